Context: an optimization exercise on an open-source flow, tuned for small area. The choices shown serve that exercise and are no tape-out recipe. The RTL was checked by simulation tests, not by an equivalence proof against the original design. Runs are listed by start time; runs that overlapped did not see each other's results, and the first one shown may already differ from the original design. Not every run is shown, and edits may drop behaviour that the tests do not exercise. Power figures rest on the tool's default switching activity, not on a simulated workload. The clock port is modelled as an ideal driver; clocking choices that lean on that would not hold on a real chip.

### design.v
`default_nettype none
module dmem_responder #(
  parameter int DEPTH   = 32,   
  parameter int LATENCY = 2     
) (
  input  logic        clk,
  input  logic        reset,
  input  logic        req_valid,
  output logic        req_ready,
  input  logic        req_write,
  input  logic [31:0] req_addr,
  input  logic [31:0] req_wdata,
  input  logic [3:0]  req_be,
  output logic        resp_valid,
  input  logic        resp_ready,
  output logic [31:0] resp_rdata,
  output logic        resp_err
);
  localparam int AW = $clog2(DEPTH);
  localparam int CW = $clog2(LATENCY + 1);
  localparam logic [CW-1:0] CNT_ONE  = CW'(1);
  localparam logic [CW-1:0] CNT_LOAD = CW'(LATENCY - 1);
  typedef enum logic [1:0] {
    IDLE = 2'd0,
    WAIT = 2'd1,
    RESP = 2'd2
  } state_t;
  state_t         state_q, state_d;
  logic [CW-1:0]  cnt_q, cnt_d;
  logic           accept;
  logic           enter_resp;
  logic           write_q;
  logic [31:0]    addr_q;
  logic [31:0]    wdata_q;
  logic [3:0]     be_q;
  logic [31:0]    rdata_q;
  logic           err_q;
  logic [31:0]    mem_q [DEPTH];
  logic           a_write;
  logic [31:0]    a_addr;
  logic [31:0]    a_wdata;
  logic [3:0]     a_be;
  logic [AW-1:0]  a_index;
  logic           a_err;
  assign req_ready  = (state_q == IDLE) && !reset;
  assign resp_valid = (state_q == RESP);
  assign resp_rdata = rdata_q;
  assign resp_err   = err_q;
  always_comb begin
    a_write = write_q;
    a_addr  = addr_q;
    a_wdata = wdata_q;
    a_be    = be_q;
    if (state_q == IDLE) begin
      a_write = req_write;
      a_addr  = req_addr;
      a_wdata = req_wdata;
      a_be    = req_be;
    end
    a_index = a_addr[AW+1:2];
    a_err   = (|a_addr[1:0]) || (|a_addr[31:AW+2]);
  end
  always_comb begin
    state_d    = state_q;
    cnt_d      = cnt_q;
    accept     = 1'b0;
    enter_resp = 1'b0;
    case (state_q)
      IDLE: begin
        if (req_valid) begin
          accept = 1'b1;
          if (LATENCY == 1) begin
            state_d    = RESP;
            enter_resp = 1'b1;
          end else begin
            cnt_d   = CNT_LOAD;
            state_d = WAIT;
          end
        end
      end
      WAIT: begin
        cnt_d = cnt_q - CNT_ONE;
        if (cnt_q == CNT_ONE) begin
          state_d    = RESP;
          enter_resp = 1'b1;
        end
      end
      RESP: begin
        if (resp_ready) begin
          state_d = IDLE;
        end
      end
      default: begin
        state_d = IDLE;
      end
    endcase
  end
  always_ff @(posedge clk) begin
    if (reset) begin
      state_q <= IDLE;
      cnt_q   <= '0;
      write_q <= 1'b0;
      addr_q  <= '0;
      wdata_q <= '0;
      be_q    <= '0;
      rdata_q <= '0;
      err_q   <= 1'b0;
      for (int i = 0; i < DEPTH; i++) begin
        mem_q[i] <= '0;
      end
    end else begin
      state_q <= state_d;
      cnt_q   <= cnt_d;
      if (accept) begin
        write_q <= req_write;
        addr_q  <= req_addr;
        wdata_q <= req_wdata;
        be_q    <= req_be;
      end
      if (enter_resp) begin
        err_q   <= a_err;
        rdata_q <= (!a_err && !a_write) ? mem_q[a_index] : 32'h0;
        if (!a_err && a_write) begin
          for (int b = 0; b < 4; b++) begin
            if (a_be[b]) begin
              mem_q[a_index][8*b +: 8] <= a_wdata[8*b +: 8];
            end
          end
        end
      end
    end
  end
endmodule
`default_nettype wire
### run.sh
#!/bin/bash
# synth_recipe.tcl (not shown) runs the flow's synth.tcl, then flattens the netlist and writes it again
# the make line also repeats each setting of config.mk as NAME=value (left out here)
make -C /OpenROAD-flow-scripts/flow DESIGN_CONFIG=/design/flow/config.mk WORK_HOME=/design/flow/orfs CLKGATE_MAP_FILE= SYNTH_SCRIPT=/design/flow/synth_recipe.tcl finish
### config.mk
export PLATFORM = sky130hd
export DESIGN_NAME = dmem_responder
export DESIGN_NICKNAME = dmem_responder
export VERILOG_FILES = /design/flow/design.v
export SDC_FILE = /design/flow/constraint.sdc
export NUM_CORES = 4
export LEC_CHECK = 0
export CAP_MARGIN = 20
export CORE_MARGIN = 2
export CORE_UTILIZATION = 40
export SLEW_MARGIN = 20
### constraint.sdc
create_clock -name core_clock -period 5.0 [get_ports {clk}]
set_input_delay 1.0000 -clock core_clock [delete_from_list [all_inputs] [get_ports {clk}]]
set_output_delay 1.0000 -clock core_clock [all_outputs]
set_load 0.01 [all_outputs]
==> results of run 1 <==
-- worst paths after layout --
| path | startpoint | end | slack [ns] | cells after the start |
|---|---|---|---|---|
| max | state_q[1] | mem_q[13][14] | 0.73 | 5 |
| max reg2reg | state_q[1] | mem_q[13][14] | 0.73 | 5 |
| min | wdata_q[6] | wdata_q[6] | 0.45 | 2 |
| min reg2reg | wdata_q[6] | wdata_q[6] | 0.45 | 2 |
-- cells by family (layout without fill, tap and decap cells) --
group	Yosys count	count (layout)
fa+ha+maj	1	1
buf+inv	442	609
simple gates	1776	1776
flops	1130	1130
other cells	0	3
compound gates	790	790
mux	189	189
-- cell usage after synthesis (all sizes together), types with 9 or more instances --
master and count:
nor2 1071, edfxtp 1024, nand2 387, clkbuf 272, a21oi 180, o21ai 180, buf 168, o21bai 128
nor3 107, dfxtp 106, mux2i 99, mux4 87, and3 84, nand3 69, a211oi 67, a32oi 39
a21o 36, a41o 26, o31ai 19, a32o 16, a2111oi 15, nand4 14, o2111ai 13, a22oi 12
nor4 12, nand2b 11, a31oi 9
-- worst register-to-register path, stage by stage, from the launching register on --
cell,delay [ns]
dfxtp_1,0.94
or2_2,0.56
mux2_2,0.66
nor3_1,0.62
nand2_2,0.37
o21bai_1,0.77
-- cells in the final DEF, fill, tap and decap left out, types with 12 or more instances in the layout --
| cell | netlist | layout |
|---|---|---|
| clkdlybuf4s50_1 | 0 | 106 |
| buf_4 | 22 | 277 |
| edfxtp_1 | 1024 | 1024 |
| clkbuf_1 | 272 | 37 |
| a211oi_1 | 67 | 67 |
| nor4_1 | 12 | 12 |
| mux2i_1 | 99 | 96 |
| a41o_1 | 26 | 26 |
| nand4_1 | 14 | 14 |
| nor3_1 | 101 | 100 |
| clkinv_2 | 0 | 15 |
| a32oi_1 | 39 | 39 |
| a32o_1 | 16 | 16 |
| mux4_2 | 79 | 79 |
| a2111oi_0 | 15 | 15 |
| nand3_2 | 10 | 18 |
| o31ai_2 | 14 | 15 |
| o21bai_1 | 128 | 128 |
| a22oi_1 | 12 | 12 |
| dfxtp_1 | 106 | 106 |
| o21ai_0 | 162 | 161 |
| a21o_1 | 36 | 36 |
| o2111ai_1 | 13 | 13 |
| o21ai_1 | 14 | 14 |
| and3_1 | 84 | 84 |
| nor2_1 | 1069 | 1068 |
| nand2_1 | 379 | 376 |
| a21oi_1 | 180 | 179 |
| clkbuf_16 | 0 | 117 |
| nand3_1 | 59 | 51 |
| clkinv_1 | 0 | 18 |
-- routing by layer --
layer  GRT usage (%)  vias up
li1                -    15800
met1            35.3    18300
met2            39.7     2028
met3            4.44      293
met4            9.52        6
met5               0        -
-- through the flow --
stage / cells / instance area, um2 / setup WS (ns) / hold slack [ns] / utilization (%)
floorplan: 4328 / 50700 / 1.79 / 0.436 / -
global placement: 5932 / 54300 / 0.454 / 0.442 / 43.2
detailed placement: 5932 / 54300 / 0.448 / 0.447 / 43.2
CTS: 6145 / 58000 / 0.743 / 0.455 / 46.1
global route: 6146 / 58000 / 0.607 / 0.468 / 46.1
finish: 6148 / 58000 / 0.730 / 0.453 / 46.1
-- report_power, final --
group | internal, mW | leakage (nW) | switching [mW] | total (mW)
Combinational | 0.766 | 5.81 | 1.60 | 2.36
Sequential | 10.6 | 11.4 | 0.114 | 10.7
Clock | 4.93 | 1.79 | 3.66 | 8.59
Total | 16.3 | 19.0 | 5.37 | 21.7
-- final cells by class --
class,count,share of cell area (%)
clock inverter,50,0.874
multi-input combinational,2756,27.6
antenna,3,0.0129
sequential,1130,56.7
inverter,2,0.0129
timing repair buffer,394,5.78
clock buffer,163,5.50
tap,1650,3.56
-- state kept, by name, summed over array words and instances (netlist names) --
register	count
write_q	1
be_q	4
addr_q	32
rdata_q	32
state_q	2
mem_q	1024
err_q	1
wdata_q	32
cnt_q	2
==> run_summary.xml, run 1 <==
<?xml version="1.0" encoding="UTF-8"?>
<metrics>
  <group name="layout">
    <metric name="area.sequential" unit="um2">32900</metric>
    <metric name="drive_above_1_share" unit="%">13.5</metric>
    <metric name="area_delta_synth_final" unit="%">14.3</metric>
    <metric name="filler_cell_count" unit="">11400</metric>
    <metric name="multi_input_area" unit="um2">16000</metric>
    <metric name="layout.nets" unit="">4474</metric>
  </group>
  <group name="cts">
    <metric name="clock_path_buffers" unit="">3</metric>
    <metric name="cts.reportedPaths.clkPinSlew" unit="ns">0.06</metric>
    <metric name="cts-root-buf" unit="">clkbuf_16</metric>
    <metric name="cts_tree" unit="">built</metric>
    <metric name="cts.htree.levels" unit="">3</metric>
    <metric name="post-cts-setup-buffer-count" unit="">0</metric>
    <metric name="ctsResizeCount" unit="">0</metric>
    <metric name="ctsHoldBuffers" unit="">0</metric>
    <metric name="clock_insertion_delay_worst_skew" unit="ns">0.72</metric>
    <metric name="clock_sink_count" unit="">1130</metric>
    <metric name="cts-buffers-inserted" unit="">116</metric>
  </group>
  <group name="timing">
    <metric name="final_setup_violation_count" unit="">0</metric>
    <metric name="final_min_period_over_clock_period" unit="%">85.4</metric>
    <metric name="finClkSkew" unit="ns">0.0241</metric>
    <metric name="grt_setup_unrepaired" unit="">false</metric>
    <metric name="max_slew.worst_pin.slew" unit="ns">1.14</metric>
    <metric name="slew_headroom" unit="%">23.7</metric>
    <metric name="fin_setup_tns" unit="ns">0</metric>
    <metric name="final_max_slew_viol_count" unit="">0</metric>
    <metric name="final-hold-violation-count" unit="">0</metric>
    <metric name="clock.fmax" unit="GHz">0.234</metric>
    <metric name="period_minus_slack" unit="ns">4.27</metric>
  </group>
  <group name="synth">
    <metric name="post_synth_inst_count" unit="">4328</metric>
    <metric name="synthesis.nets" unit="">4402</metric>
    <metric name="synth_comb_area_leader" unit="">simple AND/OR/NAND/NOR gates</metric>
    <metric name="synth_top_cell_area_share" unit="%">60.6</metric>
    <metric name="area_share_of_xor_xnor_cells_in_the_synthesized_design" unit="%">0</metric>
    <metric name="synth_fa_ha_area_share" unit="%">0.0247</metric>
    <metric name="synth_area_per_cell" unit="um2">11.7</metric>
    <metric name="synth-edff-count" unit="">1024</metric>
    <metric name="post_synth_instance_area" unit="um2">50700</metric>
    <metric name="ys.warnings.count" unit="">1</metric>
    <metric name="yosys.area_share.simple" unit="%">14.7</metric>
    <metric name="ys_ff_latch" unit="">1130</metric>
    <metric name="synth_top_cell_by_area" unit="">edfxtp_1</metric>
    <metric name="synth.mux.area_fraction" unit="%">5.94</metric>
    <metric name="synth_cell_type_count" unit="">75</metric>
    <metric name="synthTopCellsByArea" unit="">edfxtp_1, nor2_1, dfxtp_1</metric>
    <metric name="register_area_share_after_synthesis" unit="%">64.8</metric>
    <metric name="ys_dominant_reg_cell" unit="">edfxtp_1</metric>
    <metric name="synth_async_sr_flop_share" unit="%">0</metric>
    <metric name="synth-compound-area-share" unit="%">10.5</metric>
  </group>
  <group name="global_route">
    <metric name="grt_pass1_wl" unit="mm">243</metric>
    <metric name="grt_max_degree" unit="">160</metric>
    <metric name="grt_use_total" unit="%">25.4</metric>
    <metric name="via_count_of_the_first_global_routing_pass" unit="">34700</metric>
    <metric name="grt-ovfl-total" unit="">0</metric>
    <metric name="initial_antenna_violation_count" unit="">6</metric>
  </group>
  <group name="critical_path">
    <metric name="path_cells" unit="">or2_2 &gt; mux2_2 &gt; nor3_1 &gt; nand2_2 &gt; o21bai_1</metric>
    <metric name="critical_path.startpoint_type" unit="">flip-flop</metric>
    <metric name="worst_path_max_delay_cell" unit="">dfxtp_1</metric>
    <metric name="arrival" unit="ns">4.60</metric>
    <metric name="required" unit="ns">5.33</metric>
    <metric name="critical_path.endpoint_type" unit="">flip-flop</metric>
    <metric name="worstSetupPathType" unit="">flip-flop to flip-flop</metric>
    <metric name="worst_path_dominant_cell_family" unit="">simple AND/OR/NAND/NOR gates</metric>
    <metric name="cp_num_buf_inv" unit="">0</metric>
    <metric name="slowest_delay" unit="ns">0.94</metric>
    <metric name="worstPathMaxFanout" unit="">19</metric>
  </group>
  <group name="floorplanning">
    <metric name="placement_rows" unit="">130</metric>
    <metric name="die_area" unit="um2">130000</metric>
    <metric name="num_io_pins" unit="">108</metric>
    <metric name="core" unit="um2">126000</metric>
    <metric name="fp.dieH" unit="um">360</metric>
    <metric name="initial_utilization" unit="%">40.4</metric>
    <metric name="die-width" unit="um">360</metric>
  </group>
  <group name="detailed_routing">
    <metric name="dr_wl_met3" unit="mm">17.1</metric>
    <metric name="route.final.wire_length" unit="mm">167</metric>
    <metric name="wl_met1" unit="mm">66.7</metric>
    <metric name="antenna_violating_nets_post_route" unit="">0</metric>
    <metric name="remaining_drc_errors" unit="">0</metric>
    <metric name="detailroute.via_count" unit="">36500</metric>
    <metric name="wl_met2" unit="mm">76.9</metric>
    <metric name="routed_via_density" unit="">5.93</metric>
    <metric name="number_of_detailed_routing_iterations_run_before_antenna_repair" unit="">6</metric>
    <metric name="detail_route.wl_per_cell" unit="um">27.2</metric>
    <metric name="top_layer" unit="">met5</metric>
    <metric name="drtIter0Drc" unit="">4952</metric>
  </group>
  <group name="pwr">
    <metric name="power_density" unit="nW/um2">373</metric>
    <metric name="leakage" unit="nW">19.0</metric>
    <metric name="peakVddDrop" unit="mV">0.271</metric>
    <metric name="report.power.total" unit="mW">21.7</metric>
  </group>
  <group name="placed_design">
    <metric name="place.gp.congestion" unit="">0.865</metric>
    <metric name="dp_hpwl" unit="mm">108</metric>
    <metric name="port_buffers" unit="">107</metric>
  </group>
  <group name="run">
    <metric name="timing.max_cap.violations" unit="">0</metric>
  </group>
  <group name="status">
    <metric name="outcome" unit="">timing/DRC/antenna clean</metric>
  </group>
  <group name="hold_path">
    <metric name="hold_class" unit="">flip-flop to flip-flop</metric>
  </group>
</metrics>
==> run 2: changes to the inputs <==
==> design.v (replaced) <==
`default_nettype none
module dmem_responder #(
  parameter int DEPTH   = 32,   
  parameter int LATENCY = 2     
) (
  input  logic        clk,
  input  logic        reset,
  input  logic        req_valid,
  output logic        req_ready,
  input  logic        req_write,
  input  logic [31:0] req_addr,
  input  logic [31:0] req_wdata,
  input  logic [3:0]  req_be,
  output logic        resp_valid,
  input  logic        resp_ready,
  output logic [31:0] resp_rdata,
  output logic        resp_err
);
  localparam int AW = $clog2(DEPTH);
  localparam int NW = (LATENCY > 1) ? LATENCY - 1 : 1;
  logic          resp_q;             
  logic [NW-1:0] wait_q;             
  logic          idle;
  logic          accept;
  assign idle       = ~resp_q & ~(|wait_q);
  assign req_ready  = idle & ~reset;
  assign accept     = req_valid & req_ready;
  assign resp_valid = resp_q;
  generate
    if (LATENCY > 1) begin : g_wait
      always_ff @(posedge clk) begin
        for (int i = 0; i < NW; i++) begin
          if (reset)       wait_q[i] <= 1'b0;
          else if (i == 0) wait_q[i] <= accept;
          else             wait_q[i] <= wait_q[(i == 0) ? 0 : i - 1];
        end
      end
      always_ff @(posedge clk) begin
        if (reset) resp_q <= 1'b0;
        else       resp_q <= wait_q[NW-1] | (resp_q & ~resp_ready);
      end
    end else begin : g_nowait
      assign wait_q = 1'b0;
      always_ff @(posedge clk) begin
        if (reset) resp_q <= 1'b0;
        else       resp_q <= accept | (resp_q & ~resp_ready);
      end
    end
  endgenerate
  logic          in_err;
  assign in_err = (|req_addr[1:0]) | (|req_addr[31:AW+2]);
  logic [AW-1:0] idx_q;
  logic          ld_q;               
  logic          st_q;               
  logic          err_q;
  logic [3:0]    be_q;
  logic [31:0]   wd_q;               
  always_ff @(posedge clk) begin
    if (idle) begin
      idx_q <= req_addr[AW+1:2];
      ld_q  <= ~req_write & ~in_err;
      err_q <= in_err;
      be_q  <= req_be;
      for (int b = 0; b < 4; b++) begin
        wd_q[8*b +: 8] <= req_wdata[8*b +: 8] & {8{req_be[b]}};
      end
    end
  end
  always_ff @(posedge clk) begin
    if (reset)     st_q <= 1'b0;
    else if (idle) st_q <= req_valid & req_write & ~in_err;
  end
  assign resp_err = err_q;
  logic [AW-1:0] rot_q;              
  logic [AW-1:0] pos;                
  always_ff @(posedge clk) begin
    if (reset) rot_q <= '0;
    else       rot_q <= rot_q + AW'(1);
  end
  assign pos = idx_q + rot_q;
  logic [31:0]      slot_q [DEPTH];
  logic [DEPTH-1:0] vld_q;
  logic [DEPTH-1:0] rsel;
  genvar p, b;
  generate
    for (p = 0; p < DEPTH; p++) begin : g_slot
      localparam int S = (p == 0) ? DEPTH - 1 : p - 1;    
      if (S % 3 == 0) begin : g_ins
        logic ins;
        assign ins = st_q & (pos == AW'(S));
        always_ff @(posedge clk) begin
          vld_q[p] <= ~reset & (vld_q[S] | ins);
        end
        for (b = 0; b < 4; b++) begin : g_byte
          logic we;
          assign we = ins & (be_q[b] | ~vld_q[S]);
          always_ff @(posedge clk) begin
            slot_q[p][8*b +: 8] <= we ? wd_q[8*b +: 8] : slot_q[S][8*b +: 8];
          end
        end
      end else begin : g_pass
        always_ff @(posedge clk) begin
          vld_q[p]  <= ~reset & vld_q[S];
          slot_q[p] <= slot_q[S];
        end
      end
      assign rsel[p] = ld_q & vld_q[p] & (pos == AW'(p));
    end
  endgenerate
  always_comb begin
    resp_rdata = '0;
    for (int i = 0; i < DEPTH; i++) begin
      resp_rdata = resp_rdata | (slot_q[i] & {32{rsel[i]}});
    end
  end
endmodule
`default_nettype wire
==> run 2 against run 1 <==
Now fails the layout checks on negative setup slack. Combinational power down 65%. Sequential power shrank 15%. Total power is 14% lower. Maximum frequency shrank 17%. Die area down 30%. Sequential share of layout area is 5.9 points lower. Worst hold slack got worse by 0.12 ns.
==> run_summary.xml, run 2 <==
<?xml version="1.0" encoding="UTF-8"?>
<metrics>
  <group name="cts">
    <metric name="ctsHoldBuffers" unit="">0</metric>
    <metric name="cts-buffers-inserted" unit="">106</metric>
    <metric name="cts_tree" unit="">built</metric>
    <metric name="clock_sink_count" unit="">1107</metric>
    <metric name="cts.reportedPaths.clkPinSlew" unit="ns">0.06</metric>
    <metric name="clock_path_buffers" unit="">3</metric>
    <metric name="cts.htree.levels" unit="">3</metric>
    <metric name="cts-root-buf" unit="">clkbuf_16</metric>
    <metric name="clock_insertion_delay_worst_skew" unit="ns">0.71</metric>
  </group>
  <group name="detailed_routing">
    <metric name="drtIter0Drc" unit="">3679</metric>
    <metric name="antenna_violating_nets_post_route" unit="">0</metric>
    <metric name="detail_route.wl_per_cell" unit="um">34.0</metric>
    <metric name="remaining_drc_errors" unit="">0</metric>
    <metric name="route.final.wire_length" unit="mm">145</metric>
    <metric name="number_of_detailed_routing_iterations_run_before_antenna_repair" unit="">8</metric>
    <metric name="detailroute.via_count" unit="">26300</metric>
    <metric name="routed_via_density" unit="">6.16</metric>
  </group>
  <group name="placed_design">
    <metric name="port_buffers" unit="">107</metric>
    <metric name="dp_hpwl" unit="mm">96.8</metric>
    <metric name="place.gp.congestion" unit="">1.01</metric>
    <metric name="place_ws" unit="ns">-0.253</metric>
    <metric name="place_inst" unit="">4003</metric>
  </group>
  <group name="critical_path">
    <metric name="reg2reg_setup_slack" unit="ns">1.18</metric>
    <metric name="arrival" unit="ns">4.14</metric>
    <metric name="critical_path.endpoint_type" unit="">output port</metric>
    <metric name="r2r-end" unit="">slot_q[25][19]</metric>
    <metric name="critical_path.startpoint_type" unit="">flip-flop</metric>
    <metric name="required" unit="ns">4.00</metric>
    <metric name="worstPathMaxFanout" unit="">6</metric>
    <metric name="timing.reg2reg.worst_path_depth" unit="">8</metric>
    <metric name="timing.rr.start" unit="">idx_q[1]</metric>
    <metric name="worstSetupPathType" unit="">flip-flop to output port</metric>
  </group>
  <group name="layout">
    <metric name="layout.nets" unit="">3100</metric>
    <metric name="drive_above_1_share" unit="%">33.4</metric>
    <metric name="largest_register" unit="">slot_q</metric>
    <metric name="final-instance-count-excl-fill" unit="">4280</metric>
    <metric name="final_common_cell" unit="">dfxtp_1</metric>
    <metric name="largest_register_ff_count" unit="">1024</metric>
    <metric name="area_delta_synth_final" unit="%">25.9</metric>
    <metric name="largest_registers" unit="">slot_q (1024), vld_q (32), wd_q (32)</metric>
    <metric name="filler_cell_count" unit="">7453</metric>
    <metric name="mostFrequentLayoutCells" unit="">dfxtp_1, mux2_2, a22oi_1, buf_4</metric>
  </group>
  <group name="run">
    <metric name="timing.max_cap.violations" unit="">0</metric>
  </group>
  <group name="global_route">
    <metric name="grt_max_degree" unit="">40</metric>
    <metric name="via_count_of_the_first_global_routing_pass" unit="">26400</metric>
    <metric name="grt_use_total" unit="%">31.4</metric>
    <metric name="grt_pass1_wl" unit="mm">200</metric>
    <metric name="grt.met1_usage" unit="%">41.1</metric>
    <metric name="grtUsageMet2" unit="%">47.0</metric>
    <metric name="initial_antenna_violation_count" unit="">9</metric>
    <metric name="grt_most_used_layer" unit="">met2</metric>
    <metric name="met3_usage" unit="%">7.85</metric>
    <metric name="grt-ovfl-total" unit="">0</metric>
  </group>
  <group name="pwr">
    <metric name="net_switching_power" unit="mW">4.22</metric>
    <metric name="report.power.total" unit="mW">18.5</metric>
    <metric name="leakage" unit="nW">16.9</metric>
    <metric name="switching_share" unit="%">22.8</metric>
    <metric name="clockPowerShare" unit="%">46.6</metric>
    <metric name="peakVddDrop" unit="mV">0.303</metric>
    <metric name="combinationalPowerShare" unit="%">4.4</metric>
    <metric name="p_seq_share" unit="%">49.0</metric>
    <metric name="internal-power" unit="mW">14.3</metric>
    <metric name="power_density" unit="nW/um2">416</metric>
  </group>
  <group name="synth">
    <metric name="post_synth_inst_count" unit="">2715</metric>
    <metric name="synth-edff-count" unit="">43</metric>
    <metric name="synth_top_cell_by_area" unit="">dfxtp_1</metric>
    <metric name="ys_top_cells_by_count" unit="">dfxtp_1, mux2_2, a22oi_1</metric>
    <metric name="ys.warnings.count" unit="">2</metric>
    <metric name="ys_dominant_reg_cell" unit="">dfxtp_1</metric>
    <metric name="ys_ff_latch" unit="">1107</metric>
    <metric name="register_area_share_after_synthesis" unit="%">63.9</metric>
    <metric name="synthTopCellsByArea" unit="">dfxtp_1, mux2_2, a22oi_1</metric>
    <metric name="synth_cell_type_count" unit="">76</metric>
    <metric name="synth_top_cell_area_share" unit="%">60.2</metric>
    <metric name="synthesis.nets" unit="">2794</metric>
    <metric name="synthMostInstantiatedCell" unit="">dfxtp_1</metric>
    <metric name="synth_async_sr_flop_share" unit="%">0</metric>
    <metric name="synth_area_per_cell" unit="um2">13.0</metric>
    <metric name="post_synth_instance_area" unit="um2">35400</metric>
  </group>
  <group name="timing">
    <metric name="grt_setup_unrepaired" unit="">true</metric>
    <metric name="final-hold-violation-count" unit="">0</metric>
    <metric name="final_min_period_over_clock_period" unit="%">103</metric>
    <metric name="slew_headroom" unit="%">20.7</metric>
    <metric name="worst_slack" unit="ns">-0.144</metric>
    <metric name="max_slew.worst_pin.slew" unit="ns">1.19</metric>
    <metric name="final_max_slew_viol_count" unit="">0</metric>
    <metric name="final_setup_violation_count" unit="">6</metric>
    <metric name="fin_setup_tns" unit="ns">-0.323</metric>
    <metric name="clock.fmax" unit="GHz">0.194</metric>
    <metric name="finClkSkew" unit="ns">0.0415</metric>
    <metric name="period_minus_slack" unit="ns">5.14</metric>
  </group>
  <group name="hold_path">
    <metric name="hold_path.startpoint" unit="">slot_q[7][15]</metric>
    <metric name="hold_class" unit="">flip-flop to flip-flop</metric>
    <metric name="min_to" unit="">slot_q[8][15]</metric>
    <metric name="min_delay_path_depth" unit="">0</metric>
  </group>
  <group name="status">
    <metric name="outcome" unit="">complete, but fails checks</metric>
    <metric name="so.violations" unit="">negative setup slack</metric>
  </group>
  <group name="floorplanning">
    <metric name="die-width" unit="um">301</metric>
    <metric name="core" unit="um2">88000</metric>
    <metric name="die_area" unit="um2">90800</metric>
    <metric name="initial_utilization" unit="%">40.2</metric>
    <metric name="fp.dieH" unit="um">301</metric>
    <metric name="placement_rows" unit="">109</metric>
    <metric name="num_io_pins" unit="">108</metric>
  </group>
</metrics>
-- run 2: worst max-delay path by stage --
stage | from | endpoint | slack (ns) | depth (start not counted)
after floorplan | idx_q[0] | resp_rdata[14] | 0.95 | 10
after global placement | idx_q[0] | resp_rdata[1] | -0.42 | 10
after detailed placement | idx_q[0] | resp_rdata[1] | -0.25 | 13
after CTS | idx_q[0] | resp_rdata[1] | -0.12 | 12
after global routing | idx_q[1] | resp_rdata[1] | -0.25 | 12
final | idx_q[1] | resp_rdata[1] | -0.14 | 12
-- run 2: area by class of cell --
cell class,count,area [um2],share of cell area [%]
sequential,1107,22600,50.7
tap,1165,1460,3.27
antenna,3,7.51,0.0169
multi-input combinational,1400,12700,28.5
inverter,17,63.8,0.143
clock buffer,139,3050,6.86
clock inverter,60,726,1.63
timing repair buffer,389,3960,8.89
-- run 2: power by group through the flow --
stage                     combinational (mW)  sequential [mW]  clock (mW)
final                                  0.818             9.09        8.64
after global routing                   0.831             9.10        9.00
after CTS                              0.765             9.09        8.68
after detailed placement               0.663             9.28           0
after global placement                 0.653             9.28           0
after floorplan                        0.327             9.17           0
-- run 2: cells by family (layout without fill, tap and decap cells) --
family	after synthesis	count (layout)	synth area share (%)
flops	1107	1107	63.9
fa+ha+maj	6	6	0.233
compound gates	686	686	15.3
buf+inv	208	605	2.51
other cells	0	3	0
xor+xnor	6	6	0.170
simple gates	348	348	6.02
mux	354	354	11.9
-- run 2: critical path, cell delays in order (launching register included) --
cell,delay [ns]
edfxtp_1,0.47
buf_6,0.16
fa_2,0.48
xor2_4,0.22
buf_6,0.17
and4_4,0.21
buf_8,0.15
a222oi_1,0.29
a21o_1,0.19
a21oi_2,0.05
a2111oi_4,0.31
nand4_1,0.43
buf_2,0.30
-- run 2: through the flow --
| stage | cell area, um2 | util, % | hold slack (ns) |
|---|---|---|---|
| floorplan | 35400 | - | 0.323 |
| global placement | 39200 | 44.5 | 0.329 |
| detailed placement | 39200 | 44.5 | 0.332 |
| CTS | 44100 | 50.1 | 0.336 |
| global route | 44500 | 50.6 | 0.343 |
| finish | 44500 | 50.6 | 0.335 |
-- run 2: repair_timing --
action | in CTS | in global routing
pin swaps | 92 | 82
setup buffers | 52 | 27
gates resized for setup | 292 | 89
cloned | 2 | 0
endpoints found under the setup margin | 32 | 31
endpoints found under the hold margin | 0 | 0
-- run 2: per-layer routing --
| metal | routed length, um | up-vias |
|---|---|---|
| met1 | 58400 | 13300 |
| met4 | 9170 | 10 |
| met3 | 15200 | 452 |
| met5 | 67 | - |
| met2 | 62600 | 1770 |
| li1 | - | 10800 |
==> run 3: changes to the inputs <==
==> design.v (replaced) <==
`default_nettype none
module dmem_responder #(
  parameter int DEPTH   = 32,   
  parameter int LATENCY = 2     
) (
  input  logic        clk,
  input  logic        reset,
  input  logic        req_valid,
  output logic        req_ready,
  input  logic        req_write,
  input  logic [31:0] req_addr,
  input  logic [31:0] req_wdata,
  input  logic [3:0]  req_be,
  output logic        resp_valid,
  input  logic        resp_ready,
  output logic [31:0] resp_rdata,
  output logic        resp_err
);
  localparam int AW = $clog2(DEPTH);
  localparam int NW = LATENCY - 1;
  logic          resp_q;             
  logic [NW-1:0] wait_q;             
  logic          idle;
  logic          accept;
  assign idle       = ~resp_q & ~(|wait_q);
  assign req_ready  = idle & ~reset;
  assign accept     = req_valid & req_ready;
  assign resp_valid = resp_q;
  always_ff @(posedge clk) begin
    for (int i = 0; i < NW; i++) begin
      if (reset)       wait_q[i] <= 1'b0;
      else if (i == 0) wait_q[i] <= accept;
      else             wait_q[i] <= wait_q[(i == 0) ? 0 : i - 1];
    end
  end
  always_ff @(posedge clk) begin
    if (reset) resp_q <= 1'b0;
    else       resp_q <= wait_q[NW-1] | (resp_q & ~resp_ready);
  end
  logic          in_err;
  logic          in_ld;
  assign in_err = (|req_addr[1:0]) | (|req_addr[31:AW+2]);
  assign in_ld  = ~req_write & ~in_err;
  logic [AW-1:0] rot_q;              
  logic [AW-1:0] pos_q;              
  logic [AW-1:0] pos;                
  logic          ld;                 
  always_ff @(posedge clk) begin
    if (reset) rot_q <= '0;
    else       rot_q <= rot_q + AW'(1);
  end
  logic          ld_q;               
  logic          st_q;               
  logic          err_q;
  logic          late_q;             
  logic [3:0]    be_q;
  logic [31:0]   wd_q;               
  assign pos = idle ? req_addr[AW+1:2] + rot_q : pos_q;
  assign ld  = idle ? in_ld : ld_q;
  always_ff @(posedge clk) begin
    pos_q <= pos + AW'(1);
    if (idle) begin
      ld_q  <= in_ld;
      err_q <= in_err;
      be_q  <= req_be;
      for (int b = 0; b < 4; b++) begin
        wd_q[8*b +: 8] <= req_wdata[8*b +: 8] & {8{req_be[b]}};
      end
    end
  end
  always_ff @(posedge clk) begin
    if (reset)     st_q <= 1'b0;
    else if (idle) st_q <= req_valid & req_write & ~in_err;
  end
  assign resp_err = err_q;
  logic [31:0]      slot_q [DEPTH];
  logic [DEPTH-1:0] vld_q;
  logic [DEPTH-1:0] rsel;
  logic [DEPTH-1:0] at_src;
  genvar p, b;
  generate
    for (p = 0; p < DEPTH; p++) begin : g_slot
      localparam int S = (p == 0) ? DEPTH - 1 : p - 1;    
      localparam bit S_SRC = ((S % 3) == 0) && (S <= DEPTH - 2);
      localparam bit P_SRC = ((p % 3) == 0) && (p <= DEPTH - 2);
      if (S_SRC) begin : g_ins
        logic ins;
        assign ins = st_q & (pos_q == AW'(S));
        always_ff @(posedge clk) begin
          vld_q[p] <= ~reset & (vld_q[S] | ins);
        end
        for (b = 0; b < 4; b++) begin : g_byte
          logic we;
          assign we = ins & (be_q[b] | ~vld_q[S]);
          always_ff @(posedge clk) begin
            slot_q[p][8*b +: 8] <= we ? wd_q[8*b +: 8] : slot_q[S][8*b +: 8];
          end
        end
      end else begin : g_pass
        always_ff @(posedge clk) begin
          vld_q[p]  <= ~reset & vld_q[S];
          slot_q[p] <= slot_q[S];
        end
      end
      if (P_SRC) begin : g_notap
        assign rsel[p] = 1'b0;
      end else begin : g_tap
        assign rsel[p] = ld & vld_q[p] & (pos == AW'(p));
      end
      assign at_src[p] = P_SRC && (pos == AW'(p));
    end
  endgenerate
  logic [31:0] rd;
  logic [31:0] rdata_q;
  always_comb begin
    rd = '0;
    for (int i = 0; i < DEPTH; i++) begin
      rd = rd | (slot_q[i] & {32{rsel[i]}});
    end
  end
  always_ff @(posedge clk) begin
    if (idle) late_q <= |at_src;
    if (idle | (wait_q[0] & late_q)) rdata_q <= rd;
  end
  assign resp_rdata = rdata_q;
endmodule
`default_nettype wire
==> run 3 against run 2 <==
The run now finishes clean. Cell count shrank 4.8%. Critical path depth is 2 higher. Setup slack better by 0.90 ns. Cell area down 6.4%. Wire length down 17%. Register-to-register slack worse by 0.10 ns. Via count is 12% lower. Worst hold slack improved by 0.0015 ns. Total power up 0.79%. Clock skew shrank 0.0096 ns. Flip-flop and latch count up 33. Critical path type is now input port to flip-flop.
==> run_summary.xml, run 3 <==
<?xml version="1.0" encoding="UTF-8"?>
<metrics>
  <group name="status">
    <metric name="outcome" unit="">timing/DRC/antenna clean</metric>
  </group>
  <group name="critical_path">
    <metric name="required" unit="ns">5.51</metric>
    <metric name="critical_path.endpoint_type" unit="">flip-flop</metric>
    <metric name="critical_path.startpoint_type" unit="">input port</metric>
    <metric name="arrival" unit="ns">4.75</metric>
    <metric name="worstPathMaxFanout" unit="">19</metric>
    <metric name="worstSetupPathType" unit="">input port to flip-flop</metric>
  </group>
  <group name="cts">
    <metric name="ctsHoldBuffers" unit="">0</metric>
    <metric name="cts-buffers-inserted" unit="">109</metric>
    <metric name="ctsResizeCount" unit="">0</metric>
    <metric name="cts-root-buf" unit="">clkbuf_16</metric>
    <metric name="cts.htree.levels" unit="">3</metric>
    <metric name="clock_insertion_delay_worst_skew" unit="ns">0.68</metric>
    <metric name="post-cts-setup-buffer-count" unit="">0</metric>
    <metric name="cts_tree" unit="">built</metric>
    <metric name="cts.reportedPaths.clkPinSlew" unit="ns">0.07</metric>
    <metric name="clock_path_buffers" unit="">3</metric>
    <metric name="clock_sink_count" unit="">1140</metric>
  </group>
  <group name="timing">
    <metric name="final-hold-violation-count" unit="">0</metric>
    <metric name="final_max_slew_viol_count" unit="">0</metric>
    <metric name="finClkSkew" unit="ns">0.0320</metric>
    <metric name="final.hold.worst_slack" unit="ns">0.336</metric>
    <metric name="fin_setup_tns" unit="ns">0</metric>
    <metric name="max_slew.worst_pin.slew" unit="ns">1.19</metric>
    <metric name="final_setup_violation_count" unit="">0</metric>
    <metric name="final_min_period_over_clock_period" unit="%">84.8</metric>
    <metric name="slew_headroom" unit="%">20.0</metric>
    <metric name="grt_setup_unrepaired" unit="">false</metric>
    <metric name="clock.fmax" unit="GHz">0.236</metric>
    <metric name="period_minus_slack" unit="ns">4.24</metric>
  </group>
  <group name="global_route">
    <metric name="initial_antenna_violation_count" unit="">4</metric>
    <metric name="grt-ovfl-total" unit="">0</metric>
    <metric name="met3_usage" unit="%">4.86</metric>
    <metric name="grt_pass1_wl" unit="mm">170</metric>
    <metric name="grt_max_degree" unit="">50</metric>
    <metric name="via_count_of_the_first_global_routing_pass" unit="">23500</metric>
    <metric name="grt.met1_usage" unit="%">35.1</metric>
    <metric name="grt_use_total" unit="%">26.6</metric>
    <metric name="grtUsageMet2" unit="%">42.1</metric>
    <metric name="grt_most_used_layer" unit="">met2</metric>
  </group>
  <group name="layout">
    <metric name="drive_above_1_share" unit="%">26.0</metric>
    <metric name="largest_register_ff_count" unit="">1024</metric>
    <metric name="final-instance-count-excl-fill" unit="">4075</metric>
    <metric name="largest_register" unit="">slot_q</metric>
    <metric name="area_delta_synth_final" unit="%">21.1</metric>
    <metric name="filler_cell_count" unit="">7445</metric>
    <metric name="utilization" unit="%">48.9</metric>
    <metric name="final_common_cell" unit="">dfxtp_1</metric>
    <metric name="layout.nets" unit="">2920</metric>
    <metric name="mostFrequentLayoutCells" unit="">dfxtp_1, mux2_2, buf_4, a22oi_1, clkbuf_16</metric>
  </group>
  <group name="placed_design">
    <metric name="port_buffers" unit="">107</metric>
    <metric name="dp_hpwl" unit="mm">79.5</metric>
    <metric name="place_inst" unit="">3868</metric>
    <metric name="place.gp.congestion" unit="">0.960</metric>
  </group>
  <group name="detailed_routing">
    <metric name="remaining_drc_errors" unit="">0</metric>
    <metric name="number_of_detailed_routing_iterations_run_before_antenna_repair" unit="">8</metric>
    <metric name="routed_via_density" unit="">5.71</metric>
    <metric name="route.final.wire_length" unit="mm">121</metric>
    <metric name="drtIter0Drc" unit="">2637</metric>
    <metric name="detailroute.via_count" unit="">23300</metric>
    <metric name="detail_route.wl_per_cell" unit="um">29.6</metric>
    <metric name="antenna_violating_nets_post_route" unit="">0</metric>
  </group>
  <group name="synth">
    <metric name="synth_top_cell_by_area" unit="">dfxtp_1</metric>
    <metric name="synth_top_cell_area_share" unit="%">62.2</metric>
    <metric name="post_synth_inst_count" unit="">2581</metric>
    <metric name="post_synth_instance_area" unit="um2">34400</metric>
    <metric name="synth_area_per_cell" unit="um2">13.3</metric>
    <metric name="ys_dominant_reg_cell" unit="">dfxtp_1</metric>
    <metric name="synthTopCellsByArea" unit="">dfxtp_1, mux2_2, edfxtp_1</metric>
    <metric name="synth-edff-count" unit="">70</metric>
    <metric name="synthMostInstantiatedCell" unit="">dfxtp_1</metric>
    <metric name="synth_cell_type_count" unit="">69</metric>
    <metric name="ys.warnings.count" unit="">2</metric>
    <metric name="ys_ff_latch" unit="">1140</metric>
    <metric name="register_area_share_after_synthesis" unit="%">68.3</metric>
    <metric name="ys_top_cells_by_count" unit="">dfxtp_1, mux2_2, a22oi_1</metric>
    <metric name="synth_async_sr_flop_share" unit="%">0</metric>
    <metric name="synthesis.nets" unit="">2666</metric>
  </group>
  <group name="floorplanning">
    <metric name="placement_rows" unit="">107</metric>
    <metric name="die-width" unit="um">297</metric>
    <metric name="core" unit="um2">85300</metric>
    <metric name="fp.dieH" unit="um">297</metric>
    <metric name="initial_utilization" unit="%">40.4</metric>
    <metric name="die_area" unit="um2">88400</metric>
    <metric name="num_io_pins" unit="">108</metric>
  </group>
  <group name="pwr">
    <metric name="peakVddDrop" unit="mV">0.317</metric>
    <metric name="leakage" unit="nW">16.4</metric>
    <metric name="power_density" unit="nW/um2">449</metric>
  </group>
  <group name="run">
    <metric name="timing.max_cap.violations" unit="">0</metric>
  </group>
  <group name="hold_path">
    <metric name="hold_class" unit="">flip-flop to flip-flop</metric>
  </group>
</metrics>
==> run 3: changes by cell type after synthesis, moves of 42 or more <==
cell | previous run | this run
a22oi_1 | 265 | 138
mux2_2 | 267 | 355
a21oi_1 | 119 | 55
mux2_4 | 64 | 0
nand2_1 | 43 | 93
a222oi_1 | 56 | 14
==> run 3: worst paths after layout <==
check | startpoint | to | slack, ns | cells past startpoint
worst min register to register | slot_q[16][15] | slot_q[17][15] | 0.34 | 0
worst max register to register | wait_q | rdata_q[16] | 1.08 | 13
worst min-delay path | slot_q[16][15] | slot_q[17][15] | 0.34 | 0
worst max-delay path | req_addr[2] | rdata_q[16] | 0.76 | 14
==> run 3: worst max-delay path, stage by stage <==
cell and delay, ns:
clkdlybuf4s50_1 0.42, ha_1 0.24, fa_1 0.42, nand3_1 0.18, a211oi_1 0.15, nor3_4 0.27, inv_2 0.08, buf_4 0.23
buf_4 0.23, nor3_1 0.84, buf_4 0.26, a22oi_1 0.09, and4_1 0.22, nand4_1 0.09
==> run 3: layer usage <==
layer  vias up  part of all wire (%)
met5         -                0.0099
met4         2                   5.1
met3       290                   8.3
met2      1200                    45
met1     11800                    41
li1       9971                     -
==> run 3: kinds of logic after synthesis <==
family / Yosys count / share of synthesized area [%]
AND/OR/NAND/NOR: 450 / 7.21
multiplexers: 367 / 12.0
flip-flops: 1140 / 68.3
XOR/XNOR: 7 / 0.178
adder cells (fa/ha/maj): 12 / 0.458
buffers and inverters: 172 / 2.22
AO/OA/AOI/OAI: 433 / 9.63
==> run 3: per-stage QoR <==
step	total power [mW]	instance area, um2	worst slack [ns]
2_1_floorplan	9.97	34400	0.385
6_report	18.7	41700	0.759
4_1_cts	18.8	41700	0.851
5_1_grt	19.2	41700	0.698
3_5_place_dp	10.5	38000	0.182
3_3_place_gp	10.5	37900	0.225
==> run 3: cell type report <==
cell class | count | area (um2) | area share [%]
sequential | 1140 | 23500 | 56.5
inverter | 23 | 86.3 | 0.207
timing repair buffer | 292 | 2650 | 6.36
tap | 1144 | 1430 | 3.44
clock buffer | 161 | 3230 | 7.74
multi-input combinational | 1269 | 10300 | 24.6
antenna | 2 | 5.00 | 0.0120
clock inverter | 44 | 480 | 1.15
==> run 3: report_power, final <==
group          switching, mW  internal, mW
registers              0.166          9.29
logic                  0.518         0.305
clock network           3.49          4.94
total                   4.17          14.5
==> run 4: changes to the inputs <==
--- a/config.mk
+++ b/config.mk
@@ -7,5 +7,7 @@
 export LEC_CHECK = 0
 export CAP_MARGIN = 20
 export CORE_MARGIN = 2
-export CORE_UTILIZATION = 40
+export CORE_UTILIZATION = 60
+export CTS_BUF_LIST = sky130_fd_sc_hd__clkbuf_8
+export CTS_CLUSTER_SIZE = 30
 export SLEW_MARGIN = 20
==> run 4 against run 3 <==
Via count is 2.6% higher. Cell count is 6.8% lower. Worst hold slack worse by 0.0018 ns. Global-route usage is 12 points higher. Combinational power is 3.0% lower. Sequential power hardly changed. Setup slack better by 0.076 ns. Register-to-register slack worse by 0.10 ns. Largest power group unchanged. Highest routed layer is now met4.
==> run_summary.xml, run 4 <==
<?xml version="1.0" encoding="UTF-8"?>
<metrics>
  <group name="synth">
    <metric name="synth_cell_type_count" unit="">69</metric>
    <metric name="synth.mux.area_fraction" unit="%">12.0</metric>
    <metric name="synth_area_per_cell" unit="um2">13.3</metric>
    <metric name="ys.warnings.count" unit="">2</metric>
    <metric name="ys_ff_latch" unit="">1140</metric>
    <metric name="ys_top_cells_by_count" unit="">dfxtp_1, mux2_2, a22oi_1</metric>
    <metric name="yosys.area_share.simple" unit="%">7.21</metric>
    <metric name="synthesis.nets" unit="">2666</metric>
    <metric name="register_area_share_after_synthesis" unit="%">68.3</metric>
    <metric name="area_share_of_xor_xnor_cells_in_the_synthesized_design" unit="%">0.178</metric>
    <metric name="synth_fa_ha_area_share" unit="%">0.458</metric>
    <metric name="synthTopCellsByArea" unit="">dfxtp_1, mux2_2, edfxtp_1</metric>
    <metric name="post_synth_instance_area" unit="um2">34400</metric>
    <metric name="ys_dominant_reg_cell" unit="">dfxtp_1</metric>
    <metric name="synth-compound-area-share" unit="%">9.63</metric>
    <metric name="synth_top_cell_by_area" unit="">dfxtp_1</metric>
    <metric name="synth-edff-count" unit="">70</metric>
    <metric name="synth_comb_area_leader" unit="">multiplexers</metric>
    <metric name="synthMostInstantiatedCell" unit="">dfxtp_1</metric>
    <metric name="synth_top_cell_area_share" unit="%">62.2</metric>
    <metric name="synth_async_sr_flop_share" unit="%">0</metric>
    <metric name="post_synth_inst_count" unit="">2581</metric>
  </group>
  <group name="cts">
    <metric name="cts-root-buf" unit="">clkbuf_8</metric>
    <metric name="clock_sink_count" unit="">1140</metric>
    <metric name="ctsResizeCount" unit="">0</metric>
    <metric name="clock_path_buffers" unit="">3</metric>
    <metric name="cts-buffers-inserted" unit="">171</metric>
    <metric name="clock_insertion_delay_worst_skew" unit="ns">0.85</metric>
    <metric name="post-cts-setup-buffer-count" unit="">0</metric>
    <metric name="cts.htree.levels" unit="">4</metric>
    <metric name="cts_tree" unit="">built</metric>
    <metric name="cts.reportedPaths.clkPinSlew" unit="ns">0.06</metric>
    <metric name="ctsHoldBuffers" unit="">0</metric>
  </group>
  <group name="critical_path">
    <metric name="worstSetupPathType" unit="">input port to flip-flop</metric>
    <metric name="worstPathMaxFanout" unit="">18</metric>
    <metric name="arrival" unit="ns">4.86</metric>
    <metric name="critical_path.startpoint_type" unit="">input port</metric>
    <metric name="timing.reg2reg.worst_path_depth" unit="">13</metric>
    <metric name="required" unit="ns">5.70</metric>
    <metric name="critical_path.endpoint_type" unit="">flip-flop</metric>
  </group>
  <group name="detailed_routing">
    <metric name="top_layer" unit="">met4</metric>
    <metric name="routed_via_density" unit="">6.29</metric>
    <metric name="wl_met2" unit="mm">52.2</metric>
    <metric name="wl_met1" unit="mm">46.6</metric>
    <metric name="detailroute.via_count" unit="">23900</metric>
    <metric name="detail_route.wl_per_cell" unit="um">30.8</metric>
    <metric name="number_of_detailed_routing_iterations_run_before_antenna_repair" unit="">8</metric>
    <metric name="remaining_drc_errors" unit="">0</metric>
    <metric name="drtIter0Drc" unit="">2724</metric>
    <metric name="route.final.wire_length" unit="mm">117</metric>
    <metric name="dr_wl_met3" unit="mm">12.3</metric>
    <metric name="antenna_violating_nets_post_route" unit="">0</metric>
  </group>
  <group name="layout">
    <metric name="final_common_cell" unit="">dfxtp_1</metric>
    <metric name="drive_above_1_share" unit="%">26.7</metric>
    <metric name="layout.nets" unit="">2981</metric>
    <metric name="mostFrequentLayoutCells" unit="">dfxtp_1, mux2_2, clkbuf_8, buf_4, a22oi_1</metric>
    <metric name="utilization" unit="%">72.2</metric>
    <metric name="largest_register_ff_count" unit="">1024</metric>
    <metric name="filler_cell_count" unit="">3996</metric>
    <metric name="largest_register" unit="">slot_q</metric>
    <metric name="area_delta_synth_final" unit="%">18.8</metric>
  </group>
  <group name="floorplanning">
    <metric name="num_io_pins" unit="">108</metric>
    <metric name="core" unit="um2">56600</metric>
    <metric name="placement_rows" unit="">87</metric>
    <metric name="fp.dieH" unit="um">244</metric>
    <metric name="initial_utilization" unit="%">60.8</metric>
    <metric name="die_area" unit="um2">59300</metric>
    <metric name="die-width" unit="um">244</metric>
  </group>
  <group name="status">
    <metric name="outcome" unit="">timing/DRC/antenna clean</metric>
  </group>
  <group name="timing">
    <metric name="slew_headroom" unit="%">27.5</metric>
    <metric name="final_min_period_over_clock_period" unit="%">83.3</metric>
    <metric name="max_slew.worst_pin.slew" unit="ns">1.09</metric>
    <metric name="period_minus_slack" unit="ns">4.17</metric>
    <metric name="grt_setup_unrepaired" unit="">false</metric>
    <metric name="final_max_slew_viol_count" unit="">0</metric>
    <metric name="clock.fmax" unit="GHz">0.240</metric>
    <metric name="fin_setup_tns" unit="ns">0</metric>
    <metric name="final_setup_violation_count" unit="">0</metric>
    <metric name="finClkSkew" unit="ns">0.0367</metric>
    <metric name="final-hold-violation-count" unit="">0</metric>
  </group>
  <group name="run">
    <metric name="timing.max_cap.violations" unit="">0</metric>
  </group>
  <group name="hold_path">
    <metric name="hold_class" unit="">flip-flop to flip-flop</metric>
    <metric name="min_delay_path_depth" unit="">0</metric>
  </group>
  <group name="placed_design">
    <metric name="place.gp.congestion" unit="">1.01</metric>
    <metric name="port_buffers" unit="">107</metric>
    <metric name="dp_hpwl" unit="mm">75.7</metric>
  </group>
  <group name="pwr">
    <metric name="leakage" unit="nW">16.6</metric>
    <metric name="peakVddDrop" unit="mV">0.317</metric>
    <metric name="power_density" unit="nW/um2">434</metric>
  </group>
  <group name="global_route">
    <metric name="grt-ovfl-total" unit="">0</metric>
    <metric name="grt_max_degree" unit="">67</metric>
    <metric name="via_count_of_the_first_global_routing_pass" unit="">23900</metric>
    <metric name="grt_use_total" unit="%">39.0</metric>
    <metric name="grt_pass1_wl" unit="mm">165</metric>
    <metric name="initial_antenna_violation_count" unit="">5</metric>
  </group>
</metrics>
==> run 4: cell count changes in the layout (fill, tap and decap cells not counted), sizes merged <==
cell and change:
inv +77, clkbuf +48, bufinv -8, clkinv -6
diode +2, buf -1, clkinvlp -1
==> run 4: worst paths after layout <==
| kind | start | end | slack [ns] |
|---|---|---|---|
| worst max register to register | wait_q | rdata_q[27] | 0.98 |
| worst min register to register | slot_q[8][30] | slot_q[9][30] | 0.33 |
| worst max-delay path | req_addr[2] | rdata_q[27] | 0.83 |
| worst min-delay path | slot_q[8][30] | slot_q[9][30] | 0.33 |
==> run 4: area by class of cell <==
class | instances | area [um2] | area share [%]
flip-flops and latches | 1140 | 23500 | 57.5
multi-input cells | 1269 | 10200 | 25.0
clock buffers | 209 | 2880 | 7.04
repair buffers | 291 | 2650 | 6.49
well taps | 756 | 946 | 2.31
clock inverters | 106 | 553 | 1.35
inverters | 23 | 86.3 | 0.211
diodes | 4 | 10.0 | 0.0245
==> run 4: power by group <==
| part | switching [mW] | total, mW | internal [mW] |
|---|---|---|---|
| Sequential | 0.172 | 9.46 | 9.29 |
| Combinational | 0.503 | 0.798 | 0.295 |
| Clock | 3.60 | 7.47 | 3.87 |
| Total | 4.28 | 17.7 | 13.4 |
==> run 4: cells by family after synthesis <==
family | after synthesis
and+or+nand+nor | 450
muxes | 367
DFF | 1140
buffers and inverters | 172
AOI/OAI and AO/OA | 433
xor gates and xnor gates | 7
adders and majority gates | 12
==> run 4: worst max-delay path, cell delays in order <==
cell	delay [ns]
clkdlybuf4s50_1	0.46
ha_1	0.18
fa_1	0.22
nand3_1	0.17
a211oi_1	0.55
nor3_4	0.11
inv_2	0.15
buf_4	0.32
and4_1	0.82
buf_4	0.39
buf_4	0.18
a22o_1	0.14
nor3_1	0.06
nand3_1	0.09
==> run 4: metal layers <==
| layer | GRT usage (%) | vias to the layer above |
|---|---|---|
| li1 | - | 10100 |
| met1 | 51.9 | 11900 |
| met2 | 59.2 | 1567 |
| met3 | 10.1 | 357 |
| met4 | 19.9 | 0 |
| met5 | 0 | - |
==> run 4: through the flow <==
stage                     hold WS [ns]  setup WS, ns  instances  total power [mW]  cell area [um2]
after floorplan                  0.323         0.385       2581              9.97            34400
after global placement           0.332         0.133       3479              10.4            37400
after detailed placement         0.334         0.109       3479              10.4            37400
after CTS                        0.323         0.980       3794              17.7            40900
after global routing             0.334         0.773       3796              18.2            40900
final                            0.335         0.835       3798              17.7            40900
==> run 5: changes to the inputs <==
==> flow/run.sh (new file) <==
#!/bin/bash
# Layout flow: the standard ORFS flow (standard.sh), with two changes:
#  - CTS without dummy loads (they only add area to balance the tree);
#  - port buffers use a plain small buffer instead of a delay cell.
# Each tool's full output stays in ORFS's own logs under orfs/logs/; the make
# output goes to standard.log.
set -euo pipefail
cat >> config.mk <<'EOC'
export CTS_ARGS = -sink_clustering_enable -repair_clock_nets -dont_use_dummy_load
export BUFFER_PORTS_ARGS = -buffer_cell sky130_fd_sc_hd__buf_2
EOC
bash standard.sh > standard.log 2>&1
==> standard.sh (new file) <==
#!/bin/bash
# synth_recipe.tcl (not shown) runs the flow's synth.tcl, then flattens the netlist and writes it again
# the make line also repeats each setting of config.mk as NAME=value (left out here)
make -C /OpenROAD-flow-scripts/flow DESIGN_CONFIG=/design/flow/config.mk WORK_HOME=/design/flow/orfs CLKGATE_MAP_FILE= SYNTH_SCRIPT=/design/flow/synth_recipe.tcl "${@:-finish}"
--- a/config.mk
+++ b/config.mk
@@ -8,6 +8,6 @@
 export CAP_MARGIN = 20
 export CORE_MARGIN = 2
 export CORE_UTILIZATION = 60
-export CTS_BUF_LIST = sky130_fd_sc_hd__clkbuf_8
-export CTS_CLUSTER_SIZE = 30
 export SLEW_MARGIN = 20
+export CTS_ARGS = -sink_clustering_enable -repair_clock_nets -dont_use_dummy_load
+export BUFFER_PORTS_ARGS = -buffer_cell sky130_fd_sc_hd__buf_2
removed: run.sh
==> run 5 against run 4 <==
Synthesized cell count did not move. Die area is the same. Clock-buffer cell count fell by 104. Clock power is 9.4% lower. Largest cell class unchanged.
==> run_summary.xml, run 5 <==
<?xml version="1.0" encoding="UTF-8"?>
<metrics>
  <group name="synth">
    <metric name="ys.warnings.count" unit="">2</metric>
    <metric name="synth-edff-count" unit="">70</metric>
    <metric name="synth_top_cell_by_area" unit="">dfxtp_1</metric>
    <metric name="synthesis.nets" unit="">2666</metric>
    <metric name="synth_async_sr_flop_share" unit="%">0</metric>
    <metric name="post_synth_inst_count" unit="">2581</metric>
    <metric name="post_synth_instance_area" unit="um2">34400</metric>
    <metric name="synthMostInstantiatedCell" unit="">dfxtp_1</metric>
    <metric name="synth_area_per_cell" unit="um2">13.3</metric>
    <metric name="synthTopCellsByArea" unit="">dfxtp_1, mux2_2, edfxtp_1</metric>
    <metric name="synth_top_cell_area_share" unit="%">62.2</metric>
    <metric name="ys_ff_latch" unit="">1140</metric>
    <metric name="ys_top_cells_by_count" unit="">dfxtp_1, mux2_2, a22oi_1</metric>
    <metric name="ys_dominant_reg_cell" unit="">dfxtp_1</metric>
    <metric name="synth_cell_type_count" unit="">69</metric>
    <metric name="register_area_share_after_synthesis" unit="%">68.3</metric>
  </group>
  <group name="critical_path">
    <metric name="critical_path.endpoint_type" unit="">flip-flop</metric>
    <metric name="worstSetupPathType" unit="">flip-flop to flip-flop</metric>
    <metric name="r2r-end" unit="">rdata_q[21]</metric>
    <metric name="worstPathMaxFanout" unit="">16</metric>
    <metric name="critical_path.startpoint_type" unit="">flip-flop</metric>
    <metric name="required" unit="ns">5.53</metric>
    <metric name="timing.rr.start" unit="">wait_q</metric>
    <metric name="arrival" unit="ns">4.81</metric>
    <metric name="timing.reg2reg.worst_path_depth" unit="">12</metric>
    <metric name="reg2reg_setup_slack" unit="ns">0.72</metric>
  </group>
  <group name="cts">
    <metric name="clock_insertion_delay_worst_skew" unit="ns">0.67</metric>
    <metric name="cts-buffers-inserted" unit="">105</metric>
    <metric name="cts-root-buf" unit="">clkbuf_16</metric>
    <metric name="post-cts-setup-buffer-count" unit="">0</metric>
    <metric name="clock_sink_count" unit="">1140</metric>
    <metric name="ctsResizeCount" unit="">0</metric>
    <metric name="cts.reportedPaths.clkPinSlew" unit="ns">0.06</metric>
    <metric name="clock_path_buffers" unit="">3</metric>
    <metric name="cts_tree" unit="">built</metric>
    <metric name="ctsHoldBuffers" unit="">0</metric>
    <metric name="cts.htree.levels" unit="">3</metric>
  </group>
  <group name="global_route">
    <metric name="initial_antenna_violation_count" unit="">1</metric>
    <metric name="grt_pass1_wl" unit="mm">161</metric>
    <metric name="grt_use_total" unit="%">38.1</metric>
    <metric name="via_count_of_the_first_global_routing_pass" unit="">23000</metric>
    <metric name="grt-ovfl-total" unit="">0</metric>
    <metric name="grt_max_degree" unit="">67</metric>
  </group>
  <group name="detailed_routing">
    <metric name="drtIter0Drc" unit="">2750</metric>
    <metric name="antenna_violating_nets_post_route" unit="">0</metric>
    <metric name="detailroute.via_count" unit="">23000</metric>
    <metric name="route.final.wire_length" unit="mm">115</metric>
    <metric name="detail_route.wl_per_cell" unit="um">32.3</metric>
    <metric name="number_of_detailed_routing_iterations_run_before_antenna_repair" unit="">6</metric>
    <metric name="remaining_drc_errors" unit="">0</metric>
    <metric name="routed_via_density" unit="">6.46</metric>
  </group>
  <group name="layout">
    <metric name="layout.nets" unit="">2878</metric>
    <metric name="multi_input_area" unit="um2">10300</metric>
    <metric name="drive_above_1_share" unit="%">27.2</metric>
    <metric name="filler_cell_count" unit="">4049</metric>
    <metric name="largest_register_ff_count" unit="">1024</metric>
    <metric name="mostFrequentLayoutCells" unit="">dfxtp_1, mux2_2, buf_4, a22oi_1, buf_2</metric>
    <metric name="area_delta_synth_final" unit="%">13.9</metric>
    <metric name="largest_register" unit="">slot_q</metric>
    <metric name="final_common_cell" unit="">dfxtp_1</metric>
    <metric name="area.sequential" unit="um2">23500</metric>
  </group>
  <group name="run">
    <metric name="timing.max_cap.violations" unit="">0</metric>
  </group>
  <group name="pwr">
    <metric name="power_density" unit="nW/um2">432</metric>
    <metric name="peakVddDrop" unit="mV">0.288</metric>
    <metric name="leakage" unit="nW">15.7</metric>
  </group>
  <group name="timing">
    <metric name="period_minus_slack" unit="ns">4.28</metric>
    <metric name="fin_setup_tns" unit="ns">0</metric>
    <metric name="max_slew.worst_pin.slew" unit="ns">1.16</metric>
    <metric name="slew_headroom" unit="%">22.7</metric>
    <metric name="grt_setup_unrepaired" unit="">false</metric>
    <metric name="final_max_slew_viol_count" unit="">0</metric>
    <metric name="final_min_period_over_clock_period" unit="%">85.6</metric>
    <metric name="final-hold-violation-count" unit="">0</metric>
    <metric name="final.hold.worst_slack" unit="ns">0.319</metric>
    <metric name="finClkSkew" unit="ns">0.0529</metric>
    <metric name="clock.fmax" unit="GHz">0.234</metric>
    <metric name="final_setup_violation_count" unit="">0</metric>
  </group>
  <group name="floorplanning">
    <metric name="die_area" unit="um2">59300</metric>
    <metric name="fp.dieH" unit="um">244</metric>
    <metric name="num_io_pins" unit="">108</metric>
    <metric name="placement_rows" unit="">87</metric>
    <metric name="die-width" unit="um">244</metric>
    <metric name="core" unit="um2">56600</metric>
    <metric name="initial_utilization" unit="%">60.8</metric>
  </group>
  <group name="placed_design">
    <metric name="place.gp.congestion" unit="">1.02</metric>
    <metric name="dp_hpwl" unit="mm">73.1</metric>
    <metric name="port_buffers" unit="">107</metric>
  </group>
  <group name="hold_path">
    <metric name="min_delay_path_depth" unit="">0</metric>
    <metric name="hold_path.startpoint" unit="">slot_q[20][7]</metric>
    <metric name="hold_class" unit="">flip-flop to flip-flop</metric>
    <metric name="min_to" unit="">slot_q[21][7]</metric>
  </group>
  <group name="status">
    <metric name="outcome" unit="">timing/DRC/antenna clean</metric>
  </group>
</metrics>
-- run 5: changes by cell type in the layout (fill, tap and decap cells not counted), moves of 8 or more --
cell and change:
buf_4 -29, inv_1 -73, clkbuf_16 +105, buf_12 -8, clkbuf_8 -209, clkdlybuf4s50_1 -107
buf_2 +107, clkinv_2 -13
-- run 5: cells by family (layout without fill, tap and decap cells) --
group                      after synthesis  count (layout)  share of synthesized area (%)
DFF                                   1140            1140                           68.3
and+or+nand+nor                        450             450                           7.21
AOI/OAI and AO/OA                      433             433                           9.63
muxes                                  367             367                           12.0
buffers and inverters                  172             382                           2.22
adders and majority gates               12              12                          0.458
xor gates and xnor gates                 7               7                          0.178
other                                    0               4                              0
-- run 5: stage by stage --
step	utilization [%]	power, mW	instance area, um2	std cells	worst slack, ns
floorplan	-	9.97	34400	2581	0.385
detailed placement	64.6	10.3	36600	3442	0.311
finish	69.3	16.9	39200	3551	0.719
CTS	69.2	16.9	39200	3547	0.795
global placement	64.6	10.3	36500	3442	0.361
global route	69.2	17.3	39200	3547	0.527
-- run 5: layout make-up --
class / count / share of cell area (%)
inverter: 23 / 0.220
clock buffer: 105 / 6.70
tap: 756 / 2.41
timing repair buffer: 254 / 4.44
sequential: 1140 / 60.0
multi-input combinational: 1269 / 26.2
antenna: 4 / 0.0255
-- run 5: worst max path at each step --
stage | from | to | slack (ns)
after floorplan | req_addr[2] | rdata_q[11] | 0.39
after detailed placement | req_addr[2] | rdata_q[28] | 0.31
after global placement | req_addr[2] | rdata_q[11] | 0.36
after CTS | wait_q | rdata_q[7] | 0.79
after global routing | wait_q | rdata_q[7] | 0.53
final | wait_q | rdata_q[21] | 0.72
-- run 5: critical path, stage by stage (launching register included) --
cell and delay [ns]:
dfxtp_1 0.47, or2_1 0.65, inv_2 0.12, mux2i_1 0.37, ha_1 0.42, and2_1 0.43
o211ai_2 0.18, nor3_2 0.79, buf_4 0.26, buf_4 0.19, a22oi_1 0.12, nand2_1 0.08
or3_1 0.09
-- run 5: layer usage --
layer / vias to the layer above / GRT usage [%] / wire length (um)
met2: 1348 / 60.1 / 51900
li1: 9779 / - / -
met1: 11500 / 49.7 / 46000
met4: 2 / 16.9 / 5600
met5: - / 0 / 7
met3: 316 / 9.88 / 11100
-- run 5: power breakdown --
group | switching (mW) | internal (mW)
Clock | 3.10 | 3.67
Combinational | 0.490 | 0.206
Sequential | 0.173 | 9.29
Total | 3.76 | 13.2
==> run 6: changes to the inputs <==
--- a/design.v
+++ b/design.v
@@ -54,7 +54,6 @@
   logic          err_q;
   logic          late_q;             
   logic [3:0]    be_q;
-  logic [31:0]   wd_q;               
   assign pos = idle ? req_addr[AW+1:2] + rot_q : pos_q;
   assign ld  = idle ? in_ld : ld_q;
   always_ff @(posedge clk) begin
@@ -63,9 +62,6 @@
       ld_q  <= in_ld;
       err_q <= in_err;
       be_q  <= req_be;
-      for (int b = 0; b < 4; b++) begin
-        wd_q[8*b +: 8] <= req_wdata[8*b +: 8] & {8{req_be[b]}};
-      end
     end
   end
   always_ff @(posedge clk) begin
@@ -93,7 +89,7 @@
           logic we;
           assign we = ins & (be_q[b] | ~vld_q[S]);
           always_ff @(posedge clk) begin
-            slot_q[p][8*b +: 8] <= we ? wd_q[8*b +: 8] : slot_q[S][8*b +: 8];
+            slot_q[p][8*b +: 8] <= we ? data_q[8*b +: 8] : slot_q[S][8*b +: 8];
           end
         end
       end else begin : g_pass
@@ -111,17 +107,21 @@
     end
   endgenerate
   logic [31:0] rd;
-  logic [31:0] rdata_q;
+  logic [31:0] data_q;
+  logic        st_in;
+  assign st_in = idle & req_write;
   always_comb begin
-    rd = '0;
+    for (int b = 0; b < 4; b++) begin
+      rd[8*b +: 8] = req_wdata[8*b +: 8] & {8{st_in & req_be[b]}};
+    end
     for (int i = 0; i < DEPTH; i++) begin
       rd = rd | (slot_q[i] & {32{rsel[i]}});
     end
   end
   always_ff @(posedge clk) begin
-    if (idle) late_q <= |at_src;
-    if (idle | (wait_q[0] & late_q)) rdata_q <= rd;
+    if (idle) late_q <= in_ld & (|at_src);
+    if (idle | (wait_q[0] & late_q)) data_q <= rd;
   end
-  assign resp_rdata = rdata_q;
+  assign resp_rdata = data_q & {32{ld_q}};
 endmodule
 `default_nettype wire
==> run.sh (new file) <==
#!/bin/bash
# synth_recipe.tcl (not shown) runs the flow's synth.tcl, then flattens the netlist and writes it again
# the make line also repeats each setting of config.mk as NAME=value (left out here)
make -C /OpenROAD-flow-scripts/flow DESIGN_CONFIG=/design/flow/config.mk WORK_HOME=/design/flow/orfs CLKGATE_MAP_FILE= SYNTH_SCRIPT=/design/flow/synth_recipe.tcl finish
--- a/config.mk
+++ b/config.mk
@@ -8,6 +8,6 @@
 export CAP_MARGIN = 20
 export CORE_MARGIN = 2
 export CORE_UTILIZATION = 60
+export CTS_CLUSTER_DIAMETER = 80
+export CTS_CLUSTER_SIZE = 30
 export SLEW_MARGIN = 20
-export CTS_ARGS = -sink_clustering_enable -repair_clock_nets -dont_use_dummy_load
-export BUFFER_PORTS_ARGS = -buffer_cell sky130_fd_sc_hd__buf_2
removed: flow/run.sh
removed: standard.sh
==> run 6 against run 5 <==
Maximum frequency down 8.3%. Highest routed layer unchanged. Cell area down 5.4%. Critical endpoint is now data_q[30]. Global-route usage down 1.2 points. Clock power down 34%. First-iteration DRC count down 0.95%. Sequential share of layout area up 0.84 points. Setup slack worse by 0.39 ns. Sequential power down 3.9%. Cell count down 5.3%. Clock skew down 0.026 ns. Utilization down 0.75 points. Via count down 5.8%.
==> run_summary.xml, run 6 <==
<?xml version="1.0" encoding="UTF-8"?>
<metrics>
  <group name="status">
    <metric name="outcome" unit="">timing/DRC/antenna clean</metric>
  </group>
  <group name="synth">
    <metric name="synth_area_per_cell" unit="um2">13.4</metric>
    <metric name="synth_top_cell_area_share" unit="%">65.0</metric>
    <metric name="register_area_share_after_synthesis" unit="%">68.4</metric>
    <metric name="post_synth_inst_count" unit="">2469</metric>
    <metric name="synth_async_sr_flop_share" unit="%">0</metric>
    <metric name="synthTopCellsByArea" unit="">dfxtp_1, mux2_2, edfxtp_1</metric>
    <metric name="synthMostInstantiatedCell" unit="">dfxtp_1</metric>
    <metric name="ys_top_cells_by_count" unit="">dfxtp_1, mux2_2, a22oi_1</metric>
    <metric name="synth_cell_type_count" unit="">69</metric>
    <metric name="synth_top_cell_by_area" unit="">dfxtp_1</metric>
    <metric name="synth-edff-count" unit="">38</metric>
    <metric name="post_synth_instance_area" unit="um2">33000</metric>
    <metric name="ys_ff_latch" unit="">1108</metric>
    <metric name="synthesis.nets" unit="">2554</metric>
    <metric name="ys_dominant_reg_cell" unit="">dfxtp_1</metric>
    <metric name="ys.warnings.count" unit="">2</metric>
  </group>
  <group name="detailed_routing">
    <metric name="antenna_violating_nets_post_route" unit="">0</metric>
    <metric name="number_of_detailed_routing_iterations_run_before_antenna_repair" unit="">6</metric>
    <metric name="dr_wl_met3" unit="mm">10.3</metric>
    <metric name="remaining_drc_errors" unit="">0</metric>
    <metric name="wl_met2" unit="mm">46.7</metric>
    <metric name="routed_via_density" unit="">6.43</metric>
    <metric name="detailroute.via_count" unit="">21600</metric>
    <metric name="wl_met1" unit="mm">43.8</metric>
    <metric name="drtIter0Drc" unit="">2724</metric>
    <metric name="route.final.wire_length" unit="mm">106</metric>
    <metric name="detail_route.wl_per_cell" unit="um">31.5</metric>
    <metric name="top_layer" unit="">met5</metric>
  </group>
  <group name="critical_path">
    <metric name="critical_path.endpoint_type" unit="">flip-flop</metric>
    <metric name="worstPathMaxFanout" unit="">12</metric>
    <metric name="required" unit="ns">5.33</metric>
    <metric name="critical_path.startpoint_type" unit="">input port</metric>
    <metric name="worstSetupPathType" unit="">input port to flip-flop</metric>
    <metric name="arrival" unit="ns">5.00</metric>
  </group>
  <group name="floorplanning">
    <metric name="die_area" unit="um2">56900</metric>
    <metric name="fp.dieH" unit="um">238</metric>
    <metric name="die-width" unit="um">238</metric>
    <metric name="placement_rows" unit="">85</metric>
    <metric name="core" unit="um2">54100</metric>
    <metric name="num_io_pins" unit="">108</metric>
    <metric name="initial_utilization" unit="%">60.9</metric>
  </group>
  <group name="cts">
    <metric name="cts-root-buf" unit="">clkbuf_16</metric>
    <metric name="cts.htree.levels" unit="">2</metric>
    <metric name="ctsResizeCount" unit="">0</metric>
    <metric name="cts.reportedPaths.clkPinSlew" unit="ns">0.11</metric>
    <metric name="clock_path_buffers" unit="">3</metric>
    <metric name="clock_insertion_delay_worst_skew" unit="ns">0.63</metric>
    <metric name="cts_tree" unit="">built</metric>
    <metric name="clock_sink_count" unit="">1108</metric>
    <metric name="post-cts-setup-buffer-count" unit="">0</metric>
    <metric name="cts-buffers-inserted" unit="">43</metric>
    <metric name="ctsHoldBuffers" unit="">0</metric>
  </group>
  <group name="placed_design">
    <metric name="port_buffers" unit="">107</metric>
    <metric name="dp_hpwl" unit="mm">70.2</metric>
    <metric name="place.gp.congestion" unit="">0.988</metric>
    <metric name="dpl-instance-area" unit="um2">35800</metric>
  </group>
  <group name="hold_path">
    <metric name="hold_class" unit="">flip-flop to flip-flop</metric>
  </group>
  <group name="timing">
    <metric name="final_setup_violation_count" unit="">0</metric>
    <metric name="slew_headroom" unit="%">21.0</metric>
    <metric name="max_slew.worst_pin.slew" unit="ns">1.17</metric>
    <metric name="period_minus_slack" unit="ns">4.67</metric>
    <metric name="final_max_slew_viol_count" unit="">0</metric>
    <metric name="finClkSkew" unit="ns">0.0267</metric>
    <metric name="final-hold-violation-count" unit="">0</metric>
    <metric name="clock.fmax" unit="GHz">0.214</metric>
    <metric name="final.hold.worst_slack" unit="ns">0.340</metric>
    <metric name="grt_setup_unrepaired" unit="">false</metric>
    <metric name="final_min_period_over_clock_period" unit="%">93.4</metric>
  </group>
  <group name="run">
    <metric name="timing.max_cap.violations" unit="">0</metric>
  </group>
  <group name="pwr">
    <metric name="peakVddDrop" unit="mV">0.319</metric>
    <metric name="power_density" unit="nW/um2">380</metric>
    <metric name="report.power.total" unit="mW">14.1</metric>
    <metric name="leakage" unit="nW">14.6</metric>
  </group>
  <group name="global_route">
    <metric name="grt_pass1_wl" unit="mm">150</metric>
    <metric name="initial_antenna_violation_count" unit="">4</metric>
    <metric name="grt_max_degree" unit="">40</metric>
    <metric name="grt-ovfl-total" unit="">0</metric>
    <metric name="via_count_of_the_first_global_routing_pass" unit="">21200</metric>
    <metric name="grt_use_total" unit="%">36.9</metric>
  </group>
  <group name="layout">
    <metric name="largest_registers" unit="">slot_q (1024), data_q (32), vld_q (32)</metric>
    <metric name="layout.nets" unit="">2719</metric>
    <metric name="utilization" unit="%">68.5</metric>
    <metric name="area_delta_synth_final" unit="%">12.4</metric>
    <metric name="largest_register_ff_count" unit="">1024</metric>
    <metric name="mostFrequentLayoutCells" unit="">dfxtp_1, mux2_2, a22oi_1, buf_4, clkdlybuf4s50_1</metric>
    <metric name="fin_area" unit="um2">37100</metric>
    <metric name="final_common_cell" unit="">dfxtp_1</metric>
    <metric name="largest_register" unit="">slot_q</metric>
    <metric name="drive_above_1_share" unit="%">22.3</metric>
  </group>
</metrics>
==> run 6: changes by cell type after synthesis, sizes merged, moves of 10 or more <==
cell	delta
o2bb2ai	-10
a222oi	+13
a221oi	+10
a22o	+14
edfxtp	-32
nor4	-35
and4	-10
nand2	-20
==> run 6: kinds of logic (layout without fill, tap and decap cells) <==
logic type / after synthesis / after routing / synth area share (%)
adder cells (fa/ha/maj): 12 / 12 / 0.478
multiplexers: 356 / 356 / 12.1
buffers and inverters: 160 / 355 / 2.00
XOR/XNOR: 7 / 7 / 0.186
flip-flops: 1108 / 1108 / 68.4
other: 0 / 3 / 0
AO/OA/AOI/OAI: 445 / 445 / 10.2
AND/OR/NAND/NOR: 381 / 381 / 6.57
==> run 6: report_power, final <==
part           switching, mW  internal [mW]
combinational          0.356          0.201
clock                   2.64           1.80
sequential             0.157           8.93
==> run 6: final timing paths <==
| kind | start | end | slack [ns] | cells past startpoint |
|---|---|---|---|---|
| setup / recovery | req_addr[2] | data_q[30] | 0.33 | 13 |
| hold / removal | slot_q[10][1] | slot_q[11][1] | 0.34 | 0 |
| setup reg to reg | wait_q | data_q[30] | 0.45 | 10 |
| hold reg to reg | slot_q[10][1] | slot_q[11][1] | 0.34 | 0 |
==> run 6: critical path, stage by stage <==
cell	delay [ns]
clkdlybuf4s50_1	0.42
ha_1	0.23
fa_1	0.50
mux2i_1	0.19
inv_1	0.09
ha_1	0.31
and2_1	0.50
and4_1	0.39
buf_4	0.26
a22oi_1	0.20
nand2_1	0.07
a2111oi_0	0.66
nand4_1	0.15
==> run 6: stage by stage <==
step,instances,TNS (ns),setup slack [ns]
after detailed placement,3285,-0.285,-0.116
after CTS,3360,0,0.544
after floorplan,2469,0,0.556
final,3363,0,0.331
after global routing,3360,0,0.335
after global placement,3285,-0.382,-0.139
==> run 6: area by class of cell <==
cell class | instances | area (um2)
multi-input combinational | 1201 | 9880
clock buffer | 71 | 1240
inverter | 22 | 82.6
timing repair buffer | 258 | 2380
clock inverter | 4 | 58.8
fill | 4006 | 17100
antenna | 3 | 7.51
sequential | 1108 | 22600
tap | 696 | 871
==> run 6: per-layer routing <==
layer	track usage (%)	vias up
met1	51.1	10800
met4	16.1	2
met2	56.4	1245
li1	-	9267
met5	0	-
met3	7.53	269
==> run 7: changes to the inputs <==
==> flow/run.sh (new file) <==
#!/bin/bash
# Layout flow: the standard ORFS flow (standard.sh), with two changes:
#  - CTS without dummy loads (they only add area to balance the tree);
#  - port buffers use a plain small buffer instead of a delay cell.
# Each tool's full output stays in ORFS's own logs under orfs/logs/; the make
# output goes to standard.log.
set -euo pipefail
cat >> config.mk <<'EOC'
export CTS_ARGS = -sink_clustering_enable -repair_clock_nets -dont_use_dummy_load
export BUFFER_PORTS_ARGS = -buffer_cell sky130_fd_sc_hd__buf_2
EOC
bash standard.sh > standard.log 2>&1
==> standard.sh (new file) <==
#!/bin/bash
# synth_recipe.tcl (not shown) runs the flow's synth.tcl, then flattens the netlist and writes it again
# the make line also repeats each setting of config.mk as NAME=value (left out here)
make -C /OpenROAD-flow-scripts/flow DESIGN_CONFIG=/design/flow/config.mk WORK_HOME=/design/flow/orfs CLKGATE_MAP_FILE= SYNTH_SCRIPT=/design/flow/synth_recipe.tcl "${@:-finish}"
--- a/config.mk
+++ b/config.mk
@@ -11,3 +11,5 @@
 export CTS_CLUSTER_DIAMETER = 80
 export CTS_CLUSTER_SIZE = 30
 export SLEW_MARGIN = 20
+export CTS_ARGS = -sink_clustering_enable -repair_clock_nets -dont_use_dummy_load
+export BUFFER_PORTS_ARGS = -buffer_cell sky130_fd_sc_hd__buf_2
removed: run.sh
==> run 7 against run 6 <==
Still clean. Via count hardly changed. Highest routed layer unchanged. Largest power group unchanged. Global-route usage is 0.50 points higher. Total power rose by 15%.
==> run_summary.xml, run 7 <==
<?xml version="1.0" encoding="UTF-8"?>
<metrics>
  <group name="floorplanning">
    <metric name="die-width" unit="um">238</metric>
    <metric name="die_area" unit="um2">56900</metric>
    <metric name="core" unit="um2">54100</metric>
    <metric name="num_io_pins" unit="">108</metric>
    <metric name="placement_rows" unit="">85</metric>
    <metric name="initial_utilization" unit="%">60.9</metric>
    <metric name="fp.dieH" unit="um">238</metric>
  </group>
  <group name="placed_design">
    <metric name="place_ws" unit="ns">0.131</metric>
    <metric name="place.gp.congestion" unit="">0.995</metric>
    <metric name="port_buffers" unit="">107</metric>
    <metric name="dp_hpwl" unit="mm">68.3</metric>
  </group>
  <group name="layout">
    <metric name="antennaDiodeCount" unit="">0</metric>
    <metric name="largest_register_ff_count" unit="">1024</metric>
    <metric name="final_common_cell" unit="">dfxtp_1</metric>
    <metric name="area_delta_synth_final" unit="%">13.8</metric>
    <metric name="largest_register" unit="">slot_q</metric>
    <metric name="drive_above_1_share" unit="%">27.4</metric>
    <metric name="layout.nets" unit="">2754</metric>
    <metric name="largest_registers" unit="">slot_q (1024), data_q (32), vld_q (32)</metric>
    <metric name="mostFrequentLayoutCells" unit="">dfxtp_1, mux2_2, a22oi_1, buf_4, buf_2</metric>
  </group>
  <group name="critical_path">
    <metric name="critical_path.startpoint_type" unit="">flip-flop</metric>
    <metric name="worstSetupPathType" unit="">flip-flop to flip-flop</metric>
    <metric name="critical_path.endpoint_type" unit="">flip-flop</metric>
    <metric name="cp_common_cell" unit="">buf_4</metric>
    <metric name="path_cells" unit="">or2_1 &gt; buf_4 &gt; inv_2 &gt; buf_4 &gt; and4_1 &gt; nor3_4 &gt; inv_2 &gt; nor2_1 &gt; and4_1 &gt; buf_4 &gt; a22oi_1 &gt; and3_1 &gt; nand3_1</metric>
    <metric name="cp_num_buf_inv" unit="">5</metric>
    <metric name="slowest_delay" unit="ns">0.82</metric>
    <metric name="worstPathMaxFanout" unit="">11</metric>
    <metric name="worst_path_dominant_cell_family" unit="">simple AND/OR/NAND/NOR gates</metric>
    <metric name="arrival" unit="ns">4.78</metric>
    <metric name="worst_path_max_delay_cell" unit="">and4_1</metric>
    <metric name="required" unit="ns">5.49</metric>
  </group>
  <group name="timing">
    <metric name="worst_slack" unit="ns">0.715</metric>
    <metric name="final_min_period_over_clock_period" unit="%">85.7</metric>
    <metric name="period_minus_slack" unit="ns">4.29</metric>
    <metric name="final-hold-violation-count" unit="">0</metric>
    <metric name="clock.fmax" unit="GHz">0.233</metric>
    <metric name="slew_headroom" unit="%">26.1</metric>
    <metric name="max_slew.worst_pin.slew" unit="ns">1.11</metric>
    <metric name="fin_setup_tns" unit="ns">0</metric>
    <metric name="final_max_slew_viol_count" unit="">0</metric>
    <metric name="final_setup_violation_count" unit="">0</metric>
    <metric name="grt_setup_unrepaired" unit="">false</metric>
    <metric name="finClkSkew" unit="ns">0.0382</metric>
  </group>
  <group name="global_route">
    <metric name="grt-ovfl-total" unit="">0</metric>
    <metric name="grt_pass1_wl" unit="mm">151</metric>
    <metric name="via_count_of_the_first_global_routing_pass" unit="">21500</metric>
    <metric name="initial_antenna_violation_count" unit="">1</metric>
    <metric name="grt_use_total" unit="%">37.4</metric>
    <metric name="grt_max_degree" unit="">41</metric>
  </group>
  <group name="cts">
    <metric name="cts_tree" unit="">built</metric>
    <metric name="cts-buffers-inserted" unit="">102</metric>
    <metric name="clock_sink_count" unit="">1108</metric>
    <metric name="clock_path_buffers" unit="">3</metric>
    <metric name="cts-root-buf" unit="">clkbuf_16</metric>
    <metric name="ctsResizeCount" unit="">0</metric>
    <metric name="clock_insertion_delay_worst_skew" unit="ns">0.65</metric>
    <metric name="cts.htree.levels" unit="">3</metric>
    <metric name="cts.reportedPaths.clkPinSlew" unit="ns">0.06</metric>
    <metric name="ctsHoldBuffers" unit="">0</metric>
    <metric name="post-cts-setup-buffer-count" unit="">0</metric>
  </group>
  <group name="synth">
    <metric name="ys.warnings.count" unit="">2</metric>
    <metric name="ys_top_cells_by_count" unit="">dfxtp_1, mux2_2, a22oi_1</metric>
    <metric name="synth_async_sr_flop_share" unit="%">0</metric>
    <metric name="synth_top_cell_by_area" unit="">dfxtp_1</metric>
    <metric name="ys_ff_latch" unit="">1108</metric>
    <metric name="ys_dominant_reg_cell" unit="">dfxtp_1</metric>
    <metric name="synth_top_cell_area_share" unit="%">65.0</metric>
    <metric name="synthTopCellsByArea" unit="">dfxtp_1, mux2_2, edfxtp_1</metric>
    <metric name="synth_area_per_cell" unit="um2">13.4</metric>
    <metric name="synthMostInstantiatedCell" unit="">dfxtp_1</metric>
    <metric name="post_synth_instance_area" unit="um2">33000</metric>
    <metric name="register_area_share_after_synthesis" unit="%">68.4</metric>
    <metric name="synth-edff-count" unit="">38</metric>
    <metric name="post_synth_inst_count" unit="">2469</metric>
    <metric name="synthesis.nets" unit="">2554</metric>
    <metric name="synth_cell_type_count" unit="">69</metric>
  </group>
  <group name="detailed_routing">
    <metric name="antenna_violating_nets_post_route" unit="">0</metric>
    <metric name="route.final.wire_length" unit="mm">107</metric>
    <metric name="routed_via_density" unit="">6.43</metric>
    <metric name="detail_route.wl_per_cell" unit="um">31.7</metric>
    <metric name="number_of_detailed_routing_iterations_run_before_antenna_repair" unit="">6</metric>
    <metric name="detailroute.via_count" unit="">21600</metric>
    <metric name="remaining_drc_errors" unit="">0</metric>
    <metric name="drtIter0Drc" unit="">2410</metric>
  </group>
  <group name="pwr">
    <metric name="leakage" unit="nW">15.2</metric>
    <metric name="power_density" unit="nW/um2">430</metric>
    <metric name="peakVddDrop" unit="mV">0.338</metric>
  </group>
  <group name="status">
    <metric name="outcome" unit="">timing/DRC/antenna clean</metric>
  </group>
  <group name="run">
    <metric name="timing.max_cap.violations" unit="">0</metric>
  </group>
  <group name="hold_path">
    <metric name="hold_class" unit="">flip-flop to flip-flop</metric>
  </group>
</metrics>
==> run 7: cell types whose count changed in the layout (fill, tap and decap cells not counted), moves of 2 or more <==
| cell | previous run | this run |
|---|---|---|
| buf_4 | 137 | 119 |
| clkdlybuf4s50_1 | 107 | 0 |
| clkbuf_8 | 2 | 0 |
| buf_12 | 14 | 8 |
| buf_2 | 0 | 107 |
| inv_4 | 2 | 0 |
| o21ai_2 | 5 | 9 |
| clkbuf_1 | 24 | 0 |
| diode_2 | 3 | 0 |
| o21ai_1 | 22 | 18 |
| clkbuf_16 | 45 | 102 |
==> run 7: path summary, 6_finish.rpt <==
kind / slack [ns] / from / to / depth (start not counted)
hold / removal: 0.32 / slot_q[28][24] / slot_q[29][24] / 0
setup reg to reg: 0.71 / wait_q / data_q[19] / 13
setup / recovery: 0.71 / wait_q / data_q[19] / 13
hold reg to reg: 0.32 / slot_q[28][24] / slot_q[29][24] / 0
==> run 7: cells by family after synthesis <==
group	after synthesis	synth area share [%]
buffers and inverters	160	2.00
adder cells (fa/ha/maj)	12	0.478
XOR/XNOR	7	0.186
AND/OR/NAND/NOR	381	6.57
flip-flops	1108	68.4
AO/OA/AOI/OAI	445	10.2
multiplexers	356	12.1
==> run 7: layout make-up <==
type,count,area [um2]
clock buffer,102,2550
fill,3854,16600
inverter,22,82.6
multi-input combinational,1201,9880
sequential,1108,22600
tap,696,871
timing repair buffer,234,1590
==> run 7: worst register-to-register path, stage by stage, from the launching register on <==
cell     delay [ns]
dfxtp_1        0.52
or2_1          0.26
buf_4          0.25
inv_2          0.06
buf_4          0.20
and4_1         0.20
nor3_4         0.26
inv_2          0.15
nor2_1         0.79
and4_1         0.82
buf_4          0.31
a22oi_1        0.08
and3_1         0.18
nand3_1        0.08
==> run 7: report_power, final <==
group,total [mW],leakage (nW),internal [mW],switching [mW]
registers,9.09,9.03,8.94,0.151
logic,0.517,4.88,0.162,0.354
clock network,6.54,1.26,3.56,2.98
==> run 7: per-stage QoR <==
stage               hold WS (ns)  total power [mW]  utilization (%)  instances  cell area [um2]
finish                     0.324              16.1             69.3       3363            37500
global route               0.323              16.5             69.3       3363            37500
CTS                        0.325              16.2             69.3       3362            37500
detailed placement         0.334              9.77             64.6       3260            35000
global placement           0.329              9.77             64.6       3260            35000
floorplan                  0.323              9.48                -       2469            33000
==> run 7: metal layers <==
metal | share of wire, % | global-route usage [%] | wire (um)
met3 | 8.9 | 7.40 | 9480
met4 | 5.1 | 16.9 | 5470
met5 | 0.011 | 0 | 12
met2 | 45 | 57.8 | 47400
met1 | 41 | 51.2 | 44100
==> run 8: changes to the inputs <==
==> flow/run.sh (replaced) <==
#!/bin/bash
# Layout flow: the standard ORFS flow (standard.sh), with two changes:
#  - CTS without dummy loads (they only add area to balance the tree), with
#    the sink clustering of config.mk;
#  - port buffers use a plain small buffer instead of a delay cell.
# Each tool's full output stays in ORFS's own logs under orfs/logs/; the make
# output goes to standard.log.
set -euo pipefail
cat >> config.mk <<'EOC'
export CTS_ARGS = -sink_clustering_enable -repair_clock_nets -dont_use_dummy_load -sink_clustering_size 30 -sink_clustering_max_diameter 80
export BUFFER_PORTS_ARGS = -buffer_cell sky130_fd_sc_hd__buf_1
EOC
bash standard.sh > standard.log 2>&1
==> config.mk (replaced) <==
export PLATFORM = sky130hd
export DESIGN_NAME = dmem_responder
export DESIGN_NICKNAME = dmem_responder
export VERILOG_FILES = /design/flow/design.v
export SDC_FILE = /design/flow/constraint.sdc
export NUM_CORES = 4
export LEC_CHECK = 0
export CAP_MARGIN = 20
export CORE_MARGIN = 2
export CORE_UTILIZATION = 60
export SLEW_MARGIN = 20
export CTS_ARGS = -sink_clustering_enable -repair_clock_nets -dont_use_dummy_load -sink_clustering_size 30 -sink_clustering_max_diameter 80
export BUFFER_PORTS_ARGS = -buffer_cell sky130_fd_sc_hd__buf_1
==> run 8 against run 7 <==
Critical path depth unchanged. Cell area shrank 3.9%. Sequential power about the same. Register-to-register slack got worse by 0.14 ns. First-iteration DRC count decreased by 2.2%. Largest power group unchanged. Highest routed layer is now met4.
==> run_summary.xml, run 8 <==
<?xml version="1.0" encoding="UTF-8"?>
<metrics>
  <group name="critical_path">
    <metric name="reg2reg_setup_slack" unit="ns">0.58</metric>
    <metric name="critical_path.endpoint_type" unit="">flip-flop</metric>
    <metric name="arrival" unit="ns">4.78</metric>
    <metric name="timing.rr.start" unit="">wait_q</metric>
    <metric name="critical_path.startpoint_type" unit="">flip-flop</metric>
    <metric name="worstSetupPathType" unit="">flip-flop to flip-flop</metric>
    <metric name="worstPathMaxFanout" unit="">14</metric>
    <metric name="required" unit="ns">5.36</metric>
    <metric name="r2r-end" unit="">data_q[14]</metric>
    <metric name="timing.reg2reg.worst_path_depth" unit="">13</metric>
  </group>
  <group name="cts">
    <metric name="clock_path_buffers" unit="">3</metric>
    <metric name="post-cts-setup-buffer-count" unit="">0</metric>
    <metric name="clock_sink_count" unit="">1108</metric>
    <metric name="ctsHoldBuffers" unit="">0</metric>
    <metric name="ctsResizeCount" unit="">0</metric>
    <metric name="clock_insertion_delay_worst_skew" unit="ns">0.64</metric>
    <metric name="cts.htree.levels" unit="">2</metric>
    <metric name="cts_tree" unit="">built</metric>
    <metric name="cts.reportedPaths.clkPinSlew" unit="ns">0.11</metric>
    <metric name="cts-root-buf" unit="">clkbuf_16</metric>
    <metric name="cts-buffers-inserted" unit="">43</metric>
  </group>
  <group name="pwr">
    <metric name="clockPowerShare" unit="%">30.0</metric>
    <metric name="power_density" unit="nW/um2">380</metric>
    <metric name="net_switching_power" unit="mW">3.06</metric>
    <metric name="p_seq_share" unit="%">66.3</metric>
    <metric name="combinationalPowerShare" unit="%">3.7</metric>
    <metric name="switching_share" unit="%">22.3</metric>
    <metric name="leakage" unit="nW">14.2</metric>
    <metric name="peakVddDrop" unit="mV">0.341</metric>
    <metric name="internal-power" unit="mW">10.6</metric>
  </group>
  <group name="layout">
    <metric name="final_common_cell" unit="">dfxtp_1</metric>
    <metric name="layout.nets" unit="">2710</metric>
    <metric name="final-instance-count-excl-fill" unit="">3320</metric>
    <metric name="area_delta_synth_final" unit="%">9.39</metric>
    <metric name="largest_registers" unit="">slot_q (1024), data_q (32), vld_q (32)</metric>
    <metric name="largest_register_ff_count" unit="">1024</metric>
    <metric name="mostFrequentLayoutCells" unit="">dfxtp_1, mux2_2, a22oi_1, buf_4, buf_1</metric>
    <metric name="drive_above_1_share" unit="%">22.0</metric>
    <metric name="largest_register" unit="">slot_q</metric>
    <metric name="fin_area" unit="um2">36100</metric>
    <metric name="utilization" unit="%">66.6</metric>
  </group>
  <group name="synth">
    <metric name="ys_ff_latch" unit="">1108</metric>
    <metric name="synth_cell_type_count" unit="">69</metric>
    <metric name="synth-edff-count" unit="">38</metric>
    <metric name="synth_top_cell_area_share" unit="%">65.0</metric>
    <metric name="ys_dominant_reg_cell" unit="">dfxtp_1</metric>
    <metric name="synthMostInstantiatedCell" unit="">dfxtp_1</metric>
    <metric name="synthTopCellsByArea" unit="">dfxtp_1, mux2_2, edfxtp_1</metric>
    <metric name="synth_top_cell_by_area" unit="">dfxtp_1</metric>
    <metric name="post_synth_inst_count" unit="">2469</metric>
    <metric name="synth_async_sr_flop_share" unit="%">0</metric>
    <metric name="ys_top_cells_by_count" unit="">dfxtp_1, mux2_2, a22oi_1</metric>
    <metric name="ys.warnings.count" unit="">2</metric>
    <metric name="register_area_share_after_synthesis" unit="%">68.4</metric>
    <metric name="post_synth_instance_area" unit="um2">33000</metric>
    <metric name="synth_area_per_cell" unit="um2">13.4</metric>
    <metric name="synthesis.nets" unit="">2554</metric>
  </group>
  <group name="placed_design">
    <metric name="dpl-instance-area" unit="um2">35000</metric>
    <metric name="place.gp.congestion" unit="">0.988</metric>
    <metric name="dp_hpwl" unit="mm">69.9</metric>
    <metric name="place_inst" unit="">3276</metric>
    <metric name="port_buffers" unit="">107</metric>
  </group>
  <group name="detailed_routing">
    <metric name="number_of_detailed_routing_iterations_run_before_antenna_repair" unit="">6</metric>
    <metric name="drtIter0Drc" unit="">2356</metric>
    <metric name="routed_via_density" unit="">6.42</metric>
    <metric name="remaining_drc_errors" unit="">0</metric>
    <metric name="detailroute.via_count" unit="">21300</metric>
    <metric name="detail_route.wl_per_cell" unit="um">31.5</metric>
    <metric name="route.final.wire_length" unit="mm">105</metric>
    <metric name="antenna_violating_nets_post_route" unit="">0</metric>
  </group>
  <group name="global_route">
    <metric name="grt_use_total" unit="%">36.7</metric>
    <metric name="grt_max_degree" unit="">41</metric>
    <metric name="initial_antenna_violation_count" unit="">2</metric>
    <metric name="grt_pass1_wl" unit="mm">149</metric>
    <metric name="via_count_of_the_first_global_routing_pass" unit="">21200</metric>
    <metric name="grt-ovfl-total" unit="">0</metric>
  </group>
  <group name="timing">
    <metric name="grt_setup_unrepaired" unit="">false</metric>
    <metric name="finClkSkew" unit="ns">0.0520</metric>
    <metric name="slew_headroom" unit="%">25.8</metric>
    <metric name="final_setup_violation_count" unit="">0</metric>
    <metric name="clock.fmax" unit="GHz">0.226</metric>
    <metric name="final_max_slew_viol_count" unit="">0</metric>
    <metric name="final-hold-violation-count" unit="">0</metric>
    <metric name="final_min_period_over_clock_period" unit="%">88.4</metric>
    <metric name="max_slew.worst_pin.slew" unit="ns">1.11</metric>
    <metric name="period_minus_slack" unit="ns">4.42</metric>
    <metric name="fin_setup_tns" unit="ns">0</metric>
  </group>
  <group name="floorplanning">
    <metric name="num_io_pins" unit="">108</metric>
    <metric name="core" unit="um2">54100</metric>
    <metric name="placement_rows" unit="">85</metric>
    <metric name="fp.dieH" unit="um">238</metric>
    <metric name="die-width" unit="um">238</metric>
    <metric name="initial_utilization" unit="%">60.9</metric>
    <metric name="die_area" unit="um2">56900</metric>
  </group>
  <group name="hold_path">
    <metric name="min_delay_path_depth" unit="">0</metric>
    <metric name="hold_class" unit="">flip-flop to flip-flop</metric>
    <metric name="hold_path.startpoint" unit="">slot_q[19][14]</metric>
    <metric name="min_to" unit="">slot_q[20][14]</metric>
  </group>
  <group name="run">
    <metric name="timing.max_cap.violations" unit="">0</metric>
  </group>
  <group name="status">
    <metric name="outcome" unit="">timing/DRC/antenna clean</metric>
  </group>
</metrics>
-- run 8: critical path: stages (launching register included) --
cell and delay [ns]:
dfxtp_1 0.59, or2_1 0.57, inv_2 0.08, mux2i_1 0.37, inv_1 0.13, ha_1 0.23, and3_1 0.18, ha_1 0.20
and2_1 0.15, and2_2 0.35, a222oi_1 0.45, o221ai_1 0.19, a221o_1 0.30, or3_1 0.37
-- run 8: area by class of cell --
cell class / count / area, um2
diodes: 1 / 2.50
clock buffers: 43 / 1080
fillers: 4090 / 18100
inverters: 22 / 82.6
multi-input cells: 1201 / 9860
flip-flops and latches: 1108 / 22600
well taps: 696 / 871
repair buffers: 249 / 1620
-- run 8: metrics by stage --
stage | hold WS, ns | setup slack, ns | power (mW)
after floorplan | 0.323 | 0.556 | 9.48
after global placement | 0.328 | 0.286 | 9.76
after detailed placement | 0.336 | 0.190 | 9.76
after CTS | 0.328 | 0.705 | 13.7
after global routing | 0.340 | 0.309 | 14.1
final | 0.332 | 0.580 | 13.7
-- run 8: cells by family after synthesis --
family                   synth area share (%)
flip-flops                               68.4
AO/OA/AOI/OAI                            10.2
AND/OR/NAND/NOR                          6.57
multiplexers                             12.1
buffers and inverters                    2.00
adder cells (fa/ha/maj)                 0.478
XOR/XNOR                                0.186
-- run 8: how the worst max path moves through the flow --
stage                startpoint  slack [ns]         end
finish                   wait_q        0.58  data_q[14]
global route             wait_q        0.31  data_q[13]
CTS                      wait_q        0.70  data_q[13]
detailed placement  req_addr[2]        0.19  data_q[13]
global placement    req_addr[2]        0.29   data_q[6]
floorplan           req_addr[2]        0.56   data_q[2]
-- run 8: per-layer routing --
layer / vias up / GRT usage, % / wire length (um)
li1: 9214 / - / -
met1: 10700 / 50.6 / 43900
met2: 1113 / 57.0 / 46500
met3: 279 / 6.44 / 8920
met4: 0 / 16.5 / 5290
met5: - / 0 / 0
-- run 8: power groups by stage --
| stage | clock (mW) | sequential (mW) | combinational (mW) |
|---|---|---|---|
| floorplan | 0 | 9.15 | 0.323 |
| global placement | 0 | 9.28 | 0.477 |
| detailed placement | 0 | 9.28 | 0.483 |
| CTS | 4.15 | 9.08 | 0.485 |
| global route | 4.45 | 9.10 | 0.520 |
| finish | 4.12 | 9.08 | 0.503 |
==> run 9: changes to the inputs <==
--- a/config.mk
+++ b/config.mk
@@ -5,9 +5,9 @@
 export SDC_FILE = /design/flow/constraint.sdc
 export NUM_CORES = 4
 export LEC_CHECK = 0
-export CAP_MARGIN = 20
+export CAP_MARGIN = 0
 export CORE_MARGIN = 2
 export CORE_UTILIZATION = 60
-export SLEW_MARGIN = 20
+export SLEW_MARGIN = 0
 export CTS_ARGS = -sink_clustering_enable -repair_clock_nets -dont_use_dummy_load -sink_clustering_size 30 -sink_clustering_max_diameter 80
 export BUFFER_PORTS_ARGS = -buffer_cell sky130_fd_sc_hd__buf_1
==> run 9 against run 8 <==
Cell count hardly changed. Cell area hardly changed. Via count is 0.52% lower. Still clean on timing, DRC and antenna. Wire length is 0.15% lower. Non-clock buffer count stayed put. Largest power group unchanged.
==> run_summary.xml, run 9 <==
<?xml version="1.0" encoding="UTF-8"?>
<metrics>
  <group name="pwr">
    <metric name="power_density" unit="nW/um2">380</metric>
    <metric name="leakage" unit="nW">14.2</metric>
    <metric name="report.power.total" unit="mW">13.7</metric>
    <metric name="peakVddDrop" unit="mV">0.314</metric>
  </group>
  <group name="synth">
    <metric name="synthMostInstantiatedCell" unit="">dfxtp_1</metric>
    <metric name="synth-compound-area-share" unit="%">10.2</metric>
    <metric name="ys_ff_latch" unit="">1108</metric>
    <metric name="ys_top_cells_by_count" unit="">dfxtp_1, mux2_2, a22oi_1</metric>
    <metric name="synth_area_per_cell" unit="um2">13.4</metric>
    <metric name="synth-edff-count" unit="">38</metric>
    <metric name="ys_dominant_reg_cell" unit="">dfxtp_1</metric>
    <metric name="synth_async_sr_flop_share" unit="%">0</metric>
    <metric name="post_synth_instance_area" unit="um2">33000</metric>
    <metric name="synth_top_cell_area_share" unit="%">65.0</metric>
    <metric name="synthTopCellsByArea" unit="">dfxtp_1, mux2_2, edfxtp_1</metric>
    <metric name="post_synth_inst_count" unit="">2469</metric>
    <metric name="synth_top_cell_by_area" unit="">dfxtp_1</metric>
    <metric name="synth.mux.area_fraction" unit="%">12.1</metric>
    <metric name="ys.warnings.count" unit="">2</metric>
    <metric name="yosys.area_share.simple" unit="%">6.57</metric>
    <metric name="register_area_share_after_synthesis" unit="%">68.4</metric>
    <metric name="synth_comb_area_leader" unit="">multiplexers</metric>
    <metric name="synth_fa_ha_area_share" unit="%">0.478</metric>
    <metric name="synthesis.nets" unit="">2554</metric>
    <metric name="synth_cell_type_count" unit="">69</metric>
    <metric name="area_share_of_xor_xnor_cells_in_the_synthesized_design" unit="%">0.186</metric>
  </group>
  <group name="cts">
    <metric name="cts-buffers-inserted" unit="">43</metric>
    <metric name="clock_insertion_delay_worst_skew" unit="ns">0.64</metric>
    <metric name="cts-root-buf" unit="">clkbuf_16</metric>
    <metric name="cts.htree.levels" unit="">2</metric>
    <metric name="post-cts-setup-buffer-count" unit="">0</metric>
    <metric name="clock_sink_count" unit="">1108</metric>
    <metric name="cts_tree" unit="">built</metric>
    <metric name="clock_path_buffers" unit="">3</metric>
    <metric name="cts.reportedPaths.clkPinSlew" unit="ns">0.11</metric>
    <metric name="ctsResizeCount" unit="">0</metric>
    <metric name="ctsHoldBuffers" unit="">0</metric>
  </group>
  <group name="global_route">
    <metric name="grt_pass1_wl" unit="mm">148</metric>
    <metric name="grt-ovfl-total" unit="">0</metric>
    <metric name="via_count_of_the_first_global_routing_pass" unit="">21300</metric>
    <metric name="grt_max_degree" unit="">41</metric>
    <metric name="grt_use_total" unit="%">36.7</metric>
    <metric name="initial_antenna_violation_count" unit="">1</metric>
  </group>
  <group name="timing">
    <metric name="grt_setup_unrepaired" unit="">false</metric>
    <metric name="clock.fmax" unit="GHz">0.227</metric>
    <metric name="period_minus_slack" unit="ns">4.41</metric>
    <metric name="final_setup_violation_count" unit="">0</metric>
    <metric name="final.hold.worst_slack" unit="ns">0.334</metric>
    <metric name="finClkSkew" unit="ns">0.0505</metric>
    <metric name="max_slew.worst_pin.slew" unit="ns">1.17</metric>
    <metric name="final_min_period_over_clock_period" unit="%">88.3</metric>
    <metric name="slew_headroom" unit="%">21.6</metric>
    <metric name="final_max_slew_viol_count" unit="">0</metric>
    <metric name="fin_setup_tns" unit="ns">0</metric>
    <metric name="final-hold-violation-count" unit="">0</metric>
  </group>
  <group name="floorplanning">
    <metric name="initial_utilization" unit="%">60.9</metric>
    <metric name="core" unit="um2">54100</metric>
    <metric name="num_io_pins" unit="">108</metric>
    <metric name="placement_rows" unit="">85</metric>
    <metric name="die-width" unit="um">238</metric>
    <metric name="die_area" unit="um2">56900</metric>
    <metric name="fp.dieH" unit="um">238</metric>
  </group>
  <group name="detailed_routing">
    <metric name="number_of_detailed_routing_iterations_run_before_antenna_repair" unit="">7</metric>
    <metric name="antenna_violating_nets_post_route" unit="">0</metric>
    <metric name="route.final.wire_length" unit="mm">104</metric>
    <metric name="drtIter0Drc" unit="">2244</metric>
    <metric name="detail_route.wl_per_cell" unit="um">31.5</metric>
    <metric name="remaining_drc_errors" unit="">0</metric>
    <metric name="detailroute.via_count" unit="">21200</metric>
    <metric name="routed_via_density" unit="">6.39</metric>
  </group>
  <group name="layout">
    <metric name="largest_register" unit="">slot_q</metric>
    <metric name="mostFrequentLayoutCells" unit="">dfxtp_1, mux2_2, a22oi_1, buf_4, buf_1</metric>
    <metric name="largest_registers" unit="">slot_q (1024), data_q (32), vld_q (32)</metric>
    <metric name="drive_above_1_share" unit="%">21.9</metric>
    <metric name="antennaDiodeCount" unit="">0</metric>
    <metric name="final_common_cell" unit="">dfxtp_1</metric>
    <metric name="area_delta_synth_final" unit="%">9.37</metric>
    <metric name="layout.nets" unit="">2710</metric>
    <metric name="largest_register_ff_count" unit="">1024</metric>
  </group>
  <group name="critical_path">
    <metric name="arrival" unit="ns">4.76</metric>
    <metric name="worst_path_max_delay_cell" unit="">dfxtp_1</metric>
    <metric name="worstPathMaxFanout" unit="">14</metric>
    <metric name="timing.critical_path.from" unit="">wait_q</metric>
    <metric name="timing.rr.start" unit="">wait_q</metric>
    <metric name="slowest_delay" unit="ns">0.58</metric>
    <metric name="cp_num_buf_inv" unit="">3</metric>
    <metric name="worst-path-stages" unit="">14</metric>
    <metric name="critical_path.endpoint_type" unit="">flip-flop</metric>
    <metric name="cp_common_cell" unit="">ha_1</metric>
    <metric name="r2r-end" unit="">data_q[13]</metric>
    <metric name="timing.reg2reg.worst_path_depth" unit="">14</metric>
    <metric name="worst_path_dominant_cell_family" unit="">simple AND/OR/NAND/NOR gates</metric>
    <metric name="required" unit="ns">5.35</metric>
    <metric name="setup.worst_path.end" unit="">data_q[13]</metric>
    <metric name="path_cells" unit="">or2_1 &gt; inv_2 &gt; mux2i_1 &gt; inv_1 &gt; ha_1 &gt; and3_1 &gt; ha_1 &gt; and2_1 &gt; and2_2 &gt; buf_4 &gt; a222oi_1 &gt; o31ai_1 &gt; a2111oi_0 &gt; nand4_1</metric>
    <metric name="reg2reg_setup_slack" unit="ns">0.59</metric>
    <metric name="critical_path.startpoint_type" unit="">flip-flop</metric>
    <metric name="worstSetupPathType" unit="">flip-flop to flip-flop</metric>
  </group>
  <group name="placed_design">
    <metric name="dp_hpwl" unit="mm">70.1</metric>
    <metric name="port_buffers" unit="">107</metric>
    <metric name="place.gp.congestion" unit="">0.988</metric>
  </group>
  <group name="status">
    <metric name="outcome" unit="">timing/DRC/antenna clean</metric>
  </group>
  <group name="run">
    <metric name="timing.max_cap.violations" unit="">0</metric>
  </group>
  <group name="hold_path">
    <metric name="hold_class" unit="">flip-flop to flip-flop</metric>
    <metric name="min_delay_path_depth" unit="">0</metric>
  </group>
</metrics>
==> run 9: stage by stage <==
stage	setup slack, ns	instances	area (um2)	util, %
after global placement	0.286	3276	35000	64.6
after global routing	0.316	3319	36100	66.6
after CTS	0.703	3319	36100	66.6
final	0.587	3319	36100	66.6
after floorplan	0.556	2469	33000	-
after detailed placement	0.164	3276	35000	64.6
==> run 9: logic make-up (layout without fill, tap and decap cells) <==
logic type,Yosys count,count (layout)
buffers and inverters,160,314
adders and majority gates,12,12
muxes,356,356
and+or+nand+nor,381,381
AOI/OAI and AO/OA,445,445
xor gates and xnor gates,7,7
DFF,1108,1108
==> run 9: where the power goes <==
group | total [mW] | switching [mW] | internal [mW] | leakage, nW
registers | 9.08 | 0.154 | 8.93 | 9.03
logic | 0.503 | 0.347 | 0.155 | 4.62
clock network | 4.13 | 2.57 | 1.56 | 0.530
total | 13.7 | 3.07 | 10.6 | 14.2
==> run 9: cell type report <==
type                    instances  area [um2]
clock buffers                  43        1080
fillers                      4056       18100
inverters                      22        82.6
multi-input cells            1201        9860
flip-flops and latches       1108       22600
well taps                     696         871
repair buffers                249        1620
==> run 9: worst min path at each step <==
| stage | endpoint | start | slack [ns] |
|---|---|---|---|
| 2_1_floorplan | slot_q[14][15] | slot_q[13][15] | 0.32 |
| 4_1_cts | slot_q[20][14] | slot_q[19][14] | 0.33 |
| 5_1_grt | slot_q[20][14] | slot_q[19][14] | 0.34 |
| 3_5_place_dp | slot_q[15][15] | slot_q[14][15] | 0.34 |
| 6_report | slot_q[20][14] | slot_q[19][14] | 0.33 |
| 3_3_place_gp | slot_q[14][15] | slot_q[13][15] | 0.33 |
==> run 9: layer usage <==
| layer | track usage, % | wire [um] | vias up | share of wire, % |
|---|---|---|---|---|
| met1 | 48.8 | 43100 | 10600 | 41 |
| met5 | 0 | 0 | - | 0 |
| met3 | 8.26 | 9310 | 287 | 8.9 |
| met4 | 16.2 | 5220 | 0 | 5.0 |
| met2 | 57.6 | 46900 | 1077 | 45 |
| li1 | - | - | 9225 | - |
==> run 10: changes to the inputs <==
--- a/config.mk
+++ b/config.mk
@@ -5,9 +5,9 @@
 export SDC_FILE = /design/flow/constraint.sdc
 export NUM_CORES = 4
 export LEC_CHECK = 0
-export CAP_MARGIN = 0
+export CAP_MARGIN = 20
 export CORE_MARGIN = 2
-export CORE_UTILIZATION = 60
-export SLEW_MARGIN = 0
+export CORE_UTILIZATION = 70
+export SLEW_MARGIN = 20
 export CTS_ARGS = -sink_clustering_enable -repair_clock_nets -dont_use_dummy_load -sink_clustering_size 30 -sink_clustering_max_diameter 80
 export BUFFER_PORTS_ARGS = -buffer_cell sky130_fd_sc_hd__buf_1
==> run 10 against run 9 <==
Global-route usage up 5.0 points. Total power down 0.25%. Cell count down 2.8%. Wire length down 0.54%. Setup slack better by 0.14 ns. First-iteration DRC count up 57%. Clock power about the same. Maximum frequency up 3.2%. Utilization up 10 points. Via count up 4.0%. Critical endpoint is now data_q[14]. Highest routed layer unchanged.
==> run_summary.xml, run 10 <==
<?xml version="1.0" encoding="UTF-8"?>
<metrics>
  <group name="floorplanning">
    <metric name="placement_rows" unit="">79</metric>
    <metric name="die_area" unit="um2">48900</metric>
    <metric name="fp.dieH" unit="um">221</metric>
    <metric name="die-width" unit="um">221</metric>
    <metric name="num_io_pins" unit="">108</metric>
    <metric name="core" unit="um2">46600</metric>
    <metric name="initial_utilization" unit="%">70.8</metric>
  </group>
  <group name="timing">
    <metric name="clock.fmax" unit="GHz">0.234</metric>
    <metric name="finClkSkew" unit="ns">0.0467</metric>
    <metric name="final-hold-violation-count" unit="">0</metric>
    <metric name="final_setup_violation_count" unit="">0</metric>
    <metric name="slew_headroom" unit="%">19.7</metric>
    <metric name="worst_slack" unit="ns">0.724</metric>
    <metric name="final_max_slew_viol_count" unit="">0</metric>
    <metric name="final_min_period_over_clock_period" unit="%">85.5</metric>
    <metric name="grt_setup_unrepaired" unit="">false</metric>
    <metric name="max_slew.worst_pin.slew" unit="ns">1.20</metric>
    <metric name="fin_setup_tns" unit="ns">0</metric>
    <metric name="period_minus_slack" unit="ns">4.28</metric>
  </group>
  <group name="hold_path">
    <metric name="hold_class" unit="">flip-flop to flip-flop</metric>
  </group>
  <group name="critical_path">
    <metric name="timing.rr.start" unit="">resp_q</metric>
    <metric name="timing.reg2reg.worst_path_depth" unit="">13</metric>
    <metric name="r2r-end" unit="">data_q[14]</metric>
    <metric name="worstSetupPathType" unit="">flip-flop to flip-flop</metric>
    <metric name="timing.critical_path.from" unit="">resp_q</metric>
    <metric name="arrival" unit="ns">4.65</metric>
    <metric name="critical_path.startpoint_type" unit="">flip-flop</metric>
    <metric name="required" unit="ns">5.37</metric>
    <metric name="setup.worst_path.end" unit="">data_q[14]</metric>
    <metric name="worstPathMaxFanout" unit="">14</metric>
    <metric name="reg2reg_setup_slack" unit="ns">0.72</metric>
    <metric name="critical_path.endpoint_type" unit="">flip-flop</metric>
  </group>
  <group name="synth">
    <metric name="register_area_share_after_synthesis" unit="%">68.4</metric>
    <metric name="synth_cell_type_count" unit="">69</metric>
    <metric name="yosys.area_share.simple" unit="%">6.57</metric>
    <metric name="synth-compound-area-share" unit="%">10.2</metric>
    <metric name="ys.warnings.count" unit="">2</metric>
    <metric name="ys_top_cells_by_count" unit="">dfxtp_1, mux2_2, a22oi_1</metric>
    <metric name="synth_async_sr_flop_share" unit="%">0</metric>
    <metric name="synth_comb_area_leader" unit="">multiplexers</metric>
    <metric name="synthesis.nets" unit="">2554</metric>
    <metric name="post_synth_instance_area" unit="um2">33000</metric>
    <metric name="synthMostInstantiatedCell" unit="">dfxtp_1</metric>
    <metric name="ys_dominant_reg_cell" unit="">dfxtp_1</metric>
    <metric name="ys_ff_latch" unit="">1108</metric>
    <metric name="synth_top_cell_by_area" unit="">dfxtp_1</metric>
    <metric name="area_share_of_xor_xnor_cells_in_the_synthesized_design" unit="%">0.186</metric>
    <metric name="synthTopCellsByArea" unit="">dfxtp_1, mux2_2, edfxtp_1</metric>
    <metric name="synth_top_cell_area_share" unit="%">65.0</metric>
    <metric name="post_synth_inst_count" unit="">2469</metric>
    <metric name="synth_area_per_cell" unit="um2">13.4</metric>
    <metric name="synth_fa_ha_area_share" unit="%">0.478</metric>
    <metric name="synth.mux.area_fraction" unit="%">12.1</metric>
    <metric name="synth-edff-count" unit="">38</metric>
  </group>
  <group name="pwr">
    <metric name="power_density" unit="nW/um2">382</metric>
    <metric name="peakVddDrop" unit="mV">0.481</metric>
    <metric name="report.power.total" unit="mW">13.7</metric>
    <metric name="leakage" unit="nW">14.1</metric>
  </group>
  <group name="detailed_routing">
    <metric name="number_of_detailed_routing_iterations_run_before_antenna_repair" unit="">6</metric>
    <metric name="remaining_drc_errors" unit="">0</metric>
    <metric name="drtIter0Drc" unit="">3529</metric>
    <metric name="detail_route.wl_per_cell" unit="um">32.2</metric>
    <metric name="routed_via_density" unit="">6.83</metric>
    <metric name="route.final.wire_length" unit="mm">104</metric>
    <metric name="detailroute.via_count" unit="">22000</metric>
    <metric name="antenna_violating_nets_post_route" unit="">0</metric>
  </group>
  <group name="global_route">
    <metric name="grt_use_total" unit="%">41.6</metric>
    <metric name="initial_antenna_violation_count" unit="">1</metric>
    <metric name="via_count_of_the_first_global_routing_pass" unit="">21700</metric>
    <metric name="grt-ovfl-total" unit="">0</metric>
    <metric name="grt_pass1_wl" unit="mm">148</metric>
    <metric name="grt_max_degree" unit="">41</metric>
  </group>
  <group name="cts">
    <metric name="post-cts-setup-buffer-count" unit="">0</metric>
    <metric name="clock_path_buffers" unit="">3</metric>
    <metric name="cts-root-buf" unit="">clkbuf_16</metric>
    <metric name="cts.htree.levels" unit="">2</metric>
    <metric name="cts_tree" unit="">built</metric>
    <metric name="ctsHoldBuffers" unit="">0</metric>
    <metric name="cts-buffers-inserted" unit="">43</metric>
    <metric name="clock_sink_count" unit="">1108</metric>
    <metric name="clock_insertion_delay_worst_skew" unit="ns">0.63</metric>
    <metric name="cts.reportedPaths.clkPinSlew" unit="ns">0.11</metric>
    <metric name="ctsResizeCount" unit="">0</metric>
  </group>
  <group name="placed_design">
    <metric name="place.gp.congestion" unit="">1.05</metric>
    <metric name="port_buffers" unit="">107</metric>
    <metric name="dp_hpwl" unit="mm">67.1</metric>
    <metric name="dpl-instance-area" unit="um2">34700</metric>
    <metric name="place_ws" unit="ns">0.228</metric>
  </group>
  <group name="layout">
    <metric name="largest_register_ff_count" unit="">1024</metric>
    <metric name="multi_input_area" unit="um2">9840</metric>
    <metric name="layout.nets" unit="">2702</metric>
    <metric name="area.sequential" unit="um2">22600</metric>
    <metric name="area_delta_synth_final" unit="%">8.62</metric>
    <metric name="fin_area" unit="um2">35800</metric>
    <metric name="utilization" unit="%">76.9</metric>
    <metric name="final_common_cell" unit="">dfxtp_1</metric>
    <metric name="largest_registers" unit="">slot_q (1024), data_q (32), vld_q (32)</metric>
    <metric name="filler_cell_count" unit="">2950</metric>
    <metric name="drive_above_1_share" unit="%">21.5</metric>
    <metric name="largest_register" unit="">slot_q</metric>
    <metric name="mostFrequentLayoutCells" unit="">dfxtp_1, mux2_2, a22oi_1, buf_4, buf_1</metric>
  </group>
  <group name="run">
    <metric name="timing.max_cap.violations" unit="">0</metric>
  </group>
  <group name="status">
    <metric name="outcome" unit="">timing/DRC/antenna clean</metric>
  </group>
</metrics>
-- run 10: cell counts after synthesis --
Identical to the previous run, type by type.
-- run 10: per-stage QoR --
step,cells,hold slack [ns]
2_1_floorplan,2469,0.323
3_3_place_gp,3177,0.327
3_5_place_dp,3179,0.333
4_1_cts,3222,0.317
5_1_grt,3222,0.320
6_report,3225,0.314
-- run 10: final cells by class --
cell class	instances	share of cell area (%)
Timing Repair Buffer	241	4.18
Antenna cell	3	0.0210
Multi-Input combinational cell	1201	27.5
Tap cell	607	2.12
Clock buffer	43	3.00
Inverter	22	0.231
Sequential cell	1108	63.0
-- run 10: per-layer routing --
layer	wire length [um]	vias to the layer above	global-route usage (%)
li1	-	9197	-
met1	41300	11000	58.1
met2	45200	1501	61.8
met3	11900	317	8.90
met4	5560	0	21.0
met5	0	-	0
-- run 10: worst min path at each step --
stage                           endpoint           start  cells past startpoint
after floorplan           slot_q[14][15]  slot_q[13][15]                      0
after global placement    slot_q[14][15]  slot_q[13][15]                      0
after detailed placement   slot_q[8][15]   slot_q[7][15]                      0
after CTS                  slot_q[17][1]   slot_q[16][1]                      0
after global routing       slot_q[17][1]   slot_q[16][1]                      0
final                      slot_q[17][1]   slot_q[16][1]                      0
-- run 10: logic make-up after synthesis --
family | count (synthesis)
buffers and inverters | 160
DFF | 1108
and+or+nand+nor | 381
AOI/OAI and AO/OA | 445
adders and majority gates | 12
xor gates and xnor gates | 7
muxes | 356
-- run 10: power breakdown --
part           switching, mW  total [mW]  internal (mW)  leakage (nW)
Sequential             0.145        9.07           8.93          9.03
Clock                   2.54        4.10           1.56         0.530
Combinational          0.352       0.504          0.152          4.56
Total                   3.04        13.7           10.6          14.1
-- run 10: critical path: stages (launching register included) --
cell and delay [ns]:
dfxtp_1 0.49, or2_1 0.55, inv_2 0.09, mux2i_1 0.41, inv_1 0.13, ha_1 0.23, and3_1 0.17, ha_1 0.21
and2_1 0.15, and2_2 0.35, a222oi_1 0.44, o221ai_1 0.20, a221o_1 0.28, or3_1 0.33
==> run 11: changes to the inputs <==
--- a/design.v
+++ b/design.v
@@ -72,13 +72,12 @@
   logic [31:0]      slot_q [DEPTH];
   logic [DEPTH-1:0] vld_q;
   logic [DEPTH-1:0] rsel;
-  logic [DEPTH-1:0] at_src;
+  logic [DEPTH-1:0] at_tap;
   genvar p, b;
   generate
     for (p = 0; p < DEPTH; p++) begin : g_slot
       localparam int S = (p == 0) ? DEPTH - 1 : p - 1;    
       localparam bit S_SRC = ((S % 3) == 0) && (S <= DEPTH - 2);
-      localparam bit P_SRC = ((p % 3) == 0) && (p <= DEPTH - 2);
       if (S_SRC) begin : g_ins
         logic ins;
         assign ins = st_q & (pos_q == AW'(S));
@@ -98,28 +97,36 @@
           slot_q[p] <= slot_q[S];
         end
       end
-      if (P_SRC) begin : g_notap
-        assign rsel[p] = 1'b0;
+      if (p % 2 == 0) begin : g_notap
+        assign rsel[p]   = 1'b0;
+        assign at_tap[p] = 1'b0;
       end else begin : g_tap
-        assign rsel[p] = ld & vld_q[p] & (pos == AW'(p));
+        assign at_tap[p] = (pos == AW'(p));
+        assign rsel[p]   = ld & vld_q[p] & at_tap[p];
       end
-      assign at_src[p] = P_SRC && (pos == AW'(p));
     end
   endgenerate
   logic [31:0] rd;
   logic [31:0] data_q;
-  logic        st_in;
-  assign st_in = idle & req_write;
+  logic        wr;
+  logic [3:0]  fwd;
+  assign wr = idle & req_write;
   always_comb begin
-    for (int b = 0; b < 4; b++) begin
-      rd[8*b +: 8] = req_wdata[8*b +: 8] & {8{st_in & req_be[b]}};
+    for (int k = 0; k < 4; k++) begin
+      fwd[k] = st_q & (pos_q == pos) & be_q[k];
     end
+    rd = '0;
     for (int i = 0; i < DEPTH; i++) begin
       rd = rd | (slot_q[i] & {32{rsel[i]}});
     end
+    for (int k = 0; k < 4; k++) begin
+      rd[8*k +: 8] = (rd[8*k +: 8] & {8{~fwd[k]}})
+                   | (data_q[8*k +: 8] & {8{ld & fwd[k]}})
+                   | (req_wdata[8*k +: 8] & {8{wr & req_be[k]}});
+    end
   end
   always_ff @(posedge clk) begin
-    if (idle) late_q <= in_ld & (|at_src);
+    if (idle) late_q <= in_ld & ~(|at_tap);
     if (idle | (wait_q[0] & late_q)) data_q <= rd;
   end
   assign resp_rdata = data_q & {32{ld_q}};
--- a/config.mk
+++ b/config.mk
@@ -7,7 +7,7 @@
 export LEC_CHECK = 0
 export CAP_MARGIN = 20
 export CORE_MARGIN = 2
-export CORE_UTILIZATION = 70
+export CORE_UTILIZATION = 80
 export SLEW_MARGIN = 20
 export CTS_ARGS = -sink_clustering_enable -repair_clock_nets -dont_use_dummy_load -sink_clustering_size 30 -sink_clustering_max_diameter 80
 export BUFFER_PORTS_ARGS = -buffer_cell sky130_fd_sc_hd__buf_1
==> run 11 against run 10 <==
Synthesized area decreased by 0.23%. Total power rose by 0.55%. Critical path type is now input port to flip-flop. First-iteration DRC count decreased by 3.2%. Cell area decreased by 1.4%. Die area fell by 12%.
==> run_summary.xml, run 11 <==
<?xml version="1.0" encoding="UTF-8"?>
<metrics>
  <group name="status">
    <metric name="outcome" unit="">timing/DRC/antenna clean</metric>
  </group>
  <group name="detailed_routing">
    <metric name="route.final.wire_length" unit="mm">99.3</metric>
    <metric name="remaining_drc_errors" unit="">0</metric>
    <metric name="number_of_detailed_routing_iterations_run_before_antenna_repair" unit="">8</metric>
    <metric name="routed_via_density" unit="">7.11</metric>
    <metric name="detail_route.wl_per_cell" unit="um">31.6</metric>
    <metric name="drtIter0Drc" unit="">3416</metric>
    <metric name="antenna_violating_nets_post_route" unit="">0</metric>
    <metric name="detailroute.via_count" unit="">22400</metric>
  </group>
  <group name="floorplanning">
    <metric name="num_io_pins" unit="">108</metric>
    <metric name="core" unit="um2">40700</metric>
    <metric name="initial_utilization" unit="%">80.8</metric>
    <metric name="die-width" unit="um">207</metric>
    <metric name="fp.dieH" unit="um">207</metric>
    <metric name="placement_rows" unit="">74</metric>
    <metric name="die_area" unit="um2">42800</metric>
  </group>
  <group name="critical_path">
    <metric name="arrival" unit="ns">4.71</metric>
    <metric name="worst_path_max_delay_cell" unit="">a2111oi_0</metric>
    <metric name="worstSetupPathType" unit="">input port to flip-flop</metric>
    <metric name="reg2reg_setup_slack" unit="ns">0.68</metric>
    <metric name="path_cells" unit="">buf_1 &gt; ha_1 &gt; fa_1 &gt; a21o_1 &gt; a2111oi_2 &gt; or3_2 &gt; inv_2 &gt; ha_1 &gt; and2_2 &gt; a22oi_1 &gt; o22ai_1 &gt; a2111oi_0 &gt; and4_1 &gt; o21ai_1</metric>
    <metric name="required" unit="ns">5.35</metric>
    <metric name="worstPathMaxFanout" unit="">19</metric>
    <metric name="critical_path.startpoint_type" unit="">input port</metric>
    <metric name="critical_path.endpoint_type" unit="">flip-flop</metric>
    <metric name="cp_common_cell" unit="">ha_1</metric>
    <metric name="slowest_delay" unit="ns">0.58</metric>
  </group>
  <group name="pwr">
    <metric name="net_switching_power" unit="mW">3.07</metric>
    <metric name="internal-power" unit="mW">10.7</metric>
    <metric name="p_seq_share" unit="%">66.6</metric>
    <metric name="combinationalPowerShare" unit="%">3.7</metric>
    <metric name="peakVddDrop" unit="mV">0.419</metric>
    <metric name="power_density" unit="nW/um2">389</metric>
    <metric name="leakage" unit="nW">13.7</metric>
    <metric name="switching_share" unit="%">22.3</metric>
    <metric name="clockPowerShare" unit="%">29.7</metric>
  </group>
  <group name="synth">
    <metric name="synthesis.nets" unit="">2587</metric>
    <metric name="synth_async_sr_flop_share" unit="%">0</metric>
    <metric name="synth_area_per_cell" unit="um2">13.1</metric>
    <metric name="ys_dominant_reg_cell" unit="">dfxtp_1</metric>
    <metric name="synth_cell_type_count" unit="">74</metric>
    <metric name="post_synth_inst_count" unit="">2504</metric>
    <metric name="register_area_share_after_synthesis" unit="%">68.6</metric>
    <metric name="ys.warnings.count" unit="">2</metric>
    <metric name="synthMostInstantiatedCell" unit="">dfxtp_1</metric>
    <metric name="synth_top_cell_area_share" unit="%">65.1</metric>
    <metric name="ys_top_cells_by_count" unit="">dfxtp_1, mux2_2, clkbuf_1</metric>
    <metric name="post_synth_instance_area" unit="um2">32900</metric>
    <metric name="synth_top_cell_by_area" unit="">dfxtp_1</metric>
    <metric name="synth-edff-count" unit="">38</metric>
    <metric name="synthTopCellsByArea" unit="">dfxtp_1, mux2_2, edfxtp_1</metric>
    <metric name="ys_ff_latch" unit="">1108</metric>
  </group>
  <group name="placed_design">
    <metric name="place.gp.congestion" unit="">0.967</metric>
    <metric name="dp_hpwl" unit="mm">61.9</metric>
    <metric name="port_buffers" unit="">107</metric>
  </group>
  <group name="layout">
    <metric name="largest_registers" unit="">slot_q (1024), data_q (32), vld_q (32)</metric>
    <metric name="mostFrequentLayoutCells" unit="">dfxtp_1, mux2_2, a22oi_1, buf_4, buf_1</metric>
    <metric name="utilization" unit="%">86.7</metric>
    <metric name="drive_above_1_share" unit="%">20.7</metric>
    <metric name="layout.nets" unit="">2695</metric>
    <metric name="area_delta_synth_final" unit="%">7.40</metric>
    <metric name="largest_register_ff_count" unit="">1024</metric>
    <metric name="largest_register" unit="">slot_q</metric>
    <metric name="final_common_cell" unit="">dfxtp_1</metric>
  </group>
  <group name="global_route">
    <metric name="grt_pass1_wl" unit="mm">141</metric>
    <metric name="grt_max_degree" unit="">42</metric>
    <metric name="grtUsageMet2" unit="%">68.4</metric>
    <metric name="grt.met1_usage" unit="%">59.2</metric>
    <metric name="met3_usage" unit="%">12.7</metric>
    <metric name="initial_antenna_violation_count" unit="">3</metric>
    <metric name="grt-ovfl-total" unit="">0</metric>
    <metric name="grt_use_total" unit="%">45.7</metric>
    <metric name="grt_most_used_layer" unit="">met2</metric>
    <metric name="via_count_of_the_first_global_routing_pass" unit="">22100</metric>
  </group>
  <group name="cts">
    <metric name="ctsResizeCount" unit="">0</metric>
    <metric name="ctsHoldBuffers" unit="">0</metric>
    <metric name="clock_insertion_delay_worst_skew" unit="ns">0.63</metric>
    <metric name="cts-buffers-inserted" unit="">43</metric>
    <metric name="cts.htree.levels" unit="">2</metric>
    <metric name="clock_sink_count" unit="">1108</metric>
    <metric name="cts.reportedPaths.clkPinSlew" unit="ns">0.11</metric>
    <metric name="cts-root-buf" unit="">clkbuf_16</metric>
    <metric name="cts_tree" unit="">built</metric>
    <metric name="clock_path_buffers" unit="">3</metric>
    <metric name="post-cts-setup-buffer-count" unit="">0</metric>
  </group>
  <group name="timing">
    <metric name="final.hold.worst_slack" unit="ns">0.269</metric>
    <metric name="fin_setup_tns" unit="ns">0</metric>
    <metric name="final_min_period_over_clock_period" unit="%">87.2</metric>
    <metric name="final_max_slew_viol_count" unit="">0</metric>
    <metric name="period_minus_slack" unit="ns">4.36</metric>
    <metric name="finClkSkew" unit="ns">0.0658</metric>
    <metric name="final_setup_violation_count" unit="">0</metric>
    <metric name="final-hold-violation-count" unit="">0</metric>
    <metric name="clock.fmax" unit="GHz">0.229</metric>
    <metric name="grt_setup_unrepaired" unit="">false</metric>
    <metric name="slew_headroom" unit="%">16.8</metric>
    <metric name="max_slew.worst_pin.slew" unit="ns">1.24</metric>
  </group>
  <group name="hold_path">
    <metric name="hold_class" unit="">flip-flop to flip-flop</metric>
  </group>
  <group name="run">
    <metric name="timing.max_cap.violations" unit="">0</metric>
  </group>
</metrics>
==> run 11: changes by cell type after synthesis, moves of 16 or more <==
cell | before | now
a32oi_1 | 4 | 20
nand3_1 | 55 | 80
nand2_1 | 73 | 42
a31oi_1 | 3 | 21
a22o_1 | 72 | 21
o22ai_1 | 6 | 42
a22oi_1 | 143 | 113
clkbuf_1 | 93 | 116
nand4_1 | 31 | 8
a21oi_1 | 57 | 106
a221oi_1 | 47 | 30
==> run 11: stage by stage <==
| stage | cells | total power [mW] | setup slack [ns] | cell area, um2 |
|---|---|---|---|---|
| 2_1_floorplan | 2504 | 9.57 | 0.269 | 32900 |
| 3_3_place_gp | 3097 | 9.81 | 0.289 | 34200 |
| 3_5_place_dp | 3099 | 9.83 | 0.0867 | 34200 |
| 4_1_cts | 3142 | 13.7 | 0.711 | 35300 |
| 5_1_grt | 3142 | 14.0 | 0.455 | 35300 |
| 6_report | 3144 | 13.8 | 0.639 | 35300 |
==> run 11: final cells by class <==
class / count / area, um2
inverter: 26 / 97.6
tap: 532 / 666
fill: 1938 / 5400
sequential: 1108 / 22600
antenna: 2 / 5.00
timing repair buffer: 223 / 1330
multi-input combinational: 1210 / 9600
clock buffer: 43 / 1080
==> run 11: path summary, 6_finish.rpt <==
path / from / to / cells after the start
hold reg to reg: slot_q[28][20] / slot_q[29][20] / 0
setup reg to reg: resp_q / data_q[9] / 13
hold / removal: slot_q[28][20] / slot_q[29][20] / 0
setup / recovery: req_addr[2] / data_q[9] / 14
==> run 11: logic make-up after synthesis <==
family | Yosys count | synth area share [%]
AOI/OAI and AO/OA | 488 | 10.4
and+or+nand+nor | 345 | 5.69
buffers and inverters | 186 | 2.40
xor gates and xnor gates | 13 | 0.388
adders and majority gates | 10 | 0.403
DFF | 1108 | 68.6
muxes | 354 | 12.1
==> run 11: layer usage <==
layer,vias up,part of all wire (%)
met2,1876,43
li1,9162,-
met3,546,13
met1,10800,36
met4,2,7.1
met5,-,0.0091
==> run 11: critical path, delay by kind of cell <==
kind / cells / cell delay, ns
AOI/OAI and AO/OA: 6 / 1.75
and+or+nand+nor: 3 / 0.96
adders and majority gates: 3 / 0.85
buffers and inverters: 2 / 0.14
==> run 11: power by group through the flow <==
| stage | clock [mW] | sequential [mW] | combinational, mW |
|---|---|---|---|
| floorplan | 0 | 9.21 | 0.365 |
| global placement | 0 | 9.34 | 0.470 |
| detailed placement | 0 | 9.35 | 0.479 |
| CTS | 4.04 | 9.15 | 0.485 |
| global route | 4.31 | 9.18 | 0.521 |
| finish | 4.08 | 9.16 | 0.511 |
==> run 12: changes to the inputs <==
==> flow/run.sh (replaced) <==
#!/bin/bash
# Layout flow: the standard ORFS flow (standard.sh), with these changes:
#  - CTS without dummy loads (they only add area to balance the tree), with
#    larger sink clusters;
#  - port buffers use a plain small buffer instead of a delay cell;
#  - after global routing, non-critical gates are downsized (ORFS's
#    RECOVER_POWER step).
# Each tool's full output stays in ORFS's own logs under orfs/logs/; the make
# output goes to standard.log.
set -euo pipefail
cat >> config.mk <<'EOC'
export CTS_ARGS = -sink_clustering_enable -repair_clock_nets -dont_use_dummy_load -sink_clustering_size 30 -sink_clustering_max_diameter 80
export BUFFER_PORTS_ARGS = -buffer_cell sky130_fd_sc_hd__buf_1
export RECOVER_POWER = 100
EOC
bash standard.sh > standard.log 2>&1
--- a/config.mk
+++ b/config.mk
@@ -7,7 +7,8 @@
 export LEC_CHECK = 0
 export CAP_MARGIN = 20
 export CORE_MARGIN = 2
-export CORE_UTILIZATION = 80
+export CORE_UTILIZATION = 70
 export SLEW_MARGIN = 20
 export CTS_ARGS = -sink_clustering_enable -repair_clock_nets -dont_use_dummy_load -sink_clustering_size 30 -sink_clustering_max_diameter 80
 export BUFFER_PORTS_ARGS = -buffer_cell sky130_fd_sc_hd__buf_1
+export RECOVER_POWER = 100
==> run 12 against run 11 <==
Now fails the layout checks on max-capacitance violations, max-slew violations. Worst hold slack better by 0.026 ns. Cell count is 2.3% higher. Flip-flop and latch count stayed put. Critical path depth is 5 lower. Clock power hardly changed. Synthesized cell count stayed put. Wire length is 4.2% lower. Largest cell class unchanged. Total power is 0.17% higher. Critical path type is now flip-flop to flip-flop. Die area is 14% higher. Maximum frequency is 8.0% lower.
==> run_summary.xml, run 12 <==
<?xml version="1.0" encoding="UTF-8"?>
<metrics>
  <group name="critical_path">
    <metric name="worst_path_dominant_cell_family" unit="">buffers and inverters</metric>
    <metric name="worstSetupPathType" unit="">flip-flop to flip-flop</metric>
    <metric name="path_cells" unit="">or2_0 &gt; or3_1 &gt; o31a_4 &gt; inv_1 &gt; clkbuf_2 &gt; clkbuf_1 &gt; and3_1 &gt; a222oi_1 &gt; o21ai_0</metric>
    <metric name="worst_path_max_delay_cell" unit="">clkbuf_1</metric>
    <metric name="cp_num_buf_inv" unit="">3</metric>
    <metric name="reg2reg_setup_slack" unit="ns">0.26</metric>
    <metric name="required" unit="ns">5.46</metric>
    <metric name="slowest_delay" unit="ns">1.29</metric>
    <metric name="timing.reg2reg.worst_path_depth" unit="">9</metric>
    <metric name="critical_path.endpoint_type" unit="">flip-flop</metric>
    <metric name="arrival" unit="ns">5.20</metric>
    <metric name="critical_path.startpoint_type" unit="">flip-flop</metric>
    <metric name="r2r-end" unit="">data_q[23]</metric>
    <metric name="worstPathMaxFanout" unit="">23</metric>
    <metric name="timing.rr.start" unit="">wait_q</metric>
  </group>
  <group name="detailed_routing">
    <metric name="drtIter0Drc" unit="">3120</metric>
    <metric name="detailroute.via_count" unit="">21600</metric>
    <metric name="detail_route.wl_per_cell" unit="um">29.6</metric>
    <metric name="antenna_violating_nets_post_route" unit="">0</metric>
    <metric name="remaining_drc_errors" unit="">0</metric>
    <metric name="routed_via_density" unit="">6.71</metric>
    <metric name="number_of_detailed_routing_iterations_run_before_antenna_repair" unit="">7</metric>
    <metric name="route.final.wire_length" unit="mm">95.0</metric>
  </group>
  <group name="synth">
    <metric name="synth_area_per_cell" unit="um2">13.1</metric>
    <metric name="post_synth_inst_count" unit="">2504</metric>
    <metric name="ys_top_cells_by_count" unit="">dfxtp_1, mux2_2, clkbuf_1</metric>
    <metric name="ys_dominant_reg_cell" unit="">dfxtp_1</metric>
    <metric name="synthMostInstantiatedCell" unit="">dfxtp_1</metric>
    <metric name="synthTopCellsByArea" unit="">dfxtp_1, mux2_2, edfxtp_1</metric>
    <metric name="post_synth_instance_area" unit="um2">32900</metric>
    <metric name="ys.warnings.count" unit="">2</metric>
    <metric name="ys_ff_latch" unit="">1108</metric>
    <metric name="synth-edff-count" unit="">38</metric>
    <metric name="synth_async_sr_flop_share" unit="%">0</metric>
    <metric name="synth_top_cell_by_area" unit="">dfxtp_1</metric>
    <metric name="synthesis.nets" unit="">2587</metric>
    <metric name="synth_cell_type_count" unit="">74</metric>
    <metric name="synth_top_cell_area_share" unit="%">65.1</metric>
    <metric name="register_area_share_after_synthesis" unit="%">68.6</metric>
  </group>
  <group name="cts">
    <metric name="clock_sink_count" unit="">1108</metric>
    <metric name="post-cts-setup-buffer-count" unit="">0</metric>
    <metric name="ctsHoldBuffers" unit="">0</metric>
    <metric name="clock_insertion_delay_worst_skew" unit="ns">0.63</metric>
    <metric name="clock_path_buffers" unit="">3</metric>
    <metric name="cts.reportedPaths.clkPinSlew" unit="ns">0.11</metric>
    <metric name="ctsResizeCount" unit="">0</metric>
    <metric name="cts.htree.levels" unit="">2</metric>
    <metric name="cts-buffers-inserted" unit="">43</metric>
    <metric name="cts_tree" unit="">built</metric>
    <metric name="cts-root-buf" unit="">clkbuf_16</metric>
  </group>
  <group name="timing">
    <metric name="fin_setup_tns" unit="ns">0</metric>
    <metric name="final_max_slew_viol_count" unit="">219</metric>
    <metric name="clock.fmax" unit="GHz">0.211</metric>
    <metric name="grt_setup_unrepaired" unit="">false</metric>
    <metric name="slew_headroom" unit="%">-117</metric>
    <metric name="final-hold-violation-count" unit="">0</metric>
    <metric name="max_slew.worst_pin.slew" unit="ns">3.26</metric>
    <metric name="finClkSkew" unit="ns">0.0684</metric>
    <metric name="final.hold.worst_slack" unit="ns">0.295</metric>
    <metric name="period_minus_slack" unit="ns">4.74</metric>
    <metric name="final_setup_violation_count" unit="">0</metric>
    <metric name="final_min_period_over_clock_period" unit="%">94.8</metric>
  </group>
  <group name="layout">
    <metric name="layout.nets" unit="">2692</metric>
    <metric name="filler_cell_count" unit="">3107</metric>
    <metric name="largest_register_ff_count" unit="">1024</metric>
    <metric name="largest_registers" unit="">slot_q (1024), data_q (32), vld_q (32)</metric>
    <metric name="drive_above_1_share" unit="%">18.5</metric>
    <metric name="mostFrequentLayoutCells" unit="">dfxtp_1, mux2_2, a22oi_1, buf_1, a21oi_1</metric>
    <metric name="multi_input_area" unit="um2">9570</metric>
    <metric name="area.sequential" unit="um2">22600</metric>
    <metric name="largest_register" unit="">slot_q</metric>
    <metric name="final_common_cell" unit="">dfxtp_1</metric>
    <metric name="area_delta_synth_final" unit="%">6.92</metric>
  </group>
  <group name="global_route">
    <metric name="grt_pass1_wl" unit="mm">137</metric>
    <metric name="grt_max_degree" unit="">48</metric>
    <metric name="via_count_of_the_first_global_routing_pass" unit="">21000</metric>
    <metric name="grt_use_total" unit="%">38.0</metric>
    <metric name="initial_antenna_violation_count" unit="">1</metric>
    <metric name="grt-ovfl-total" unit="">0</metric>
  </group>
  <group name="run">
    <metric name="timing.max_cap.violations" unit="">14</metric>
  </group>
  <group name="placed_design">
    <metric name="dp_hpwl" unit="mm">60.4</metric>
    <metric name="place.gp.congestion" unit="">0.949</metric>
    <metric name="port_buffers" unit="">107</metric>
  </group>
  <group name="pwr">
    <metric name="leakage" unit="nW">13.5</metric>
    <metric name="peakVddDrop" unit="mV">0.461</metric>
    <metric name="power_density" unit="nW/um2">392</metric>
  </group>
  <group name="hold_path">
    <metric name="min_delay_path_depth" unit="">0</metric>
    <metric name="hold_path.startpoint" unit="">slot_q[20][20]</metric>
    <metric name="hold_class" unit="">flip-flop to flip-flop</metric>
    <metric name="min_to" unit="">slot_q[21][20]</metric>
  </group>
  <group name="floorplanning">
    <metric name="die_area" unit="um2">48800</metric>
    <metric name="initial_utilization" unit="%">70.8</metric>
    <metric name="num_io_pins" unit="">108</metric>
    <metric name="placement_rows" unit="">79</metric>
    <metric name="core" unit="um2">46500</metric>
    <metric name="fp.dieH" unit="um">221</metric>
    <metric name="die-width" unit="um">221</metric>
  </group>
  <group name="status">
    <metric name="outcome" unit="">complete, but fails checks</metric>
    <metric name="so.violations" unit="">max-capacitance violations, max-slew violations</metric>
  </group>
</metrics>
-- run 12: cell count changes in the layout (fill, tap and decap cells not counted), sizes merged --
cell and change:
diode -1, clkbuf +42, buf -45
-- run 12: worst max-delay path by stage --
stage | cells after the start | end | startpoint
floorplan | 17 | data_q[16] | req_addr[2]
global placement | 14 | data_q[14] | req_addr[2]
detailed placement | 14 | data_q[14] | req_addr[2]
CTS | 15 | data_q[9] | req_addr[2]
finish | 9 | data_q[23] | wait_q
global route | 9 | data_q[22] | wait_q
-- run 12: power by group --
part | internal (mW) | switching, mW | total [mW]
clock | 1.56 | 2.54 | 4.10
combinational | 0.156 | 0.353 | 0.509
sequential | 8.97 | 0.200 | 9.17
total | 10.7 | 3.09 | 13.8
-- run 12: layer usage --
metal,part of all wire (%),vias up,global-route usage (%)
met5,0,-,0
met4,4.8,0,17.1
met3,11,311,7.81
met2,43,1480,56.1
met1,41,10600,54.3
li1,-,9160,-
-- run 12: layout make-up --
cell class	instances	area share, %
well taps	607	2.16
repair buffers	220	3.18
multi-input cells	1210	27.2
inverters	26	0.277
clock buffers	43	3.06
flip-flops and latches	1108	64.1
diodes	1	0.00711
-- run 12: cells by family (layout without fill, tap and decap cells) --
family / Yosys count / count (layout) / synth area share [%]
adders and majority gates: 10 / 10 / 0.403
other: 0 / 1 / 0
and+or+nand+nor: 345 / 345 / 5.69
DFF: 1108 / 1108 / 68.6
buffers and inverters: 186 / 289 / 2.40
AOI/OAI and AO/OA: 488 / 488 / 10.4
xor gates and xnor gates: 13 / 13 / 0.388
muxes: 354 / 354 / 12.1
-- run 12: metrics by stage --
stage | instance area, um2 | utilization [%] | cells | power, mW | setup slack [ns]
5_1_grt | 35200 | 75.7 | 3214 | 14.1 | 0.225
2_1_floorplan | 32900 | - | 2504 | 9.57 | 0.269
3_5_place_dp | 34300 | 73.8 | 3171 | 9.84 | 0.0959
3_3_place_gp | 34300 | 73.8 | 3171 | 9.83 | 0.226
4_1_cts | 35400 | 76.1 | 3214 | 13.7 | 0.673
6_report | 35200 | 75.7 | 3215 | 13.8 | 0.258
==> run 13: changes to the inputs <==
--- a/config.mk
+++ b/config.mk
@@ -8,6 +8,7 @@
 export CAP_MARGIN = 20
 export CORE_MARGIN = 2
 export CORE_UTILIZATION = 70
+export GPL_TIMING_DRIVEN = 0
 export SLEW_MARGIN = 20
 export CTS_ARGS = -sink_clustering_enable -repair_clock_nets -dont_use_dummy_load -sink_clustering_size 30 -sink_clustering_max_diameter 80
 export BUFFER_PORTS_ARGS = -buffer_cell sky130_fd_sc_hd__buf_1
==> run 13 against run 12 <==
Fails layout checks on max-capacitance violations, max-slew violations, negative setup slack. Cell area grew 0.23%. Global-route usage is 6.8 points higher. Wire length grew 18%. Setup slack worse by 0.26 ns. Clock power about the same. Clock skew shrank 0.025 ns. Utilization increased by 0.18 points. Highest routed layer is now met5. Synthesized area stayed put. First-iteration DRC count grew 13%. Critical path depth rose by 4. Die area unchanged.
==> run_summary.xml, run 13 <==
<?xml version="1.0" encoding="UTF-8"?>
<metrics>
  <group name="floorplanning">
    <metric name="core" unit="um2">46500</metric>
    <metric name="initial_utilization" unit="%">70.8</metric>
    <metric name="die_area" unit="um2">48800</metric>
    <metric name="placement_rows" unit="">79</metric>
    <metric name="fp.dieH" unit="um">221</metric>
    <metric name="num_io_pins" unit="">108</metric>
    <metric name="die-width" unit="um">221</metric>
  </group>
  <group name="cts">
    <metric name="post-cts-setup-buffer-count" unit="">0</metric>
    <metric name="cts_tree" unit="">built</metric>
    <metric name="ctsHoldBuffers" unit="">0</metric>
    <metric name="clock_path_buffers" unit="">3</metric>
    <metric name="clock_sink_count" unit="">1108</metric>
    <metric name="ctsResizeCount" unit="">22</metric>
    <metric name="cts.htree.levels" unit="">2</metric>
    <metric name="clock_insertion_delay_worst_skew" unit="ns">0.64</metric>
    <metric name="cts-root-buf" unit="">clkbuf_16</metric>
    <metric name="cts.reportedPaths.clkPinSlew" unit="ns">0.11</metric>
    <metric name="cts-buffers-inserted" unit="">43</metric>
  </group>
  <group name="layout">
    <metric name="largest_register" unit="">slot_q</metric>
    <metric name="mostFrequentLayoutCells" unit="">dfxtp_1, mux2_2, a22oi_1, buf_1, a21oi_1</metric>
    <metric name="fin_area" unit="um2">35300</metric>
    <metric name="largest_registers" unit="">slot_q (1024), data_q (32), vld_q (32)</metric>
    <metric name="area_delta_synth_final" unit="%">7.17</metric>
    <metric name="largest_register_ff_count" unit="">1024</metric>
    <metric name="final_common_cell" unit="">dfxtp_1</metric>
    <metric name="layout.nets" unit="">2740</metric>
    <metric name="drive_above_1_share" unit="%">17.4</metric>
    <metric name="filler_cell_count" unit="">2995</metric>
  </group>
  <group name="synth">
    <metric name="register_area_share_after_synthesis" unit="%">68.6</metric>
    <metric name="ys_top_cells_by_count" unit="">dfxtp_1, mux2_2, clkbuf_1</metric>
    <metric name="synth_top_cell_area_share" unit="%">65.1</metric>
    <metric name="post_synth_inst_count" unit="">2504</metric>
    <metric name="ys_ff_latch" unit="">1108</metric>
    <metric name="synth_fa_ha_area_share" unit="%">0.403</metric>
    <metric name="synthMostInstantiatedCell" unit="">dfxtp_1</metric>
    <metric name="post_synth_instance_area" unit="um2">32900</metric>
    <metric name="synth.mux.area_fraction" unit="%">12.1</metric>
    <metric name="yosys.area_share.simple" unit="%">5.69</metric>
    <metric name="area_share_of_xor_xnor_cells_in_the_synthesized_design" unit="%">0.388</metric>
    <metric name="synth_cell_type_count" unit="">74</metric>
    <metric name="synth_top_cell_by_area" unit="">dfxtp_1</metric>
    <metric name="synthesis.nets" unit="">2587</metric>
    <metric name="synth_async_sr_flop_share" unit="%">0</metric>
    <metric name="synth_area_per_cell" unit="um2">13.1</metric>
    <metric name="ys.warnings.count" unit="">2</metric>
    <metric name="synth-compound-area-share" unit="%">10.4</metric>
    <metric name="synth-edff-count" unit="">38</metric>
    <metric name="synthTopCellsByArea" unit="">dfxtp_1, mux2_2, edfxtp_1</metric>
    <metric name="ys_dominant_reg_cell" unit="">dfxtp_1</metric>
    <metric name="synth_comb_area_leader" unit="">multiplexers</metric>
  </group>
  <group name="pwr">
    <metric name="switching_share" unit="%">23.0</metric>
    <metric name="combinationalPowerShare" unit="%">5.2</metric>
    <metric name="p_seq_share" unit="%">65.1</metric>
    <metric name="peakVddDrop" unit="mV">0.373</metric>
    <metric name="net_switching_power" unit="mW">3.19</metric>
    <metric name="internal-power" unit="mW">10.7</metric>
    <metric name="power_density" unit="nW/um2">394</metric>
    <metric name="report.power.total" unit="mW">13.9</metric>
    <metric name="leakage" unit="nW">13.5</metric>
    <metric name="clockPowerShare" unit="%">29.7</metric>
  </group>
  <group name="timing">
    <metric name="slew_headroom" unit="%">-85.5</metric>
    <metric name="clock.fmax" unit="GHz">0.200</metric>
    <metric name="final_min_period_over_clock_period" unit="%">100</metric>
    <metric name="finClkSkew" unit="ns">0.0437</metric>
    <metric name="period_minus_slack" unit="ns">5.00</metric>
    <metric name="final_setup_violation_count" unit="">1</metric>
    <metric name="final-hold-violation-count" unit="">0</metric>
    <metric name="max_slew.worst_pin.slew" unit="ns">2.78</metric>
    <metric name="grt_setup_unrepaired" unit="">false</metric>
    <metric name="worst_slack" unit="ns">-0.000276</metric>
    <metric name="final_max_slew_viol_count" unit="">285</metric>
    <metric name="fin_setup_tns" unit="ns">-0.000276</metric>
  </group>
  <group name="critical_path">
    <metric name="path_cells" unit="">buf_1 &gt; ha_1 &gt; fa_2 &gt; mux2i_1 &gt; ha_1 &gt; o2111a_1 &gt; clkbuf_1 &gt; clkbuf_1 &gt; nand2_1 &gt; o22ai_1 &gt; a21oi_1 &gt; a31o_1 &gt; nand2_1</metric>
    <metric name="timing.reg2reg.worst_path_depth" unit="">15</metric>
    <metric name="timing.critical_path.from" unit="">req_addr[2]</metric>
    <metric name="worst_path_max_delay_cell" unit="">clkbuf_1</metric>
    <metric name="r2r-end" unit="">data_q[12]</metric>
    <metric name="critical_path.endpoint_type" unit="">flip-flop</metric>
    <metric name="worstPathMaxFanout" unit="">10</metric>
    <metric name="cp_num_buf_inv" unit="">3</metric>
    <metric name="arrival" unit="ns">5.49</metric>
    <metric name="reg2reg_setup_slack" unit="ns">0.01</metric>
    <metric name="required" unit="ns">5.49</metric>
    <metric name="timing.rr.start" unit="">wait_q</metric>
    <metric name="setup.worst_path.end" unit="">data_q[12]</metric>
    <metric name="critical_path.startpoint_type" unit="">input port</metric>
    <metric name="worstSetupPathType" unit="">input port to flip-flop</metric>
    <metric name="slowest_delay" unit="ns">0.94</metric>
    <metric name="worst-path-stages" unit="">13</metric>
    <metric name="worst_path_dominant_cell_family" unit="">buffers and inverters</metric>
  </group>
  <group name="detailed_routing">
    <metric name="detailroute.via_count" unit="">22700</metric>
    <metric name="number_of_detailed_routing_iterations_run_before_antenna_repair" unit="">6</metric>
    <metric name="drtIter0Drc" unit="">3522</metric>
    <metric name="route.final.wire_length" unit="mm">112</metric>
    <metric name="antenna_violating_nets_post_route" unit="">0</metric>
    <metric name="remaining_drc_errors" unit="">0</metric>
    <metric name="routed_via_density" unit="">6.95</metric>
    <metric name="detail_route.wl_per_cell" unit="um">34.2</metric>
  </group>
  <group name="global_route">
    <metric name="grt_pass1_wl" unit="mm">156</metric>
    <metric name="via_count_of_the_first_global_routing_pass" unit="">22000</metric>
    <metric name="grt-ovfl-total" unit="">0</metric>
    <metric name="grt_use_total" unit="%">44.8</metric>
    <metric name="initial_antenna_violation_count" unit="">6</metric>
    <metric name="grt_max_degree" unit="">33</metric>
  </group>
  <group name="run">
    <metric name="timing.max_cap.violations" unit="">30</metric>
  </group>
  <group name="placed_design">
    <metric name="port_buffers" unit="">107</metric>
    <metric name="dp_hpwl" unit="mm">71.0</metric>
    <metric name="place.gp.congestion" unit="">1.04</metric>
    <metric name="dpl-instance-area" unit="um2">34300</metric>
  </group>
  <group name="status">
    <metric name="outcome" unit="">complete, but fails checks</metric>
    <metric name="so.violations" unit="">max-capacitance violations, max-slew violations, negative setup slack</metric>
  </group>
  <group name="hold_path">
    <metric name="hold_class" unit="">flip-flop to flip-flop</metric>
  </group>
</metrics>
[run 13: area by class of cell]
| type | count | area [um2] | area share (%) |
|---|---|---|---|
| Inverter | 26 | 101 | 0.287 |
| Sequential cell | 1108 | 22600 | 64.0 |
| Tap cell | 607 | 759 | 2.15 |
| Buffer | 158 | 753 | 2.14 |
| Multi-Input combinational cell | 1210 | 9590 | 27.2 |
| Clock buffer | 43 | 1080 | 3.05 |
| Timing Repair Buffer | 110 | 420 | 1.19 |
| Antenna cell | 2 | 5.00 | 0.0142 |
[run 13: power by group through the flow]
stage | registers [mW] | clock network [mW] | logic, mW
floorplan | 9.21 | 0 | 0.365
detailed placement | 9.23 | 0 | 0.682
global route | 9.05 | 4.37 | 0.732
finish | 9.04 | 4.12 | 0.724
global placement | 9.23 | 0 | 0.667
CTS | 9.03 | 4.07 | 0.686
[run 13: cell families (layout without fill, tap and decap cells)]
| kind of cell | after synthesis | in the layout |
|---|---|---|
| flops | 1108 | 1108 |
| mux | 354 | 354 |
| compound gates | 488 | 488 |
| fa+ha+maj | 10 | 10 |
| other cells | 0 | 2 |
| simple gates | 345 | 345 |
| xor+xnor | 13 | 13 |
| buf+inv | 186 | 337 |
[run 13: how the worst min path moves through the flow]
stage / depth (start not counted) / start / end
floorplan: 0 / slot_q[10][0] / slot_q[11][0]
global placement: 0 / slot_q[14][8] / slot_q[15][8]
detailed placement: 0 / slot_q[14][12] / slot_q[15][12]
CTS: 0 / slot_q[20][24] / slot_q[21][24]
global route: 0 / slot_q[20][24] / slot_q[21][24]
finish: 0 / slot_q[26][23] / slot_q[27][23]
[run 13: per-layer routing]
layer / track usage (%) / vias to the layer above / routed length, um
met5: 0 / - / 34
met4: 31.7 / 6 / 9280
met3: 13.2 / 502 / 15100
met2: 63.8 / 1844 / 46000
met1: 58.7 / 11000 / 41300
li1: - / 9280 / -
[run 13: stage by stage]
| stage | utilization (%) | hold slack, ns | instances | worst slack (ns) |
|---|---|---|---|---|
| floorplan | - | 0.310 | 2504 | 0.269 |
| global placement | 73.3 | 0.310 | 3218 | -1.63 |
| detailed placement | 73.8 | 0.312 | 3220 | -1.57 |
| CTS | 76.2 | 0.318 | 3262 | 0.0131 |
| global route | 75.9 | 0.318 | 3262 | 0.0179 |
| finish | 75.9 | 0.321 | 3264 | -0.000276 |
==> run 14: changes to the inputs <==
==> flow/run.sh (replaced) <==
#!/bin/bash
# Layout flow: the standard ORFS flow (standard.sh), with two changes:
#  - CTS without dummy loads (they only add area to balance the tree), with
#    the sink clustering of config.mk;
#  - port buffers use a plain small buffer instead of a delay cell.
# Each tool's full output stays in ORFS's own logs under orfs/logs/; the make
# output goes to standard.log.
set -euo pipefail
cat >> config.mk <<'EOC'
export CTS_ARGS = -sink_clustering_enable -repair_clock_nets -dont_use_dummy_load -sink_clustering_size 30 -sink_clustering_max_diameter 80
export BUFFER_PORTS_ARGS = -buffer_cell sky130_fd_sc_hd__buf_1
EOC
bash standard.sh > standard.log 2>&1
--- a/config.mk
+++ b/config.mk
@@ -8,8 +8,6 @@
 export CAP_MARGIN = 20
 export CORE_MARGIN = 2
 export CORE_UTILIZATION = 70
-export GPL_TIMING_DRIVEN = 0
 export SLEW_MARGIN = 20
 export CTS_ARGS = -sink_clustering_enable -repair_clock_nets -dont_use_dummy_load -sink_clustering_size 30 -sink_clustering_max_diameter 80
 export BUFFER_PORTS_ARGS = -buffer_cell sky130_fd_sc_hd__buf_1
-export RECOVER_POWER = 100
==> run 14 against run 13 <==
Now clean on timing, DRC and antenna. Sequential power is 1% higher. Clock-buffer cell count is the same. Sequential share of layout area is 0.22 points lower. First-iteration DRC count shrank 14%. Combinational power is 29% lower. Flip-flop and latch count did not move. Global-route usage decreased by 6.8 points. Critical path depth rose by 2. Critical endpoint is now data_q[9]. Largest cell class unchanged. Largest power group unchanged.
==> run_summary.xml, run 14 <==
<?xml version="1.0" encoding="UTF-8"?>
<metrics>
  <group name="critical_path">
    <metric name="critical_path.startpoint_type" unit="">input port</metric>
    <metric name="worstSetupPathType" unit="">input port to flip-flop</metric>
    <metric name="worstPathMaxFanout" unit="">17</metric>
    <metric name="timing.reg2reg.worst_path_depth" unit="">14</metric>
    <metric name="critical_path.endpoint_type" unit="">flip-flop</metric>
    <metric name="slowest_delay" unit="ns">0.47</metric>
    <metric name="arrival" unit="ns">4.76</metric>
    <metric name="cp_num_buf_inv" unit="">3</metric>
    <metric name="path_cells" unit="">buf_1 &gt; ha_1 &gt; fa_1 &gt; a21o_1 &gt; a2111oi_2 &gt; or3_2 &gt; inv_2 &gt; ha_1 &gt; and2_2 &gt; buf_12 &gt; a22oi_1 &gt; o22ai_1 &gt; a2111oi_0 &gt; and4_1 &gt; o21ai_1</metric>
    <metric name="worst_path_dominant_cell_family" unit="">compound AO/OA/AOI/OAI gates</metric>
    <metric name="worst-path-stages" unit="">15</metric>
    <metric name="cp_common_cell" unit="">ha_1</metric>
    <metric name="required" unit="ns">5.38</metric>
    <metric name="worst_path_max_delay_cell" unit="">a2111oi_2</metric>
  </group>
  <group name="synth">
    <metric name="ys.warnings.count" unit="">2</metric>
    <metric name="synth_area_per_cell" unit="um2">13.1</metric>
    <metric name="synthMostInstantiatedCell" unit="">dfxtp_1</metric>
    <metric name="synth-edff-count" unit="">38</metric>
    <metric name="ys_top_cells_by_count" unit="">dfxtp_1, mux2_2, clkbuf_1</metric>
    <metric name="ys_ff_latch" unit="">1108</metric>
    <metric name="post_synth_instance_area" unit="um2">32900</metric>
    <metric name="synth_async_sr_flop_share" unit="%">0</metric>
    <metric name="ys_dominant_reg_cell" unit="">dfxtp_1</metric>
    <metric name="synth_top_cell_by_area" unit="">dfxtp_1</metric>
    <metric name="synth_top_cell_area_share" unit="%">65.1</metric>
    <metric name="post_synth_inst_count" unit="">2504</metric>
    <metric name="register_area_share_after_synthesis" unit="%">68.6</metric>
    <metric name="synthesis.nets" unit="">2587</metric>
    <metric name="synth_cell_type_count" unit="">74</metric>
    <metric name="synthTopCellsByArea" unit="">dfxtp_1, mux2_2, edfxtp_1</metric>
  </group>
  <group name="timing">
    <metric name="final-hold-violation-count" unit="">0</metric>
    <metric name="final_min_period_over_clock_period" unit="%">87.7</metric>
    <metric name="max_slew.worst_pin.slew" unit="ns">1.14</metric>
    <metric name="final_max_slew_viol_count" unit="">0</metric>
    <metric name="clock.fmax" unit="GHz">0.228</metric>
    <metric name="final_setup_violation_count" unit="">0</metric>
    <metric name="grt_setup_unrepaired" unit="">false</metric>
    <metric name="finClkSkew" unit="ns">0.0676</metric>
    <metric name="fin_setup_tns" unit="ns">0</metric>
    <metric name="period_minus_slack" unit="ns">4.38</metric>
    <metric name="slew_headroom" unit="%">23.3</metric>
  </group>
  <group name="pwr">
    <metric name="leakage" unit="nW">13.6</metric>
    <metric name="power_density" unit="nW/um2">389</metric>
    <metric name="peakVddDrop" unit="mV">0.460</metric>
  </group>
  <group name="placed_design">
    <metric name="dp_hpwl" unit="mm">60.4</metric>
    <metric name="port_buffers" unit="">107</metric>
    <metric name="place_inst" unit="">3171</metric>
    <metric name="place.gp.congestion" unit="">0.949</metric>
  </group>
  <group name="cts">
    <metric name="ctsResizeCount" unit="">0</metric>
    <metric name="clock_path_buffers" unit="">3</metric>
    <metric name="cts.reportedPaths.clkPinSlew" unit="ns">0.11</metric>
    <metric name="cts_tree" unit="">built</metric>
    <metric name="cts-root-buf" unit="">clkbuf_16</metric>
    <metric name="clock_insertion_delay_worst_skew" unit="ns">0.64</metric>
    <metric name="cts.htree.levels" unit="">2</metric>
    <metric name="cts-buffers-inserted" unit="">43</metric>
    <metric name="clock_sink_count" unit="">1108</metric>
    <metric name="ctsHoldBuffers" unit="">0</metric>
    <metric name="post-cts-setup-buffer-count" unit="">0</metric>
  </group>
  <group name="hold_path">
    <metric name="hold_class" unit="">flip-flop to flip-flop</metric>
    <metric name="min_delay_path_depth" unit="">0</metric>
  </group>
  <group name="layout">
    <metric name="drive_above_1_share" unit="%">20.8</metric>
    <metric name="area_delta_synth_final" unit="%">7.55</metric>
    <metric name="multi_input_area" unit="um2">9610</metric>
    <metric name="final_common_cell" unit="">dfxtp_1</metric>
    <metric name="largest_registers" unit="">slot_q (1024), data_q (32), vld_q (32)</metric>
    <metric name="largest_register_ff_count" unit="">1024</metric>
    <metric name="largest_register" unit="">slot_q</metric>
    <metric name="mostFrequentLayoutCells" unit="">dfxtp_1, mux2_2, a22oi_1, buf_4, buf_1</metric>
    <metric name="final-instance-count-excl-fill" unit="">3216</metric>
    <metric name="filler_cell_count" unit="">3051</metric>
    <metric name="layout.nets" unit="">2692</metric>
    <metric name="area.sequential" unit="um2">22600</metric>
  </group>
  <group name="floorplanning">
    <metric name="num_io_pins" unit="">108</metric>
    <metric name="core" unit="um2">46500</metric>
    <metric name="fp.dieH" unit="um">221</metric>
    <metric name="die_area" unit="um2">48800</metric>
    <metric name="initial_utilization" unit="%">70.8</metric>
    <metric name="die-width" unit="um">221</metric>
    <metric name="placement_rows" unit="">79</metric>
  </group>
  <group name="detailed_routing">
    <metric name="number_of_detailed_routing_iterations_run_before_antenna_repair" unit="">6</metric>
    <metric name="detail_route.wl_per_cell" unit="um">29.5</metric>
    <metric name="remaining_drc_errors" unit="">0</metric>
    <metric name="route.final.wire_length" unit="mm">94.8</metric>
    <metric name="antenna_violating_nets_post_route" unit="">0</metric>
    <metric name="routed_via_density" unit="">6.69</metric>
    <metric name="detailroute.via_count" unit="">21500</metric>
    <metric name="drtIter0Drc" unit="">3015</metric>
  </group>
  <group name="status">
    <metric name="outcome" unit="">timing/DRC/antenna clean</metric>
  </group>
  <group name="global_route">
    <metric name="grt-ovfl-total" unit="">0</metric>
    <metric name="met3_usage" unit="%">7.81</metric>
    <metric name="grt.met1_usage" unit="%">54.3</metric>
    <metric name="initial_antenna_violation_count" unit="">2</metric>
    <metric name="grt_max_degree" unit="">48</metric>
    <metric name="grtUsageMet2" unit="%">56.1</metric>
    <metric name="grt_use_total" unit="%">38.0</metric>
    <metric name="grt_most_used_layer" unit="">met2</metric>
    <metric name="via_count_of_the_first_global_routing_pass" unit="">21000</metric>
    <metric name="grt_pass1_wl" unit="mm">137</metric>
  </group>
  <group name="run">
    <metric name="timing.max_cap.violations" unit="">0</metric>
  </group>
</metrics>
run 14: cell counts after synthesis:
No cell type changed its count.
run 14: where the power goes:
| part | internal [mW] | total (mW) | leakage, nW | switching [mW] |
|---|---|---|---|---|
| Sequential | 8.97 | 9.17 | 9.04 | 0.202 |
| Clock | 1.56 | 4.10 | 0.530 | 2.54 |
| Combinational | 0.158 | 0.514 | 4.07 | 0.355 |
run 14: logic make-up (layout without fill, tap and decap cells):
logic type	count (synthesis)	after routing	synth area share, %
muxes	354	354	12.1
adders and majority gates	10	10	0.403
DFF	1108	1108	68.6
AOI/OAI and AO/OA	488	488	10.4
buffers and inverters	186	289	2.40
other	0	2	0
and+or+nand+nor	345	345	5.69
xor gates and xnor gates	13	13	0.388
run 14: metrics by stage:
stage	instance area (um2)	hold WS (ns)	setup slack (ns)	total power [mW]	util, %
CTS	35400	0.298	0.673	13.7	76.1
global route	35400	0.303	0.446	14.1	76.2
floorplan	32900	0.310	0.269	9.57	-
detailed placement	34300	0.312	0.0959	9.84	73.8
finish	35400	0.297	0.617	13.8	76.2
global placement	34300	0.310	0.226	9.83	73.8
run 14: cell type report:
cell class                      instances  share of cell area, %
Antenna cell                            2                 0.0141
Clock buffer                           43                   3.04
Inverter                               26                  0.276
Multi-Input combinational cell       1210                   27.2
Sequential cell                      1108                   63.8
Tap cell                              607                   2.15
Timing Repair Buffer                  220                   3.60
run 14: metal layers:
| metal | vias to the layer above | share of wire (%) |
|---|---|---|
| met5 | - | 0 |
| met2 | 1466 | 43 |
| met4 | 0 | 4.8 |
| met3 | 307 | 11 |
| met1 | 10600 | 41 |
| li1 | 9157 | - |
run 14: path summary, 6_finish.rpt:
check	end	from	slack, ns
setup reg to reg	data_q[9]	rot_q[0]	0.75
setup / recovery	data_q[9]	req_addr[2]	0.62
hold reg to reg	slot_q[21][20]	slot_q[20][20]	0.30
hold / removal	slot_q[21][20]	slot_q[20][20]	0.30
==> run 15: changes to the inputs <==
--- a/design.v
+++ b/design.v
@@ -37,19 +37,25 @@
     if (reset) resp_q <= 1'b0;
     else       resp_q <= wait_q[NW-1] | (resp_q & ~resp_ready);
   end
+  logic [1:0]    clr_q;
+  logic          clr;                
+  logic          clr_rd;             
+  always_ff @(posedge clk) begin
+    clr_q <= {clr_q[0], reset};
+  end
+  assign clr    = reset | (|clr_q);
+  assign clr_rd = |clr_q;
   logic          in_err;
   logic          in_ld;
   assign in_err = (|req_addr[1:0]) | (|req_addr[31:AW+2]);
   assign in_ld  = ~req_write & ~in_err;
   logic [AW-1:0] rot_q;              
-  logic [AW-1:0] pos_q;              
-  logic [AW-1:0] pos;                
-  logic          ld;                 
   always_ff @(posedge clk) begin
     if (reset) rot_q <= '0;
     else       rot_q <= rot_q + AW'(1);
   end
-  logic          ld_q;               
+  logic [AW-1:0] pos_q, pos;         
+  logic          ld_q, ld;           
   logic          st_q;               
   logic          err_q;
   logic          late_q;             
@@ -70,7 +76,7 @@
   end
   assign resp_err = err_q;
   logic [31:0]      slot_q [DEPTH];
-  logic [DEPTH-1:0] vld_q;
+  logic [31:0]      data_q;          
   logic [DEPTH-1:0] rsel;
   logic [DEPTH-1:0] at_tap;
   genvar p, b;
@@ -80,20 +86,18 @@
       localparam bit S_SRC = ((S % 3) == 0) && (S <= DEPTH - 2);
       if (S_SRC) begin : g_ins
         logic ins;
-        assign ins = st_q & (pos_q == AW'(S));
-        always_ff @(posedge clk) begin
-          vld_q[p] <= ~reset & (vld_q[S] | ins);
-        end
+        assign ins = st_q & ~reset & (pos_q == AW'(S));
         for (b = 0; b < 4; b++) begin : g_byte
-          logic we;
-          assign we = ins & (be_q[b] | ~vld_q[S]);
+          logic load, keep;
+          assign load = ins & be_q[b];
+          assign keep = ~clr & ~load;
           always_ff @(posedge clk) begin
-            slot_q[p][8*b +: 8] <= we ? data_q[8*b +: 8] : slot_q[S][8*b +: 8];
+            slot_q[p][8*b +: 8] <= (slot_q[S][8*b +: 8] & {8{keep}})
+                                 | (data_q[8*b +: 8] & {8{load}});
           end
         end
       end else begin : g_pass
         always_ff @(posedge clk) begin
-          vld_q[p]  <= ~reset & vld_q[S];
           slot_q[p] <= slot_q[S];
         end
       end
@@ -102,12 +106,11 @@
         assign at_tap[p] = 1'b0;
       end else begin : g_tap
         assign at_tap[p] = (pos == AW'(p));
-        assign rsel[p]   = ld & vld_q[p] & at_tap[p];
+        assign rsel[p]   = ld & ~clr_rd & at_tap[p];
       end
     end
   endgenerate
   logic [31:0] rd;
-  logic [31:0] data_q;
   logic        wr;
   logic [3:0]  fwd;
   assign wr = idle & req_write;
@@ -122,7 +125,7 @@
     for (int k = 0; k < 4; k++) begin
       rd[8*k +: 8] = (rd[8*k +: 8] & {8{~fwd[k]}})
                    | (data_q[8*k +: 8] & {8{ld & fwd[k]}})
-                   | (req_wdata[8*k +: 8] & {8{wr & req_be[k]}});
+                   | (req_wdata[8*k +: 8] & {8{wr}});
     end
   end
   always_ff @(posedge clk) begin
==> run 15 against run 14 <==
Setup slack improved by 0.078 ns. Via count increased by 11%. Combinational power increased by 33%. Die area decreased by 1.9%. Critical path depth unchanged. First-iteration DRC count increased by 4.2%. Worst hold slack improved by 0.031 ns. Critical path type unchanged. Non-clock buffer count decreased by 29. Clock skew decreased by 0.049 ns. Register-to-register slack improved by 0.11 ns. Global-route usage increased by 2.5 points. Clock power decreased by 4%.
==> run_summary.xml, run 15 <==
<?xml version="1.0" encoding="UTF-8"?>
<metrics>
  <group name="global_route">
    <metric name="grt-ovfl-total" unit="">0</metric>
    <metric name="grt_max_degree" unit="">64</metric>
    <metric name="via_count_of_the_first_global_routing_pass" unit="">23000</metric>
    <metric name="grt_pass1_wl" unit="mm">142</metric>
    <metric name="grt_use_total" unit="%">40.5</metric>
    <metric name="initial_antenna_violation_count" unit="">2</metric>
  </group>
  <group name="synth">
    <metric name="synth_area_per_cell" unit="um2">10.6</metric>
    <metric name="ys_ff_latch" unit="">1078</metric>
    <metric name="synth_async_sr_flop_share" unit="%">0</metric>
    <metric name="synthesis.nets" unit="">3114</metric>
    <metric name="synth_top_cell_area_share" unit="%">64.5</metric>
    <metric name="post_synth_inst_count" unit="">3031</metric>
    <metric name="synth-edff-count" unit="">38</metric>
    <metric name="synthMostInstantiatedCell" unit="">dfxtp_1</metric>
    <metric name="synth_top_cell_by_area" unit="">dfxtp_1</metric>
    <metric name="synth_cell_type_count" unit="">68</metric>
    <metric name="register_area_share_after_synthesis" unit="%">68.0</metric>
    <metric name="ys_top_cells_by_count" unit="">dfxtp_1, nand2_1, o21ai_0</metric>
    <metric name="post_synth_instance_area" unit="um2">32300</metric>
    <metric name="synthTopCellsByArea" unit="">dfxtp_1, nand2_1, o21ai_0</metric>
    <metric name="ys_dominant_reg_cell" unit="">dfxtp_1</metric>
    <metric name="ys.warnings.count" unit="">2</metric>
  </group>
  <group name="layout">
    <metric name="layout.nets" unit="">3108</metric>
    <metric name="final-instance-count-excl-fill" unit="">3626</metric>
    <metric name="final_common_cell" unit="">dfxtp_1</metric>
    <metric name="area_delta_synth_final" unit="%">6.42</metric>
    <metric name="area.sequential" unit="um2">22000</metric>
    <metric name="largest_registers" unit="">slot_q (1024), data_q (32)</metric>
    <metric name="filler_cell_count" unit="">3166</metric>
    <metric name="fin_area" unit="um2">34400</metric>
    <metric name="multi_input_area" unit="um2">9310</metric>
    <metric name="largest_register_ff_count" unit="">1024</metric>
    <metric name="drive_above_1_share" unit="%">5.23</metric>
    <metric name="largest_register" unit="">slot_q</metric>
    <metric name="utilization" unit="%">75.5</metric>
    <metric name="mostFrequentLayoutCells" unit="">dfxtp_1, nand2_1, o21ai_0, nand3_1, buf_1</metric>
  </group>
  <group name="floorplanning">
    <metric name="num_io_pins" unit="">108</metric>
    <metric name="die_area" unit="um2">47800</metric>
    <metric name="fp.dieH" unit="um">219</metric>
    <metric name="die-width" unit="um">219</metric>
    <metric name="initial_utilization" unit="%">71.0</metric>
    <metric name="placement_rows" unit="">78</metric>
    <metric name="core" unit="um2">45500</metric>
  </group>
  <group name="cts">
    <metric name="cts-root-buf" unit="">clkbuf_16</metric>
    <metric name="cts-buffers-inserted" unit="">41</metric>
    <metric name="clock_insertion_delay_worst_skew" unit="ns">0.61</metric>
    <metric name="clock_path_buffers" unit="">3</metric>
    <metric name="clock_sink_count" unit="">1078</metric>
    <metric name="ctsHoldBuffers" unit="">0</metric>
    <metric name="post-cts-setup-buffer-count" unit="">0</metric>
    <metric name="cts.reportedPaths.clkPinSlew" unit="ns">0.11</metric>
    <metric name="ctsResizeCount" unit="">0</metric>
    <metric name="cts_tree" unit="">built</metric>
    <metric name="cts.htree.levels" unit="">2</metric>
  </group>
  <group name="pwr">
    <metric name="peakVddDrop" unit="mV">0.396</metric>
    <metric name="leakage" unit="nW">12.1</metric>
    <metric name="power_density" unit="nW/um2">393</metric>
    <metric name="report.power.total" unit="mW">13.5</metric>
  </group>
  <group name="timing">
    <metric name="period_minus_slack" unit="ns">4.31</metric>
    <metric name="grt_setup_unrepaired" unit="">false</metric>
    <metric name="final_setup_violation_count" unit="">0</metric>
    <metric name="finClkSkew" unit="ns">0.0188</metric>
    <metric name="clock.fmax" unit="GHz">0.232</metric>
    <metric name="final_max_slew_viol_count" unit="">0</metric>
    <metric name="final_min_period_over_clock_period" unit="%">86.1</metric>
    <metric name="fin_setup_tns" unit="ns">0</metric>
    <metric name="slew_headroom" unit="%">19.6</metric>
    <metric name="final-hold-violation-count" unit="">0</metric>
    <metric name="max_slew.worst_pin.slew" unit="ns">1.20</metric>
  </group>
  <group name="detailed_routing">
    <metric name="routed_via_density" unit="">6.61</metric>
    <metric name="antenna_violating_nets_post_route" unit="">0</metric>
    <metric name="detailroute.via_count" unit="">24000</metric>
    <metric name="remaining_drc_errors" unit="">0</metric>
    <metric name="detail_route.wl_per_cell" unit="um">26.9</metric>
    <metric name="number_of_detailed_routing_iterations_run_before_antenna_repair" unit="">6</metric>
    <metric name="route.final.wire_length" unit="mm">97.5</metric>
    <metric name="drtIter0Drc" unit="">3142</metric>
  </group>
  <group name="critical_path">
    <metric name="r2r-end" unit="">data_q[9]</metric>
    <metric name="timing.rr.start" unit="">rot_q[0]</metric>
    <metric name="worstPathMaxFanout" unit="">14</metric>
    <metric name="critical_path.startpoint_type" unit="">input port</metric>
    <metric name="worstSetupPathType" unit="">input port to flip-flop</metric>
    <metric name="timing.reg2reg.worst_path_depth" unit="">14</metric>
    <metric name="reg2reg_setup_slack" unit="ns">0.86</metric>
    <metric name="arrival" unit="ns">4.78</metric>
    <metric name="critical_path.endpoint_type" unit="">flip-flop</metric>
    <metric name="required" unit="ns">5.47</metric>
  </group>
  <group name="run">
    <metric name="timing.max_cap.violations" unit="">0</metric>
  </group>
  <group name="placed_design">
    <metric name="place.gp.congestion" unit="">0.945</metric>
    <metric name="dp_hpwl" unit="mm">60.4</metric>
    <metric name="place_inst" unit="">3582</metric>
    <metric name="port_buffers" unit="">107</metric>
    <metric name="dpl-instance-area" unit="um2">33300</metric>
  </group>
  <group name="hold_path">
    <metric name="min_delay_path_depth" unit="">0</metric>
    <metric name="hold_path.startpoint" unit="">slot_q[26][3]</metric>
    <metric name="min_to" unit="">slot_q[27][3]</metric>
    <metric name="hold_class" unit="">flip-flop to flip-flop</metric>
  </group>
  <group name="status">
    <metric name="outcome" unit="">timing/DRC/antenna clean</metric>
  </group>
</metrics>
## run 15: changes by cell type after synthesis, moves of 88 or more
| cell | change |
|---|---|
| nand2_1 | +458 |
| mux2_2 | -352 |
| o21ai_0 | +337 |
| nand3_1 | +120 |
| a21oi_1 | -90 |
| clkbuf_1 | +88 |
## run 15: layer usage
metal	track usage [%]	share of wire, %	up-vias
met5	0	0	-
met4	19.4	4.9	0
met3	8.84	12	346
met2	61.9	44	1659
met1	55.0	39	11500
li1	-	-	10500
## run 15: stage by stage
step | hold slack (ns) | worst slack [ns]
6_report | 0.328 | 0.695
5_1_grt | 0.333 | 0.608
4_1_cts | 0.331 | 0.814
3_5_place_dp | 0.312 | 0.193
3_3_place_gp | 0.310 | 0.353
2_1_floorplan | 0.310 | 0.767
## run 15: cell type report
class | instances | share of cell area [%]
Sequential cell | 1078 | 63.9
Multi-Input combinational cell | 1672 | 27.1
Inverter | 41 | 0.463
Antenna cell | 3 | 0.0219
Clock buffer | 41 | 2.99
Tap cell | 600 | 2.19
Timing Repair Buffer | 191 | 3.30
## run 15: cell families after synthesis
family | count (synthesis) | synth area share, %
adder cells (fa/ha/maj) | 10 | 0.411
AND/OR/NAND/NOR | 944 | 13.4
buffers and inverters | 281 | 3.40
multiplexers | 3 | 0.0930
AO/OA/AOI/OAI | 704 | 14.4
XOR/XNOR | 11 | 0.298
flip-flops | 1078 | 68.0
## run 15: worst max path at each step
stage,from,slack (ns),endpoint,cells past startpoint
2_1_floorplan,req_addr[2],0.77,data_q[17],14
3_3_place_gp,req_addr[2],0.35,data_q[9],15
3_5_place_dp,req_addr[2],0.19,data_q[9],15
4_1_cts,req_addr[2],0.81,data_q[9],15
5_1_grt,req_addr[2],0.61,data_q[23],16
6_report,req_addr[2],0.69,data_q[9],15
## run 15: worst max-delay path, cell delays in order
cell and delay (ns):
buf_1 0.11, ha_1 0.25, fa_1 0.58, mux2i_1 0.17, inv_1 0.09, ha_1 0.20, and2_1 0.21, buf_4 0.30
nand2_1 0.20, a211oi_4 0.66, buf_4 0.36, a32oi_1 0.09, and4_1 0.19, a41oi_2 0.19, a221o_1 0.15
## run 15: power breakdown
| part | switching (mW) | internal (mW) |
|---|---|---|
| logic | 0.522 | 0.159 |
| registers | 0.157 | 8.70 |
| clock network | 2.46 | 1.49 |
| total | 3.14 | 10.3 |

-- afterwards: timing with drivers on the ports --
The results above use ideal ports. As a check the final layouts listed here were re-extracted and re-timed, cells and wires unchanged. Step 1 sets driving cells, clkbuf_16 on the clock port and buf_2 on the other inputs (assumed; they add their load-dependent delay and slew). Step 2 also shifts input and output timing later by t, the mid clock arrival at the registers, as if the neighbouring blocks saw the same clock. Three values: ideal ports, drivers, drivers and shift; two values: the first two.
| run | t (ns) | slack for setup (ns) | hold slack, ns | worst setup path after step 2 |
|---|---|---|---|---|
| run 1 | 0.780 | 0.730 / 0.706 / 0.303 | 0.453 / 0.453 / 0.453 | input to register |
| run 2 | 0.760 | -0.144 / -0.217 / 0.543 | 0.335 / 0.335 / 0.335 | register to output |
| run 3 | 0.731 | 0.759 / 0.787 / 0.056 | 0.336 / 0.336 / 0.336 | input to register |
| run 4 | 0.904 | 0.835 / 0.863 / -0.041 | 0.335 / 0.335 / 0.335 | input to register |
| run 5 | 0.708 | 0.719 / 0.719 / 0.186 | 0.319 / 0.319 / 0.319 | input to register |
| run 6 | 0.678 | 0.331 / 0.373 / -0.305 | 0.340 / 0.340 / 0.340 | input to register |
| run 7 | 0.699 | 0.715 / 0.715 / 0.069 | 0.324 / 0.324 / 0.324 | input to register |
| run 8 | 0.675 | 0.580 / 0.580 / 0.074 | 0.332 / 0.332 / 0.332 | input to register |
| run 9 | 0.676 | 0.587 / 0.587 / 0.068 | 0.334 / 0.334 / 0.334 | input to register |
| run 10 | 0.667 | 0.724 / 0.724 / 0.115 | 0.314 / 0.314 / 0.314 | input to register |
| run 11 | 0.654 | 0.639 / 0.673 / 0.018 | 0.269 / 0.269 / 0.269 | input to register |
| run 12 | 0.661 | 0.258 / 0.258 / -0.134 | 0.295 / 0.295 / 0.295 | input to register |
| run 13 | 0.675 | 0.000 / 0.013 / -0.642 | 0.321 / 0.321 / 0.321 | input to register |
| run 14 | 0.661 | 0.617 / 0.651 / -0.010 | 0.297 / 0.297 / 0.297 | input to register |
| run 15 | 0.663 | 0.695 / 0.730 / 0.066 | 0.328 / 0.328 / 0.328 | input to register |
The setup slack of run 4, which loses most, moves by +0.028 ns with the drivers and by -0.876 ns with both steps.
